This is an optimization exercise on Yosys and OpenROAD, whose aim is small area, not a production implementation.
Where RTL was checked, it was by simulation tests only, not by an equivalence proof against the original.
The runs stand in the order in which they began. Some may have run side by side, so a run need not build on the results above it, and the first need not be the original design.
Not every run is shown, and edits may drop behaviour that the tests do not exercise.
Only the layout flow was run in run 3; the RTL was not checked for function there.
No activity file was given, so power comes from the tool's default toggle rates.

File: config.mk
export PLATFORM = sky130hd
export DESIGN_NAME = regfile_scoreboard
export DESIGN_NICKNAME = regfile_scoreboard
export VERILOG_FILES = /design/flow/design.v
export SDC_FILE = /design/flow/constraint.sdc
export NUM_CORES = 4
export LEC_CHECK = 0
export CAP_MARGIN = 20
export CORE_MARGIN = 2
export CORE_UTILIZATION = 40
export SETUP_SLACK_MARGIN = 0.2
export SLEW_MARGIN = 20
export SYNTH_HIERARCHICAL = 1
export SYNTH_MINIMUM_KEEP_SIZE = 0
File: constraint.sdc
create_clock -name core_clock -period 7.0 [get_ports {clock}]
set_input_delay 1.4000 -clock core_clock [delete_from_list [all_inputs] [get_ports {clock}]]
set_output_delay 1.4000 -clock core_clock [all_outputs]
set_load 0.01 [all_outputs]
File: design.v
module rf_aoi222 (
    input  logic a1, a2, b1, b2, c1, c2,
    output logic y
);
    assign y = ~((a1 & a2) | (b1 & b2) | (c1 & c2));
endmodule
module rf_nand2 (
    input  logic a, b,
    output logic y
);
    assign y = ~(a & b);
endmodule
module rf_nand3 (
    input  logic a, b, c,
    output logic y
);
    assign y = ~(a & b & c);
endmodule
module rf_nand4 (
    input  logic a, b, c, d,
    output logic y
);
    assign y = ~(a & b & c & d);
endmodule
module rf_or3 (
    input  logic a, b, c,
    output logic y
);
    assign y = a | b | c;
endmodule
module rf_ao31 (
    input  logic [31:1] sel,
    input  logic [31:1] d,
    output logic        y
);
    logic [10:0] x;
    logic [2:0]  p;
    for (genvar j = 0; j < 10; j++) begin : g_aoi
        rf_aoi222 u_aoi (
            .a1(sel[3*j+1]), .a2(d[3*j+1]),
            .b1(sel[3*j+2]), .b2(d[3*j+2]),
            .c1(sel[3*j+3]), .c2(d[3*j+3]),
            .y(x[j])
        );
    end
    rf_nand2 u_n31 (.a(sel[31]), .b(d[31]), .y(x[10]));
    rf_nand4 u_p0 (.a(x[0]), .b(x[1]), .c(x[2]),  .d(x[3]), .y(p[0]));
    rf_nand4 u_p1 (.a(x[4]), .b(x[5]), .c(x[6]),  .d(x[7]), .y(p[1]));
    rf_nand3 u_p2 (.a(x[8]), .b(x[9]), .c(x[10]),           .y(p[2]));
    rf_or3   u_o  (.a(p[0]), .b(p[1]), .c(p[2]), .y(y));
endmodule
module rf_dec31 (
    input  logic [4:0]  addr,
    input  logic        en,
    input  logic [31:1] q,
    output logic [31:1] sel
);
    logic [3:0] lo;
    logic [7:0] hi;
    for (genvar k = 0; k < 4; k++) begin : g_lo
        assign lo[k] = en && (addr[1:0] == 2'(k));
    end
    for (genvar k = 0; k < 8; k++) begin : g_hi
        assign hi[k] = (addr[4:2] == 3'(k));
    end
    for (genvar i = 1; i < 32; i++) begin : g_sel
        assign sel[i] = lo[i % 4] & hi[i / 4] & q[i];
    end
endmodule
module regfile_scoreboard (
    input  logic        clock,
    input  logic        ctrl_reset_n,
    input  logic        ctrl_writeEnable,
    input  logic [4:0]  ctrl_writeReg,
    input  logic [31:0] data_writeReg,
    input  logic [4:0]  ctrl_readRegA,
    input  logic [4:0]  ctrl_readRegB,
    output logic [31:0] data_readRegA,
    output logic [31:0] data_readRegB,
    output logic        busyA,
    output logic        busyB,
    input  logic        ctrl_issueEnable,
    input  logic [4:0]  ctrl_issueReg,
    input  logic        ctrl_flush,
    output logic [5:0]  busy_count,
    output logic        err_doubleIssue
);
    logic [31:0] regs_r [1:31];
    logic [31:1] valid_r;
    logic [31:1] busy_r;
    logic [5:0]  count_r;
    logic        err_r;
    logic [31:1] wsel_s, isel_s, asel_s, bsel_s;
    logic        we_eff_s, iss_eff_s, same_s;
    logic        busy_iss_s, busy_wr_s;
    logic        cnt_set_s, cnt_clr_s, dbl_issue_s;
    rf_dec31 u_wdec (.addr(ctrl_writeReg), .en(ctrl_writeEnable), .q({31{1'b1}}), .sel(wsel_s));
    rf_dec31 u_idec (.addr(ctrl_issueReg), .en(ctrl_issueEnable), .q({31{1'b1}}), .sel(isel_s));
    rf_dec31 u_adec (.addr(ctrl_readRegA), .en(1'b1), .q(valid_r), .sel(asel_s));
    rf_dec31 u_bdec (.addr(ctrl_readRegB), .en(1'b1), .q(valid_r), .sel(bsel_s));
    always_ff @(posedge clock) begin
        for (int i = 1; i < 32; i++) begin
            if (wsel_s[i]) regs_r[i] <= data_writeReg;
        end
    end
    always_ff @(posedge clock or negedge ctrl_reset_n) begin
        if (!ctrl_reset_n) begin
            valid_r <= '0;
        end else begin
            valid_r <= valid_r | wsel_s;
        end
    end
    assign we_eff_s    = |wsel_s;
    assign iss_eff_s   = |isel_s;
    assign same_s      = (ctrl_issueReg == ctrl_writeReg);
    assign busy_iss_s  = |(busy_r & isel_s);
    assign busy_wr_s   = |(busy_r & wsel_s);
    assign cnt_set_s   = iss_eff_s && !busy_iss_s;
    assign cnt_clr_s   = busy_wr_s && !(iss_eff_s && same_s);
    assign dbl_issue_s = busy_iss_s && !(we_eff_s && same_s);
    always_ff @(posedge clock or negedge ctrl_reset_n) begin
        if (!ctrl_reset_n) begin
            busy_r  <= '0;
            count_r <= '0;
            err_r   <= 1'b0;
        end else if (ctrl_flush) begin
            busy_r  <= '0;
            count_r <= '0;
            err_r   <= 1'b0;
        end else begin
            busy_r  <= isel_s | (busy_r & ~wsel_s);
            count_r <= count_r + 6'(cnt_set_s) - 6'(cnt_clr_s);
            err_r   <= err_r | dbl_issue_s;
        end
    end
    for (genvar b = 0; b < 32; b++) begin : g_rd
        logic [31:1] col;
        for (genvar i = 1; i < 32; i++) begin : g_col
            assign col[i] = regs_r[i][b];
        end
        rf_ao31 u_a (.sel(asel_s), .d(col), .y(data_readRegA[b]));
        rf_ao31 u_b (.sel(bsel_s), .d(col), .y(data_readRegB[b]));
    end
    always_comb begin
        busyA = 1'b0;
        busyB = 1'b0;
        for (int i = 1; i < 32; i++) begin
            busyA = busyA | (busy_r[i] && ctrl_readRegA == 5'(i));
            busyB = busyB | (busy_r[i] && ctrl_readRegB == 5'(i));
        end
    end
    assign busy_count      = count_r;
    assign err_doubleIssue = err_r;
endmodule
File: run.sh
#!/bin/bash
# synth_recipe.tcl (not shown) runs the flow's synth.tcl, then flattens the netlist and writes it again
# the make line also repeats each setting of config.mk as NAME=value (left out here)
make -C /OpenROAD-flow-scripts/flow DESIGN_CONFIG=/design/flow/config.mk WORK_HOME=/design/flow/orfs CLKGATE_MAP_FILE= SYNTH_SCRIPT=/design/flow/synth_recipe.tcl finish
==> flow_summary.ini, run 1 <==
[setup_path]
reg2regPathDepth = 12
critPathMaxFanout = 32
worstReg2RegEnd = count_r[5]
worstPathArrival_ps = 5230
crit_path_end_kind = output port
critPathKind = in -> out
startpoint_type = input pin
cp.required_ps = 5600
ff2ff_setup_slack_ps = 3470
r2r-start = busy_r[17]

[floorplanning]
fp.dieArea_um2 = 110000
die_w_um = 332
core_um2 = 107000
initial_core_util = 0.403
die_h_um = 332
io_pins = 130
rows = 120

[route]
drtIter0Drc = 8020
detail-route-antenna-nets = 0
via_per_inst = 7.36
drt-pass1-iter-count = 13
drc = 0
via_count = 32600
wl_per_cell_um = 38.0
wl_um = 168000

[synth]
synth_edf_count = 992
synth_commonest_cells = edfxtp_1 (992), a222oi_1 (642), nand4_1 (137)
netlist.area_leader.share = 0.693
ys_seq_area_frac = 0.733
yosysMostFrequentCell = edfxtp_1
yosys-top-cells-area = edfxtp_1 (69%), a222oi_1 (15%), dfrtp_1 (4.0%)
syn_area_per_cell_um2 = 17.0
synth_seq_cells = 1061
syn_inst = 2529
synthArstFlopShare = 0.0650
synth_area_um2 = 43000
yosys_warnings = 8
ys_types = 57
synth_ff_type = edfxtp_1
yosysTopAreaCell = edfxtp_1

[timing]
skew_ps = 40.5
relSlewSlack = 0.157
fin_crit_sh = 0.948
setup_viol = 0
worst_pin_slew_ps = 1260
finalMaxSlewViolations = 0
hold_viol_final = 0
rsz0062_at_grt = no
period_minus_slack_ps = 6630
tns_ps = 0
max_freq_mhz = 151
hold_ws_ps = 485

[worst_hold_path]
worstHoldStart = valid_r[15]
hold_path.class = reg -> reg
min_to = valid_r[15]
hold_path_depth = 1

[layout]
synthToLayoutAreaGrowth_pct = 17.8
drive_gt1_frac = 0.128
nets = 2987

[job]
maxCapViolations = 0

[placement]
dp_hpwl_um = 93300
gp_congestion = 0.952
portBuffers = 129

[clock_network]
htreeDepth = 3
numCtsBuffers = 109
postCtsSetupBuffers = 0
clk-insertion-delay-late_ps = 690
cts_sinks = 1061
cts-root-buf = clkbuf_16
cts_hold_buf = 0
cts_tree = done
postCtsResizedCells = 0
cts_buffer_depth = 3
clkTransAtPathRegs_ps = 60

[pwr]
power_w = 0.0136
peakVddDrop_mv = 0.240
p_leak_nw = 16.9
cellPowerDensity_nw_per_um2 = 269

[global_routing]
overflow = 0
grt_pass1_vias = 32000
grt_max_degree = 70
grt_pass1_wl_um = 234000
antenna_found_initial = 5
track_usage = 0.296

[run_status]
status = complete, no violations
-- per-stage QoR --
| stage | cell area, um2 | setup slack, ps | instances | utilization |
|---|---|---|---|---|
| after CTS | 50700 | 526 | 4420 | 0.475 |
| after floorplan | 43200 | 2160 | 2598 | - |
| after global placement | 47100 | 563 | 4215 | 0.441 |
| after global routing | 50600 | 314 | 4421 | 0.474 |
| final | 50600 | 365 | 4424 | 0.474 |
| after detailed placement | 47100 | 508 | 4215 | 0.441 |
-- cell type report --
| class | count | area (um2) |
|---|---|---|
| diodes | 4 | 10.0 |
| clock buffers | 128 | 2800 |
| clock inverters | 77 | 855 |
| fillers | 9059 | 56100 |
| inverters | 42 | 158 |
| multi-input cells | 1480 | 11500 |
| flip-flops and latches | 1061 | 31500 |
| well taps | 1403 | 1760 |
| repair buffers | 229 | 1990 |
-- per-module statistics from Yosys, one instance, submodules excluded, excerpt --
module / times used / area [um2] / flip-flops and latches
rf_dec31: 4 / 307 / 0
regfile_scoreboard: 1 / 33600 / 1061
rf_aoi222: 640 / 10.0 / 0
rf_nand4: 128 / 6.26 / 0
rf_nand2: 64 / 3.75 / 0
rf_or3: 64 / 6.26 / 0
rf_nand3: 64 / 5.00 / 0
-- layout by cell type (no fill, tap or decap), types with 23 or more instances in the layout --
| master | instances |
|---|---|
| clkdlybuf4s50_1 | 106 |
| dfrtp_1 | 69 |
| a222oi_1 | 642 |
| inv_1 | 42 |
| clkinv_2 | 25 |
| and3_1 | 87 |
| buf_4 | 95 |
| or3_1 | 64 |
| nand4_1 | 137 |
| buf_2 | 23 |
| or2_2 | 31 |
| nand3_1 | 70 |
| a21oi_1 | 38 |
| nor2_1 | 44 |
| conb_1 | 70 |
| clkbuf_16 | 109 |
| edfxtp_1 | 992 |
| and3_2 | 45 |
| nand2_1 | 71 |
-- logic make-up (layout without fill, tap and decap cells) --
logic type	Yosys count	after routing	synth area share
compound gates	741	741	0.165
mux	18	18	0.00460
flops	1061	1061	0.733
buf+inv	57	476	0.00527
other cells	1	74	0.0000873
fa+ha+maj	7	7	0.00221
xor+xnor	9	9	0.00183
simple gates	635	635	0.0877
-- worst max-delay path, cell delays in order --
cell	delay [ps]
clkdlybuf4s50_1	750
and3b_1	390
and3_2	600
a222oi_1	550
nand4_1	360
or3_1	560
clkdlybuf4s50_1	540
-- sequential cells by signal, indices dropped and copies added (netlist names) --
register and cells:
busy_r 31, regs_r 992, err_r 1, count_r 6, valid_r 31
-- worst max-delay path by stage --
| stage | start | end | slack, ps |
|---|---|---|---|
| after floorplan | ctrl_writeReg[0] | count_r[5] | 2160 |
| after global placement | ctrl_readRegA[0] | data_readRegA[9] | 560 |
| after detailed placement | ctrl_readRegA[2] | data_readRegA[23] | 510 |
| after CTS | ctrl_readRegA[2] | data_readRegA[23] | 530 |
| after global routing | ctrl_readRegA[2] | data_readRegA[2] | 310 |
| final | ctrl_readRegA[2] | data_readRegA[2] | 370 |
-- power breakdown --
| group | internal, W | leakage (nW) | switching [W] |
|---|---|---|---|
| combinational | 0.000224 | 5.30 | 0.000407 |
| clock | 0.00343 | 1.79 | 0.00250 |
| sequential | 0.00702 | 9.84 | 0.0000582 |
-- layer usage --
layer	part of all wire	track usage	routed length, um	vias up
met5	0.00023	0	39	-
met4	0.071	0.177	11900	6
met3	0.16	0.0901	26300	623
met2	0.43	0.446	73000	3065
met1	0.34	0.377	56800	16100
li1	-	-	-	12800
==> inputs of run 2 (changes only) <==
--- a/config.mk
+++ b/config.mk
@@ -7,7 +7,8 @@
 export LEC_CHECK = 0
 export CAP_MARGIN = 20
 export CORE_MARGIN = 2
-export CORE_UTILIZATION = 40
+export CORE_UTILIZATION = 55
+export CTS_BUF_LIST = sky130_fd_sc_hd__clkbuf_4 sky130_fd_sc_hd__clkbuf_8
 export SETUP_SLACK_MARGIN = 0.2
 export SLEW_MARGIN = 20
 export SYNTH_HIERARCHICAL = 1
==> run 2 against run 1 <==
Non-clock buffer count increased by 50. Combinational power decreased by 2%. Core utilization increased by 18 points. Via count increased by 4.9%. Setup slack got worse by 55 ps. Cell area decreased by 0.12%. First-iteration DRC count increased by 10%. Routed wire length increased by 3.0%. Register-to-register slack improved by 50 ps. Highest routed layer unchanged.
==> flow_summary.ini, run 2 <==
[floorplanning]
fp.dieArea_um2 = 80400
initial_core_util = 0.556
core_um2 = 77300
rows = 102
die_w_um = 284
io_pins = 130
die_h_um = 284

[synth]
synth_seq_cells = 1061
synth_edf_count = 992
synthAdderAreaFrac = 0.00221
synth_area_um2 = 43000
syn_area_per_cell_um2 = 17.0
yosysTopAreaCell = edfxtp_1
synth_xor_area_frac = 0.00183
netlist.area_leader.share = 0.693
ys_seq_area_frac = 0.733
synthMuxAreaShare = 0.00460
synth_compound_area_frac = 0.165
synth_commonest_cells = edfxtp_1 (992), a222oi_1 (642), nand4_1 (137)
ys_types = 57
synthArstFlopShare = 0.0650
yosysMostFrequentCell = edfxtp_1
yosys-top-cells-area = edfxtp_1 (69%), a222oi_1 (15%), dfrtp_1 (4.0%)
yosys.area_share.simple = 0.0877
syn_inst = 2529
synth_comb_area_leader = compound AO/OA/AOI/OAI gates
yosys_warnings = 8
synth_ff_type = edfxtp_1

[timing]
max_freq_mhz = 149
tns_ps = 0
rsz0062_at_grt = no
fin_crit_sh = 0.956
skew_ps = 16.0
period_minus_slack_ps = 6690
relSlewSlack = 0.189
finalMaxSlewViolations = 0
layout_setup_ws_ps = 310
worst_pin_slew_ps = 1220
setup_viol = 0
hold_viol_final = 0

[clock_network]
postCtsResizedCells = 0
cts-root-buf = clkbuf_8
cts_buffer_depth = 3
postCtsSetupBuffers = 0
numCtsBuffers = 171
cts_hold_buf = 0
cts_tree = done
htreeDepth = 4
clk-insertion-delay-late_ps = 820
clkTransAtPathRegs_ps = 60
cts_sinks = 1061

[setup_path]
startpoint_type = input pin
worstSetupStartpoint = ctrl_readRegA[0]
critPathMaxFanout = 20
crit_path_end_kind = output port
reg2regPathDepth = 12
worstPathArrival_ps = 5290
critPathKind = in -> out
cp.required_ps = 5600
r2r-start = busy_r[7]

[layout]
largest_reg_flops = 992
drive_gt1_frac = 0.184
final_common_cell = edfxtp_1
layout_common_cells = edfxtp_1 (992), a222oi_1 (642), clkbuf_8 (176)
synthToLayoutAreaGrowth_pct = 17.7
nets = 3099
top_register = regs_r
top_regs = regs_r x992, busy_r x31, valid_r x31
stdcell_count = 4225

[placement]
placed_cells = 3902
dp_hpwl_um = 102000
place_ws_ps = 335
gp_congestion = 0.964
portBuffers = 129

[global_routing]
grt_pass1_vias = 33200
antenna_found_initial = 14
grt_max_degree = 70
grt_pass1_wl_um = 238000
track_usage = 0.420
overflow = 0

[route]
wl_per_cell_um = 41.0
via_per_inst = 8.09
drc = 0
drtIter0Drc = 8837
drt-pass1-iter-count = 14
via_count = 34200
detail-route-antenna-nets = 0
wl_um = 173000

[run_status]
status = complete, no violations

[worst_hold_path]
hold_path_depth = 1
hold_path.class = reg -> reg
worstHoldStart = valid_r[30]

[pwr]
power_w = 0.0132
cellPowerDensity_nw_per_um2 = 261
peakVddDrop_mv = 0.276
p_leak_nw = 17.2

[job]
maxCapViolations = 0
run 2: critical path: stages:
cell	delay [ps]
clkdlybuf4s50_1	890
and3b_1	350
and3_2	500
buf_4	300
a222oi_1	600
nand4_1	260
or3_1	430
clkdlybuf4s50_1	530
run 2: kinds of logic (layout without fill, tap and decap cells):
kind of cell,Yosys count,count (layout)
AO/OA/AOI/OAI,741,741
XOR/XNOR,9,9
adder cells (fa/ha/maj),7,7
buffers and inverters,57,636
flip-flops,1061,1061
multiplexers,18,18
other,1,78
AND/OR/NAND/NOR,635,635
run 2: worst paths after layout:
path / end / slack (ps)
worst max-delay path: data_readRegA[0] / 310
worst min register to register: valid_r[30] / 480
max in group asynchronous: valid_r[27] / 5530
worst max register to register: count_r[5] / 3520
min in group asynchronous: count_r[2] / 780
worst min-delay path: valid_r[30] / 480
run 2: Yosys stat by module (local to each module, per instance), excerpt:
module	flops+latches	copies in the design	cells inside	cell area, um2
rf_aoi222	0	640	1	10.0
rf_dec31	0	4	43	307
rf_nand4	0	128	1	6.26
rf_nand3	0	64	1	5.00
rf_nand2	0	64	1	3.75
rf_or3	0	64	1	6.26
regfile_scoreboard	1061	1	1397	33600
run 2: area by class of cell:
class                   count  area [um2]
repair buffers            279        2460
well taps                1040        1300
multi-input cells        1480       11600
inverters                  42         158
diodes                      8        20.0
clock inverters            92         731
flip-flops and latches   1061       31500
clock buffers             223        2780
fillers                  5535       26800
run 2: power by group:
| group | internal (W) | switching [W] | total [W] | leakage (nW) |
|---|---|---|---|---|
| Combinational | 0.000231 | 0.000389 | 0.000620 | 5.55 |
| Sequential | 0.00703 | 0.0000604 | 0.00709 | 9.84 |
| Clock | 0.00295 | 0.00255 | 0.00550 | 1.85 |
run 2: metrics by stage:
stage	utilization	hold slack (ps)	area [um2]
4_1_cts	0.654	479	50600
5_1_grt	0.654	489	50600
3_5_place_dp	0.609	462	47100
2_1_floorplan	-	443	43200
3_3_place_gp	0.609	470	47100
6_report	0.654	478	50600
run 2: routing by layer:
layer / vias to the layer above / share of wire / global-route usage
li1: 13100 / - / -
met1: 16800 / 0.33 / 0.538
met2: 3563 / 0.43 / 0.620
met3: 797 / 0.16 / 0.143
met4: 2 / 0.073 / 0.256
met5: - / 0.000064 / 0
==> inputs of run 3 (changes only) <==
--- a/design.v
+++ b/design.v
@@ -49,24 +49,6 @@
     rf_nand3 u_p2 (.a(x[8]), .b(x[9]), .c(x[10]),           .y(p[2]));
     rf_or3   u_o  (.a(p[0]), .b(p[1]), .c(p[2]), .y(y));
 endmodule
-module rf_dec31 (
-    input  logic [4:0]  addr,
-    input  logic        en,
-    input  logic [31:1] q,
-    output logic [31:1] sel
-);
-    logic [3:0] lo;
-    logic [7:0] hi;
-    for (genvar k = 0; k < 4; k++) begin : g_lo
-        assign lo[k] = en && (addr[1:0] == 2'(k));
-    end
-    for (genvar k = 0; k < 8; k++) begin : g_hi
-        assign hi[k] = (addr[4:2] == 3'(k));
-    end
-    for (genvar i = 1; i < 32; i++) begin : g_sel
-        assign sel[i] = lo[i % 4] & hi[i / 4] & q[i];
-    end
-endmodule
 module regfile_scoreboard (
     input  logic        clock,
     input  logic        ctrl_reset_n,
@@ -94,10 +76,12 @@
     logic        we_eff_s, iss_eff_s, same_s;
     logic        busy_iss_s, busy_wr_s;
     logic        cnt_set_s, cnt_clr_s, dbl_issue_s;
-    rf_dec31 u_wdec (.addr(ctrl_writeReg), .en(ctrl_writeEnable), .q({31{1'b1}}), .sel(wsel_s));
-    rf_dec31 u_idec (.addr(ctrl_issueReg), .en(ctrl_issueEnable), .q({31{1'b1}}), .sel(isel_s));
-    rf_dec31 u_adec (.addr(ctrl_readRegA), .en(1'b1), .q(valid_r), .sel(asel_s));
-    rf_dec31 u_bdec (.addr(ctrl_readRegB), .en(1'b1), .q(valid_r), .sel(bsel_s));
+    for (genvar i = 1; i < 32; i++) begin : g_dec
+        assign wsel_s[i] = ctrl_writeEnable && (ctrl_writeReg == 5'(i));
+        assign isel_s[i] = ctrl_issueEnable && (ctrl_issueReg == 5'(i));
+        assign asel_s[i] = valid_r[i] && (ctrl_readRegA == 5'(i));
+        assign bsel_s[i] = valid_r[i] && (ctrl_readRegB == 5'(i));
+    end
     always_ff @(posedge clock) begin
         for (int i = 1; i < 32; i++) begin
             if (wsel_s[i]) regs_r[i] <= data_writeReg;
==> flow/run.sh (new file) <==
#!/bin/bash
set -euo pipefail
export BUFFER_PORTS_ARGS="-buffer_cell sky130_fd_sc_hd__buf_1"
export CTS_ARGS="-sink_clustering_enable -repair_clock_nets -dont_use_dummy_load -buf_list {sky130_fd_sc_hd__clkbuf_4 sky130_fd_sc_hd__clkbuf_8}"
bash standard.sh finish > flow_make.log 2>&1
==> standard.sh (new file) <==
#!/bin/bash
# synth_recipe.tcl (not shown) runs the flow's synth.tcl, then flattens the netlist and writes it again
# the make line also repeats each setting of config.mk as NAME=value (left out here)
make -C /OpenROAD-flow-scripts/flow DESIGN_CONFIG=/design/flow/config.mk WORK_HOME=/design/flow/orfs CLKGATE_MAP_FILE= SYNTH_SCRIPT=/design/flow/synth_recipe.tcl "${@:-finish}"
--- a/config.mk
+++ b/config.mk
@@ -7,8 +7,7 @@
 export LEC_CHECK = 0
 export CAP_MARGIN = 20
 export CORE_MARGIN = 2
-export CORE_UTILIZATION = 55
-export CTS_BUF_LIST = sky130_fd_sc_hd__clkbuf_4 sky130_fd_sc_hd__clkbuf_8
+export CORE_UTILIZATION = 40
 export SETUP_SLACK_MARGIN = 0.2
 export SLEW_MARGIN = 20
 export SYNTH_HIERARCHICAL = 1
removed: run.sh
==> run 3 against run 2 <==
Synthesized area about the same. Clock power shrank 22%. Clock-buffer cell count down 56. Synthesized cell count rose by 1.4%. Largest cell class unchanged.
==> flow_summary.ini, run 3 <==
[run_status]
status = complete, no violations

[layout]
drive_gt1_frac = 0.133
final_common_cell = edfxtp_1
largest_reg_flops = 992
nets = 3010
layout_common_cells = edfxtp_1 (992), a222oi_1 (641), clkbuf_8 (167)
top_register = regs_r
top_regs = regs_r x992, busy_r x31, valid_r x31
synthToLayoutAreaGrowth_pct = 12.8

[floorplanning]
core_um2 = 107000
rows = 120
initial_core_util = 0.402
fp.dieArea_um2 = 110000
io_pins = 130
die_h_um = 332
die_w_um = 332

[timing]
hold_viol_final = 0
layout_setup_ws_ps = 642
period_minus_slack_ps = 6360
relSlewSlack = 0.132
tns_ps = 0
setup_viol = 0
finalMaxSlewViolations = 0
rsz0062_at_grt = no
max_freq_mhz = 157
skew_ps = 22.6
fin_crit_sh = 0.908
worst_pin_slew_ps = 1300

[synth]
synth_area_um2 = 42900
yosysMostFrequentCell = edfxtp_1
syn_area_per_cell_um2 = 16.7
ys_seq_area_frac = 0.734
netlist.area_leader.share = 0.694
yosysTopAreaCell = edfxtp_1
synth_ff_type = edfxtp_1
ys_types = 66
syn_inst = 2564
yosys-top-cells-area = edfxtp_1 (69%), a222oi_1 (15%), dfrtp_1 (4.0%)
yosys_warnings = 8
synth_edf_count = 992
synth_commonest_cells = edfxtp_1 (992), a222oi_1 (641), nand4_1 (134)
synthArstFlopShare = 0.0650
synth_seq_cells = 1061

[placement]
place_ws_ps = 853
dp_hpwl_um = 94200
portBuffers = 129
gp_congestion = 0.978

[setup_path]
critPathMaxFanout = 27
r2r-start = busy_r[6]
cp.required_ps = 5600
worstSetupStartpoint = ctrl_readRegA[0]
critical_path.slowest_cell = and3_2
critPathKind = in -> out
startpoint_type = input pin
cp_cell_sequence = buf_1 -> nor2b_1 -> nor2b_1 -> and3_2 -> a222oi_1 -> nand4_1 -> or3_1 -> buf_1
worstPathArrival_ps = 4960
max_stage_delay_ps = 980
crit_path_end_kind = output port

[pwr]
peakVddDrop_mv = 0.141
power_w = 0.0124
p_leak_nw = 15.5
p_switching_w = 0.00294
combPwrFrac = 0.077
clkPwrFrac = 0.345
switching_share = 0.238
p_int_w = 0.00943
seq_power_share = 0.578
cellPowerDensity_nw_per_um2 = 255

[route]
via_count = 32900
drt-pass1-iter-count = 13
wl_um = 167000
via_per_inst = 7.56
wl_per_cell_um = 38.5
drc = 0
detail-route-antenna-nets = 0
drtIter0Drc = 8114

[global_routing]
grt_max_degree = 70
grt_pass1_vias = 32300
antenna_found_initial = 7
grt_pass1_wl_um = 233000
overflow = 0
track_usage = 0.294

[clock_network]
numCtsBuffers = 167
clkTransAtPathRegs_ps = 60
cts_tree = done
clk-insertion-delay-late_ps = 780
cts_buffer_depth = 3
cts-root-buf = clkbuf_8
cts_sinks = 1061
htreeDepth = 4
cts_hold_buf = 0
postCtsSetupBuffers = 0
postCtsResizedCells = 0

[worst_hold_path]
worstHoldStart = valid_r[22]
hold_path.class = reg -> reg

[job]
maxCapViolations = 0
==> run 3: logic make-up after synthesis <==
group	share of synthesized area
compound gates	0.168
simple gates	0.0812
xor+xnor	0.00204
fa+ha+maj	0.00221
mux	0.00673
buf+inv	0.00624
flops	0.734
==> run 3: path summary, 6_finish.rpt <==
| path | endpoint | slack, ps | cells past startpoint |
|---|---|---|---|
| max | data_readRegA[16] | 640 | 8 |
| min | valid_r[22] | 480 | 1 |
| max reg2reg | count_r[4] | 3280 | 15 |
| min reg2reg | valid_r[22] | 480 | 1 |
| max in group asynchronous | busy_r[16] | 5480 | 2 |
| min in group asynchronous | busy_r[7] | 820 | 2 |
==> run 3: final cells by class <==
class,count,area [um2]
Inverter,21,80.1
Timing Repair Buffer,252,1460
Sequential cell,1061,31500
Fill cell,9290,58300
Clock buffer,167,2300
Multi-Input combinational cell,1443,11300
Antenna cell,1,2.50
Tap cell,1403,1760
==> run 3: metrics by stage <==
stage	util	std cells	hold WS [ps]	cell area [um2]
after CTS	0.453	4347	480	48400
after global placement	0.432	4178	457	46100
final	0.454	4348	477	48400
after global routing	0.454	4348	486	48400
after floorplan	-	2564	440	42900
after detailed placement	0.432	4180	466	46100
==> run 3: critical path: cells and delay by family <==
kind | cells | cell delay (ps)
simple gates | 5 | 2530
compound gates | 1 | 260
buf+inv | 2 | 710
==> run 3: power groups by stage <==
stage	Sequential, W	Combinational [W]	Clock, W
floorplan	0.00725	0.000415	0
global placement	0.00726	0.000888	0
detailed placement	0.00727	0.000915	0
CTS	0.00714	0.000916	0.00429
global route	0.00715	0.000981	0.00455
finish	0.00715	0.000952	0.00427
==> run 3: routing by layer <==
layer,vias up,part of all wire,global-route usage
li1,12800,-,-
met1,16300,0.35,0.388
met2,3240,0.43,0.432
met3,582,0.16,0.0845
met4,4,0.065,0.174
met5,-,0.00016,0.00130
==> run 3: Yosys stat by module, one instance, submodules excluded, excerpt <==
module              area [um2]  copies in the design  flops+latches
rf_nand3                  5.00                    64              0
rf_aoi222                 10.0                   640              0
rf_nand2                  3.75                    64              0
rf_nand4                  6.26                   128              0
regfile_scoreboard       34800                     1           1061
rf_or3                    6.26                    64              0
==> inputs of run 4 (changes only) <==
--- a/design.v
+++ b/design.v
@@ -49,6 +49,63 @@
     rf_nand3 u_p2 (.a(x[8]), .b(x[9]), .c(x[10]),           .y(p[2]));
     rf_or3   u_o  (.a(p[0]), .b(p[1]), .c(p[2]), .y(y));
 endmodule
+module rf_nor2 (
+    input  logic a, b,
+    output logic y
+);
+    assign y = ~(a | b);
+endmodule
+module rf_and3 (
+    input  logic a, b, c,
+    output logic y
+);
+    assign y = a & b & c;
+endmodule
+module rf_pre (
+    input  logic [4:0] addr,
+    output logic [3:0] lo,
+    output logic [7:0] hi
+);
+    for (genvar k = 0; k < 4; k++) begin : g_lo
+        assign lo[k] = (addr[1:0] == 2'(k));
+    end
+    for (genvar k = 0; k < 8; k++) begin : g_hi
+        assign hi[k] = (addr[4:2] == 3'(k));
+    end
+endmodule
+module rf_pre_n (
+    input  logic [4:0] addr,
+    input  logic       en,
+    output logic [3:0] lo_n,
+    output logic [7:0] hi_n
+);
+    for (genvar k = 0; k < 4; k++) begin : g_lo
+        assign lo_n[k] = ~(en && (addr[1:0] == 2'(k)));
+    end
+    for (genvar k = 0; k < 8; k++) begin : g_hi
+        assign hi_n[k] = ~(addr[4:2] == 3'(k));
+    end
+endmodule
+module rf_bmux (
+    input  logic [3:0]  lo,
+    input  logic [7:0]  hi,
+    input  logic [31:1] busy,
+    output logic        y
+);
+    always_comb begin
+        y = 1'b0;
+        for (int i = 1; i < 32; i++) y = y | (lo[i % 4] & hi[i / 4] & busy[i]);
+    end
+endmodule
+module rf_cnt (
+    input  logic [5:0] cnt,
+    input  logic       inc,
+    input  logic       dec,
+    input  logic       clr,
+    output logic [5:0] nxt
+);
+    assign nxt = clr ? 6'd0 : cnt + 6'(inc) - 6'(dec);
+endmodule
 module regfile_scoreboard (
     input  logic        clock,
     input  logic        ctrl_reset_n,
@@ -71,16 +128,23 @@
     logic [31:1] valid_r;
     logic [31:1] busy_r;
     logic [5:0]  count_r;
+    logic [5:0]  count_nxt_s;
     logic        err_r;
+    logic [3:0]  wlo_n, ilo_n, alo, blo;
+    logic [7:0]  whi_n, ihi_n, ahi, bhi;
     logic [31:1] wsel_s, isel_s, asel_s, bsel_s;
     logic        we_eff_s, iss_eff_s, same_s;
     logic        busy_iss_s, busy_wr_s;
     logic        cnt_set_s, cnt_clr_s, dbl_issue_s;
+    rf_pre_n u_wpre (.addr(ctrl_writeReg), .en(ctrl_writeEnable), .lo_n(wlo_n), .hi_n(whi_n));
+    rf_pre_n u_ipre (.addr(ctrl_issueReg), .en(ctrl_issueEnable), .lo_n(ilo_n), .hi_n(ihi_n));
+    rf_pre   u_apre (.addr(ctrl_readRegA), .lo(alo), .hi(ahi));
+    rf_pre   u_bpre (.addr(ctrl_readRegB), .lo(blo), .hi(bhi));
     for (genvar i = 1; i < 32; i++) begin : g_dec
-        assign wsel_s[i] = ctrl_writeEnable && (ctrl_writeReg == 5'(i));
-        assign isel_s[i] = ctrl_issueEnable && (ctrl_issueReg == 5'(i));
-        assign asel_s[i] = valid_r[i] && (ctrl_readRegA == 5'(i));
-        assign bsel_s[i] = valid_r[i] && (ctrl_readRegB == 5'(i));
+        rf_nor2 u_w (.a(wlo_n[i % 4]), .b(whi_n[i / 4]), .y(wsel_s[i]));
+        rf_nor2 u_i (.a(ilo_n[i % 4]), .b(ihi_n[i / 4]), .y(isel_s[i]));
+        rf_and3 u_a (.a(alo[i % 4]), .b(ahi[i / 4]), .c(valid_r[i]), .y(asel_s[i]));
+        rf_and3 u_b (.a(blo[i % 4]), .b(bhi[i / 4]), .c(valid_r[i]), .y(bsel_s[i]));
     end
     always_ff @(posedge clock) begin
         for (int i = 1; i < 32; i++) begin
@@ -94,27 +158,24 @@
             valid_r <= valid_r | wsel_s;
         end
     end
-    assign we_eff_s    = |wsel_s;
-    assign iss_eff_s   = |isel_s;
+    rf_ao31 u_biss (.sel(isel_s), .d(busy_r), .y(busy_iss_s));
+    rf_ao31 u_bwr  (.sel(wsel_s), .d(busy_r), .y(busy_wr_s));
+    assign we_eff_s    = ctrl_writeEnable && (ctrl_writeReg != 5'd0);
+    assign iss_eff_s   = ctrl_issueEnable && (ctrl_issueReg != 5'd0);
     assign same_s      = (ctrl_issueReg == ctrl_writeReg);
-    assign busy_iss_s  = |(busy_r & isel_s);
-    assign busy_wr_s   = |(busy_r & wsel_s);
     assign cnt_set_s   = iss_eff_s && !busy_iss_s;
     assign cnt_clr_s   = busy_wr_s && !(iss_eff_s && same_s);
     assign dbl_issue_s = busy_iss_s && !(we_eff_s && same_s);
+    rf_cnt u_cnt (.cnt(count_r), .inc(cnt_set_s), .dec(cnt_clr_s), .clr(ctrl_flush), .nxt(count_nxt_s));
     always_ff @(posedge clock or negedge ctrl_reset_n) begin
         if (!ctrl_reset_n) begin
             busy_r  <= '0;
             count_r <= '0;
             err_r   <= 1'b0;
-        end else if (ctrl_flush) begin
-            busy_r  <= '0;
-            count_r <= '0;
-            err_r   <= 1'b0;
         end else begin
-            busy_r  <= isel_s | (busy_r & ~wsel_s);
-            count_r <= count_r + 6'(cnt_set_s) - 6'(cnt_clr_s);
-            err_r   <= err_r | dbl_issue_s;
+            busy_r  <= ctrl_flush ? '0 : (isel_s | (busy_r & ~wsel_s));
+            count_r <= count_nxt_s;
+            err_r   <= !ctrl_flush && (err_r || dbl_issue_s);
         end
     end
     for (genvar b = 0; b < 32; b++) begin : g_rd
@@ -125,14 +186,8 @@
         rf_ao31 u_a (.sel(asel_s), .d(col), .y(data_readRegA[b]));
         rf_ao31 u_b (.sel(bsel_s), .d(col), .y(data_readRegB[b]));
     end
-    always_comb begin
-        busyA = 1'b0;
-        busyB = 1'b0;
-        for (int i = 1; i < 32; i++) begin
-            busyA = busyA | (busy_r[i] && ctrl_readRegA == 5'(i));
-            busyB = busyB | (busy_r[i] && ctrl_readRegB == 5'(i));
-        end
-    end
+    rf_bmux u_busya (.lo(alo), .hi(ahi), .busy(busy_r), .y(busyA));
+    rf_bmux u_busyb (.lo(blo), .hi(bhi), .busy(busy_r), .y(busyB));
     assign busy_count      = count_r;
     assign err_doubleIssue = err_r;
 endmodule
==> flow/run.sh (replaced) <==
#!/bin/bash
set -euo pipefail
export BUFFER_PORTS_ARGS="-buffer_cell sky130_fd_sc_hd__buf_1"
export CTS_ARGS="-sink_clustering_enable -repair_clock_nets -dont_use_dummy_load -sink_clustering_size 16 -sink_clustering_max_diameter 60 -buf_list {sky130_fd_sc_hd__clkbuf_8}"
bash standard.sh finish > flow_make.log 2>&1
==> run 4 against run 3 <==
Cell area decreased by 3.4%. Sequential power about the same. Global-route usage decreased by 1.6 points. Synthesized area decreased by 1.6%. Synthesized cell count decreased by 4.1%. Clock power decreased by 31%. Maximum frequency increased by 3.6%. Critical endpoint is now data_readRegA[18].
==> flow_summary.ini, run 4 <==
[clock_network]
cts-root-buf = clkbuf_8
clk-insertion-delay-late_ps = 700
cts_buffer_depth = 3
htreeDepth = 3
clkTransAtPathRegs_ps = 90
postCtsSetupBuffers = 0
cts_tree = done
cts_sinks = 1061
postCtsResizedCells = 0
cts_hold_buf = 0
numCtsBuffers = 81

[worst_hold_path]
hold_path.class = reg -> reg
min_to = valid_r[12]
worstHoldStart = valid_r[12]
hold_path_depth = 1

[synth]
syn_area_per_cell_um2 = 17.2
yosys_warnings = 9
netlist.area_leader.share = 0.705
synth_area_um2 = 42300
synth_commonest_cells = edfxtp_1 (992), a222oi_1 (668), nand4_1 (133)
synth_xor_area_frac = 0.00187
yosysMostFrequentCell = edfxtp_1
yosys-top-cells-area = edfxtp_1 (71%), a222oi_1 (16%), dfrtp_1 (4.1%)
synthArstFlopShare = 0.0650
syn_inst = 2458
synthAdderAreaFrac = 0.00225
yosysTopAreaCell = edfxtp_1
ys_seq_area_frac = 0.746
synth_seq_cells = 1061
synth_comb_area_leader = compound AO/OA/AOI/OAI gates
synthMuxAreaShare = 0
synth_edf_count = 992
yosys.area_share.simple = 0.0767
ys_types = 37
synth_compound_area_frac = 0.169
synth_ff_type = edfxtp_1

[floorplanning]
io_pins = 130
initial_core_util = 0.403
die_w_um = 329
fp.dieArea_um2 = 108000
core_um2 = 105000
rows = 119
die_h_um = 329

[setup_path]
cpLargestDelayFamily = simple AND/OR/NAND/NOR gates
max_stage_delay_ps = 950
critPathKind = in -> out
r2r-start = busy_r[13]
worst-path-stages = 8
startpoint_type = input pin
ff2ff_setup_slack_ps = 3490
crit_path_end_kind = output port
cp.required_ps = 5600
reg2regPathDepth = 13
worstPathArrival_ps = 4740
worst-path-buf-inv = 3
worstReg2RegEnd = count_r[4]
critical_path.slowest_cell = nor3b_1
critPathMaxFanout = 20
cp_cell_sequence = buf_1 -> nor3b_1 -> and3_1 -> buf_4 -> a222oi_1 -> nand4_1 -> or3_1 -> buf_1
critPathMostFrequentCell = buf_1

[layout]
stdcell_count = 4181
drive_gt1_frac = 0.107
nets = 2852
layout_common_cells = edfxtp_1 (992), a222oi_1 (668), nand4_1 (133)
top_regs = regs_r x992, busy_r x31, valid_r x31
synthToLayoutAreaGrowth_pct = 10.7
largest_reg_flops = 992
final_common_cell = edfxtp_1
top_register = regs_r

[timing]
layout_setup_ws_ps = 864
worst_pin_slew_ps = 1210
finalMaxSlewViolations = 0
setup_viol = 0
skew_ps = 49.7
relSlewSlack = 0.192
period_minus_slack_ps = 6140
max_freq_mhz = 163
tns_ps = 0
hold_viol_final = 0
fin_crit_sh = 0.877
rsz0062_at_grt = no

[pwr]
combPwrFrac = 0.084
p_switching_w = 0.00265
peakVddDrop_mv = 0.165
switching_share = 0.241
cellPowerDensity_nw_per_um2 = 235
p_leak_nw = 14.6
seq_power_share = 0.647
clkPwrFrac = 0.269
p_int_w = 0.00835

[global_routing]
overflow = 0
grt_max_degree = 70
antenna_found_initial = 2
track_usage = 0.278
grt_pass1_wl_um = 215000
grt_pass1_vias = 30100

[placement]
portBuffers = 129
gp_congestion = 0.904
placed_cells = 4096
dp_hpwl_um = 86400
place_ws_ps = 1170

[route]
drc = 0
via_count = 31200
wl_per_cell_um = 37.2
drtIter0Drc = 8254
via_per_inst = 7.45
wl_um = 156000
drt-pass1-iter-count = 17
detail-route-antenna-nets = 0

[run_status]
status = complete, no violations

[job]
maxCapViolations = 0
-- run 4: worst max path at each step --
| stage | start | to |
|---|---|---|
| after global routing | ctrl_readRegA[2] | data_readRegA[24] |
| after detailed placement | ctrl_readRegA[2] | data_readRegA[10] |
| after floorplan | ctrl_writeReg[4] | count_r[4] |
| final | ctrl_readRegA[2] | data_readRegA[18] |
| after CTS | ctrl_readRegA[2] | data_readRegA[10] |
| after global placement | ctrl_readRegA[2] | data_readRegA[18] |
-- run 4: cell type report --
class,instances,area [um2]
Antenna cell,4,10.0
Clock buffer,81,1110
Fill cell,9227,58200
Inverter,44,165
Multi-Input combinational cell,1346,10800
Sequential cell,1061,31500
Tap cell,1391,1740
Timing Repair Buffer,254,1450
-- run 4: logic make-up (layout without fill, tap and decap cells) --
group | count (synthesis) | after routing
compound gates | 738 | 738
xor+xnor | 9 | 9
other cells | 0 | 4
fa+ha+maj | 7 | 7
simple gates | 592 | 592
flops | 1061 | 1061
buf+inv | 51 | 379
-- run 4: routing by layer --
layer,global-route usage,vias to the layer above,wire length [um]
met5,0,-,0
met4,0.135,0,8510
met3,0.0646,411,22400
met2,0.429,2869,70000
met1,0.371,15600,54800
li1,-,12300,-
-- run 4: through the flow --
stage | area [um2] | util | hold WS, ps | power (W)
global placement | 45600 | 0.435 | 458 | 0.00812
CTS | 46800 | 0.446 | 485 | 0.0110
floorplan | 42300 | - | 445 | 0.00764
global route | 46800 | 0.446 | 502 | 0.0113
detailed placement | 45700 | 0.435 | 464 | 0.00815
finish | 46800 | 0.446 | 483 | 0.0110
-- run 4: power groups by stage --
| stage | clock, W | combinational, W | sequential [W] |
|---|---|---|---|
| 6_report | 0.00296 | 0.000923 | 0.00712 |
| 5_1_grt | 0.00319 | 0.000954 | 0.00713 |
| 4_1_cts | 0.00299 | 0.000894 | 0.00712 |
| 3_5_place_dp | 0 | 0.000890 | 0.00726 |
| 3_3_place_gp | 0 | 0.000868 | 0.00725 |
| 2_1_floorplan | 0 | 0.000390 | 0.00725 |
-- run 4: Yosys stat by module (local to each module, per instance), a selection --
module              times used  flip-flops and latches  area [um2]
rf_aoi222                  660                       0        10.0
regfile_scoreboard           1                    1061       32200
rf_and3                     62                       0        6.26
rf_bmux                      2                       0         189
rf_nand2                    66                       0        3.75
rf_cnt                       1                       0         250
rf_nand4                   132                       0        6.26
rf_pre_n                     2                       0        88.8
rf_nor2                     62                       0        3.75
rf_or3                      66                       0        6.26
==> inputs of run 5 (changes only) <==
--- a/config.mk
+++ b/config.mk
@@ -5,10 +5,10 @@
 export SDC_FILE = /design/flow/constraint.sdc
 export NUM_CORES = 4
 export LEC_CHECK = 0
-export CAP_MARGIN = 20
+export CAP_MARGIN = 5
 export CORE_MARGIN = 2
 export CORE_UTILIZATION = 40
 export SETUP_SLACK_MARGIN = 0.2
-export SLEW_MARGIN = 20
+export SLEW_MARGIN = 5
 export SYNTH_HIERARCHICAL = 1
 export SYNTH_MINIMUM_KEEP_SIZE = 0
==> run 5 against run 4 <==
Clock-buffer cell count is the same. First-iteration DRC count hardly changed. Sequential power about the same. Setup slack better by 19 ps. Sequential share of layout area is essentially flat. Routed wire length is essentially flat. Critical endpoint is now data_readRegA[24]. Largest power group unchanged.
==> flow_summary.ini, run 5 <==
[setup_path]
worstPathArrival_ps = 4720
critical_path.slowest_cell = nor3b_1
cp_cell_sequence = buf_1 -> nor3b_1 -> and3_1 -> buf_4 -> a222oi_1 -> nand4_1 -> or3_1 -> buf_1
crit_path_end_kind = output port
critPathKind = in -> out
max_stage_delay_ps = 950
critPathMaxFanout = 20
critPathMostFrequentCell = buf_1
startpoint_type = input pin
ff2ff_setup_slack_ps = 3430
worstReg2RegEnd = count_r[4]
r2r-start = busy_r[13]
reg2regPathDepth = 13
cp.required_ps = 5600

[placement]
gp_congestion = 0.904
dp_hpwl_um = 86300
portBuffers = 129
post_dp_cell_area_um2 = 45600

[layout]
largest_reg_flops = 992
fill_cells = 9207
stdcell_area_um2 = 46800
multi_input_area_um2 = 10800
top_register = regs_r
top_regs = regs_r x992, busy_r x31, valid_r x31
drive_gt1_frac = 0.104
final_common_cell = edfxtp_1
layout_common_cells = edfxtp_1 (992), a222oi_1 (668), nand4_1 (133)
seqCellArea_um2 = 31500
utilization = 0.446
synthToLayoutAreaGrowth_pct = 10.7
nets = 2853

[pwr]
p_leak_nw = 14.6
peakVddDrop_mv = 0.171
cellPowerDensity_nw_per_um2 = 235

[worst_hold_path]
worstHoldStart = valid_r[12]
min_to = valid_r[12]
hold_path.class = reg -> reg
hold_path_depth = 1

[timing]
tns_ps = 0
period_minus_slack_ps = 6120
worst_pin_slew_ps = 1360
rsz0062_at_grt = no
skew_ps = 27.6
relSlewSlack = 0.0958
fin_crit_sh = 0.874
setup_viol = 0
max_freq_mhz = 163
finalMaxSlewViolations = 0
hold_viol_final = 0

[clock_network]
cts-root-buf = clkbuf_8
cts_sinks = 1061
cts_buffer_depth = 3
postCtsSetupBuffers = 0
cts_hold_buf = 0
htreeDepth = 3
cts_tree = done
numCtsBuffers = 81
clk-insertion-delay-late_ps = 690
clkTransAtPathRegs_ps = 80
postCtsResizedCells = 0

[floorplanning]
fp.dieArea_um2 = 108000
die_h_um = 329
die_w_um = 329
rows = 119
io_pins = 130
core_um2 = 105000
initial_core_util = 0.403

[global_routing]
grt_pass1_vias = 30300
track_usage = 0.278
overflow = 0
grt_pass1_wl_um = 216000
grt_max_degree = 70
antenna_found_initial = 2

[synth]
yosys-top-cells-area = edfxtp_1 (71%), a222oi_1 (16%), dfrtp_1 (4.1%)
synth_ff_type = edfxtp_1
synthArstFlopShare = 0.0650
ys_seq_area_frac = 0.746
synth_area_um2 = 42300
syn_area_per_cell_um2 = 17.2
synth_commonest_cells = edfxtp_1 (992), a222oi_1 (668), nand4_1 (133)
synth_edf_count = 992
ys_types = 37
yosysTopAreaCell = edfxtp_1
synth_seq_cells = 1061
yosys_warnings = 9
syn_inst = 2458
netlist.area_leader.share = 0.705
yosysMostFrequentCell = edfxtp_1

[route]
drtIter0Drc = 8262
detail-route-antenna-nets = 0
drc = 0
via_count = 31200
wl_um = 156000
drt-pass1-iter-count = 13
via_per_inst = 7.47
wl_per_cell_um = 37.3

[run_status]
status = complete, no violations

[job]
maxCapViolations = 0
run 5: changes by cell type in the layout (fill, tap and decap cells not counted), sizes merged:
cell,before,now
buf,249,254
clkbuf,86,82
diode,4,1
run 5: report_power, final:
group	leakage, nW	internal, W	switching, W
combinational	4.24	0.000262	0.000661
sequential	9.81	0.00705	0.0000706
clock	0.582	0.00104	0.00191
run 5: final cells by class:
| type | count | share of cell area |
|---|---|---|
| inverter | 44 | 0.00353 |
| timing repair buffer | 255 | 0.0311 |
| tap | 1391 | 0.0372 |
| multi-input combinational | 1346 | 0.231 |
| clock buffer | 81 | 0.0238 |
| antenna | 1 | 0.0000535 |
| sequential | 1061 | 0.674 |
run 5: cells by family after synthesis:
kind of cell	after synthesis	synth area share
flops	1061	0.746
compound gates	738	0.169
simple gates	592	0.0767
buf+inv	51	0.00453
xor+xnor	9	0.00187
fa+ha+maj	7	0.00225
run 5: layer usage:
layer,global-route usage,routed length (um)
met5,0,13
met4,0.144,9100
met3,0.0690,23400
met2,0.426,69500
met1,0.368,53800
run 5: per-stage QoR:
stage	setup WS [ps]	std cells	total power [W]	hold WS (ps)
after floorplan	1570	2458	0.00764	445
after global placement	1150	4095	0.00812	458
after detailed placement	1160	4095	0.00815	461
after CTS	1150	4176	0.0110	484
after global routing	994	4179	0.0113	496
final	883	4179	0.0110	483
run 5: how the worst max path moves through the flow:
| stage | from | endpoint | cells after the start |
|---|---|---|---|
| after global placement | ctrl_readRegA[2] | data_readRegA[18] | 8 |
| final | ctrl_readRegA[2] | data_readRegA[24] | 8 |
| after global routing | ctrl_readRegA[2] | data_readRegA[10] | 8 |
| after CTS | ctrl_readRegA[2] | data_readRegA[18] | 8 |
| after detailed placement | ctrl_readRegA[2] | data_readRegA[10] | 8 |
| after floorplan | ctrl_writeReg[4] | count_r[4] | 14 |
run 5: modules after synthesis, one instance, submodules excluded, excerpt:
module	times used	cell area [um2]	flops+latches	cells inside
rf_nor2	62	3.75	0	1
rf_nand2	66	3.75	0	1
rf_cnt	1	250	0	33
rf_aoi222	660	10.0	0	1
rf_or3	66	6.26	0	1
rf_nand4	132	6.26	0	1
rf_nand3	66	5.00	0	1
rf_pre	2	87.6	0	12
rf_and3	62	6.26	0	1
regfile_scoreboard	1	32200	1061	1205
rf_pre_n	2	88.8	0	12
rf_bmux	2	189	0	29
run 5: worst max-delay path: cells and delay by family:
kind	cells	cell delay, ps
simple gates	4	2200
buf+inv	3	910
compound gates	1	180
==> inputs of run 6 (changes only) <==
--- a/config.mk
+++ b/config.mk
@@ -5,10 +5,11 @@
 export SDC_FILE = /design/flow/constraint.sdc
 export NUM_CORES = 4
 export LEC_CHECK = 0
-export CAP_MARGIN = 5
+export CAP_MARGIN = 20
 export CORE_MARGIN = 2
 export CORE_UTILIZATION = 40
+export GPL_TIMING_DRIVEN = 0
 export SETUP_SLACK_MARGIN = 0.2
-export SLEW_MARGIN = 5
+export SLEW_MARGIN = 20
 export SYNTH_HIERARCHICAL = 1
 export SYNTH_MINIMUM_KEEP_SIZE = 0
==> run 6 against run 5 <==
Still clean on timing, DRC and antenna. Non-clock buffer count stayed put. Setup slack better by 450 ps. Clock-buffer cell count is 1 higher. Sequential power hardly changed. Routed wire length hardly changed. Cell area is 3.8% higher. Register-to-register slack better by 210 ps. Total power is 0.34% higher. Core utilization is 1.7 points higher. Critical endpoint unchanged. Largest power group unchanged.
==> flow_summary.ini, run 6 <==
[layout]
synthToLayoutAreaGrowth_pct = 14.9
top_regs = regs_r x992, busy_r x31, valid_r x31
layout_common_cells = edfxtp_1 (992), a222oi_1 (668), nand4_1 (133)
top_register = regs_r
final_common_cell = edfxtp_1
largest_reg_flops = 992
drive_gt1_frac = 0.132
nets = 2854

[setup_path]
worstPathArrival_ps = 4260
startpoint_type = input pin
critPathMaxFanout = 24
reg2regPathDepth = 13
cp.required_ps = 5600
crit_path_end_kind = output port
critPathKind = in -> out
ff2ff_setup_slack_ps = 3640
worstReg2RegEnd = count_r[4]
r2r-start = busy_r[13]

[route]
wl_um = 156000
drt-pass1-iter-count = 13
via_per_inst = 7.52
detail-route-antenna-nets = 0
drtIter0Drc = 8913
drc = 0
via_count = 31500
wl_per_cell_um = 37.2

[floorplanning]
initial_core_util = 0.403
core_um2 = 105000
fp.dieArea_um2 = 108000
die_w_um = 329
io_pins = 130
rows = 119
die_h_um = 329

[clock_network]
cts_buffer_depth = 3
postCtsSetupBuffers = 0
clkTransAtPathRegs_ps = 70
numCtsBuffers = 82
postCtsResizedCells = 0
clk-insertion-delay-late_ps = 700
htreeDepth = 3
cts_hold_buf = 0
cts_sinks = 1061
cts_tree = done
cts-root-buf = clkbuf_8

[timing]
layout_setup_ws_ps = 1340
period_minus_slack_ps = 5660
hold_viol_final = 0
finalMaxSlewViolations = 0
relSlewSlack = 0.330
rsz0062_at_grt = no
setup_viol = 0
worst_pin_slew_ps = 1000
skew_ps = 29.8
fin_crit_sh = 0.809
max_freq_mhz = 177

[global_routing]
track_usage = 0.277
antenna_found_initial = 13
overflow = 0
grt_pass1_vias = 30400
grt_max_degree = 33
grt_pass1_wl_um = 215000

[synth]
yosys-top-cells-area = edfxtp_1 (71%), a222oi_1 (16%), dfrtp_1 (4.1%)
yosysTopAreaCell = edfxtp_1
ys_seq_area_frac = 0.746
synth_area_um2 = 42300
synth_comb_area_leader = compound AO/OA/AOI/OAI gates
syn_area_per_cell_um2 = 17.2
synth_ff_type = edfxtp_1
synth_compound_area_frac = 0.169
synth_edf_count = 992
synth_xor_area_frac = 0.00187
ys_types = 37
synthMuxAreaShare = 0
synthArstFlopShare = 0.0650
synthAdderAreaFrac = 0.00225
yosys_warnings = 9
netlist.area_leader.share = 0.705
synth_seq_cells = 1061
syn_inst = 2458
synth_commonest_cells = edfxtp_1 (992), a222oi_1 (668), nand4_1 (133)
yosysMostFrequentCell = edfxtp_1
yosys.area_share.simple = 0.0767

[worst_hold_path]
worstHoldStart = valid_r[3]
min_to = valid_r[3]
hold_path.class = reg -> reg
hold_path_depth = 1

[pwr]
cellPowerDensity_nw_per_um2 = 227
peakVddDrop_mv = 0.200
p_leak_nw = 15.1
power_w = 0.0110

[run_status]
status = complete, no violations

[job]
maxCapViolations = 0

[placement]
place_ws_ps = 1220
gp_congestion = 0.913
portBuffers = 129
dp_hpwl_um = 103000
[run 6: cell counts after synthesis]
Identical to the previous run, type by type.
[run 6: cells by family (layout without fill, tap and decap cells)]
kind of cell | after synthesis | in the layout
AOI/OAI and AO/OA | 738 | 738
xor gates and xnor gates | 9 | 9
buffers and inverters | 51 | 381
adders and majority gates | 7 | 7
DFF | 1061 | 1061
and+or+nand+nor | 592 | 592
other | 0 | 3
[run 6: through the flow]
stage / instance area [um2] / hold WS [ps] / instances / setup TNS, ps / utilization
floorplan: 42300 / 445 / 2458 / 0 / -
global placement: 44500 / 458 / 3978 / -5530 / 0.424
detailed placement: 47400 / 462 / 4097 / 0 / 0.451
CTS: 48500 / 488 / 4179 / 0 / 0.462
global route: 48600 / 500 / 4181 / 0 / 0.463
finish: 48600 / 489 / 4182 / 0 / 0.463
[run 6: per-layer routing]
metal | global-route usage | vias to the layer above | wire [um]
met2 | 0.403 | 3086 | 66600
met4 | 0.146 | 18 | 9390
li1 | - | 12300 | -
met5 | 0 | - | 114
met3 | 0.0812 | 459 | 25400
met1 | 0.378 | 15600 | 54200
[run 6: area by class of cell]
class	instances	area, um2
diodes	3	7.51
plain buffers	7	26.3
clock buffers	82	1130
fillers	8873	56400
inverters	44	165
multi-input cells	1346	10900
flip-flops and latches	1061	31500
well taps	1391	1740
repair buffers	248	3110
[run 6: power breakdown]
group	total [W]	internal (W)	switching, W	leakage [nW]
sequential	0.00713	0.00705	0.0000753	9.81
clock	0.00296	0.00105	0.00191	0.590
combinational	0.000940	0.000283	0.000657	4.70
total	0.0110	0.00838	0.00264	15.1
[run 6: worst max-delay path, cell delays in order]
cell and delay [ps]:
buf_1 150, nor2b_1 810, and3_2 610, buf_12 280, a222oi_1 160, nand4_1 280
or3_1 350, buf_1 200
[run 6: per-module statistics from Yosys (local to each module, per instance), excerpt]
module	area, um2	flops+latches
rf_pre	87.6	0
rf_nand2	3.75	0
regfile_scoreboard	32200	1061
rf_nand4	6.26	0
rf_or3	6.26	0
rf_bmux	189	0
rf_pre_n	88.8	0
rf_nand3	5.00	0
[run 6: worst max path at each step]
stage	start	to	depth (start not counted)
floorplan	ctrl_writeReg[4]	count_r[4]	14
global placement	ctrl_writeReg[2]	count_r[4]	15
detailed placement	ctrl_readRegB[1]	data_readRegB[4]	8
CTS	ctrl_readRegB[1]	data_readRegB[4]	8
global route	ctrl_readRegB[3]	data_readRegB[10]	8
finish	ctrl_readRegA[0]	data_readRegA[24]	8
==> inputs of run 7 (changes only) <==
--- a/config.mk
+++ b/config.mk
@@ -7,8 +7,7 @@
 export LEC_CHECK = 0
 export CAP_MARGIN = 20
 export CORE_MARGIN = 2
-export CORE_UTILIZATION = 40
-export GPL_TIMING_DRIVEN = 0
+export CORE_UTILIZATION = 60
 export SETUP_SLACK_MARGIN = 0.2
 export SLEW_MARGIN = 20
 export SYNTH_HIERARCHICAL = 1
==> run 7 against run 6 <==
Synthesized area unchanged. Critical endpoint is now data_readRegA[31]. Die area down 33%. Sequential power about the same. Critical path type unchanged. Highest routed layer is now met4. Still clean.
==> flow_summary.ini, run 7 <==
[setup_path]
crit_path_end_kind = output port
r2r-start = busy_r[10]
worstSetupStartpoint = ctrl_readRegA[3]
worstReg2RegEnd = count_r[4]
critPathMaxFanout = 32
cp.required_ps = 5600
ff2ff_setup_slack_ps = 3480
reg2regPathDepth = 13
startpoint_type = input pin
worstPathArrival_ps = 4480
critPathKind = in -> out

[timing]
worst_pin_slew_ps = 1320
skew_ps = 66.4
rsz0062_at_grt = no
hold_ws_ps = 492
max_freq_mhz = 170
hold_viol_final = 0
period_minus_slack_ps = 5880
tns_ps = 0
setup_viol = 0
fin_crit_sh = 0.839
relSlewSlack = 0.118
layout_setup_ws_ps = 1120
finalMaxSlewViolations = 0

[synth]
netlist.area_leader.share = 0.705
ys_seq_area_frac = 0.746
synth_area_um2 = 42300
yosys-top-cells-area = edfxtp_1 (71%), a222oi_1 (16%), dfrtp_1 (4.1%)
synth_ff_type = edfxtp_1
ys_types = 37
yosysTopAreaCell = edfxtp_1
syn_area_per_cell_um2 = 17.2
synthArstFlopShare = 0.0650
yosys_warnings = 9
synth_edf_count = 992
yosysMostFrequentCell = edfxtp_1
synth_commonest_cells = edfxtp_1 (992), a222oi_1 (668), nand4_1 (133)
synth_seq_cells = 1061
syn_inst = 2458

[global_routing]
track_usage = 0.420
overflow = 0
grt_pass1_wl_um = 217000
grt_max_degree = 70
antenna_found_initial = 2
grt_pass1_vias = 31000

[layout]
top_register = regs_r
top_regs = regs_r x992, busy_r x31, valid_r x31
layout_common_cells = edfxtp_1 (992), a222oi_1 (668), nand4_1 (133)
drive_gt1_frac = 0.121
nets = 2849
largest_reg_flops = 992
synthToLayoutAreaGrowth_pct = 9.59
stdcell_count = 3730
final_common_cell = edfxtp_1

[floorplanning]
io_pins = 130
die_w_um = 269
die_h_um = 269
fp.dieArea_um2 = 72600
core_um2 = 69900
rows = 97
initial_core_util = 0.604

[placement]
gp_congestion = 0.991
dp_hpwl_um = 90000
portBuffers = 129
place_ws_ps = 1340
placed_cells = 3643

[route]
via_count = 32000
via_per_inst = 8.58
wl_per_cell_um = 42.0
wl_um = 157000
drc = 0
detail-route-antenna-nets = 0
drtIter0Drc = 8204
drt-pass1-iter-count = 14

[run_status]
status = complete, no violations

[clock_network]
htreeDepth = 3
clk-insertion-delay-late_ps = 720
postCtsResizedCells = 0
cts_tree = done
cts_sinks = 1061
cts_buffer_depth = 3
cts-root-buf = clkbuf_8
cts_hold_buf = 0
numCtsBuffers = 80
postCtsSetupBuffers = 0
clkTransAtPathRegs_ps = 100

[pwr]
cellPowerDensity_nw_per_um2 = 237
power_w = 0.0110
peakVddDrop_mv = 0.193
p_leak_nw = 14.6

[worst_hold_path]
hold_path_depth = 1
min_to = valid_r[30]
hold_path.class = reg -> reg
worstHoldStart = valid_r[30]

[job]
maxCapViolations = 0
## run 7: cell types whose count changed in the layout (fill, tap and decap cells not counted), moves of 20 or more
cell and delta:
buf_1 +20, buf_16 -34, buf_12 -75, buf_4 +114
## run 7: modules after synthesis, one instance, submodules excluded, excerpt
module / cell area [um2] / cells inside
rf_nand2: 3.75 / 1
regfile_scoreboard: 32200 / 1205
rf_nand4: 6.26 / 1
rf_nor2: 3.75 / 1
rf_cnt: 250 / 33
rf_pre: 87.6 / 12
rf_aoi222: 10.0 / 1
rf_and3: 6.26 / 1
rf_pre_n: 88.8 / 12
rf_bmux: 189 / 29
## run 7: layout make-up
type,instances,area [um2]
Inverter,44,165
Antenna cell,7,17.5
Sequential cell,1061,31500
Timing Repair Buffer,252,1490
Multi-Input combinational cell,1346,10800
Tap cell,940,1180
Clock buffer,80,1100
Fill cell,4916,23600
## run 7: cells by family after synthesis
group                      after synthesis  synth area share
buffers and inverters                   51           0.00453
and+or+nand+nor                        592            0.0767
DFF                                   1061             0.746
xor gates and xnor gates                 9           0.00187
adders and majority gates                7           0.00225
AOI/OAI and AO/OA                      738             0.169
## run 7: worst max path at each step
stage                         to
4_1_cts        data_readRegA[29]
5_1_grt        data_readRegA[22]
3_3_place_gp    data_readRegA[8]
3_5_place_dp   data_readRegA[29]
6_report       data_readRegA[31]
2_1_floorplan         count_r[4]
## run 7: metrics by stage
| stage | instance area, um2 | util |
|---|---|---|
| 2_1_floorplan | 42300 | - |
| 3_3_place_gp | 45200 | 0.646 |
| 3_5_place_dp | 45200 | 0.646 |
| 4_1_cts | 46300 | 0.662 |
| 6_report | 46300 | 0.662 |
| 5_1_grt | 46300 | 0.662 |
## run 7: routing by layer
layer / part of all wire / wire (um) / GRT usage
met1: 0.33 / 51600 / 0.562
met2: 0.44 / 69100 / 0.626
met3: 0.16 / 25500 / 0.113
met4: 0.066 / 10400 / 0.248
met5: 0 / 0 / 0
## run 7: worst max-delay path, stage by stage
cell and delay, ps:
buf_1 210, nor3b_1 710, and3_2 1130, a222oi_1 260
nand4_1 300, or3_1 250, buf_1 180
## run 7: power breakdown
| part | switching (W) | internal [W] |
|---|---|---|
| logic | 0.000636 | 0.000263 |
| registers | 0.0000736 | 0.00705 |
| clock network | 0.00191 | 0.00103 |
==> inputs of run 8 (changes only) <==
--- a/design.v
+++ b/design.v
@@ -10,23 +10,11 @@
 );
     assign y = ~(a & b);
 endmodule
-module rf_nand3 (
-    input  logic a, b, c,
-    output logic y
-);
-    assign y = ~(a & b & c);
-endmodule
 module rf_nand4 (
     input  logic a, b, c, d,
     output logic y
 );
     assign y = ~(a & b & c & d);
-endmodule
-module rf_or3 (
-    input  logic a, b, c,
-    output logic y
-);
-    assign y = a | b | c;
 endmodule
 module rf_ao31 (
     input  logic [31:1] sel,
@@ -44,10 +32,10 @@
         );
     end
     rf_nand2 u_n31 (.a(sel[31]), .b(d[31]), .y(x[10]));
-    rf_nand4 u_p0 (.a(x[0]), .b(x[1]), .c(x[2]),  .d(x[3]), .y(p[0]));
-    rf_nand4 u_p1 (.a(x[4]), .b(x[5]), .c(x[6]),  .d(x[7]), .y(p[1]));
-    rf_nand3 u_p2 (.a(x[8]), .b(x[9]), .c(x[10]),           .y(p[2]));
-    rf_or3   u_o  (.a(p[0]), .b(p[1]), .c(p[2]), .y(y));
+    rf_nand4 u_p0 (.a(x[0]), .b(x[1]), .c(x[2]), .d(x[3]), .y(p[0]));
+    rf_nand4 u_p1 (.a(x[4]), .b(x[5]), .c(x[6]), .d(x[7]), .y(p[1]));
+    rf_nor2  u_r  (.a(p[0]), .b(p[1]), .y(p[2]));
+    rf_nand4 u_o  (.a(p[2]), .b(x[8]), .c(x[9]), .d(x[10]), .y(y));
 endmodule
 module rf_nor2 (
     input  logic a, b,
--- a/config.mk
+++ b/config.mk
@@ -7,7 +7,7 @@
 export LEC_CHECK = 0
 export CAP_MARGIN = 20
 export CORE_MARGIN = 2
-export CORE_UTILIZATION = 60
+export CORE_UTILIZATION = 40
 export SETUP_SLACK_MARGIN = 0.2
 export SLEW_MARGIN = 20
 export SYNTH_HIERARCHICAL = 1
==> run 8 against run 7 <==
Maximum frequency is 2.0% lower. Still clean. Worst hold slack got worse by 7.6 ps. Critical path type unchanged. Routed wire length is 3.1% higher.
==> flow_summary.ini, run 8 <==
[run_status]
status = complete, no violations

[global_routing]
track_usage = 0.289
grt_pass1_vias = 31300
antenna_found_initial = 12
grt_max_degree = 70
overflow = 0
grt_pass1_wl_um = 223000

[synth]
synthArstFlopShare = 0.0650
syn_inst = 2458
synth_ff_type = edfxtp_1
yosysTopAreaCell = edfxtp_1
netlist.area_leader.share = 0.706
yosys_warnings = 9
yosysMostFrequentCell = edfxtp_1
ys_seq_area_frac = 0.747
ys_types = 37
synth_seq_cells = 1061
synth_edf_count = 992
synth_area_um2 = 42200
syn_area_per_cell_um2 = 17.2
yosys-top-cells-area = edfxtp_1 (71%), a222oi_1 (16%), dfrtp_1 (4.1%)
synth_commonest_cells = edfxtp_1 (992), a222oi_1 (668), nand4_1 (199)

[timing]
tns_ps = 0
max_freq_mhz = 167
worst_pin_slew_ps = 1270
finalMaxSlewViolations = 0
relSlewSlack = 0.155
period_minus_slack_ps = 6000
hold_viol_final = 0
skew_ps = 94.0
setup_viol = 0
hold_ws_ps = 484
fin_crit_sh = 0.857
rsz0062_at_grt = no

[setup_path]
cp.required_ps = 5600
startpoint_type = input pin
ff2ff_setup_slack_ps = 3650
critPathMaxFanout = 32
cpLargestDelayFamily = simple AND/OR/NAND/NOR gates
worstPathArrival_ps = 4600
critPathKind = in -> out
cp_cell_sequence = buf_1 -> nor3b_1 -> and3_2 -> a222oi_1 -> nand4_1 -> nor2_1 -> nand4_1 -> buf_1
reg2regPathDepth = 14
worstReg2RegEnd = count_r[4]
max_stage_delay_ps = 1080
critical_path.slowest_cell = and3_2
r2r-start = busy_r[13]
worst-path-buf-inv = 2
crit_path_end_kind = output port

[clock_network]
cts_hold_buf = 0
htreeDepth = 3
clkTransAtPathRegs_ps = 80
cts_tree = done
numCtsBuffers = 85
cts-root-buf = clkbuf_8
clk-insertion-delay-late_ps = 780
postCtsResizedCells = 0
cts_buffer_depth = 3
postCtsSetupBuffers = 0
cts_sinks = 1061

[layout]
stdcell_count = 4192
synthToLayoutAreaGrowth_pct = 11.3
final_common_cell = edfxtp_1
top_register = regs_r
nets = 2859
utilization = 0.447
top_regs = regs_r x992, busy_r x31, valid_r x31
largest_reg_flops = 992
drive_gt1_frac = 0.129
layout_common_cells = edfxtp_1 (992), a222oi_1 (668), nand4_1 (199)

[floorplanning]
initial_core_util = 0.402
io_pins = 130
core_um2 = 105000
fp.dieArea_um2 = 108000
die_w_um = 329
die_h_um = 329
rows = 119

[worst_hold_path]
worstHoldStart = valid_r[20]
hold_path_depth = 1
hold_path.class = reg -> reg
min_to = valid_r[20]

[placement]
gp_congestion = 0.899
placed_cells = 4097
dp_hpwl_um = 91500
portBuffers = 129

[route]
via_count = 31800
drtIter0Drc = 8034
drt-pass1-iter-count = 12
drc = 0
wl_um = 161000
via_per_inst = 7.59
detail-route-antenna-nets = 0
wl_per_cell_um = 38.5

[job]
maxCapViolations = 0

[pwr]
switching_share = 0.240
cellPowerDensity_nw_per_um2 = 235
clkPwrFrac = 0.277
seq_power_share = 0.645
peakVddDrop_mv = 0.116
p_int_w = 0.00839
power_w = 0.0110
p_switching_w = 0.00265
p_leak_nw = 14.4
combPwrFrac = 0.078
-- run 8: worst max-delay path by stage --
| stage | start | slack [ps] | to | cells after the start |
|---|---|---|---|---|
| 3_5_place_dp | ctrl_readRegA[4] | 1250 | data_readRegA[24] | 8 |
| 2_1_floorplan | ctrl_writeReg[2] | 1530 | count_r[4] | 15 |
| 6_report | ctrl_readRegA[4] | 1000 | data_readRegA[24] | 8 |
| 4_1_cts | ctrl_readRegA[4] | 1260 | data_readRegA[24] | 8 |
| 5_1_grt | ctrl_readRegA[4] | 1090 | data_readRegA[24] | 8 |
| 3_3_place_gp | ctrl_readRegA[4] | 1420 | data_readRegA[24] | 8 |
-- run 8: routing by layer --
layer | vias to the layer above | GRT usage | share of wire
met5 | - | 0 | 0.00057
met1 | 15900 | 0.364 | 0.34
li1 | 12300 | - | -
met3 | 616 | 0.0760 | 0.14
met2 | 2971 | 0.458 | 0.46
met4 | 10 | 0.151 | 0.057
-- run 8: worst register-to-register path: stages, from the launching register on --
cell	delay [ps]
dfrtp_1	440
a222oi_1	450
nand4_1	210
nor2_1	160
nand4_1	180
nor2_1	150
inv_1	50
ha_1	260
inv_1	40
ha_1	200
fa_1	440
a21o_1	170
a21oi_1	180
xor2_1	180
nor2_1	60
-- run 8: final cells by class --
cell class / count / area [um2]
Multi-Input combinational cell: 1346 / 10800
Tap cell: 1391 / 1740
Clock buffer: 85 / 1170
Sequential cell: 1061 / 31500
Fill cell: 9102 / 58000
Antenna cell: 8 / 20.0
Inverter: 44 / 165
Timing Repair Buffer: 257 / 1560
-- run 8: power by group through the flow --
stage	Combinational (W)	Clock, W	Sequential [W]
after floorplan	0.000395	0	0.00725
after global placement	0.000811	0	0.00725
after detailed placement	0.000841	0	0.00726
after CTS	0.000843	0.00306	0.00712
after global routing	0.000900	0.00328	0.00714
final	0.000860	0.00305	0.00713
-- run 8: per-module statistics from Yosys, one instance, submodules excluded, excerpt --
module	times used	flops+latches	cells	area, um2
regfile_scoreboard	1	1061	1205	32200
rf_cnt	1	0	33	250
rf_bmux	2	0	29	189
rf_pre_n	2	0	12	88.8
rf_pre	2	0	12	87.6
rf_aoi222	660	0	1	10.0
rf_and3	62	0	1	6.26
rf_nand4	198	0	1	6.26
rf_nand2	66	0	1	3.75
rf_nor2	128	0	1	3.75
-- run 8: cells by family (layout without fill, tap and decap cells) --
| group | after synthesis | in the layout | synth area share |
|---|---|---|---|
| compound gates | 738 | 738 | 0.169 |
| xor+xnor | 9 | 9 | 0.00187 |
| fa+ha+maj | 7 | 7 | 0.00225 |
| buf+inv | 51 | 386 | 0.00454 |
| flops | 1061 | 1061 | 0.747 |
| other cells | 0 | 8 | 0 |
| simple gates | 592 | 592 | 0.0749 |
-- run 8: stage by stage --
stage,area (um2),setup slack [ps]
6_report,46900,1000
5_1_grt,46900,1090
4_1_cts,46900,1260
3_5_place_dp,45700,1250
3_3_place_gp,45700,1420
2_1_floorplan,42200,1530
==> inputs of run 9 (changes only) <==
--- a/design.v
+++ b/design.v
@@ -60,6 +60,25 @@
     for (genvar k = 0; k < 8; k++) begin : g_hi
         assign hi[k] = (addr[4:2] == 3'(k));
     end
+endmodule
+module rf_pre_e (
+    input  logic [4:0] addr,
+    input  logic       en,
+    output logic [3:0] lo,
+    output logic [7:0] hi
+);
+    for (genvar k = 0; k < 4; k++) begin : g_lo
+        assign lo[k] = en && (addr[1:0] == 2'(k));
+    end
+    for (genvar k = 0; k < 8; k++) begin : g_hi
+        assign hi[k] = (addr[4:2] == 3'(k));
+    end
+endmodule
+module rf_and2 (
+    input  logic a, b,
+    output logic y
+);
+    assign y = a & b;
 endmodule
 module rf_pre_n (
     input  logic [4:0] addr,
@@ -118,18 +137,18 @@
     logic [5:0]  count_r;
     logic [5:0]  count_nxt_s;
     logic        err_r;
-    logic [3:0]  wlo_n, ilo_n, alo, blo;
-    logic [7:0]  whi_n, ihi_n, ahi, bhi;
+    logic [3:0]  wlo, ilo_n, alo, blo;
+    logic [7:0]  whi, ihi_n, ahi, bhi;
     logic [31:1] wsel_s, isel_s, asel_s, bsel_s;
     logic        we_eff_s, iss_eff_s, same_s;
     logic        busy_iss_s, busy_wr_s;
     logic        cnt_set_s, cnt_clr_s, dbl_issue_s;
-    rf_pre_n u_wpre (.addr(ctrl_writeReg), .en(ctrl_writeEnable), .lo_n(wlo_n), .hi_n(whi_n));
+    rf_pre_e u_wpre (.addr(ctrl_writeReg), .en(ctrl_writeEnable), .lo(wlo), .hi(whi));
     rf_pre_n u_ipre (.addr(ctrl_issueReg), .en(ctrl_issueEnable), .lo_n(ilo_n), .hi_n(ihi_n));
     rf_pre   u_apre (.addr(ctrl_readRegA), .lo(alo), .hi(ahi));
     rf_pre   u_bpre (.addr(ctrl_readRegB), .lo(blo), .hi(bhi));
     for (genvar i = 1; i < 32; i++) begin : g_dec
-        rf_nor2 u_w (.a(wlo_n[i % 4]), .b(whi_n[i / 4]), .y(wsel_s[i]));
+        rf_and2 u_w (.a(wlo[i % 4]), .b(whi[i / 4]), .y(wsel_s[i]));
         rf_nor2 u_i (.a(ilo_n[i % 4]), .b(ihi_n[i / 4]), .y(isel_s[i]));
         rf_and3 u_a (.a(alo[i % 4]), .b(ahi[i / 4]), .c(valid_r[i]), .y(asel_s[i]));
         rf_and3 u_b (.a(blo[i % 4]), .b(bhi[i / 4]), .c(valid_r[i]), .y(bsel_s[i]));
==> flow/run.sh (replaced) <==
#!/bin/bash
set -euo pipefail
export BUFFER_PORTS_ARGS="-buffer_cell sky130_fd_sc_hd__buf_1"
export PRE_GLOBAL_PLACE_TCL="$PWD/flow/upsize.tcl"
export CTS_ARGS="-sink_clustering_enable -repair_clock_nets -dont_use_dummy_load -sink_clustering_size 16 -sink_clustering_max_diameter 60 -buf_list {sky130_fd_sc_hd__clkbuf_8}"
bash standard.sh finish > flow_make.log 2>&1
==> flow/upsize.tcl (new file) <==
# Run before global placement (PRE_GLOBAL_PLACE_TCL): give the drivers of the
# register file's wide select nets (write enables and read selects, each with
# 32 or more loads) a drive strength that can carry the net without the
# resizer adding a buffer after a minimum-size gate.
set upsize_map {
  sky130_fd_sc_hd__and2_1 sky130_fd_sc_hd__and2_4
  sky130_fd_sc_hd__and3_1 sky130_fd_sc_hd__and3_2
}
set n_up 0
foreach inst [get_cells *] {
  set ref [get_property $inst ref_name]
  if { ![dict exists $upsize_map $ref] } { continue }
  set fanout 0
  foreach pin [get_pins -of_objects $inst] {
    if { [get_property $pin direction] eq "output" } {
      set net [get_nets -of_objects $pin]
      set fanout [llength [get_pins -of_objects $net -filter "direction==input"]]
    }
  }
  if { $fanout >= 24 } {
    replace_cell $inst [dict get $upsize_map $ref]
    incr n_up
  }
}
puts "upsize.tcl: resized $n_up select drivers"
==> run 9 against run 8 <==
Via count increased by 0.33%. Clock-buffer cell count stayed put. Clock skew decreased by 56 ps. Maximum frequency rose by 2.3%. Core utilization about the same. Synthesized cell count did not move. Critical path depth rose by 1. Die area grew 0.20%. Worst hold slack improved by 3.0 ps. Flip-flop and latch count unchanged. Final cell count decreased by 0.24%.
==> flow_summary.ini, run 9 <==
[layout]
fill_cells = 9117
largest_reg_flops = 992
final_common_cell = edfxtp_1
utilization = 0.447
top_register = regs_r
multi_input_area_um2 = 10700
layout_common_cells = edfxtp_1 (992), a222oi_1 (668), nand4_1 (199)
synthToLayoutAreaGrowth_pct = 11.1
stdcell_area_um2 = 47000
top_regs = regs_r x992, busy_r x31, valid_r x31
nets = 2855
seqCellArea_um2 = 31500
drive_gt1_frac = 0.134

[pwr]
p_leak_nw = 14.5
power_w = 0.0110
p_int_w = 0.00839
seq_power_share = 0.646
combPwrFrac = 0.079
switching_share = 0.239
peakVddDrop_mv = 0.147
p_switching_w = 0.00264
clkPwrFrac = 0.275
cellPowerDensity_nw_per_um2 = 235

[synth]
synth_ff_type = edfxtp_1
yosys-top-cells-area = edfxtp_1 (70%), a222oi_1 (16%), dfrtp_1 (4.1%)
syn_area_per_cell_um2 = 17.2
yosysMostFrequentCell = edfxtp_1
synth_area_um2 = 42300
syn_inst = 2458
netlist.area_leader.share = 0.705
yosys_warnings = 9
synth_commonest_cells = edfxtp_1 (992), a222oi_1 (668), nand4_1 (199)
ys_seq_area_frac = 0.746
synth_seq_cells = 1061
ys_types = 38
synthArstFlopShare = 0.0650
yosysTopAreaCell = edfxtp_1
synth_edf_count = 992

[timing]
fin_crit_sh = 0.838
max_freq_mhz = 171
period_minus_slack_ps = 5860
skew_ps = 38.1
finalMaxSlewViolations = 0
hold_viol_final = 0
hold_ws_ps = 487
rsz0062_at_grt = no
setup_viol = 0
tns_ps = 0
relSlewSlack = 0.233
worst_pin_slew_ps = 1150

[setup_path]
r2r-start = busy_r[19]
critPathMaxFanout = 30
worstPathArrival_ps = 4460
worstSetupStartpoint = ctrl_readRegA[4]
startpoint_type = input pin
crit_path_end_kind = output port
critPathKind = in -> out
cp.required_ps = 5600

[route]
drtIter0Drc = 8533
drc = 0
via_count = 31900
detail-route-antenna-nets = 0
via_per_inst = 7.63
wl_um = 169000
wl_per_cell_um = 40.4
drt-pass1-iter-count = 13

[clock_network]
clk-insertion-delay-late_ps = 740
htreeDepth = 3
postCtsResizedCells = 0
cts_sinks = 1061
postCtsSetupBuffers = 0
cts-root-buf = clkbuf_8
clkTransAtPathRegs_ps = 80
cts_buffer_depth = 3
cts_tree = done
numCtsBuffers = 85
cts_hold_buf = 0

[floorplanning]
core_um2 = 105000
die_w_um = 329
initial_core_util = 0.403
die_h_um = 329
fp.dieArea_um2 = 108000
io_pins = 130
rows = 119

[placement]
dp_hpwl_um = 98300
gp_congestion = 0.885
post_dp_cell_area_um2 = 45800
portBuffers = 129

[global_routing]
grt_pass1_wl_um = 232000
grt_max_degree = 70
grt_pass1_vias = 31500
track_usage = 0.304
antenna_found_initial = 7
overflow = 0

[worst_hold_path]
worstHoldStart = valid_r[14]
hold_path.class = reg -> reg

[run_status]
status = complete, no violations

[job]
maxCapViolations = 0
run 9: cell count changes in the layout (fill, tap and decap cells not counted), sizes merged, moves of 2 or more:
cell / delta
nor2: -31
and3: +2
and2: +31
and3b: +5
nand3: -2
nor3b: +4
nand3b: -5
buf: -3
or3b: -4
diode: -6
run 9: kinds of logic after synthesis:
| kind of cell | synth area share |
|---|---|
| buf+inv | 0.00453 |
| xor+xnor | 0.00187 |
| compound gates | 0.169 |
| simple gates | 0.0768 |
| flops | 0.746 |
| fa+ha+maj | 0.00225 |
run 9: per-stage QoR:
stage               cells  worst slack (ps)
global route         4181              1220
detailed placement   4095              1280
CTS                  4180              1280
floorplan            2458              2310
global placement     4095              1370
finish               4182              1140
run 9: worst paths after layout:
path	to	slack [ps]	cells past startpoint
max	data_readRegA[2]	1140	9
min	valid_r[14]	490	1
max reg2reg	count_r[4]	3810	14
min reg2reg	valid_r[14]	490	1
max in group asynchronous	valid_r[17]	5470	2
min in group asynchronous	valid_r[4]	860	2
run 9: Yosys stat by module (local to each module, per instance), a selection:
module,cell area (um2),copies in the design
regfile_scoreboard,32200,1
rf_cnt,250,1
rf_bmux,189,2
rf_pre_e,96.3,1
rf_pre_n,88.8,1
rf_pre,87.6,2
rf_aoi222,10.0,660
rf_and3,6.26,62
rf_and2,6.26,31
rf_nand2,3.75,66
rf_nor2,3.75,97
run 9: area by class of cell:
| class | count | area share |
|---|---|---|
| Sequential cell | 1061 | 0.671 |
| Timing Repair Buffer | 253 | 0.0353 |
| Clock buffer | 85 | 0.0249 |
| Antenna cell | 2 | 0.000107 |
| Multi-Input combinational cell | 1346 | 0.228 |
| Inverter | 44 | 0.00352 |
| Tap cell | 1391 | 0.0371 |
run 9: power by group through the flow:
stage / Combinational, W / Sequential (W) / Clock, W
final: 0.000870 / 0.00713 / 0.00304
after global routing: 0.000909 / 0.00714 / 0.00325
after CTS: 0.000848 / 0.00712 / 0.00304
after detailed placement: 0.000847 / 0.00726 / 0
after global placement: 0.000825 / 0.00726 / 0
after floorplan: 0.000394 / 0.00725 / 0
run 9: worst max-delay path: stages:
cell	delay (ps)
buf_1	220
nor3b_1	770
and3_2	1130
buf_4	290
a222oi_1	80
nand4_1	160
nor2_1	100
nand4_1	120
buf_1	170
run 9: routing by layer:
layer / share of wire / GRT usage
met1: 0.33 / 0.373
met2: 0.45 / 0.475
met3: 0.15 / 0.0883
met4: 0.066 / 0.183
met5: 0.00041 / 0
==> inputs of run 10 (changes only) <==
--- a/config.mk
+++ b/config.mk
@@ -8,6 +8,7 @@
 export CAP_MARGIN = 20
 export CORE_MARGIN = 2
 export CORE_UTILIZATION = 40
+export GPL_TIMING_DRIVEN = 0
 export SETUP_SLACK_MARGIN = 0.2
 export SLEW_MARGIN = 20
 export SYNTH_HIERARCHICAL = 1
==> run 10 against run 9 <==
Still clean. Synthesized area stayed put. Clock power is 4% lower. Combinational power hardly changed. Routed wire length is 2.4% lower. Setup slack worse by 400 ps. Via count is 1.4% lower. Critical path depth is 1 lower. Core utilization is 0.88 points lower. Cell area is 2.0% lower. Flip-flop and latch count stayed put.
==> flow_summary.ini, run 10 <==
[layout]
final_common_cell = edfxtp_1
synthToLayoutAreaGrowth_pct = 8.93
fill_cells = 9178
seqCellArea_um2 = 31500
top_regs = regs_r x992, busy_r x31, valid_r x31
nets = 2741
multi_input_area_um2 = 10800
largest_reg_flops = 992
drive_gt1_frac = 0.0983
layout_common_cells = edfxtp_1 (992), a222oi_1 (668), nand4_1 (199)
top_register = regs_r
utilization = 0.439

[synth]
yosysTopAreaCell = edfxtp_1
synthArstFlopShare = 0.0650
yosysMostFrequentCell = edfxtp_1
yosys_warnings = 9
syn_inst = 2458
ys_seq_area_frac = 0.746
netlist.area_leader.share = 0.705
synth_commonest_cells = edfxtp_1 (992), a222oi_1 (668), nand4_1 (199)
synth_ff_type = edfxtp_1
synth_area_um2 = 42300
yosys-top-cells-area = edfxtp_1 (70%), a222oi_1 (16%), dfrtp_1 (4.1%)
syn_area_per_cell_um2 = 17.2
synth_seq_cells = 1061
ys_types = 38
synth_edf_count = 992

[pwr]
switching_share = 0.237
p_leak_nw = 13.8
power_w = 0.0109
clkPwrFrac = 0.267
p_int_w = 0.00832
combPwrFrac = 0.080
p_switching_w = 0.00259
cellPowerDensity_nw_per_um2 = 237
seq_power_share = 0.653
peakVddDrop_mv = 0.118

[floorplanning]
die_w_um = 329
rows = 119
die_h_um = 329
fp.dieArea_um2 = 108000
core_um2 = 105000
io_pins = 130
initial_core_util = 0.403

[timing]
max_freq_mhz = 160
worst_pin_slew_ps = 1330
hold_viol_final = 0
tns_ps = 0
layout_setup_ws_ps = 733
finalMaxSlewViolations = 0
relSlewSlack = 0.115
setup_viol = 0
fin_crit_sh = 0.895
period_minus_slack_ps = 6270
skew_ps = 23.1
hold_ws_ps = 494
rsz0062_at_grt = no

[clock_network]
cts_buffer_depth = 3
clk-insertion-delay-late_ps = 710
postCtsSetupBuffers = 0
clkTransAtPathRegs_ps = 90
cts_tree = done
cts_hold_buf = 0
htreeDepth = 3
numCtsBuffers = 80
postCtsResizedCells = 0
cts-root-buf = clkbuf_8
cts_sinks = 1061

[route]
wl_um = 165000
drc = 0
via_per_inst = 7.73
drtIter0Drc = 8345
detail-route-antenna-nets = 0
wl_per_cell_um = 40.5
drt-pass1-iter-count = 17
via_count = 31500

[worst_hold_path]
hold_path.class = reg -> reg

[setup_path]
worstPathArrival_ps = 4870
critPathKind = in -> out
r2r-start = busy_r[4]
endpoint = data_readRegA[4]
worstSetupStartpoint = ctrl_readRegA[3]
ff2ff_setup_slack_ps = 3730
reg2regPathDepth = 14
startpoint_type = input pin
critPathMaxFanout = 32
worstReg2RegEnd = count_r[4]
cp.required_ps = 5600
crit_path_end_kind = output port

[run_status]
status = complete, no violations

[global_routing]
antenna_found_initial = 9
overflow = 0
grt_pass1_wl_um = 226000
grt_max_degree = 36
track_usage = 0.295
grt_pass1_vias = 31500

[placement]
place_ws_ps = 780
gp_congestion = 0.861
portBuffers = 129
dp_hpwl_um = 83800

[job]
maxCapViolations = 0
-- run 10: worst min path at each step --
stage	end	start	slack, ps	cells past startpoint
after floorplan	valid_r[10]	valid_r[10]	450	1
after global placement	valid_r[14]	valid_r[14]	460	1
after detailed placement	valid_r[3]	valid_r[3]	460	1
after CTS	valid_r[4]	valid_r[4]	490	1
after global routing	valid_r[24]	valid_r[24]	510	1
final	valid_r[4]	valid_r[4]	490	1
-- run 10: routing by layer --
| layer | track usage | routed length (um) | up-vias |
|---|---|---|---|
| li1 | - | - | 12100 |
| met1 | 0.356 | 55300 | 15800 |
| met2 | 0.466 | 76400 | 2920 |
| met3 | 0.0782 | 22600 | 654 |
| met4 | 0.195 | 10600 | 10 |
| met5 | 0 | 74 | - |
-- run 10: cells by family after synthesis --
| family | count (synthesis) | synth area share |
|---|---|---|
| DFF | 1061 | 0.746 |
| AOI/OAI and AO/OA | 738 | 0.169 |
| and+or+nand+nor | 592 | 0.0768 |
| buffers and inverters | 51 | 0.00453 |
| xor gates and xnor gates | 9 | 0.00187 |
| adders and majority gates | 7 | 0.00225 |
-- run 10: Yosys stat by module, one instance, submodules excluded, excerpt --
module | area, um2 | flops+latches | copies in the design | cells inside
regfile_scoreboard | 32200 | 1061 | 1 | 1205
rf_nor2 | 3.75 | 0 | 97 | 1
rf_nand2 | 3.75 | 0 | 66 | 1
rf_and3 | 6.26 | 0 | 62 | 1
rf_pre | 87.6 | 0 | 2 | 12
rf_and2 | 6.26 | 0 | 31 | 1
rf_nand4 | 6.26 | 0 | 198 | 1
rf_pre_e | 96.3 | 0 | 1 | 12
-- run 10: cell type report --
cell class                      instances  share of cell area
Timing Repair Buffer                  137              0.0145
Antenna cell                            5            0.000272
Tap cell                             1391              0.0378
Inverter                               44             0.00359
Multi-Input combinational cell       1346               0.235
Buffer                                  7            0.000571
Sequential cell                      1061               0.685
Clock buffer                           80              0.0239
-- run 10: worst max-delay path: stages --
cell	delay [ps]
buf_1	260
nor3b_1	770
and3_2	1130
a222oi_1	310
nand4_1	420
nor2_1	170
nand4_1	140
buf_1	230
-- run 10: power groups by stage --
stage	sequential (W)	clock [W]	combinational [W]
2_1_floorplan	0.00725	0	0.000394
3_3_place_gp	0.00725	0	0.000804
5_1_grt	0.00714	0.00315	0.000903
3_5_place_dp	0.00726	0	0.000836
6_report	0.00713	0.00292	0.000868
4_1_cts	0.00712	0.00295	0.000837
-- run 10: stage by stage --
step                std cells  instance area (um2)
floorplan                2458                42300
global placement         3978                44600
detailed placement       3982                44700
CTS                      4062                45800
global route             4068                46000
finish                   4071                46000
==> inputs of run 11 (changes only) <==
--- a/design.v
+++ b/design.v
@@ -140,11 +140,12 @@
     logic [3:0]  wlo, ilo_n, alo, blo;
     logic [7:0]  whi, ihi_n, ahi, bhi;
     logic [31:1] wsel_s, isel_s, asel_s, bsel_s;
-    logic        we_eff_s, iss_eff_s, same_s;
+    logic        iss_en_s, we_eff_s, iss_eff_s, same_s;
     logic        busy_iss_s, busy_wr_s;
     logic        cnt_set_s, cnt_clr_s, dbl_issue_s;
+    assign iss_en_s = ctrl_issueEnable && !ctrl_flush;
     rf_pre_e u_wpre (.addr(ctrl_writeReg), .en(ctrl_writeEnable), .lo(wlo), .hi(whi));
-    rf_pre_n u_ipre (.addr(ctrl_issueReg), .en(ctrl_issueEnable), .lo_n(ilo_n), .hi_n(ihi_n));
+    rf_pre_n u_ipre (.addr(ctrl_issueReg), .en(iss_en_s), .lo_n(ilo_n), .hi_n(ihi_n));
     rf_pre   u_apre (.addr(ctrl_readRegA), .lo(alo), .hi(ahi));
     rf_pre   u_bpre (.addr(ctrl_readRegB), .lo(blo), .hi(bhi));
     for (genvar i = 1; i < 32; i++) begin : g_dec
@@ -180,7 +181,7 @@
             count_r <= '0;
             err_r   <= 1'b0;
         end else begin
-            busy_r  <= ctrl_flush ? '0 : (isel_s | (busy_r & ~wsel_s));
+            busy_r  <= isel_s | (busy_r & ~(wsel_s | {31{ctrl_flush}}));
             count_r <= count_nxt_s;
             err_r   <= !ctrl_flush && (err_r || dbl_issue_s);
         end
==> run 11 against run 10 <==
Clock-buffer cell count is the same. Clock power is essentially flat. Critical path depth is the same. Core utilization grew 0.21 points. Non-clock buffer count grew 9. First-iteration DRC count grew 7.4%. Setup slack gained 110 ps. Final cell count shrank 0.59%. Critical path type unchanged. Largest cell class unchanged. Largest power group unchanged.
==> flow_summary.ini, run 11 <==
[layout]
nets = 2720
top_register = regs_r
final_common_cell = edfxtp_1
layout_common_cells = edfxtp_1 (992), a222oi_1 (668), nand4_1 (199)
utilization = 0.441
largest_reg_flops = 992
drive_gt1_frac = 0.104
stdcell_count = 4047
synthToLayoutAreaGrowth_pct = 9.51
stdcell_area_um2 = 46200
top_regs = regs_r x992, busy_r x31, valid_r x31

[synth]
synth_ff_type = edfxtp_1
yosys-top-cells-area = edfxtp_1 (71%), a222oi_1 (16%), dfrtp_1 (4.1%)
ys_types = 39
syn_inst = 2429
syn_area_per_cell_um2 = 17.4
synth_area_um2 = 42200
netlist.area_leader.share = 0.705
synth_edf_count = 992
yosys_warnings = 9
synth_seq_cells = 1061
yosysTopAreaCell = edfxtp_1
synthArstFlopShare = 0.0650
yosysMostFrequentCell = edfxtp_1
ys_seq_area_frac = 0.746
synth_commonest_cells = edfxtp_1 (992), a222oi_1 (668), nand4_1 (199)

[setup_path]
worstReg2RegEnd = count_r[4]
max_stage_delay_ps = 1210
r2r-start = busy_r[13]
ff2ff_setup_slack_ps = 3550
cp_cell_sequence = buf_1 -> nor3b_1 -> and3_2 -> a222oi_1 -> nand4_1 -> nor2_1 -> nand4_1 -> buf_1
critical_path.slowest_cell = and3_2
crit_path_end_kind = output port
endpoint = data_readRegB[29]
reg2regPathDepth = 14
worstSetupStartpoint = ctrl_readRegB[3]
startpoint_type = input pin
critPathMaxFanout = 32
critPathKind = in -> out
worstPathArrival_ps = 4750
cp.required_ps = 5600

[route]
detail-route-antenna-nets = 0
wl_per_cell_um = 40.7
via_per_inst = 7.71
drc = 0
drt-pass1-iter-count = 14
drtIter0Drc = 8964
wl_um = 165000
via_count = 31200

[clock_network]
numCtsBuffers = 80
postCtsResizedCells = 0
cts_buffer_depth = 3
htreeDepth = 3
cts_tree = done
clkTransAtPathRegs_ps = 90
postCtsSetupBuffers = 0
cts-root-buf = clkbuf_8
clk-insertion-delay-late_ps = 720
cts_sinks = 1061
cts_hold_buf = 0

[floorplanning]
io_pins = 130
rows = 119
fp.dieArea_um2 = 108000
die_w_um = 329
core_um2 = 105000
initial_core_util = 0.402
die_h_um = 329

[timing]
fin_crit_sh = 0.879
setup_viol = 0
relSlewSlack = 0.127
skew_ps = 36.3
period_minus_slack_ps = 6150
rsz0062_at_grt = no
worst_pin_slew_ps = 1310
finalMaxSlewViolations = 0
tns_ps = 0
hold_viol_final = 0
max_freq_mhz = 163

[placement]
portBuffers = 129
gp_congestion = 0.846
placed_cells = 3963
dp_hpwl_um = 84300
post_dp_cell_area_um2 = 45000

[run_status]
status = complete, no violations

[global_routing]
track_usage = 0.295
grt_max_degree = 36
grt_pass1_wl_um = 225000
grt_pass1_vias = 30900
overflow = 0
antenna_found_initial = 10

[job]
maxCapViolations = 0

[pwr]
peakVddDrop_mv = 0.0972
p_leak_nw = 14.2
cellPowerDensity_nw_per_um2 = 236

[worst_hold_path]
hold_path.class = reg -> reg
## run 11: changes by cell type in the layout (fill, tap and decap cells not counted), moves of 5 or more
cell      previous run  this run
a21o_1               3        34
a21oi_1             34         3
inv_1               44        13
clkbuf_2            22        32
and3_2              42        35
and3_4              23        30
buf_16               0         6
buf_2                9         4
## run 11: logic make-up (layout without fill, tap and decap cells)
group,count (synthesis),after routing,synth area share
AO/OA/AOI/OAI,738,738,0.171
XOR/XNOR,9,9,0.00187
adder cells (fa/ha/maj),7,7,0.00225
buffers and inverters,21,246,0.00196
flip-flops,1061,1061,0.746
other,0,2,0
AND/OR/NAND/NOR,593,593,0.0769
## run 11: worst min-delay path by stage
stage	from	endpoint	slack, ps	depth (start not counted)
floorplan	valid_r[10]	valid_r[10]	450	1
global placement	valid_r[29]	valid_r[29]	460	1
detailed placement	valid_r[9]	valid_r[9]	470	1
CTS	valid_r[9]	valid_r[9]	490	1
global route	valid_r[27]	valid_r[27]	500	1
finish	valid_r[16]	valid_r[16]	500	1
## run 11: layout make-up
class | count | area (um2)
antenna | 2 | 5.00
sequential | 1061 | 31500
multi-input combinational | 1347 | 10900
timing repair buffer | 145 | 891
buffer | 8 | 33.8
inverter | 13 | 48.8
tap | 1391 | 1740
clock buffer | 80 | 1100
fill | 9109 | 58700
## run 11: where the power goes
group | leakage (nW) | switching (W) | internal (W) | total, W
sequential | 9.81 | 0.0000742 | 0.00705 | 0.00713
combinational | 3.81 | 0.000604 | 0.000248 | 0.000852
clock | 0.575 | 0.00192 | 0.00103 | 0.00295
## run 11: worst max-delay path, delay by kind of cell
family	cells	cell delay (ps)
buffers and inverters	2	560
AO/OA/AOI/OAI	1	300
AND/OR/NAND/NOR	5	2470
## run 11: per-stage QoR
stage / hold slack, ps / setup slack (ps) / power [W]
2_1_floorplan: 445 / 2310 / 0.00764
3_3_place_gp: 458 / 886 / 0.00804
3_5_place_dp: 466 / 854 / 0.00809
4_1_cts: 487 / 864 / 0.0109
5_1_grt: 499 / 899 / 0.0112
6_report: 497 / 846 / 0.0109
## run 11: per-module statistics from Yosys, one instance, submodules excluded, a selection
module              cell area, um2  times used
regfile_scoreboard           32200           1
rf_cnt                         250           1
rf_bmux                        189           2
rf_pre_n                      88.8           1
rf_pre                        87.6           2
rf_and3                       6.26          62
rf_and2                       6.26          31
rf_nand4                      6.26         198
rf_nand2                      3.75          66
rf_nor2                       3.75          97
## run 11: per-layer routing
metal  GRT usage  vias to the layer above  routed length (um)
li1            -                    12000                   -
met1       0.358                    15500               54700
met2       0.469                     2999               75900
met3      0.0806                      641               23600
met4       0.182                       14               10600
met5           0                        -                 104
==> inputs of run 12 (changes only) <==
--- a/config.mk
+++ b/config.mk
@@ -7,7 +7,7 @@
 export LEC_CHECK = 0
 export CAP_MARGIN = 20
 export CORE_MARGIN = 2
-export CORE_UTILIZATION = 40
+export CORE_UTILIZATION = 55
 export GPL_TIMING_DRIVEN = 0
 export SETUP_SLACK_MARGIN = 0.2
 export SLEW_MARGIN = 20
==> run 12 against run 11 <==
Clock power rose by 1%. Critical path type unchanged. Maximum frequency fell by 3.2%. Die area fell by 27%. Non-clock buffer count fell by 10. Via count rose by 0.87%. Still clean. Sequential power barely moved. Synthesized cell count did not move. Total power rose by 0.87%. Clock-buffer cell count rose by 3.
==> flow_summary.ini, run 12 <==
[layout]
utilization = 0.599
final_common_cell = edfxtp_1
largest_reg_flops = 992
drive_gt1_frac = 0.102
top_regs = regs_r x992, busy_r x31, valid_r x31
nets = 2713
synthToLayoutAreaGrowth_pct = 7.80
top_register = regs_r
layout_common_cells = edfxtp_1 (992), a222oi_1 (668), nand4_1 (199)

[synth]
netlist.area_leader.share = 0.705
yosysTopAreaCell = edfxtp_1
synth_area_um2 = 42200
yosys-top-cells-area = edfxtp_1 (71%), a222oi_1 (16%), dfrtp_1 (4.1%)
synthArstFlopShare = 0.0650
synth_seq_cells = 1061
synth_commonest_cells = edfxtp_1 (992), a222oi_1 (668), nand4_1 (199)
synth_edf_count = 992
synth_ff_type = edfxtp_1
ys_types = 39
ys_seq_area_frac = 0.746
syn_area_per_cell_um2 = 17.4
yosysMostFrequentCell = edfxtp_1
yosys_warnings = 9
syn_inst = 2429

[floorplanning]
core_um2 = 75900
io_pins = 130
initial_core_util = 0.556
die_h_um = 281
rows = 101
fp.dieArea_um2 = 79000
die_w_um = 281

[clock_network]
clkTransAtPathRegs_ps = 110
cts_sinks = 1061
cts_hold_buf = 0
cts_tree = done
postCtsResizedCells = 0
clk-insertion-delay-late_ps = 730
postCtsSetupBuffers = 0
numCtsBuffers = 83
cts_buffer_depth = 3
htreeDepth = 3
cts-root-buf = clkbuf_8

[timing]
worst_pin_slew_ps = 1280
tns_ps = 0
relSlewSlack = 0.149
skew_ps = 43.3
finalMaxSlewViolations = 0
setup_viol = 0
hold_viol_final = 0
max_freq_mhz = 157
period_minus_slack_ps = 6360
fin_crit_sh = 0.908
rsz0062_at_grt = no

[worst_hold_path]
hold_path.class = reg -> reg

[setup_path]
worstPathArrival_ps = 4960
max_stage_delay_ps = 1160
critical_path.slowest_cell = and3_2
critPathKind = in -> out
worst-path-buf-inv = 2
critPathMaxFanout = 32
startpoint_type = input pin
crit_path_end_kind = output port
ff2ff_setup_slack_ps = 3750
cp_cell_sequence = buf_1 -> nor3b_1 -> and3_2 -> a222oi_1 -> nand4_1 -> nor2_1 -> nand4_1 -> buf_1
cpLargestDelayFamily = simple AND/OR/NAND/NOR gates
cp.required_ps = 5600

[pwr]
peakVddDrop_mv = 0.159
cellPowerDensity_nw_per_um2 = 242
p_leak_nw = 14.1

[run_status]
status = complete, no violations

[global_routing]
grt_pass1_wl_um = 221000
grt_pass1_vias = 30800
antenna_found_initial = 4
overflow = 0
grt_max_degree = 36
track_usage = 0.403

[placement]
portBuffers = 129
dp_hpwl_um = 82900
gp_congestion = 0.902

[route]
drtIter0Drc = 8147
via_count = 31500
detail-route-antenna-nets = 0
drt-pass1-iter-count = 13
drc = 0
via_per_inst = 8.55
wl_um = 162000
wl_per_cell_um = 43.9

[job]
maxCapViolations = 0
[run 12: cell counts after synthesis]
No cell type changed its count.
[run 12: metrics by stage]
stage	hold slack (ps)	std cells	instance area (um2)	setup WS, ps	total power [W]
finish	492	3680	45500	644	0.0110
global route	511	3678	45500	719	0.0113
CTS	487	3675	45400	974	0.0110
detailed placement	461	3592	44300	980	0.00812
global placement	458	3588	44200	799	0.00809
floorplan	445	2429	42200	2310	0.00764
[run 12: area by class of cell]
cell class	count	area, um2
Timing Repair Buffer	135	646
Multi-Input combinational cell	1347	10800
Clock buffer	83	1140
Antenna cell	3	7.51
Inverter	13	48.8
Tap cell	1030	1290
Buffer	8	33.8
Sequential cell	1061	31500
Fill cell	5707	30400
[run 12: layer usage]
metal / wire length [um] / share of wire / track usage
met5: 23 / 0.00014 / 0
met4: 7500 / 0.046 / 0.186
met3: 27900 / 0.17 / 0.136
met2: 70400 / 0.44 / 0.590
met1: 55900 / 0.35 / 0.547
[run 12: kinds of logic (layout without fill, tap and decap cells)]
kind of cell             after synthesis  after routing  synth area share
XOR/XNOR                               9              9           0.00187
AND/OR/NAND/NOR                      593            593            0.0769
adder cells (fa/ha/maj)                7              7           0.00225
buffers and inverters                 21            239           0.00196
other                                  0              3                 0
AO/OA/AOI/OAI                        738            738             0.171
flip-flops                          1061           1061             0.746
[run 12: worst paths after layout]
path | startpoint | end | cells after the start
setup / recovery | ctrl_readRegA[3] | data_readRegA[30] | 8
hold / removal | valid_r[24] | valid_r[24] | 1
setup reg to reg | busy_r[13] | count_r[4] | 14
hold reg to reg | valid_r[24] | valid_r[24] | 1
max in group asynchronous | ctrl_reset_n | valid_r[8] | 2
min in group asynchronous | ctrl_reset_n | valid_r[31] | 1
[run 12: modules after synthesis (local to each module, per instance), excerpt]
module / times used / cells inside
rf_nand4: 198 / 1
rf_aoi222: 660 / 1
rf_cnt: 1 / 33
rf_pre_e: 1 / 12
rf_pre_n: 1 / 12
rf_bmux: 2 / 29
[run 12: report_power, final]
group	total, W	internal (W)	switching [W]
logic	0.000908	0.000243	0.000665
clock network	0.00299	0.00106	0.00193
registers	0.00713	0.00705	0.0000731
==> inputs of run 13 (changes only) <==
--- a/design.v
+++ b/design.v
@@ -1,3 +1,15 @@
+module rf_oai22 (
+    input  logic a1, a2, b1, b2,
+    output logic y
+);
+    assign y = ~((a1 | a2) & (b1 | b2));
+endmodule
+module rf_nand2b (
+    input  logic a, b,
+    output logic y
+);
+    assign y = ~(a & b);
+endmodule
 module rf_aoi222 (
     input  logic a1, a2, b1, b2, c1, c2,
     output logic y
@@ -137,6 +149,11 @@
     logic [5:0]  count_r;
     logic [5:0]  count_nxt_s;
     logic        err_r;
+    logic        phase_r;
+    logic [31:1] wsel_n_s;
+    logic [31:0] wdx_s;
+    logic [31:0] rawA_s, rawB_s;
+    logic        anyA_s, anyB_s;
     logic [3:0]  wlo, ilo_n, alo, blo;
     logic [7:0]  whi, ihi_n, ahi, bhi;
     logic [31:1] wsel_s, isel_s, asel_s, bsel_s;
@@ -150,13 +167,26 @@
     rf_pre   u_bpre (.addr(ctrl_readRegB), .lo(blo), .hi(bhi));
     for (genvar i = 1; i < 32; i++) begin : g_dec
         rf_and2 u_w (.a(wlo[i % 4]), .b(whi[i / 4]), .y(wsel_s[i]));
+        rf_nand2b u_wn (.a(wlo[i % 4]), .b(whi[i / 4]), .y(wsel_n_s[i]));
         rf_nor2 u_i (.a(ilo_n[i % 4]), .b(ihi_n[i / 4]), .y(isel_s[i]));
         rf_and3 u_a (.a(alo[i % 4]), .b(ahi[i / 4]), .c(valid_r[i]), .y(asel_s[i]));
         rf_and3 u_b (.a(blo[i % 4]), .b(bhi[i / 4]), .c(valid_r[i]), .y(bsel_s[i]));
     end
-    always_ff @(posedge clock) begin
-        for (int i = 1; i < 32; i++) begin
-            if (wsel_s[i]) regs_r[i] <= data_writeReg;
+    always_ff @(posedge clock or negedge ctrl_reset_n) begin
+        if (!ctrl_reset_n) begin
+            phase_r <= 1'b0;
+        end else begin
+            phase_r <= ~phase_r;
+        end
+    end
+    assign wdx_s = data_writeReg ^ {32{phase_r}};
+    for (genvar i = 1; i < 32; i++) begin : g_reg
+        for (genvar b = 0; b < 32; b++) begin : g_bit
+            logic d_nxt;
+            rf_oai22 u_d (.a1(regs_r[i][b]), .a2(wsel_s[i]), .b1(wdx_s[b]), .b2(wsel_n_s[i]), .y(d_nxt));
+            always_ff @(posedge clock) begin
+                regs_r[i][b] <= d_nxt;
+            end
         end
     end
     always_ff @(posedge clock or negedge ctrl_reset_n) begin
@@ -191,9 +221,13 @@
         for (genvar i = 1; i < 32; i++) begin : g_col
             assign col[i] = regs_r[i][b];
         end
-        rf_ao31 u_a (.sel(asel_s), .d(col), .y(data_readRegA[b]));
-        rf_ao31 u_b (.sel(bsel_s), .d(col), .y(data_readRegB[b]));
-    end
+        rf_ao31 u_a (.sel(asel_s), .d(col), .y(rawA_s[b]));
+        rf_ao31 u_b (.sel(bsel_s), .d(col), .y(rawB_s[b]));
+    end
+    assign anyA_s        = |asel_s;
+    assign anyB_s        = |bsel_s;
+    assign data_readRegA = rawA_s ^ {32{phase_r & anyA_s}};
+    assign data_readRegB = rawB_s ^ {32{phase_r & anyB_s}};
     rf_bmux u_busya (.lo(alo), .hi(ahi), .busy(busy_r), .y(busyA));
     rf_bmux u_busyb (.lo(blo), .hi(bhi), .busy(busy_r), .y(busyB));
     assign busy_count      = count_r;
--- a/flow/upsize.tcl
+++ b/flow/upsize.tcl
@@ -1,10 +1,11 @@
 # Run before global placement (PRE_GLOBAL_PLACE_TCL): give the drivers of the
-# register file's wide select nets (write enables and read selects, each with
-# 32 or more loads) a drive strength that can carry the net without the
-# resizer adding a buffer after a minimum-size gate.
+# register file's wide select nets (write enables in both polarities and read
+# selects, each with 32 or more loads) a drive strength that can carry the net
+# without the resizer adding a buffer after a minimum-size gate.
 set upsize_map {
   sky130_fd_sc_hd__and2_1 sky130_fd_sc_hd__and2_4
   sky130_fd_sc_hd__and3_1 sky130_fd_sc_hd__and3_2
+  sky130_fd_sc_hd__nand2_1 sky130_fd_sc_hd__nand2_2
 }
 set n_up 0
 foreach inst [get_cells *] {
--- a/config.mk
+++ b/config.mk
@@ -7,7 +7,7 @@
 export LEC_CHECK = 0
 export CAP_MARGIN = 20
 export CORE_MARGIN = 2
-export CORE_UTILIZATION = 55
+export CORE_UTILIZATION = 40
 export GPL_TIMING_DRIVEN = 0
 export SETUP_SLACK_MARGIN = 0.2
 export SLEW_MARGIN = 20
==> run 13 against run 12 <==
Combinational power rose to 2.8 times the previous value. Non-clock buffer count rose by 42. Critical path depth rose by 1. Core utilization fell by 14 points. Maximum frequency fell by 6.6%. Die area rose by 29%. Critical endpoint is now data_readRegB[19]. Largest cell class unchanged. Highest routed layer unchanged.
==> flow_summary.ini, run 13 <==
[floorplanning]
rows = 115
fp.dieArea_um2 = 102000
die_w_um = 319
die_h_um = 319
core_um2 = 98400
io_pins = 130
initial_core_util = 0.404

[global_routing]
grt_max_degree = 36
track_usage = 0.359
grt_pass1_wl_um = 272000
antenna_found_initial = 3
overflow = 0
grt_pass1_vias = 39200

[synth]
synthArstFlopShare = 0.0659
synth_xor_area_frac = 0.0231
synth_edf_count = 0
yosys.area_share.simple = 0.0876
netlist.area_leader.share = 0.500
synthMuxAreaShare = 0
synth_area_um2 = 39700
yosysMostFrequentCell = o22ai_1
ys_seq_area_frac = 0.544
yosysTopAreaCell = dfxtp_1
syn_area_per_cell_um2 = 11.1
yosys_warnings = 10
yosys-top-cells-area = dfxtp_1 (50%), a222oi_1 (17%), o22ai_1 (16%)
ys_types = 41
synth_seq_cells = 1062
synth_ff_type = dfxtp_1
synthAdderAreaFrac = 0.00239
synth_commonest_cells = o22ai_1 (994), dfxtp_1 (992), a222oi_1 (668)
synth_compound_area_frac = 0.338
syn_inst = 3581
synth_comb_area_leader = compound AO/OA/AOI/OAI gates

[pwr]
p_int_w = 0.00973
p_switching_w = 0.00454
seq_power_share = 0.599
clkPwrFrac = 0.221
combPwrFrac = 0.180
p_leak_nw = 15.5
peakVddDrop_mv = 0.133
cellPowerDensity_nw_per_um2 = 318
switching_share = 0.318

[clock_network]
cts_tree = done
postCtsSetupBuffers = 0
numCtsBuffers = 88
cts-root-buf = clkbuf_8
cts_hold_buf = 0
htreeDepth = 3
clk-insertion-delay-late_ps = 790
cts_buffer_depth = 3
cts_sinks = 1062
clkTransAtPathRegs_ps = 70
postCtsResizedCells = 0

[route]
via_count = 42000
wl_per_cell_um = 37.9
drtIter0Drc = 10900
wl_um = 194000
via_per_inst = 8.19
drc = 0
detail-route-antenna-nets = 0
drt-pass1-iter-count = 14

[run_status]
status = complete, no violations

[layout]
layout_common_cells = o22ai_1 (994), dfxtp_1 (992), a222oi_1 (668)
top_register = regs_r
final_common_cell = o22ai_1
drive_gt1_frac = 0.0892
nets = 3902
synthToLayoutAreaGrowth_pct = 13.0
largest_reg_flops = 992
top_regs = regs_r x992, busy_r x31, valid_r x31
stdcell_area_um2 = 44900
fill_cells = 9283

[timing]
max_freq_mhz = 147
rsz0062_at_grt = no
relSlewSlack = 0.0991
skew_ps = 79.1
fin_crit_sh = 0.972
worst_pin_slew_ps = 1350
setup_viol = 0
hold_viol_final = 0
period_minus_slack_ps = 6800
tns_ps = 0
finalMaxSlewViolations = 0

[setup_path]
crit_path_end_kind = output port
critPathKind = in -> out
critPathMaxFanout = 33
ff2ff_setup_slack_ps = 3790
worstPathArrival_ps = 5400
startpoint_type = input pin
reg2regPathDepth = 14
cp.required_ps = 5600

[worst_hold_path]
hold_path_depth = 1
hold_path.class = reg -> reg

[placement]
gp_congestion = 0.917
post_dp_cell_area_um2 = 43600
dp_hpwl_um = 103000
portBuffers = 129

[job]
maxCapViolations = 0
[run 13: changes by cell type in the layout (fill, tap and decap cells not counted), sizes merged, moves of 14 or more]
cell    previous run  this run
dfxtp              0       992
edfxtp           992         0
o22ai              2       994
xnor2              6        67
buf              127       177
xor2               3        38
nand2             77       107
nor4               0        14
[run 13: logic make-up after synthesis]
kind of cell             after synthesis
XOR/XNOR                             105
AO/OA/AOI/OAI                       1732
flip-flops                          1062
adder cells (fa/ha/maj)                7
buffers and inverters                 32
AND/OR/NAND/NOR                      643
[run 13: metrics by stage]
step	setup slack, ps	std cells	hold slack, ps	util	total power [W]
after CTS	483	5122	470	0.456	0.0141
after global routing	282	5125	479	0.456	0.0148
final	197	5126	469	0.456	0.0143
after global placement	481	4997	449	0.427	0.0109
after floorplan	2220	3581	442	-	0.00998
after detailed placement	490	5034	459	0.443	0.0111
[run 13: final cells by class]
class                   count  area (um2)  share of cell area
diodes                      3        7.51            0.000167
plain buffers              18         143             0.00318
clock buffers              88        1210              0.0270
inverters                  14        52.6             0.00117
multi-input cells        2487       18800               0.419
flip-flops and latches   1062       21600               0.481
well taps                1287        1610              0.0359
repair buffers            167        1450              0.0323
[run 13: path summary, 6_finish.rpt]
| path | start | endpoint |
|---|---|---|
| min | regs_r[17][30] | regs_r[17][30] |
| max | ctrl_readRegB[1] | data_readRegB[19] |
| min in group asynchronous | ctrl_reset_n | busy_r[10] |
| min reg2reg | regs_r[17][30] | regs_r[17][30] |
| max reg2reg | busy_r[16] | count_r[4] |
| max in group asynchronous | ctrl_reset_n | busy_r[4] |
[run 13: layer usage]
layer  up-vias  wire length [um]  part of all wire  global-route usage
met4         2             12200             0.063               0.203
met1     20400             71000              0.37               0.460
met2      4025             79400              0.41               0.512
li1      16700                 -                 -                   -
met3       887             31700              0.16               0.141
met5         -                 7          0.000036                   0
[run 13: power groups by stage]
| stage | clock network, W | logic, W | registers [W] |
|---|---|---|---|
| global route | 0.00339 | 0.00269 | 0.00870 |
| finish | 0.00315 | 0.00256 | 0.00855 |
| floorplan | 0 | 0.00161 | 0.00838 |
| CTS | 0.00315 | 0.00245 | 0.00848 |
| detailed placement | 0 | 0.00246 | 0.00860 |
| global placement | 0 | 0.00231 | 0.00855 |
[run 13: critical path, stage by stage]
cell and delay (ps):
buf_1 150, nor2b_1 890, and3_2 1110, nor4_1 250, nand4_1 240, o21ai_4 170, buf_8 270, xnor2_1 640
buf_1 230
[run 13: per-module statistics from Yosys (local to each module, per instance), excerpt]
module / flip-flops and latches / cell area, um2 / times used / cells inside
rf_bmux: 0 / 189 / 2 / 29
rf_pre_e: 0 / 96.3 / 1 / 12
rf_pre: 0 / 87.6 / 2 / 12
rf_aoi222: 0 / 10.0 / 660 / 1
rf_oai22: 0 / 6.26 / 992 / 1
rf_and2: 0 / 6.26 / 31 / 1
rf_nand4: 0 / 6.26 / 198 / 1
rf_nand2b: 0 / 3.75 / 31 / 1
==> inputs of run 14 (changes only) <==
--- a/config.mk
+++ b/config.mk
@@ -7,7 +7,7 @@
 export LEC_CHECK = 0
 export CAP_MARGIN = 20
 export CORE_MARGIN = 2
-export CORE_UTILIZATION = 40
+export CORE_UTILIZATION = 55
 export GPL_TIMING_DRIVEN = 0
 export SETUP_SLACK_MARGIN = 0.2
 export SLEW_MARGIN = 20
==> run 14 against run 13 <==
Die area shrank 27%. First-iteration DRC count grew 21%. Via count grew 4.1%. Global-route usage grew 16 points. Clock power shrank 5%. Routed wire length grew 3.6%. Sequential share of layout area grew 0.60 points. Critical endpoint is now data_readRegB[15].
==> flow_summary.ini, run 14 <==
[timing]
fin_crit_sh = 0.991
relSlewSlack = 0.125
setup_viol = 0
rsz0062_at_grt = no
period_minus_slack_ps = 6930
tns_ps = 0
skew_ps = 51.7
hold_viol_final = 0
max_freq_mhz = 144
worst_pin_slew_ps = 1310
finalMaxSlewViolations = 0

[route]
wl_um = 201000
drc = 0
via_per_inst = 9.12
drt-pass1-iter-count = 14
wl_per_cell_um = 42.0
detail-route-antenna-nets = 0
via_count = 43700
drtIter0Drc = 13100

[setup_path]
reg2regPathDepth = 14
worstSetupStartpoint = ctrl_readRegB[0]
cp.required_ps = 5600
critPathKind = in -> out
critical_path.slowest_cell = and3_2
cp_cell_sequence = buf_1 -> nor2b_1 -> and3_2 -> a222oi_1 -> nand4_1 -> nor2_1 -> nand4_1 -> xnor2_1 -> buf_1
worst-path-buf-inv = 2
max_stage_delay_ps = 1190
r2r-start = busy_r[1]
cpLargestDelayFamily = simple AND/OR/NAND/NOR gates
worst-path-stages = 9
startpoint_type = input pin
critPathMaxFanout = 33
worstPathArrival_ps = 5530
crit_path_end_kind = output port

[layout]
seqCellArea_um2 = 21600
synthToLayoutAreaGrowth_pct = 11.6
fill_cells = 5778
multi_input_area_um2 = 18800
largest_reg_flops = 992
drive_gt1_frac = 0.0883
nets = 3893
final_common_cell = o22ai_1
top_regs = regs_r x992, busy_r x31, valid_r x31
layout_common_cells = o22ai_1 (994), dfxtp_1 (992), a222oi_1 (668)
top_register = regs_r

[pwr]
power_w = 0.0142
p_leak_nw = 15.4
cellPowerDensity_nw_per_um2 = 320
peakVddDrop_mv = 0.210

[clock_network]
cts_sinks = 1062
postCtsResizedCells = 0
numCtsBuffers = 79
clkTransAtPathRegs_ps = 100
cts_buffer_depth = 3
htreeDepth = 3
clk-insertion-delay-late_ps = 740
cts_tree = done
cts-root-buf = clkbuf_8
cts_hold_buf = 0
postCtsSetupBuffers = 0

[global_routing]
grt_pass1_vias = 41900
grt_pass1_wl_um = 281000
overflow = 0
track_usage = 0.516
grt_max_degree = 36
antenna_found_initial = 7

[synth]
yosysTopAreaCell = dfxtp_1
ys_types = 41
yosys_warnings = 10
synth_edf_count = 0
syn_area_per_cell_um2 = 11.1
synth_ff_type = dfxtp_1
yosys-top-cells-area = dfxtp_1 (50%), a222oi_1 (17%), o22ai_1 (16%)
yosysMostFrequentCell = o22ai_1
ys_seq_area_frac = 0.544
synth_seq_cells = 1062
syn_inst = 3581
synth_area_um2 = 39700
netlist.area_leader.share = 0.500
synthArstFlopShare = 0.0659
synth_commonest_cells = o22ai_1 (994), dfxtp_1 (992), a222oi_1 (668)

[worst_hold_path]
hold_path.class = reg -> reg
worstHoldStart = regs_r[31][6]
hold_path_depth = 1

[floorplanning]
fp.dieArea_um2 = 74400
initial_core_util = 0.556
io_pins = 130
rows = 98
die_w_um = 273
die_h_um = 273
core_um2 = 71500

[run_status]
status = complete, no violations

[placement]
dp_hpwl_um = 110000
gp_congestion = 0.981
portBuffers = 129

[job]
maxCapViolations = 0
## run 14: layout make-up
class,instances,share of cell area
diodes,11,0.000621
multi-input cells,2487,0.424
inverters,14,0.00119
repair buffers,167,0.0323
plain buffers,18,0.00316
clock buffers,79,0.0245
flip-flops and latches,1062,0.487
well taps,950,0.0268
## run 14: path summary, 6_finish.rpt
kind / end / slack [ps]
worst max-delay path: data_readRegB[15] / 70
worst min-delay path: regs_r[31][6] / 470
worst max register to register: count_r[4] / 3820
worst min register to register: regs_r[31][6] / 470
max in group asynchronous: busy_r[26] / 5530
min in group asynchronous: phase_r / 630
## run 14: kinds of logic (layout without fill, tap and decap cells)
group / Yosys count / in the layout / synth area share
AND/OR/NAND/NOR: 643 / 643 / 0.0876
buffers and inverters: 32 / 278 / 0.00485
AO/OA/AOI/OAI: 1732 / 1732 / 0.338
other: 0 / 11 / 0
adder cells (fa/ha/maj): 7 / 7 / 0.00239
XOR/XNOR: 105 / 105 / 0.0231
flip-flops: 1062 / 1062 / 0.544
## run 14: metal layers
| metal | routed length [um] | track usage | up-vias |
|---|---|---|---|
| met5 | 333 | 0.0154 | - |
| met4 | 18600 | 0.385 | 8 |
| met3 | 37000 | 0.260 | 1301 |
| met2 | 79800 | 0.717 | 4732 |
| met1 | 65600 | 0.608 | 21000 |
| li1 | - | - | 16700 |
## run 14: power by group
group	total [W]	internal, W	switching (W)
logic	0.00264	0.00112	0.00151
clock network	0.00298	0.00102	0.00196
registers	0.00859	0.00748	0.00111
## run 14: per-module statistics from Yosys, one instance, submodules excluded, excerpt
| module | cells | flip-flops and latches |
|---|---|---|
| rf_and2 | 1 | 0 |
| rf_and3 | 1 | 0 |
| rf_aoi222 | 1 | 0 |
| rf_bmux | 29 | 0 |
| rf_pre | 12 | 0 |
| rf_cnt | 33 | 0 |
| rf_nand2 | 1 | 0 |
| rf_nand2b | 1 | 0 |
## run 14: per-stage QoR
stage / hold WS [ps] / worst slack, ps / std cells / instance area, um2 / util
6_report: 473 / 65.3 / 4788 / 44300 / 0.620
3_3_place_gp: 449 / 386 / 4660 / 41600 / 0.583
3_5_place_dp: 458 / 665 / 4696 / 43200 / 0.604
4_1_cts: 471 / 659 / 4775 / 44300 / 0.619
5_1_grt: 488 / 354 / 4779 / 44300 / 0.620
2_1_floorplan: 442 / 2220 / 3581 / 39700 / -
==> inputs of run 15 (changes only) <==
--- a/design.v
+++ b/design.v
@@ -3,6 +3,18 @@
     output logic y
 );
     assign y = ~((a1 | a2) & (b1 | b2));
+endmodule
+module rf_inv (
+    input  logic a,
+    output logic y
+);
+    assign y = ~a;
+endmodule
+module rf_xnor2 (
+    input  logic a, b,
+    output logic y
+);
+    assign y = ~(a ^ b);
 endmodule
 module rf_nand2b (
     input  logic a, b,
@@ -151,9 +163,9 @@
     logic        err_r;
     logic        phase_r;
     logic [31:1] wsel_n_s;
-    logic [31:0] wdx_s;
+    logic [31:0] wdx_s, wdx_n_s;
     logic [31:0] rawA_s, rawB_s;
-    logic        anyA_s, anyB_s;
+    logic        anyA_s, anyB_s, peA_s, peB_s;
     logic [3:0]  wlo, ilo_n, alo, blo;
     logic [7:0]  whi, ihi_n, ahi, bhi;
     logic [31:1] wsel_s, isel_s, asel_s, bsel_s;
@@ -179,7 +191,10 @@
             phase_r <= ~phase_r;
         end
     end
-    assign wdx_s = data_writeReg ^ {32{phase_r}};
+    for (genvar b = 0; b < 32; b++) begin : g_wdx
+        rf_xnor2 u_x (.a(data_writeReg[b]), .b(phase_r), .y(wdx_n_s[b]));
+        rf_inv   u_i (.a(wdx_n_s[b]), .y(wdx_s[b]));
+    end
     for (genvar i = 1; i < 32; i++) begin : g_reg
         for (genvar b = 0; b < 32; b++) begin : g_bit
             logic d_nxt;
@@ -224,10 +239,12 @@
         rf_ao31 u_a (.sel(asel_s), .d(col), .y(rawA_s[b]));
         rf_ao31 u_b (.sel(bsel_s), .d(col), .y(rawB_s[b]));
     end
-    assign anyA_s        = |asel_s;
-    assign anyB_s        = |bsel_s;
-    assign data_readRegA = rawA_s ^ {32{phase_r & anyA_s}};
-    assign data_readRegB = rawB_s ^ {32{phase_r & anyB_s}};
+    rf_bmux u_anya (.lo(alo), .hi(ahi), .busy(valid_r), .y(anyA_s));
+    rf_bmux u_anyb (.lo(blo), .hi(bhi), .busy(valid_r), .y(anyB_s));
+    rf_and2 u_pea (.a(phase_r), .b(anyA_s), .y(peA_s));
+    rf_and2 u_peb (.a(phase_r), .b(anyB_s), .y(peB_s));
+    assign data_readRegA = rawA_s ^ {32{peA_s}};
+    assign data_readRegB = rawB_s ^ {32{peB_s}};
     rf_bmux u_busya (.lo(alo), .hi(ahi), .busy(busy_r), .y(busyA));
     rf_bmux u_busyb (.lo(blo), .hi(bhi), .busy(busy_r), .y(busyB));
     assign busy_count      = count_r;
--- a/flow/upsize.tcl
+++ b/flow/upsize.tcl
@@ -1,11 +1,13 @@
 # Run before global placement (PRE_GLOBAL_PLACE_TCL): give the drivers of the
-# register file's wide select nets (write enables in both polarities and read
-# selects, each with 32 or more loads) a drive strength that can carry the net
-# without the resizer adding a buffer after a minimum-size gate.
+# register file's wide nets (write enables in both polarities, read selects,
+# write data and phase corrections, each with 31 or more loads) a drive
+# strength that can carry the net without the resizer adding a buffer after a
+# minimum-size gate.
 set upsize_map {
   sky130_fd_sc_hd__and2_1 sky130_fd_sc_hd__and2_4
   sky130_fd_sc_hd__and3_1 sky130_fd_sc_hd__and3_2
   sky130_fd_sc_hd__nand2_1 sky130_fd_sc_hd__nand2_2
+  sky130_fd_sc_hd__inv_1 sky130_fd_sc_hd__inv_2
 }
 set n_up 0
 foreach inst [get_cells *] {
--- a/config.mk
+++ b/config.mk
@@ -7,7 +7,7 @@
 export LEC_CHECK = 0
 export CAP_MARGIN = 20
 export CORE_MARGIN = 2
-export CORE_UTILIZATION = 55
+export CORE_UTILIZATION = 40
 export GPL_TIMING_DRIVEN = 0
 export SETUP_SLACK_MARGIN = 0.2
 export SLEW_MARGIN = 20
==> run 15 against run 14 <==
Still clean on timing, DRC and antenna. Cell area is 1.1% lower. Synthesized area is 0.75% higher. Critical path depth stayed put. Clock power is 9.1% higher. Register-to-register slack hardly changed. Global-route usage is 16 points lower. Maximum frequency is 3.1% higher. Flip-flop and latch count stayed put. Critical endpoint is now data_readRegA[30]. Largest power group unchanged.
==> flow_summary.ini, run 15 <==
[route]
drt-pass1-iter-count = 14
wl_um = 191000
wl_per_cell_um = 36.9
via_count = 41700
drc = 0
via_per_inst = 8.04
drtIter0Drc = 10500
detail-route-antenna-nets = 0

[global_routing]
grt_pass1_vias = 39400
grt_util_met1 = 0.456
grtUsageMet2 = 0.506
grt_max_degree = 36
grt_pass1_wl_um = 269000
overflow = 0
top_usage_layer = met2
grt_use_met3 = 0.127
track_usage = 0.353
antenna_found_initial = 6

[worst_hold_path]
hold_path.class = reg -> reg

[layout]
final_common_cell = o22ai_1
fill_cells = 9617
nets = 3946
synthToLayoutAreaGrowth_pct = 9.51
top_regs = regs_r x992, busy_r x31, valid_r x31
stdcell_area_um2 = 43800
drive_gt1_frac = 0.0832
top_register = regs_r
layout_common_cells = o22ai_1 (996), dfxtp_1 (992), a222oi_1 (676)
largest_reg_flops = 992
utilization = 0.440

[synth]
syn_inst = 3650
synth_ff_type = dfxtp_1
synth_commonest_cells = o22ai_1 (996), dfxtp_1 (992), a222oi_1 (676)
ys_seq_area_frac = 0.540
synth_edf_count = 0
yosysMostFrequentCell = o22ai_1
yosys-top-cells-area = dfxtp_1 (50%), a222oi_1 (17%), o22ai_1 (16%)
yosys_warnings = 10
synthArstFlopShare = 0.0659
ys_types = 39
syn_area_per_cell_um2 = 11.0
yosysTopAreaCell = dfxtp_1
synth_seq_cells = 1062
synth_area_um2 = 40000
netlist.area_leader.share = 0.496

[clock_network]
numCtsBuffers = 93
cts_tree = done
cts-root-buf = clkbuf_8
htreeDepth = 3
cts_buffer_depth = 3
cts_sinks = 1062
cts_hold_buf = 0
postCtsSetupBuffers = 0
clk-insertion-delay-late_ps = 810
clkTransAtPathRegs_ps = 60

[floorplanning]
core_um2 = 99700
die_w_um = 320
initial_core_util = 0.402
fp.dieArea_um2 = 103000
io_pins = 130
die_h_um = 320
rows = 116

[timing]
worst_pin_slew_ps = 1280
skew_ps = 84.9
relSlewSlack = 0.144
finalMaxSlewViolations = 0
layout_setup_ws_ps = 273
setup_viol = 0
hold_viol_final = 0
max_freq_mhz = 149
fin_crit_sh = 0.961
rsz0062_at_grt = no
period_minus_slack_ps = 6730
tns_ps = 0

[setup_path]
worstPathArrival_ps = 5330
crit_path_end_kind = output port
critPathKind = in -> out
cp.required_ps = 5600
cpLargestDelayFamily = simple AND/OR/NAND/NOR gates
worst-path-buf-inv = 2
max_stage_delay_ps = 1040
startpoint_type = input pin
critical_path.slowest_cell = and3_2
critPathMaxFanout = 32
cp_cell_sequence = buf_1 -> nor3b_1 -> and3_2 -> a222oi_1 -> nand4_1 -> nor2_1 -> nand4_1 -> xor2_1 -> buf_1

[placement]
dp_hpwl_um = 102000
place_ws_ps = 388
portBuffers = 129
gp_congestion = 0.923
post_dp_cell_area_um2 = 42500

[job]
maxCapViolations = 0

[pwr]
cellPowerDensity_nw_per_um2 = 325
peakVddDrop_mv = 0.149
p_leak_nw = 15.5
power_w = 0.0142

[run_status]
status = complete, no violations
## run 15: changes by cell type in the layout (fill, tap and decap cells not counted), sizes merged, moves of 7 or more
cell / previous run / this run
a222oi: 668 / 676
a22oi: 22 / 44
buf: 177 / 145
clkbuf: 87 / 105
diode: 11 / 4
inv: 14 / 52
nand2: 107 / 118
nor4: 14 / 0
xnor2: 67 / 38
xor2: 38 / 67
## run 15: logic make-up (layout without fill, tap and decap cells)
logic type	after synthesis	in the layout	share of synthesized area
xor gates and xnor gates	105	105	0.0230
adders and majority gates	7	7	0.00237
other	0	4	0
buffers and inverters	72	302	0.00700
and+or+nand+nor	638	638	0.0856
AOI/OAI and AO/OA	1766	1766	0.342
DFF	1062	1062	0.540
## run 15: layout make-up
cell class,instances,area [um2],area share
inverters,52,195,0.00445
flip-flops and latches,1062,21600,0.493
multi-input cells,2516,18400,0.420
repair buffers,137,617,0.0141
clock buffers,93,1280,0.0292
well taps,1298,1620,0.0370
diodes,4,10.0,0.000228
plain buffers,20,85.1,0.00194
## run 15: power by group
group | internal [W] | switching (W)
sequential | 0.00748 | 0.00109
clock | 0.00118 | 0.00207
combinational | 0.00101 | 0.00141
## run 15: what timing repair did
action / CTS / global route
endpoints found under the hold margin: 0 / 0
resized for setup: 0 / 2
endpoints found under the setup margin: 0 / 3
## run 15: stage by stage
| stage | instances | hold slack, ps |
|---|---|---|
| floorplan | 3650 | 442 |
| global placement | 5077 | 449 |
| detailed placement | 5084 | 459 |
| CTS | 5177 | 471 |
| global route | 5179 | 483 |
| finish | 5182 | 470 |
## run 15: path summary, 6_finish.rpt
kind	startpoint	endpoint	slack (ps)	cells after the start
min in group asynchronous	ctrl_reset_n	count_r[3]	680	1
min	regs_r[14][4]	regs_r[14][4]	470	1
max reg2reg	busy_r[16]	count_r[4]	3810	14
min reg2reg	regs_r[14][4]	regs_r[14][4]	470	1
max in group asynchronous	ctrl_reset_n	valid_r[15]	5500	3
max	ctrl_readRegA[3]	data_readRegA[30]	270	9
## run 15: metal layers
metal | wire, um | up-vias
met5 | 23 | -
met3 | 30800 | 846
li1 | - | 16900
met1 | 70300 | 20200
met4 | 11900 | 4
met2 | 78500 | 3773
## run 15: modules after synthesis, one instance, submodules excluded, excerpt
module | cells | cell area (um2)
rf_bmux | 29 | 189
rf_and2 | 1 | 6.26
rf_pre_e | 12 | 96.3
rf_nand2 | 1 | 3.75
rf_inv | 1 | 3.75
rf_nand4 | 1 | 6.26
rf_pre_n | 12 | 88.8
rf_nand2b | 1 | 3.75
rf_cnt | 33 | 250
rf_nor2 | 1 | 3.75
rf_aoi222 | 1 | 10.0
rf_oai22 | 1 | 6.26
rf_pre | 12 | 87.6
rf_and3 | 1 | 6.26
regfile_scoreboard | 1250 | 22900
==> inputs of run 16 (changes only) <==
--- a/config.mk
+++ b/config.mk
@@ -7,7 +7,7 @@
 export LEC_CHECK = 0
 export CAP_MARGIN = 20
 export CORE_MARGIN = 2
-export CORE_UTILIZATION = 40
+export CORE_UTILIZATION = 55
 export GPL_TIMING_DRIVEN = 0
 export SETUP_SLACK_MARGIN = 0.2
 export SLEW_MARGIN = 20
==> run 16 against run 15 <==
Still clean on timing, DRC and antenna. Maximum frequency decreased by 1.2%. Setup slack got worse by 82 ps. Sequential share of layout area increased by 0.72 points. Worst hold slack improved by 6.8 ps. Die area decreased by 27%. Synthesized cell count unchanged. Cell area decreased by 1.4%. Largest cell class unchanged.
==> flow_summary.ini, run 16 <==
[timing]
hold_ws_ps = 476
finalMaxSlewViolations = 0
skew_ps = 46.2
tns_ps = 0
worst_pin_slew_ps = 1290
max_freq_mhz = 147
layout_setup_ws_ps = 190
hold_viol_final = 0
rsz0062_at_grt = no
setup_viol = 0
relSlewSlack = 0.135
period_minus_slack_ps = 6810
fin_crit_sh = 0.973

[worst_hold_path]
hold_path.class = reg -> reg

[synth]
synth_area_um2 = 40000
syn_area_per_cell_um2 = 11.0
yosysTopAreaCell = dfxtp_1
synth_edf_count = 0
yosysMostFrequentCell = o22ai_1
synth_ff_type = dfxtp_1
syn_inst = 3650
ys_seq_area_frac = 0.540
synth_commonest_cells = o22ai_1 (996), dfxtp_1 (992), a222oi_1 (676)
yosys_warnings = 10
netlist.area_leader.share = 0.496
yosys-top-cells-area = dfxtp_1 (50%), a222oi_1 (17%), o22ai_1 (16%)
synth_seq_cells = 1062
synthArstFlopShare = 0.0659
ys_types = 39

[global_routing]
grt_max_degree = 36
grt_pass1_wl_um = 276000
grt_pass1_vias = 42000
overflow = 0
antenna_found_initial = 9
track_usage = 0.499

[layout]
nets = 3930
stdcell_area_um2 = 43200
top_regs = regs_r x992, busy_r x31, valid_r x31
top_register = regs_r
final_common_cell = o22ai_1
utilization = 0.602
synthToLayoutAreaGrowth_pct = 7.93
drive_gt1_frac = 0.0792
layout_common_cells = o22ai_1 (996), dfxtp_1 (992), a222oi_1 (676)
largest_reg_flops = 992

[pwr]
combPwrFrac = 0.171
p_leak_nw = 15.4
peakVddDrop_mv = 0.242
clkPwrFrac = 0.215
cellPowerDensity_nw_per_um2 = 325
p_switching_w = 0.00453
p_int_w = 0.00951
seq_power_share = 0.614
switching_share = 0.322

[route]
drc = 0
drtIter0Drc = 13800
detail-route-antenna-nets = 0
via_per_inst = 9.12
wl_um = 197000
via_count = 44000
wl_per_cell_um = 40.9
drt-pass1-iter-count = 20

[clock_network]
htreeDepth = 3
cts_tree = done
cts-root-buf = clkbuf_8
numCtsBuffers = 80
clkTransAtPathRegs_ps = 100
cts_buffer_depth = 3
clk-insertion-delay-late_ps = 770
cts_hold_buf = 0
cts_sinks = 1062

[setup_path]
critical_path.slowest_cell = buf_2
endpoint = data_readRegB[21]
max_stage_delay_ps = 660
worstReg2RegEnd = count_r[4]
worstPathArrival_ps = 5410
cp.required_ps = 5600
critPathKind = in -> out
worst-path-buf-inv = 5
r2r-start = busy_r[13]
crit_path_end_kind = output port
worstSetupStartpoint = ctrl_readRegB[0]
worst-path-stages = 12
reg2regPathDepth = 14
critPathMaxFanout = 10
cp_cell_sequence = buf_1 -> nor2b_2 -> clkbuf_1 -> a222oi_1 -> o22ai_1 -> a221oi_1 -> nand3_1 -> and2_1 -> clkbuf_1 -> buf_2 -> xor2_1 -> buf_1
startpoint_type = input pin
ff2ff_setup_slack_ps = 3580
cpLargestDelayFamily = buffers and inverters

[placement]
gp_congestion = 0.998
portBuffers = 129
place_ws_ps = 441
dp_hpwl_um = 104000
post_dp_cell_area_um2 = 42000

[floorplanning]
initial_core_util = 0.558
fp.dieArea_um2 = 75000
io_pins = 130
die_h_um = 274
rows = 98
die_w_um = 274
core_um2 = 71700

[run_status]
status = complete, no violations

[job]
maxCapViolations = 0
==> run 16: cell type report <==
class,count,area (um2)
fill,5987,28500
sequential,1062,21600
multi-input combinational,2516,18400
tap,950,1190
clock buffer,80,1100
timing repair buffer,134,559
inverter,52,195
buffer,20,85.1
antenna,9,22.5
==> run 16: metrics by stage <==
stage	cells	total power [W]
2_1_floorplan	3650	0.00992
3_3_place_gp	4729	0.0107
3_5_place_dp	4734	0.0109
4_1_cts	4814	0.0138
5_1_grt	4816	0.0145
6_report	4823	0.0140
==> run 16: per-layer routing <==
layer	vias to the layer above	global-route usage	share of wire	routed length (um)
li1	16800	-	-	-
met1	21100	0.614	0.34	66200
met2	4829	0.683	0.40	78400
met3	1193	0.259	0.19	38300
met4	10	0.303	0.071	14000
met5	-	0.0443	0.0014	271
==> run 16: worst register-to-register path: stages (launching register included) <==
cell      delay, ps
dfrtp_1         430
a222oi_1        520
nand4_1         300
nor2_1          170
nand4_1         130
nor2_1          210
inv_1            70
ha_1            270
inv_1            40
ha_1            190
fa_1            410
a21o_1          180
a21oi_1         190
xor2_1          160
nor2_1           50
==> run 16: what timing repair did <==
action	in CTS	in global routing
setup buffers	0	0
setup endpoints to repair	0	7
resized for setup	0	2
hold endpoints to repair	0	0
==> run 16: cells by family after synthesis <==
kind of cell    count (synthesis)  share of synthesized area
buf+inv                        72                    0.00700
xor+xnor                      105                     0.0230
simple gates                  638                     0.0856
flops                        1062                      0.540
fa+ha+maj                       7                    0.00237
compound gates               1766                      0.342
==> run 16: power groups by stage <==
stage               combinational [W]  clock, W  sequential, W
floorplan                     0.00153         0        0.00839
global placement              0.00214         0        0.00851
detailed placement            0.00225         0        0.00867
CTS                           0.00225   0.00297        0.00853
global route                  0.00249   0.00321        0.00875
finish                        0.00241   0.00302        0.00862
==> run 16: worst min-delay path by stage <==
stage / cells after the start / end / from / slack [ps]
CTS: 1 / regs_r[14][29] / regs_r[14][29] / 470
finish: 1 / regs_r[8][9] / regs_r[8][9] / 480
floorplan: 1 / regs_r[10][0] / regs_r[10][0] / 440
global placement: 1 / regs_r[4][31] / regs_r[4][31] / 450
global route: 1 / regs_r[31][26] / regs_r[31][26] / 490
detailed placement: 1 / regs_r[7][3] / regs_r[7][3] / 460
==> run 16: modules after synthesis, one instance, submodules excluded, excerpt <==
module,cell area (um2),times used,cells inside,flip-flops and latches
rf_pre,87.6,2,12,0
rf_inv,3.75,32,1,0
rf_cnt,250,1,33,0
rf_nand2,3.75,66,1,0
rf_oai22,6.26,992,1,0
rf_and3,6.26,62,1,0
regfile_scoreboard,22900,1,1250,1062
rf_xnor2,8.76,32,1,0
rf_nor2,3.75,97,1,0
rf_aoi222,10.0,660,1,0
rf_pre_n,88.8,1,12,0
rf_bmux,189,4,29,0
rf_nand2b,3.75,31,1,0
rf_pre_e,96.3,1,12,0
rf_nand4,6.26,198,1,0
==> inputs of run 17 (changes only) <==
==> flow/run.sh (replaced) <==
#!/bin/bash
set -euo pipefail
export BUFFER_PORTS_ARGS="-buffer_cell sky130_fd_sc_hd__buf_1"
export PRE_GLOBAL_PLACE_TCL="$PWD/flow/upsize.tcl"
export CTS_ARGS="-sink_clustering_enable -repair_clock_nets -dont_use_dummy_load -sink_clustering_size 18 -sink_clustering_max_diameter 60 -buf_list {sky130_fd_sc_hd__clkbuf_8}"
bash standard.sh finish > flow_make.log 2>&1
--- a/config.mk
+++ b/config.mk
@@ -7,7 +7,7 @@
 export LEC_CHECK = 0
 export CAP_MARGIN = 20
 export CORE_MARGIN = 2
-export CORE_UTILIZATION = 55
+export CORE_UTILIZATION = 40
 export GPL_TIMING_DRIVEN = 0
 export SETUP_SLACK_MARGIN = 0.2
 export SLEW_MARGIN = 20
==> run 17 against run 16 <==
Critical path depth down 3. Setup slack gained 130 ps. Still clean on timing, DRC and antenna. Final cell count rose by 7.3%. Routed wire length down 3.1%. Maximum frequency grew 1.9%. Synthesized cell count unchanged. Total power is 0.89% higher. Highest routed layer unchanged. Critical path type unchanged. Die area up 37%. Worst hold slack worse by 7.1 ps. Clock skew rose by 22 ps. Largest power group unchanged.
==> flow_summary.ini, run 17 <==
[route]
wl_per_cell_um = 36.9
detail-route-antenna-nets = 0
via_count = 41700
drt-pass1-iter-count = 14
drc = 0
wl_um = 191000
drtIter0Drc = 10300
via_per_inst = 8.05

[synth]
yosys.area_share.simple = 0.0856
yosysTopAreaCell = dfxtp_1
synth_comb_area_leader = compound AO/OA/AOI/OAI gates
synth_area_um2 = 40000
synth_seq_cells = 1062
ys_seq_area_frac = 0.540
ys_types = 39
synth_edf_count = 0
synthMuxAreaShare = 0
netlist.area_leader.share = 0.496
yosys-top-cells-area = dfxtp_1 (50%), a222oi_1 (17%), o22ai_1 (16%)
syn_inst = 3650
synthArstFlopShare = 0.0659
synthAdderAreaFrac = 0.00237
synth_ff_type = dfxtp_1
syn_area_per_cell_um2 = 11.0
yosys_warnings = 10
synth_commonest_cells = o22ai_1 (996), dfxtp_1 (992), a222oi_1 (676)
yosysMostFrequentCell = o22ai_1
synth_xor_area_frac = 0.0230
synth_compound_area_frac = 0.342

[timing]
setup_viol = 0
tns_ps = 0
period_minus_slack_ps = 6680
layout_setup_ws_ps = 317
relSlewSlack = 0.140
hold_viol_final = 0
hold_ws_ps = 469
worst_pin_slew_ps = 1290
rsz0062_at_grt = no
max_freq_mhz = 150
skew_ps = 68.3
finalMaxSlewViolations = 0
fin_crit_sh = 0.955

[setup_path]
worstPathArrival_ps = 5280
crit_path_end_kind = output port
critPathMaxFanout = 32
ff2ff_setup_slack_ps = 3840
critPathKind = in -> out
cp.required_ps = 5600
startpoint_type = input pin

[pwr]
peakVddDrop_mv = 0.139
p_leak_nw = 15.5
power_w = 0.0142
switching_share = 0.321
cellPowerDensity_nw_per_um2 = 323
seq_power_share = 0.605
p_int_w = 0.00962
p_switching_w = 0.00454
clkPwrFrac = 0.225
combPwrFrac = 0.170

[floorplanning]
io_pins = 130
die_w_um = 320
initial_core_util = 0.402
die_h_um = 320
fp.dieArea_um2 = 103000
rows = 116
core_um2 = 99700

[clock_network]
cts_hold_buf = 0
clk-insertion-delay-late_ps = 810
cts_tree = done
cts_buffer_depth = 3
htreeDepth = 3
clkTransAtPathRegs_ps = 70
cts_sinks = 1062
numCtsBuffers = 89
cts-root-buf = clkbuf_8

[placement]
gp_congestion = 0.923
portBuffers = 129
dp_hpwl_um = 102000
place_ws_ps = 388

[global_routing]
grt_pass1_vias = 39400
grt_pass1_wl_um = 269000
track_usage = 0.353
antenna_found_initial = 7
grt_max_degree = 36
overflow = 0

[layout]
largest_reg_flops = 992
top_regs = regs_r x992, busy_r x31, valid_r x31
final_common_cell = o22ai_1
drive_gt1_frac = 0.0825
nets = 3943
top_register = regs_r
synthToLayoutAreaGrowth_pct = 9.40
seqCellArea_um2 = 21600
multi_input_area_um2 = 18400
layout_common_cells = o22ai_1 (996), dfxtp_1 (992), a222oi_1 (676)
fill_cells = 9641

[run_status]
status = complete, no violations

[job]
maxCapViolations = 0

[worst_hold_path]
hold_path.class = reg -> reg
==> run 17: kinds of logic (layout without fill, tap and decap cells) <==
logic type	Yosys count	after routing
XOR/XNOR	105	105
adder cells (fa/ha/maj)	7	7
other	0	2
buffers and inverters	72	299
flip-flops	1062	1062
AO/OA/AOI/OAI	1766	1766
AND/OR/NAND/NOR	638	638
==> run 17: final timing paths <==
check / start / to / cells after the start
min reg2reg: regs_r[17][13] / regs_r[17][13] / 1
min: regs_r[17][13] / regs_r[17][13] / 1
max: ctrl_readRegB[3] / data_readRegB[25] / 9
min in group asynchronous: ctrl_reset_n / count_r[3] / 1
max reg2reg: busy_r[19] / count_r[4] / 13
max in group asynchronous: ctrl_reset_n / valid_r[15] / 3
==> run 17: layout make-up <==
cell class / count / area share
antenna: 2 / 0.000114
sequential: 1062 / 0.493
clock buffer: 89 / 0.0280
buffer: 20 / 0.00194
tap: 1298 / 0.0371
multi-input combinational: 2516 / 0.420
inverter: 52 / 0.00446
timing repair buffer: 138 / 0.0145
==> run 17: power by group through the flow <==
| stage | clock, W | sequential, W | combinational [W] |
|---|---|---|---|
| after floorplan | 0 | 0.00839 | 0.00153 |
| after global placement | 0 | 0.00858 | 0.00223 |
| after detailed placement | 0 | 0.00863 | 0.00231 |
| after CTS | 0.00319 | 0.00850 | 0.00231 |
| after global routing | 0.00341 | 0.00873 | 0.00255 |
| final | 0.00318 | 0.00857 | 0.00241 |
==> run 17: per-layer routing <==
metal	wire length [um]	GRT usage	vias up
met1	70100	0.453	20200
met5	197	0	-
met2	79100	0.506	3788
li1	-	-	16900
met3	30600	0.131	790
met4	11000	0.204	8
==> run 17: timing repair <==
| item | in CTS | in global routing |
|---|---|---|
| gates resized for setup | 0 | 2 |
| endpoints found under the setup margin | 0 | 3 |
| endpoints found under the hold margin | 0 | 0 |
| setup buffers | 0 | 0 |
==> run 17: worst max-delay path, cell delays in order <==
cell and delay (ps):
buf_1 300, nor3b_1 820, and3_2 1160, a222oi_1 280, nand4_1 290, nor2_1 70, nand4_1 110, xor2_1 600
buf_1 230
==> run 17: metrics by stage <==
stage | utilization | area (um2) | std cells
final | 0.439 | 43800 | 5177
after CTS | 0.439 | 43700 | 5173
after global placement | 0.425 | 42400 | 5077
after global routing | 0.439 | 43800 | 5176
after floorplan | - | 40000 | 3650
after detailed placement | 0.426 | 42500 | 5084
==> run 17: per-module statistics from Yosys (local to each module, per instance), a selection <==
| module | flops+latches | cell area (um2) | copies in the design | cells |
|---|---|---|---|---|
| regfile_scoreboard | 1062 | 22900 | 1 | 1250 |
| rf_and2 | 0 | 6.26 | 33 | 1 |
| rf_and3 | 0 | 6.26 | 62 | 1 |
| rf_bmux | 0 | 189 | 4 | 29 |
| rf_cnt | 0 | 250 | 1 | 33 |
| rf_inv | 0 | 3.75 | 32 | 1 |
| rf_nand2 | 0 | 3.75 | 66 | 1 |
| rf_nand2b | 0 | 3.75 | 31 | 1 |
| rf_nand4 | 0 | 6.26 | 198 | 1 |
| rf_nor2 | 0 | 3.75 | 97 | 1 |
| rf_oai22 | 0 | 6.26 | 992 | 1 |
| rf_pre | 0 | 87.6 | 2 | 12 |
| rf_pre_e | 0 | 96.3 | 1 | 12 |
| rf_pre_n | 0 | 88.8 | 1 | 12 |
| rf_xnor2 | 0 | 8.76 | 32 | 1 |
==> inputs of run 18 (changes only) <==
--- a/design.v
+++ b/design.v
@@ -239,8 +239,8 @@
         rf_ao31 u_a (.sel(asel_s), .d(col), .y(rawA_s[b]));
         rf_ao31 u_b (.sel(bsel_s), .d(col), .y(rawB_s[b]));
     end
-    rf_bmux u_anya (.lo(alo), .hi(ahi), .busy(valid_r), .y(anyA_s));
-    rf_bmux u_anyb (.lo(blo), .hi(bhi), .busy(valid_r), .y(anyB_s));
+    assign anyA_s = |asel_s;
+    assign anyB_s = |bsel_s;
     rf_and2 u_pea (.a(phase_r), .b(anyA_s), .y(peA_s));
     rf_and2 u_peb (.a(phase_r), .b(anyB_s), .y(peB_s));
     assign data_readRegA = rawA_s ^ {32{peA_s}};
==> flow/run.sh (replaced) <==
#!/bin/bash
set -euo pipefail
export BUFFER_PORTS_ARGS="-buffer_cell sky130_fd_sc_hd__buf_1"
export PRE_GLOBAL_PLACE_TCL="$PWD/flow/upsize.tcl"
export CTS_ARGS="-sink_clustering_enable -repair_clock_nets -dont_use_dummy_load -sink_clustering_size 16 -sink_clustering_max_diameter 60 -buf_list {sky130_fd_sc_hd__clkbuf_8}"
bash standard.sh finish > flow_make.log 2>&1
==> run 18 against run 17 <==
Clock-buffer cell count is 3 lower. Routed wire length is 0.85% lower. Maximum frequency down 2.4%. Final cell count shrank 1.0%. Total power about the same. Combinational power rose by 3%. Clock skew is 1.7 ps higher. Register-to-register slack lost 100 ps. First-iteration DRC count shrank 6.6%. Critical endpoint is now data_readRegA[28]. Highest routed layer unchanged.
==> flow_summary.ini, run 18 <==
[global_routing]
grt_use_met3 = 0.113
grt_pass1_vias = 38700
grt_util_met1 = 0.442
overflow = 0
grtUsageMet2 = 0.527
grt_pass1_wl_um = 266000
antenna_found_initial = 4
top_usage_layer = met2
grt_max_degree = 36
track_usage = 0.350

[setup_path]
critPathMaxFanout = 33
crit_path_end_kind = output port
worstPathArrival_ps = 5440
r2r-start = busy_r[16]
cp.required_ps = 5600
worstSetupStartpoint = ctrl_readRegA[1]
startpoint_type = input pin
critPathKind = in -> out

[placement]
dp_hpwl_um = 101000
gp_congestion = 0.936
portBuffers = 129
placed_cells = 5033
post_dp_cell_area_um2 = 42200

[layout]
stdcell_area_um2 = 43600
nets = 3898
layout_common_cells = o22ai_1 (994), dfxtp_1 (992), a222oi_1 (668)
top_regs = regs_r x992, busy_r x31, valid_r x31
seqCellArea_um2 = 21600
utilization = 0.442
multi_input_area_um2 = 18400
drive_gt1_frac = 0.0825
stdcell_count = 5124
final_common_cell = o22ai_1
synthToLayoutAreaGrowth_pct = 9.59
top_register = regs_r
largest_reg_flops = 992
fill_cells = 9524

[timing]
max_freq_mhz = 146
hold_viol_final = 0
setup_viol = 0
period_minus_slack_ps = 6840
rsz0062_at_grt = yes
relSlewSlack = 0.138
skew_ps = 70.0
fin_crit_sh = 0.978
finalMaxSlewViolations = 0
worst_pin_slew_ps = 1290

[synth]
ys_types = 41
netlist.area_leader.share = 0.499
synth_seq_cells = 1062
synth_ff_type = dfxtp_1
synth_commonest_cells = o22ai_1 (994), dfxtp_1 (992), a222oi_1 (668)
yosysMostFrequentCell = o22ai_1
yosys_warnings = 10
synth_area_um2 = 39800
ys_seq_area_frac = 0.543
syn_inst = 3613
synthArstFlopShare = 0.0659
syn_area_per_cell_um2 = 11.0
yosysTopAreaCell = dfxtp_1
synth_edf_count = 0
yosys-top-cells-area = dfxtp_1 (50%), a222oi_1 (17%), o22ai_1 (16%)

[clock_network]
cts_hold_buf = 0
clkTransAtPathRegs_ps = 60
cts-root-buf = clkbuf_8
clk-insertion-delay-late_ps = 790
htreeDepth = 3
numCtsBuffers = 86
cts_sinks = 1062
postCtsSetupBuffers = 0
cts_tree = done
cts_buffer_depth = 3

[worst_hold_path]
hold_path.class = reg -> reg
worstHoldStart = regs_r[20][19]

[job]
maxCapViolations = 0

[route]
detail-route-antenna-nets = 0
wl_um = 189000
drt-pass1-iter-count = 11
via_per_inst = 8.01
via_count = 41100
wl_per_cell_um = 37.0
drtIter0Drc = 9616
drc = 0

[floorplanning]
core_um2 = 98600
die_h_um = 319
die_w_um = 319
fp.dieArea_um2 = 102000
io_pins = 130
rows = 115
initial_core_util = 0.404

[pwr]
p_leak_nw = 15.3
cellPowerDensity_nw_per_um2 = 325
peakVddDrop_mv = 0.148

[run_status]
status = complete, no violations
-- run 18: timing repair --
item	in CTS	in global routing
setup endpoints to repair	26	28
gates resized for setup	32	15
gates cloned	0	0
pin swaps	0	0
endpoints found under the hold margin	0	0
-- run 18: final timing paths --
path	to	slack [ps]	depth (start not counted)
worst max-delay path	data_readRegA[28]	160	10
worst min-delay path	regs_r[20][19]	470	1
worst max register to register	count_r[4]	3740	14
worst min register to register	regs_r[20][19]	470	1
max in group asynchronous	valid_r[25]	5710	2
min in group asynchronous	count_r[2]	680	1
-- run 18: layout make-up --
| type | instances | share of cell area |
|---|---|---|
| antenna | 5 | 0.000287 |
| clock buffer | 86 | 0.0271 |
| timing repair buffer | 133 | 0.0129 |
| buffer | 16 | 0.00164 |
| multi-input combinational | 2487 | 0.421 |
| sequential | 1062 | 0.496 |
| tap | 1287 | 0.0369 |
| inverter | 48 | 0.00413 |
-- run 18: cell families (layout without fill, tap and decap cells) --
kind of cell / count (synthesis) / after routing / synth area share
buffers and inverters: 64 / 283 / 0.00632
xor gates and xnor gates: 105 / 105 / 0.0231
AOI/OAI and AO/OA: 1730 / 1730 / 0.337
other: 0 / 5 / 0
adders and majority gates: 7 / 7 / 0.00239
and+or+nand+nor: 645 / 645 / 0.0880
DFF: 1062 / 1062 / 0.543
-- run 18: critical path, cell delays in order --
cell and delay (ps):
buf_1 120, nor2_2 720, and3_2 1090, nor4_1 190, nand4_1 170, and2_1 130
clkbuf_1 300, buf_2 480, xor2_1 600, buf_1 220
-- run 18: metal layers --
| metal | part of all wire | routed length [um] |
|---|---|---|
| met5 | 0.00048 | 90 |
| met3 | 0.15 | 27800 |
| met4 | 0.059 | 11200 |
| met1 | 0.36 | 68900 |
| met2 | 0.43 | 81200 |
-- run 18: power by group --
part           switching (W)  internal [W]
registers            0.00107       0.00748
logic                0.00148       0.00101
clock network        0.00204       0.00110
-- run 18: modules after synthesis, one instance, submodules excluded, excerpt --
module              copies in the design  cells  area (um2)  flip-flops and latches
rf_pre                                 2     12        87.6                       0
rf_xnor2                              32      1        8.76                       0
rf_aoi222                            660      1        10.0                       0
rf_bmux                                2     29         189                       0
rf_pre_n                               1     12        88.8                       0
rf_nand2                              66      1        3.75                       0
rf_pre_e                               1     12        96.3                       0
rf_inv                                32      1        3.75                       0
rf_and2                               33      1        6.26                       0
rf_cnt                                 1     33         250                       0
rf_oai22                             992      1        6.26                       0
regfile_scoreboard                     1   1271       23000                    1062
rf_and3                               62      1        6.26                       0
rf_nor2                               97      1        3.75                       0
rf_nand4                             198      1        6.26                       0
rf_nand2b                             31      1        3.75                       0
-- run 18: through the flow --
stage          hold WS (ps)  setup WS (ps)  power (W)  TNS, ps
3_5_place_dp            459          -52.7     0.0110    -52.7
3_3_place_gp            450           -286     0.0108    -3350
6_report                471            155     0.0142        0
2_1_floorplan           442           1840    0.00991        0
5_1_grt                 484            154     0.0147        0
4_1_cts                 469            185     0.0140        0
==> inputs of run 19 (changes only) <==
--- a/config.mk
+++ b/config.mk
@@ -7,7 +7,7 @@
 export LEC_CHECK = 0
 export CAP_MARGIN = 20
 export CORE_MARGIN = 2
-export CORE_UTILIZATION = 40
+export CORE_UTILIZATION = 55
 export GPL_TIMING_DRIVEN = 0
 export SETUP_SLACK_MARGIN = 0.2
 export SLEW_MARGIN = 20
==> run 19 against run 18 <==
Still clean. Setup slack got worse by 60 ps. Routed wire length fell by 1.2%. Die area fell by 27%. Total power fell by 0.41%. Sequential share of layout area rose by 0.57 points. Largest cell class unchanged. Highest routed layer is now met4.
==> flow_summary.ini, run 19 <==
[run_status]
status = complete, no violations

[global_routing]
grt_pass1_wl_um = 264000
grt_max_degree = 36
track_usage = 0.474
overflow = 0
grt_pass1_vias = 40200
antenna_found_initial = 5

[timing]
relSlewSlack = 0.181
max_freq_mhz = 145
finalMaxSlewViolations = 0
hold_viol_final = 0
rsz0062_at_grt = no
period_minus_slack_ps = 6900
layout_setup_ws_ps = 95.3
fin_crit_sh = 0.986
skew_ps = 69.9
setup_viol = 0
worst_pin_slew_ps = 1220

[layout]
top_register = regs_r
top_regs = regs_r x992, busy_r x31, valid_r x31
largest_reg_flops = 992
nets = 3894
synthToLayoutAreaGrowth_pct = 8.35
fill_cells = 5974
final_common_cell = o22ai_1
layout_common_cells = o22ai_1 (994), dfxtp_1 (992), a222oi_1 (668)
drive_gt1_frac = 0.0812

[floorplanning]
core_um2 = 71600
die_w_um = 273
die_h_um = 273
io_pins = 130
initial_core_util = 0.556
fp.dieArea_um2 = 74500
rows = 98

[synth]
yosysMostFrequentCell = o22ai_1
ys_seq_area_frac = 0.543
yosys-top-cells-area = dfxtp_1 (50%), a222oi_1 (17%), o22ai_1 (16%)
synth_seq_cells = 1062
synth_edf_count = 0
netlist.area_leader.share = 0.499
yosys_warnings = 10
ys_types = 41
synth_area_um2 = 39800
syn_inst = 3613
syn_area_per_cell_um2 = 11.0
synthArstFlopShare = 0.0659
synth_ff_type = dfxtp_1
yosysTopAreaCell = dfxtp_1
synth_commonest_cells = o22ai_1 (994), dfxtp_1 (992), a222oi_1 (668)

[clock_network]
clk-insertion-delay-late_ps = 730
cts_hold_buf = 0
clkTransAtPathRegs_ps = 60
cts_buffer_depth = 3
cts_tree = done
numCtsBuffers = 82
cts_sinks = 1062
htreeDepth = 3
cts-root-buf = clkbuf_8
postCtsSetupBuffers = 0

[pwr]
p_switching_w = 0.00458
seq_power_share = 0.609
combPwrFrac = 0.176
p_leak_nw = 15.3
cellPowerDensity_nw_per_um2 = 327
power_w = 0.0141
clkPwrFrac = 0.215
peakVddDrop_mv = 0.224
switching_share = 0.324
p_int_w = 0.00954

[route]
drtIter0Drc = 11400
wl_um = 187000
wl_per_cell_um = 39.1
detail-route-antenna-nets = 0
via_per_inst = 8.91
drc = 0
via_count = 42600
drt-pass1-iter-count = 22

[placement]
place_ws_ps = 42.6
dp_hpwl_um = 103000
gp_congestion = 1.01
portBuffers = 129

[setup_path]
r2r-start = busy_r[22]
cp.required_ps = 5600
startpoint_type = input pin
worstReg2RegEnd = count_r[4]
critPathMaxFanout = 33
reg2regPathDepth = 14
ff2ff_setup_slack_ps = 3570
crit_path_end_kind = output port
worstPathArrival_ps = 5500
critPathKind = in -> out

[worst_hold_path]
hold_path.class = reg -> reg
hold_path_depth = 1
worstHoldStart = regs_r[14][24]
min_to = regs_r[14][24]

[job]
maxCapViolations = 0
[run 19: metal layers]
| metal | vias up | track usage | wire (um) |
|---|---|---|---|
| li1 | 16700 | - | - |
| met1 | 20500 | 0.599 | 64300 |
| met2 | 4386 | 0.685 | 77700 |
| met3 | 1023 | 0.195 | 33500 |
| met4 | 0 | 0.269 | 11700 |
| met5 | - | 0 | 0 |
[run 19: power by group through the flow]
stage / sequential [W] / combinational, W / clock (W)
global route: 0.00873 / 0.00257 / 0.00321
detailed placement: 0.00865 / 0.00233 / 0
global placement: 0.00849 / 0.00222 / 0
finish: 0.00859 / 0.00248 / 0.00304
CTS: 0.00851 / 0.00233 / 0.00299
floorplan: 0.00837 / 0.00153 / 0
[run 19: how the worst max path moves through the flow]
stage | start | end | slack [ps] | depth (start not counted)
2_1_floorplan | ctrl_readRegA[1] | data_readRegA[10] | 1840 | 9
3_3_place_gp | ctrl_readRegA[1] | data_readRegA[30] | -230 | 11
3_5_place_dp | ctrl_readRegA[4] | data_readRegA[30] | 40 | 11
4_1_cts | ctrl_readRegA[1] | data_readRegA[16] | 200 | 11
5_1_grt | ctrl_readRegA[0] | data_readRegA[16] | 190 | 10
6_report | ctrl_readRegA[1] | data_readRegA[7] | 100 | 10
[run 19: cell families after synthesis]
group / count (synthesis) / share of synthesized area
AO/OA/AOI/OAI: 1730 / 0.337
XOR/XNOR: 105 / 0.0231
adder cells (fa/ha/maj): 7 / 0.00239
buffers and inverters: 64 / 0.00632
flip-flops: 1062 / 0.543
AND/OR/NAND/NOR: 645 / 0.0880
[run 19: critical path: stages]
cell and delay (ps):
buf_1 130, nor2_2 790, and3_2 1070, nor4_1 150
nand4_1 140, and2_1 120, clkbuf_1 340, buf_2 500
xor2_1 600, buf_1 210
[run 19: what timing repair did]
action | CTS | global route
resized for setup | 14 | 34
cloned | 0 | 0
pin swaps | 0 | 1
endpoints found under the setup margin | 15 | 58
[run 19: cell type report]
| class | count | area, um2 | area share |
|---|---|---|---|
| Sequential cell | 1062 | 21600 | 0.501 |
| Multi-Input combinational cell | 2487 | 18400 | 0.426 |
| Tap cell | 950 | 1190 | 0.0276 |
| Clock buffer | 82 | 1130 | 0.0262 |
| Timing Repair Buffer | 133 | 557 | 0.0129 |
| Inverter | 48 | 180 | 0.00418 |
| Buffer | 16 | 71.3 | 0.00165 |
| Antenna cell | 3 | 7.51 | 0.000174 |
[run 19: Yosys stat by module (local to each module, per instance), excerpt]
module,area [um2],cells
regfile_scoreboard,23000,1271
rf_and2,6.26,1
rf_and3,6.26,1
rf_aoi222,10.0,1
rf_bmux,189,29
rf_cnt,250,33
rf_inv,3.75,1
rf_nand2,3.75,1
rf_nand2b,3.75,1
rf_nand4,6.26,1
rf_nor2,3.75,1
rf_oai22,6.26,1
rf_pre,87.6,12
rf_pre_e,96.3,12
rf_pre_n,88.8,12
rf_xnor2,8.76,1
[run 19: through the flow]
stage          instances  cell area (um2)  hold slack (ps)   util  setup TNS [ps]
4_1_cts             4778            43000              471  0.600               0
2_1_floorplan       3613            39800              442      -               0
6_report            4781            43100              473  0.602               0
3_5_place_dp        4696            41800              458  0.584               0
3_3_place_gp        4692            41700              449  0.582           -2950
5_1_grt             4779            43100              485  0.602               0

==> port drivers added, routing unchanged <==
How much do the figures lean on ideal ports? The routed layouts below were timed once more, with nothing changed but the port constraints. Step 1, drivers: a clkbuf_16 drives clock and a buf_2 each remaining input, both assumed. Step 2 times the ports against the registers' clock, not the clock port: input delays grow and output delays shrink by t, the midpoint of the rising clock arrivals with the driver on. Three values: no drivers, after step 1, after step 2; two values: the first two.
run | shift t [ns] | slack for setup (ns) | worst setup path at the end | worst slew at a driven data input, ns | pins driven straight from the clock port
run 1 | 0.750 | 0.365 / 0.321 / 0.321 | input to output | 0.11 | 1
run 2 | 0.891 | 0.310 / 0.284 / 0.284 | input to output | 0.12 | 1
run 3 | 0.884 | 0.642 / 0.579 / 0.579 | input to output | 0.07 | 1
run 4 | 0.772 | 0.864 / 0.835 / 0.835 | input to output | 0.07 | 1
run 5 | 0.760 | 0.883 / 0.859 / 0.859 | input to output | 0.08 | 1
run 6 | 0.775 | 1.337 / 1.249 / 1.216 | input to register | 0.09 | 1
run 7 | 0.762 | 1.124 / 1.074 / 1.074 | input to output | 0.09 | 1
run 8 | 0.785 | 1.003 / 0.980 / 0.980 | input to output | 0.19 | 1
run 9 | 0.800 | 1.135 / 1.112 / 1.112 | input to output | 0.21 | 1
run 10 | 0.754 | 0.733 / 0.710 / 0.710 | input to output | 0.13 | 1
run 11 | 0.779 | 0.846 / 0.797 / 0.797 | input to output | 0.21 | 1
run 12 | 0.785 | 0.644 / 0.619 / 0.619 | input to output | 0.09 | 1
run 13 | 0.809 | 0.197 / 0.171 / 0.171 | input to output | 0.04 | 1
run 14 | 0.782 | 0.065 / 0.038 / 0.038 | input to output | 0.04 | 1
run 15 | 0.821 | 0.273 / 0.250 / 0.250 | input to output | 0.07 | 1
run 16 | 0.832 | 0.190 / 0.169 / 0.169 | input to output | 0.04 | 1
run 17 | 0.828 | 0.317 / 0.290 / 0.290 | input to output | 0.07 | 1
run 18 | 0.792 | 0.155 / 0.129 / 0.129 | input to output | 0.07 | 1
run 19 | 0.779 | 0.095 / 0.076 / 0.076 | input to output | 0.04 | 1
After both steps setup and hold are still met in every run listed. For run 6, which loses most, drivers alone change the setup slack by -0.088 ns; drivers and shift together by -0.121 ns.
